What follows belongs to an exercise in optimizing a design on an open flow for small area, a short achievable clock period and few clock cycles per item; a production flow would make more cautious choices. RTL that was checked went through simulation tests only; none was proved equivalent to the original. Runs are listed by start time; runs that overlapped did not see each other's results, and the first one shown may already differ from the original design. Not every run is shown, and edits may drop behaviour that the tests do not exercise. For runs 2 to 6, 8 to 11 and 15, only the layout was checked, not whether the RTL still works.

$ cat flow/design.v
package ptl_pkg;
	localparam int GLYPH_COUNT = 94;
	localparam int FIRST_CODE  = 33;
	localparam int COORD_BITS  = 16;
	localparam int GIDX_BITS = (GLYPH_COUNT > 1) ? $clog2(GLYPH_COUNT) : 1;
	localparam int ADD_BITS  = 9;
	localparam int CNT_BITS  = $clog2(COORD_BITS);
	localparam logic [7:0] CHAR_TAB   = 8'h09;
	localparam logic [7:0] CHAR_NL    = 8'h0A;
	localparam logic [7:0] CHAR_SPACE = 8'h20;
	localparam logic [7:0] CHAR_QMARK = 8'h3F;
	localparam logic [2:0] REG_LETTER = 3'd0;
	localparam logic [2:0] REG_WORD   = 3'd1;
	localparam logic [2:0] REG_LINE   = 3'd2;
	localparam logic [2:0] REG_TAB    = 3'd3;
	localparam logic [2:0] REG_START  = 3'd4;
	localparam logic KIND_CHAR = 1'b0;
	localparam logic KIND_LOAD = 1'b1;
	typedef struct packed {
		logic busy;
		logic done;
	} div_stat_t;
	function automatic logic [COORD_BITS-1:0] sat_add(input logic [COORD_BITS-1:0] a,
		input logic [ADD_BITS-1:0] b);
		logic [COORD_BITS:0] sum;
		sum = (COORD_BITS+1)'(a) + (COORD_BITS+1)'(b);
		if (sum[COORD_BITS]) begin
			sat_add = {COORD_BITS{1'b1}};
		end else begin
			sat_add = sum[COORD_BITS-1:0];
		end
	endfunction
	function automatic logic [GIDX_BITS-1:0] glyph_of(input logic [7:0] code);
		logic [9:0] c;
		logic [9:0] q;
		c = 10'(code);
		q = 10'(CHAR_QMARK);
		if (c >= 10'(FIRST_CODE) && c < 10'(FIRST_CODE + GLYPH_COUNT)) begin
			glyph_of = GIDX_BITS'(c - 10'(FIRST_CODE));
		end else if (q >= 10'(FIRST_CODE) && q < 10'(FIRST_CODE + GLYPH_COUNT)) begin
			glyph_of = GIDX_BITS'(q - 10'(FIRST_CODE));
		end else begin
			glyph_of = {GIDX_BITS{1'b0}};
		end
	endfunction
endpackage
module ptl_div (
	input  logic                            clk,
	input  logic                            arst_n,
	input  logic                            start,
	input  logic [ptl_pkg::COORD_BITS-1:0] dividend,
	input  logic [7:0]                      divisor,
	output ptl_pkg::div_stat_t              stat,
	output logic [7:0]                      remainder
);
	localparam logic [ptl_pkg::CNT_BITS-1:0] LAST = ptl_pkg::CNT_BITS'(ptl_pkg::COORD_BITS - 1);
	logic                            busy_q;
	logic                            done_q;
	logic [ptl_pkg::CNT_BITS-1:0]   cnt_q;
	logic [8:0]                      rem_q;
	logic [ptl_pkg::COORD_BITS-1:0] num_q;
	logic [7:0]                      dvs_q;
	logic [8:0]                      trial;
	logic [8:0]                      rem_next;
	always_comb begin
		trial = {rem_q[7:0], num_q[ptl_pkg::COORD_BITS-1]};
		if (trial >= {1'b0, dvs_q}) begin
			rem_next = trial - {1'b0, dvs_q};
		end else begin
			rem_next = trial;
		end
	end
	always_ff @(posedge clk or negedge arst_n) begin
		if (!arst_n) begin
			busy_q <= 1'b0;
			done_q <= 1'b0;
			cnt_q  <= '0;
		end else begin
			done_q <= 1'b0;
			if (start) begin
				busy_q <= 1'b1;
				cnt_q  <= '0;
			end else if (busy_q) begin
				cnt_q <= cnt_q + 1'b1;
				if (cnt_q == LAST) begin
					busy_q <= 1'b0;
					done_q <= 1'b1;
				end
			end
		end
	end
	always_ff @(posedge clk) begin
		if (start) begin
			rem_q <= '0;
			num_q <= dividend;
			dvs_q <= divisor;
		end else if (busy_q) begin
			rem_q <= rem_next;
			num_q <= {num_q[ptl_pkg::COORD_BITS-2:0], 1'b0};
		end
	end
	assign stat.busy = busy_q;
	assign stat.done = done_q;
	assign remainder = rem_q[7:0];
endmodule
module proportional_text_layout_top (
	input  logic                            clk,
	input  logic                            arst_n,
	input  logic                            in_valid,
	output logic                            in_ready,
	input  logic                            in_kind,
	input  logic                            in_first_of_text,
	input  logic [7:0]                      in_char_code,
	input  logic [6:0]                      in_width_slot,
	input  logic [7:0]                      in_width_value,
	output logic                            out_valid,
	input  logic                            out_ready,
	output logic [ptl_pkg::COORD_BITS-1:0] out_glyph_x,
	output logic [ptl_pkg::COORD_BITS-1:0] out_glyph_y,
	output logic [ptl_pkg::GIDX_BITS-1:0]  out_glyph_index,
	input  logic                            cfg_we,
	input  logic [2:0]                      cfg_index,
	input  logic [15:0]                     cfg_data
);
	typedef enum logic [3:0] {
		ST_IDLE  = 4'b0001,
		ST_PLACE = 4'b0010,
		ST_ADV   = 4'b0100,
		ST_DIV   = 4'b1000
	} state_t;
	localparam int CB = ptl_pkg::COORD_BITS;
	localparam int GB = ptl_pkg::GIDX_BITS;
	state_t           state_q;
	logic [7:0]       letter_q;
	logic [7:0]       word_q;
	logic [7:0]       line_q;
	logic [7:0]       tab_q;
	logic [15:0]      start_row_q;
	logic [CB-1:0]    pen_x_q;
	logic [CB-1:0]    pen_y_q;
	logic [GB-1:0]    gidx_q;
	logic [7:0]       width_q;
	logic [7:0]       rd_q;
	logic             out_valid_q;
	logic [CB-1:0]    out_x_q;
	logic [CB-1:0]    out_y_q;
	logic [GB-1:0]    out_idx_q;
	logic [7:0]       width_mem [ptl_pkg::GLYPH_COUNT];
	logic             accept;
	logic             is_load;
	logic [CB-1:0]    px0;
	logic [CB-1:0]    py0;
	logic [GB-1:0]    gidx;
	logic             div_start;
	ptl_pkg::div_stat_t div_stat;
	logic [7:0]       div_rem;
	logic             out_free;
	logic [7:0]       gap;
	logic [CB-1:0]    centre_x;
	logic [CB-1:0]    tab_x;
	assign in_ready = (state_q == ST_IDLE);
	assign accept        = in_valid && in_ready;
	assign is_load       = (in_kind == ptl_pkg::KIND_LOAD);
	assign px0           = in_first_of_text ? '0 : pen_x_q;
	assign py0           = in_first_of_text ? CB'(start_row_q) : pen_y_q;
	assign gidx          = ptl_pkg::glyph_of(in_char_code);
	assign div_start     = accept && !is_load && (in_char_code == ptl_pkg::CHAR_TAB)
		&& (tab_q != 8'd0);
	assign out_free      = !out_valid_q || out_ready;
	assign gap           = (pen_x_q != '0) ? letter_q : 8'd0;
	assign centre_x      = ptl_pkg::sat_add(pen_x_q,
		ptl_pkg::ADD_BITS'(gap) + ptl_pkg::ADD_BITS'(rd_q[7:1]));
	assign tab_x         = ptl_pkg::sat_add(pen_x_q - CB'(div_rem), ptl_pkg::ADD_BITS'(tab_q));
	ptl_div u_div (
		.clk       (clk),
		.arst_n    (arst_n),
		.start     (div_start),
		.dividend  (px0),
		.divisor   (tab_q),
		.stat      (div_stat),
		.remainder (div_rem)
	);
	always_ff @(posedge clk) begin
		if (accept && is_load && (9'(in_width_slot) < 9'(ptl_pkg::GLYPH_COUNT))) begin
			width_mem[in_width_slot[GB-1:0]] <= in_width_value;
		end
		if (accept && !is_load) begin
			rd_q <= width_mem[gidx];
		end
	end
	always_ff @(posedge clk or negedge arst_n) begin
		if (!arst_n) begin
			letter_q    <= 8'd1;
			word_q      <= 8'd6;
			line_q      <= 8'd25;
			tab_q       <= 8'd28;
			start_row_q <= 16'd175;
		end else if (cfg_we) begin
			case (cfg_index)
				ptl_pkg::REG_LETTER: letter_q    <= cfg_data[7:0];
				ptl_pkg::REG_WORD:   word_q      <= cfg_data[7:0];
				ptl_pkg::REG_LINE:   line_q      <= cfg_data[7:0];
				ptl_pkg::REG_TAB:    tab_q       <= cfg_data[7:0];
				ptl_pkg::REG_START:  start_row_q <= cfg_data;
				default: ;
			endcase
		end
	end
	always_ff @(posedge clk or negedge arst_n) begin
		if (!arst_n) begin
			state_q     <= ST_IDLE;
			pen_x_q     <= '0;
			pen_y_q     <= CB'(175);
			out_valid_q <= 1'b0;
		end else begin
			if (out_ready) begin
				out_valid_q <= 1'b0;
			end
			case (state_q)
				ST_IDLE: begin
					if (accept && !is_load) begin
						pen_x_q <= px0;
						pen_y_q <= py0;
						if (in_char_code == ptl_pkg::CHAR_SPACE) begin
							pen_x_q <= ptl_pkg::sat_add(px0, ptl_pkg::ADD_BITS'(word_q));
						end else if (in_char_code == ptl_pkg::CHAR_NL) begin
							pen_x_q <= '0;
							pen_y_q <= ptl_pkg::sat_add(py0, ptl_pkg::ADD_BITS'(line_q));
						end else if (in_char_code == ptl_pkg::CHAR_TAB) begin
							if (tab_q != 8'd0) begin
								state_q <= ST_DIV;
							end
						end else begin
							state_q <= ST_PLACE;
						end
					end
				end
				ST_PLACE: begin
					if (out_free) begin
						pen_x_q     <= centre_x;
						out_valid_q <= 1'b1;
						state_q     <= ST_ADV;
					end
				end
				ST_ADV: begin
					pen_x_q <= ptl_pkg::sat_add(pen_x_q,
						ptl_pkg::ADD_BITS'(width_q[7:1]) + ptl_pkg::ADD_BITS'(width_q[0]));
					state_q <= ST_IDLE;
				end
				ST_DIV: begin
					if (div_stat.done) begin
						pen_x_q <= tab_x;
						state_q <= ST_IDLE;
					end
				end
				default: state_q <= ST_IDLE;
			endcase
		end
	end
	always_ff @(posedge clk) begin
		if (accept && !is_load) begin
			gidx_q <= gidx;
		end
		if (state_q == ST_PLACE && out_free) begin
			out_x_q   <= centre_x;
			out_y_q   <= pen_y_q;
			out_idx_q <= gidx_q;
			width_q   <= rd_q;
		end
	end
	assign out_valid       = out_valid_q;
	assign out_glyph_x     = out_x_q;
	assign out_glyph_y     = out_y_q;
	assign out_glyph_index = out_idx_q;
endmodule
$ cat flow/run.sh
#!/bin/bash
# synth_recipe.tcl (not shown) runs the flow's synth.tcl, then flattens the netlist and writes it again
# the make line also repeats each setting of config.mk as NAME=value (left out here)
make -C /OpenROAD-flow-scripts/flow DESIGN_CONFIG=/design/flow/config.mk WORK_HOME=/design/flow/orfs CLKGATE_MAP_FILE= SYNTH_SCRIPT=/design/flow/synth_recipe.tcl finish
$ cat flow/config.mk
export PLATFORM = sky130hd
export DESIGN_NAME = proportional_text_layout_top
export DESIGN_NICKNAME = proportional_text_layout_top
export VERILOG_FILES = /design/flow/design.v
export SDC_FILE = /design/flow/constraint.sdc
export NUM_CORES = 4
export LEC_CHECK = 0
export CAP_MARGIN = 20
export CORE_MARGIN = 2
export CORE_UTILIZATION = 40
export SLEW_MARGIN = 20
$ cat flow/constraint.sdc
create_clock -name core_clock -period 5.0 [get_ports {clk}]
set_input_delay 1.0000 -clock core_clock [delete_from_list [all_inputs] [get_ports {clk}]]
set_output_delay 1.0000 -clock core_clock [all_outputs]
set_load 0.01 [all_outputs]
==> results.cfg, run 1 <==
[min_path]
hold_path_class = reg2reg
min_to = out_idx_q[2]$_DFFE_PP_
min_path_cells = 0
min_from = gidx_q[2]$_DFFE_PP_

[route]
drt_wl_total_um = 128000
firstDrtPassIters = 9
drc = 0
final_antenna_net_count = 0
routed_via_density = 5.90
wl_per_cell_um = 26.4
vias = 28500
drtIter0Drc = 3864

[clock_network]
clk-insertion-delay-late_ps = 700
clock-sinks = 937
ctsHtreeMaxLevel = 3
tritoncts = built
cts-root-buf = clkbuf_16
cts.path.max_buffers = 3
hold_buffers = 0
numCtsBuffers = 99
path_clk_slew_ps = 60

[timing]
finalCritPeriodShare_pct = 93.9
slew_violations = 0
timing.slew.headroom_pct = 21.1
fin_ws_ps = 304
final.setup.tns_ps = 0
fin_crit_ps = 4700
tightest_slew_ps = 1150
rsz0062_at_grt = no
skew_ps = 39.9
fmax_mhz = 213
finalHoldViolCount = 0
timing.final.setup_violations = 0

[cells_and_area]
drive_gt1_share_pct = 16.6
multiInputGateArea_sq_um = 13200
final_nets = 3493
areaGrowthSynthToFinish_pct = 17.5
nFillCells = 9048
register_area_sq_um = 27600

[critical_path]
worstSetupEndpointType = flop
path_max_fanout = 14
cp_slowest_cell = or4_1
max_stage_delay_ps = 530
r2r_cells = 18
crit_path_cell_trace = or4_1 -> or3_1 -> nor2_1 -> nand4_1 -> buf_4 -> nand2_1 -> fa_1 -> inv_1 -> ha_1 -> a21o_1 -> a21oi_1 -> o21ai_0 -> a41oi_1 -> buf_4 -> or2_2 -> nand2_1 -> a211o_1 -> o221a_2
worstPathRequired_ps = 5560
cp-start-kind = flop
reg2reg_to = pen_x_q[15]$_DFFE_PN0P_
cp.arrival_ps = 5260
rr_startpoint = pen_x_q[10]$_DFFE_PN0P_
crit_type = reg2reg
r2r_setup_slack_ps = 300

[floorplan]
start_util_pct = 40.3
die_w_um = 327
core_sq_um = 103000
fp.dieH_um = 327
rows = 118
dieArea_sq_um = 107000
ios = 90

[logic_synthesis]
ys_ff_latch = 937
yosys.area.top_type = edfxtp_1
synth_cell_types = 93
yosys_warnings = 2
syn_nets = 3239
postSynthAreaPerCell_sq_um = 13.4
synth_top_area_share_pct = 60.3
synthCells = 3115
ys_seq_area_share_pct = 66.2
syn_area_sq_um = 41700
synth_flop_cell = edfxtp_1
synth_edf_count = 838
synth_area_leaders = edfxtp_1 (60%), dfrtp_1 (4.1%), mux2i_1 (3.8%), mux2_2 (2.5%), nand2_1 (2.5%)
async_reset_ff_share_pct = 9.71

[grt]
grt_pass1_wl_um = 187000
antenna_found_initial = 2
grtUsageTotal_pct = 23.5
grt_pass1_vias = 27500
overflow = 0
grt_max_degree = 95

[placed_design]
dp_slack_ps = -55.9
dp_hpwl_um = 84100
routabilityCongestion = 0.921
portBuffers = 89

[job]
drv_cap = 0

[outcome]
outcome = complete, no violations
## cells in the mapped netlist, drive strengths merged (34+ instances only)
master and number:
edfxtp 838, nand2 279, nor2 215, a21oi 195, mux2i 160, o21ai 153, clkbuf 115, nand3 106
mux2 97, dfrtp 69, buf 67, inv 64, ha 60, a221oi 46, nor3 41, a211oi 39
xnor2 39, o221ai 37, o211ai 34
## metal layers
metal	up-vias	wire (um)	GRT usage [%]
met2	1506	59200	37.0
met3	274	12000	4.28
li1	12500	-	-
met1	14200	51700	32.6
met4	0	4800	8.97
met5	-	0	0
## how the worst max path moves through the flow
stage	start	endpoint	cells past startpoint
4_1_cts	pen_x_q[10]$_DFFE_PN0P_	pen_x_q[15]$_DFFE_PN0P_	17
3_3_place_gp	in_char_code[2]	rd_q[5]$_DFFE_PP_	11
3_5_place_dp	in_char_code[2]	rd_q[5]$_DFFE_PP_	11
5_1_grt	pen_x_q[10]$_DFFE_PN0P_	pen_x_q[7]$_DFFE_PN0P_	18
6_report	pen_x_q[10]$_DFFE_PN0P_	pen_x_q[15]$_DFFE_PN0P_	18
2_1_floorplan	in_char_code[0]	rd_q[6]$_DFFE_PP_	17
## layout make-up
class / instances / area share [%]
Sequential cell: 937 / 56.4
Timing Repair Buffer: 335 / 5.96
Clock buffer: 127 / 5.48
Inverter: 64 / 0.495
Multi-Input combinational cell: 1932 / 27.0
Clock inverter: 56 / 1.17
Antenna cell: 3 / 0.0153
Tap cell: 1380 / 3.52
## cells in the final DEF (no fill, tap or decap), types with 18 or more instances in the layout
cell / n
edfxtp_1: 838
nand2_1: 279
buf_4: 239
nor2_1: 212
a21oi_1: 193
mux2i_1: 160
o21ai_0: 136
nand3_1: 106
clkbuf_16: 103
mux2_2: 94
clkdlybuf4s50_1: 78
dfrtp_1: 69
inv_1: 59
ha_1: 59
a221oi_1: 44
nor3_1: 40
xnor2_1: 38
o221ai_1: 37
a211oi_1: 35
o211ai_1: 34
nor2b_1: 32
a31oi_1: 32
o22ai_1: 27
xor2_1: 24
nand2b_1: 22
clkbuf_1: 22
dfstp_2: 22
nand4_1: 20
clkinv_1: 20
and2_1: 18
## per-stage QoR
step	hold slack, ps	area [sq um]	util [%]	std cells
after detailed placement	406	45700	44.2	4646
after global routing	426	49000	47.4	4831
final	417	49000	47.4	4834
after global placement	403	45700	44.2	4646
after floorplan	400	41700	-	3115
after CTS	421	49000	47.3	4829
## worst max-delay path, delay by kind of cell (launching register included)
kind	cells	cell delay [ps]
AOI/OAI and AO/OA	6	1370
adders and majority gates	2	650
buffers and inverters	3	440
DFF	1	370
and+or+nand+nor	7	1760
## flip-flops by register name, summed over array words and instances, names as in the netlist, 16 cells and up
name	flops
pen_x_q	16
out_x_q	16
u_div.num_q	16
width_mem	752
out_y_q	16
start_row_q	16
pen_y_q	16
## what timing repair did
action / 4_1_cts / 5_1_grt
endpoints found under the setup margin: 0 / 8
resized for setup: 0 / 0
setup buffers: 0 / 1
## cell families (layout without fill, tap and decap cells)
family	count (synthesis)	count (layout)	synth area share [%]
AOI/OAI and AO/OA	723	723	11.6
xor gates and xnor gates	64	64	1.34
adders and majority gates	75	75	2.52
buffers and inverters	246	582	2.41
DFF	937	937	66.2
muxes	269	269	7.10
other	0	3	0
and+or+nand+nor	801	801	8.81
Testbench counts, summed over its fixed seeds: cycles 36,372, items 12,000.
Power of run 1 is not shown: the default activity estimate is doubtful for this run.
==> run 2: changes to the inputs <==
==> flow/design.v (replaced) <==
package ptl_pkg;
	localparam int GLYPH_COUNT = 94;
	localparam int FIRST_CODE  = 33;
	localparam int COORD_BITS  = 16;
	localparam int GIDX_BITS = (GLYPH_COUNT > 1) ? $clog2(GLYPH_COUNT) : 1;
	localparam logic [7:0] CHAR_TAB   = 8'h09;
	localparam logic [7:0] CHAR_NL    = 8'h0A;
	localparam logic [7:0] CHAR_SPACE = 8'h20;
	localparam logic [7:0] CHAR_QMARK = 8'h3F;
	localparam logic [2:0] REG_LETTER = 3'd0;
	localparam logic [2:0] REG_WORD   = 3'd1;
	localparam logic [2:0] REG_LINE   = 3'd2;
	localparam logic [2:0] REG_TAB    = 3'd3;
	localparam logic [2:0] REG_START  = 3'd4;
	localparam logic [1:0] CLS_GLYPH = 2'd0;
	localparam logic [1:0] CLS_SPACE = 2'd1;   
	localparam logic [1:0] CLS_NL    = 2'd2;
	localparam logic [1:0] CLS_TAB   = 2'd3;
	function automatic logic [GIDX_BITS-1:0] glyph_of(input logic [7:0] code);
		if (code >= 8'(FIRST_CODE) && code < 8'(FIRST_CODE + GLYPH_COUNT)) begin
			glyph_of = GIDX_BITS'(code - 8'(FIRST_CODE));
		end else begin
			glyph_of = GIDX_BITS'(CHAR_QMARK - 8'(FIRST_CODE));
		end
	endfunction
endpackage
module ptl_div (
	input  logic [7:0] rem,
	input  logic       bit_in,
	input  logic [7:0] divisor,
	output logic [7:0] rem_next
);
	logic [8:0] trial;
	logic [9:0] diff;
	always_comb begin
		trial = {rem, bit_in};
		diff  = {1'b0, trial} - {2'b0, divisor};
		if (!diff[9]) begin
			rem_next = diff[7:0];
		end else begin
			rem_next = trial[7:0];
		end
	end
endmodule
module proportional_text_layout_top (
	input  logic                            clk,
	input  logic                            arst_n,
	input  logic                            in_valid,
	output logic                            in_ready,
	input  logic                            in_kind,
	input  logic                            in_first_of_text,
	input  logic [7:0]                      in_char_code,
	input  logic [6:0]                      in_width_slot,
	input  logic [7:0]                      in_width_value,
	output logic                            out_valid,
	input  logic                            out_ready,
	output logic [ptl_pkg::COORD_BITS-1:0] out_glyph_x,
	output logic [ptl_pkg::COORD_BITS-1:0] out_glyph_y,
	output logic [ptl_pkg::GIDX_BITS-1:0]  out_glyph_index,
	input  logic                            cfg_we,
	input  logic [2:0]                      cfg_index,
	input  logic [15:0]                     cfg_data
);
	localparam int CB = ptl_pkg::COORD_BITS;
	localparam int GB = ptl_pkg::GIDX_BITS;
	logic [7:0]  letter_q, word_q, line_q, tab_q;
	logic [15:0] start_row_q;
	always_ff @(posedge clk or negedge arst_n) begin
		if (!arst_n) begin
			letter_q    <= 8'd1;
			word_q      <= 8'd6;
			line_q      <= 8'd25;
			tab_q       <= 8'd28;
			start_row_q <= 16'd175;
		end else if (cfg_we) begin
			case (cfg_index)
				ptl_pkg::REG_LETTER: letter_q    <= cfg_data[7:0];
				ptl_pkg::REG_WORD:   word_q      <= cfg_data[7:0];
				ptl_pkg::REG_LINE:   line_q      <= cfg_data[7:0];
				ptl_pkg::REG_TAB:    tab_q       <= cfg_data[7:0];
				ptl_pkg::REG_START:  start_row_q <= cfg_data;
				default: ;
			endcase
		end
	end
	logic          s1_v, s1_load;
	logic [GB-1:0] s1_idx;
	logic [7:0]    s1_val;
	logic          sk_v, sk_load;
	logic [GB-1:0] sk_idx;
	logic [7:0]    sk_val;
	logic          accept;
	logic          in_keep;
	logic [GB-1:0] in_idx;
	logic [7:0]    in_val;
	logic [1:0]    in_cls;
	always_comb begin
		if (in_char_code == ptl_pkg::CHAR_SPACE)    in_cls = ptl_pkg::CLS_SPACE;
		else if (in_char_code == ptl_pkg::CHAR_NL)  in_cls = ptl_pkg::CLS_NL;
		else if (in_char_code == ptl_pkg::CHAR_TAB) in_cls = ptl_pkg::CLS_TAB;
		else                                        in_cls = ptl_pkg::CLS_GLYPH;
	end
	assign in_idx  = in_kind ? in_width_slot : ptl_pkg::glyph_of(in_char_code);
	assign in_val  = in_kind ? in_width_value : {5'd0, in_first_of_text, in_cls};
	assign in_keep = !in_kind || (in_width_slot < 7'(ptl_pkg::GLYPH_COUNT));
	logic [7:0] width_mem [ptl_pkg::GLYPH_COUNT];
	logic [7:0] rd_w;
	always_ff @(posedge clk) begin
		if (s1_v && s1_load) begin
			width_mem[s1_idx] <= s1_val;
		end
	end
	assign rd_w = width_mem[s1_idx];
	logic          s2_v, s2_first;
	logic [1:0]    s2_cls;
	logic [GB-1:0] s2_g;
	logic [7:0]    s2_w;
	logic [7:0]    s2_d;       
	logic [CB-1:0] s2_y;
	logic [CB-1:0] y_q;        
	logic          s1_first;
	logic [1:0]    s1_cls, s1_cls_eff;
	logic [7:0]    s1_d;
	logic [CB-1:0] s1_yb;
	logic [CB:0]   s1_ynl;
	assign s1_first = s1_val[2];
	assign s1_cls   = s1_val[1:0];
	always_comb begin
		s1_cls_eff = s1_cls;
		case (s1_cls)
			ptl_pkg::CLS_GLYPH: s1_d = letter_q;
			ptl_pkg::CLS_SPACE: s1_d = word_q;
			ptl_pkg::CLS_TAB: begin
				s1_d = tab_q;
				if (tab_q == 8'd0) s1_cls_eff = ptl_pkg::CLS_SPACE;
			end
			default: s1_d = line_q;
		endcase
	end
	assign s1_yb  = s1_first ? start_row_q : y_q;
	assign s1_ynl = {1'b0, s1_yb} + {9'd0, line_q};
	logic [CB-1:0] x_q;
	logic          z_q;        
	logic [7:0]    s_q;        
	logic          rv_q;
	logic          div_busy_q, div_done_q;
	logic [3:0]    div_cnt_q;
	logic          out_valid_q;
	logic [CB-1:0] out_x_q, out_y_q;
	logic [GB-1:0] out_idx_q;
	logic s2_glyph, s2_space, s2_nl, s2_tab;
	logic zb, tab_fast, tab_slow, out_block, s2_go, s2_free, s1_go, s1_free;
	assign s2_glyph = (s2_cls == ptl_pkg::CLS_GLYPH);
	assign s2_space = (s2_cls == ptl_pkg::CLS_SPACE);
	assign s2_nl    = (s2_cls == ptl_pkg::CLS_NL);
	assign s2_tab   = (s2_cls == ptl_pkg::CLS_TAB);
	assign zb        = s2_first || z_q;
	assign tab_fast  = zb || rv_q || div_done_q;
	assign tab_slow  = s2_v && s2_tab && !tab_fast;
	assign out_block = s2_glyph && out_valid_q && !out_ready;
	assign s2_go     = s2_v && !out_block && !tab_slow;
	assign s2_free   = !s2_v || s2_go;
	assign s1_go     = s1_v && (s1_load || s2_free);
	assign s1_free   = !s1_v || s1_go;
	assign in_ready = !sk_v && !(s1_v && !s1_load && tab_slow);
	assign accept   = in_valid && in_ready;
	logic [8:0]    op_a;
	logic [7:0]    op_b;
	logic [CB-1:0] x_adv, x_ctr, x_next;
	assign op_a = {1'b0, s2_tab ? s_q : s2_d};
	assign op_b = s2_glyph ? s2_w : 8'd0;
	logic [CB:0] t_adv, t_ctr;
	assign t_adv = {1'b0, x_q} + 17'(op_a) + 17'(op_b);
	assign t_ctr = {1'b0, x_q} + 17'(s2_d) + 17'(s2_w[7:1]);
	assign x_adv = t_adv[CB] ? {CB{1'b1}} : t_adv[CB-1:0];
	assign x_ctr = t_ctr[CB] ? {CB{1'b1}} : t_ctr[CB-1:0];
	always_comb begin
		if (s2_nl) begin
			x_next = '0;
		end else if (zb) begin
			x_next = s2_glyph ? CB'(s2_w) : CB'(s2_d);
		end else begin
			x_next = x_adv;
		end
	end
	logic [8:0] s_dd;
	logic [7:0] s_eff;
	logic [9:0] u0, u1, u2;
	logic [7:0] s_red;
	logic       s_ok;
	assign s_dd  = s2_glyph ? (zb ? {1'b0, s2_w} : {1'b0, s2_d} + {1'b0, s2_w}) : {1'b0, s2_d};
	assign s_eff = zb ? tab_q : s_q;
	assign u0    = {2'b0, s_eff} - {1'b0, s_dd};
	assign u1    = u0 + {2'b0, tab_q};
	assign u2    = u1 + {2'b0, tab_q};
	always_comb begin
		s_ok  = 1'b1;
		if (!u0[9] && u0 != 10'd0)      s_red = u0[7:0];
		else if (!u1[9] && u1 != 10'd0) s_red = u1[7:0];
		else if (!u2[9] && u2 != 10'd0) s_red = u2[7:0];
		else begin
			s_red = s_q;
			s_ok  = 1'b0;
		end
	end
	logic [7:0] div_rem_next;
	ptl_div u_div (
		.rem      (s_q),
		.bit_in   (x_q[4'd15 - div_cnt_q]),
		.divisor  (s2_d),
		.rem_next (div_rem_next)
	);
	always_ff @(posedge clk or negedge arst_n) begin
		if (!arst_n) begin
			s1_v        <= 1'b0;
			sk_v        <= 1'b0;
			s2_v        <= 1'b0;
			y_q         <= CB'(175);
			x_q         <= '0;
			z_q         <= 1'b1;
			s_q         <= 8'd28;
			rv_q        <= 1'b1;
			div_busy_q  <= 1'b0;
			div_done_q  <= 1'b0;
			div_cnt_q   <= '0;
			out_valid_q <= 1'b0;
		end else begin
			if (s1_free) begin
				if (sk_v) begin
					s1_v <= 1'b1;
					sk_v <= 1'b0;
				end else begin
					s1_v <= accept && in_keep;
				end
			end else if (accept && in_keep) begin
				sk_v <= 1'b1;
			end
			if (s2_free) begin
				s2_v <= s1_v && !s1_load;
				if (s1_v && !s1_load) begin
					if (s1_cls == ptl_pkg::CLS_NL) begin
						y_q <= s1_ynl[CB] ? {CB{1'b1}} : s1_ynl[CB-1:0];
					end else begin
						y_q <= s1_yb;
					end
				end
			end
			if (out_ready) begin
				out_valid_q <= 1'b0;
			end
			if (s2_go) begin
				x_q <= x_next;
				if (s2_glyph) begin
					out_valid_q <= 1'b1;
				end
				if (s2_nl) begin
					z_q  <= 1'b1;
					s_q  <= tab_q;
					rv_q <= 1'b1;
				end else if (s2_tab) begin
					z_q        <= 1'b0;
					s_q        <= tab_q;
					rv_q       <= (s2_d == tab_q);
					div_done_q <= 1'b0;
				end else begin
					z_q  <= zb && ((s2_glyph ? s2_w : s2_d) == 8'd0);
					s_q  <= s_red;
					rv_q <= (zb || rv_q) && s_ok;
				end
			end else if (tab_slow) begin
				if (!div_busy_q) begin
					div_busy_q <= 1'b1;
					div_cnt_q  <= '0;
					s_q        <= 8'd0;
				end else begin
					div_cnt_q <= div_cnt_q + 4'd1;
					if (div_cnt_q == 4'd15) begin
						div_busy_q <= 1'b0;
						div_done_q <= 1'b1;
						s_q        <= s2_d - div_rem_next;
					end else begin
						s_q <= div_rem_next;
					end
				end
			end
			if (cfg_we && cfg_index == ptl_pkg::REG_TAB) begin
				rv_q <= 1'b0;
			end
		end
	end
	always_ff @(posedge clk) begin
		if (s1_free) begin
			if (sk_v) begin
				s1_load <= sk_load;
				s1_idx  <= sk_idx;
				s1_val  <= sk_val;
			end else begin
				s1_load <= in_kind;
				s1_idx  <= in_idx;
				s1_val  <= in_val;
			end
		end else if (!sk_v) begin
			sk_load <= in_kind;
			sk_idx  <= in_idx;
			sk_val  <= in_val;
		end
		if (s2_free) begin
			s2_first <= s1_first;
			s2_cls   <= s1_cls_eff;
			s2_g     <= s1_idx;
			s2_w     <= rd_w;
			s2_d     <= s1_d;
			s2_y     <= s1_yb;
		end
		if (s2_go && s2_glyph) begin
			out_x_q   <= zb ? CB'(s2_w[7:1]) : x_ctr;
			out_y_q   <= s2_y;
			out_idx_q <= s2_g;
		end
	end
	assign out_valid       = out_valid_q;
	assign out_glyph_x     = out_x_q;
	assign out_glyph_y     = out_y_q;
	assign out_glyph_index = out_idx_q;
endmodule
==> run 2 against run 1 <==
Net effect: the layout now fails its checks (setup timing); global-route usage shrank 2.1 points; routed wire length shrank 8.9%; critical endpoint is now s_q[1]$_DFFE_PN0P_; sequential share of layout area grew 0.95 points; synthesized area shrank 0.45%; via count shrank 3.3%; first-iteration DRC count shrank 20%; clock-buffer cell count shrank 9; worst hold slack lost 5.0 ps; clock skew grew 18 ps; die area shrank 0.45%.
==> results.cfg, run 2 <==
[cells_and_area]
final_cell_area_sq_um = 49700
final_util_pct = 48.2
drive_gt1_share_pct = 19.9
layout_commonest_cell = edfxtp_1
antennaDiodeCount = 0
nFillCells = 8784
areaGrowthSynthToFinish_pct = 19.7
largest_reg_flops = 752
final_cell_mix = edfxtp_1 (865), buf_4 (327), a22oi_1 (253), nor2_1 (183), nand2_1 (143)
final_nets = 3425

[timing]
final.setup.tns_ps = -8570
finalHoldViolCount = 0
rsz0062_at_grt = yes
timing.final.setup_violations = 9
slew_violations = 0
timing.slew.headroom_pct = 26.7
finalCritPeriodShare_pct = 120
skew_ps = 57.5
fin_ws_ps = -990
tightest_slew_ps = 1100
fmax_mhz = 167
fin_crit_ps = 5990
whs_ps = 412

[route]
drc = 0
routed_via_density = 5.83
vias = 27600
final_antenna_net_count = 0
drt_wl_total_um = 116000
drtIter0Drc = 3080
firstDrtPassIters = 6
wl_per_cell_um = 24.6

[placed_design]
routabilityCongestion = 0.908
dp_hpwl_um = 75000
place_area_sq_um = 46300
portBuffers = 89

[critical_path]
worstSetupEndpointType = flop
worstPathRequired_ps = 5510
cp-start-kind = flop
cp.arrival_ps = 6500
path_max_fanout = 4
crit_type = reg2reg

[grt]
grt_pass1_vias = 27500
overflow = 0
grtUsageTotal_pct = 21.4
grt-busiest-layer = met2
grt_pass1_wl_um = 175000
use_met3_pct = 3.03
gr-usage-met2_pct = 35.4
grtUsageMet1_pct = 29.6
grt_max_degree = 100
antenna_found_initial = 1

[clock_network]
clk-insertion-delay-late_ps = 690
cts.path.max_buffers = 3
tritoncts = built
ctsHtreeMaxLevel = 3
path_clk_slew_ps = 60
cts-root-buf = clkbuf_16
hold_buffers = 0
clock-sinks = 965
numCtsBuffers = 96

[logic_synthesis]
ys_seq_area_share_pct = 68.6
synth-simple-area-share_pct = 6.46
yosys-top-cells-count = edfxtp_1 (865), a22oi_1 (253), nor2_1 (191)
synth_top_area_share_pct = 62.5
synth_comb_area_leader = compound AO/OA/AOI/OAI gates
yosys_warnings = 2
synth-compound-area-share_pct = 14.1
synth.most_common_cell = edfxtp_1
ys_ff_latch = 965
muxShareOfSynthArea_pct = 3.53
synth_edf_count = 865
synthCells = 2903
synth_cell_types = 87
async_reset_ff_share_pct = 10.4
syn_area_sq_um = 41500
postSynthAreaPerCell_sq_um = 14.3
synth_flop_cell = edfxtp_1
synth_adder_area_share_pct = 3.63
synth_area_leaders = edfxtp_1 (63%), a22oi_1 (4.6%), dfrtp_1 (4.5%), ha_1 (2.5%), mux2_2 (2.0%)
yosys.area.top_type = edfxtp_1
synth_xor_area_share_pct = 1.22
syn_nets = 3058

[floorplan]
start_util_pct = 40.3
fp.dieH_um = 326
ios = 90
core_sq_um = 103000
die_w_um = 326
dieArea_sq_um = 106000
rows = 118

[min_path]
hold_path_class = in2async

[job]
drv_cap = 0

[outcome]
violations = setup timing
outcome = finished with violations
## run 2: cell types whose count changed after synthesis, sizes merged, moves of 23 or more
cell / previous run / this run
a21oi: 195 / 100
a22o: 0 / 65
a22oi: 14 / 253
buf: 67 / 38
edfxtp: 838 / 865
inv: 64 / 102
mux2: 97 / 72
mux2i: 160 / 34
nand2: 279 / 144
nand3: 106 / 49
nand4: 20 / 43
o21ai: 153 / 128
o221ai: 37 / 2
## run 2: final timing paths
| path | from | endpoint | slack, ps | cells after the start |
|---|---|---|---|---|
| worst max register to register | s2_d[0]$_DFFE_PP_ | s_q[1]$_DFFE_PN0P_ | -990 | 27 |
| worst max-delay path | s2_d[0]$_DFFE_PP_ | s_q[1]$_DFFE_PN0P_ | -990 | 27 |
| min in group core_clock | s2_y[6]$_DFFE_PP_ | out_y_q[6]$_DFFE_PP_ | 420 | 0 |
| worst min register to register | s2_y[6]$_DFFE_PP_ | out_y_q[6]$_DFFE_PP_ | 420 | 0 |
| worst min-delay path | arst_n | start_row_q[10]$_DFFE_PN0P_ | 410 | 1 |
| max in group asynchronous | arst_n | s_q[2]$_DFFE_PN1P_ | 3430 | 2 |
## run 2: logic make-up (layout without fill, tap and decap cells)
logic type / after synthesis / after routing
xor gates and xnor gates: 58 / 58
DFF: 965 / 965
AOI/OAI and AO/OA: 819 / 819
and+or+nand+nor: 571 / 571
muxes: 120 / 120
adders and majority gates: 106 / 106
buffers and inverters: 264 / 712
## run 2: layout make-up
| class | count | area, sq um | share of cell area (%) |
|---|---|---|---|
| well taps | 1380 | 1730 | 3.47 |
| clock buffers | 118 | 2540 | 5.10 |
| flip-flops and latches | 965 | 28500 | 57.3 |
| clock inverters | 61 | 621 | 1.25 |
| inverters | 102 | 383 | 0.770 |
| repair buffers | 431 | 3600 | 7.24 |
| multi-input cells | 1674 | 12400 | 24.9 |
## run 2: routing by layer
layer,part of all wire [%],vias up,routed length [um]
met2,49,1124,56600
met1,42,14100,48900
met3,6.8,190,7890
li1,-,12200,-
met5,0,-,0
met4,2.5,0,2950
## run 2: timing repair
action / in CTS / in global routing
endpoints found under the setup margin: 9 / 9
resized for setup: 18 / 13
setup buffers: 11 / 3
pin swaps: 24 / 25
## run 2: critical path: stages (launching register included)
cell	delay [ps]
edfxtp_1	390
ha_2	220
fa_2	420
a211oi_4	280
nor2_2	80
o311ai_2	270
o21ai_1	110
ha_1	340
nand2_1	80
a211oi_2	280
nor2b_2	90
xnor2_2	280
ha_1	300
a221o_1	360
buf_6	140
nor3_4	170
nor2_4	80
ha_4	280
o21ai_0	90
nor2_1	190
o22ai_4	100
inv_1	60
a21oi_1	70
or4_1	490
nand3_2	150
a21oi_4	80
buf_6	140
mux2_4	290
## run 2: stage by stage
| stage | worst slack [ps] | instances |
|---|---|---|
| finish | -990 | 4731 |
| global route | -1300 | 4731 |
| CTS | -861 | 4729 |
| detailed placement | -1060 | 4539 |
| global placement | -892 | 4539 |
| floorplan | -655 | 2903 |
Power of run 2 is not shown: the default activity estimate is doubtful for this run.
==> run 3: changes to the inputs <==
--- a/flow/design.v
+++ b/flow/design.v
@@ -113,3 +113,3 @@
 	assign rd_w = width_mem[s1_idx];
-	logic          s2_v, s2_first;
+	logic          s2_v, s2_first, s2_ep;
 	logic [1:0]    s2_cls;
@@ -118,4 +118,8 @@
 	logic [7:0]    s2_d;       
+	logic [9:0]    s2_e1;      
+	logic [9:0]    s2_e2;      
+	logic [9:0]    s2_zc;      
 	logic [CB-1:0] s2_y;
 	logic [CB-1:0] y_q;        
+	logic          ep_q;       
 	logic          s1_first;
@@ -123,4 +127,5 @@
 	logic [7:0]    s1_d;
-	logic [CB-1:0] s1_yb;
-	logic [CB:0]   s1_ynl;
+	logic [CB-1:0] s1_yb, s1_ynl;
+	logic [8:0]    s1_ylo;
+	logic [7:0]    s1_yhi_inc;
 	assign s1_first = s1_val[2];
@@ -132,16 +137,18 @@
 			ptl_pkg::CLS_SPACE: s1_d = word_q;
-			ptl_pkg::CLS_TAB: begin
+			default: begin
 				s1_d = tab_q;
-				if (tab_q == 8'd0) s1_cls_eff = ptl_pkg::CLS_SPACE;
+				if (s1_cls == ptl_pkg::CLS_TAB && tab_q == 8'd0) s1_cls_eff = ptl_pkg::CLS_SPACE;
 			end
-			default: s1_d = line_q;
 		endcase
 	end
-	assign s1_yb  = s1_first ? start_row_q : y_q;
-	assign s1_ynl = {1'b0, s1_yb} + {9'd0, line_q};
+	assign s1_yb      = s1_first ? start_row_q : y_q;
+	assign s1_ylo     = {1'b0, s1_yb[7:0]} + {1'b0, line_q};
+	assign s1_yhi_inc = s1_yb[15:8] + 8'd1;
+	assign s1_ynl     = !s1_ylo[8] ? {s1_yb[15:8], s1_ylo[7:0]} :
+		(&s1_yb[15:8]) ? {CB{1'b1}} : {s1_yhi_inc, s1_ylo[7:0]};
 	logic [CB-1:0] x_q;
 	logic          z_q;        
-	logic [7:0]    s_q;        
+	logic [7:0]    sm_q;       
 	logic          rv_q;
-	logic          div_busy_q, div_done_q;
+	logic          div_busy_q, div_fin_q, div_done_q;
 	logic [3:0]    div_cnt_q;
@@ -150,6 +157,5 @@
 	logic [GB-1:0] out_idx_q;
-	logic s2_glyph, s2_space, s2_nl, s2_tab;
-	logic zb, tab_fast, tab_slow, out_block, s2_go, s2_free, s1_go, s1_free;
+	logic s2_glyph, s2_nl, s2_tab;
+	logic zb, ep_ok, tab_fast, tab_slow, out_block, s2_go, s2_free, s1_go, s1_free;
 	assign s2_glyph = (s2_cls == ptl_pkg::CLS_GLYPH);
-	assign s2_space = (s2_cls == ptl_pkg::CLS_SPACE);
 	assign s2_nl    = (s2_cls == ptl_pkg::CLS_NL);
@@ -157,3 +163,4 @@
 	assign zb        = s2_first || z_q;
-	assign tab_fast  = zb || rv_q || div_done_q;
+	assign ep_ok     = (s2_ep == ep_q);
+	assign tab_fast  = zb || div_done_q || (rv_q && ep_ok);
 	assign tab_slow  = s2_v && s2_tab && !tab_fast;
@@ -166,12 +173,22 @@
 	assign accept   = in_valid && in_ready;
-	logic [8:0]    op_a;
-	logic [7:0]    op_b;
+	function automatic logic [CB-1:0] pen_add(input logic [CB-1:0] x, input logic [7:0] a,
+		input logic [7:0] b, input logic cin);
+		logic [8:0] cs_s, cs_c;
+		logic [9:0] lo;
+		logic [6:0] hi_inc;
+		cs_s   = x[8:0] ^ {1'b0, a} ^ {1'b0, b};
+		cs_c   = (x[8:0] & {1'b0, a}) | (x[8:0] & {1'b0, b}) | ({1'b0, a} & {1'b0, b});
+		lo     = {1'b0, cs_s} + {cs_c, cin};
+		hi_inc = x[15:9] + 7'd1;
+		if (!lo[9]) begin
+			pen_add = {x[15:9], lo[8:0]};
+		end else if (&x[15:9]) begin
+			pen_add = {CB{1'b1}};
+		end else begin
+			pen_add = {hi_inc, lo[8:0]};
+		end
+	endfunction
 	logic [CB-1:0] x_adv, x_ctr, x_next;
-	assign op_a = {1'b0, s2_tab ? s_q : s2_d};
-	assign op_b = s2_glyph ? s2_w : 8'd0;
-	logic [CB:0] t_adv, t_ctr;
-	assign t_adv = {1'b0, x_q} + 17'(op_a) + 17'(op_b);
-	assign t_ctr = {1'b0, x_q} + 17'(s2_d) + 17'(s2_w[7:1]);
-	assign x_adv = t_adv[CB] ? {CB{1'b1}} : t_adv[CB-1:0];
-	assign x_ctr = t_ctr[CB] ? {CB{1'b1}} : t_ctr[CB-1:0];
+	assign x_adv = pen_add(x_q, s2_tab ? sm_q : s2_d, s2_glyph ? s2_w : 8'd0, s2_tab);
+	assign x_ctr = pen_add(x_q, s2_d, {1'b0, s2_w[7:1]}, 1'b0);
 	always_comb begin
@@ -185,20 +202,25 @@
 	end
-	logic [8:0] s_dd;
-	logic [7:0] s_eff;
-	logic [9:0] u0, u1, u2;
-	logic [7:0] s_red;
-	logic       s_ok;
-	assign s_dd  = s2_glyph ? (zb ? {1'b0, s2_w} : {1'b0, s2_d} + {1'b0, s2_w}) : {1'b0, s2_d};
-	assign s_eff = zb ? tab_q : s_q;
-	assign u0    = {2'b0, s_eff} - {1'b0, s_dd};
-	assign u1    = u0 + {2'b0, tab_q};
-	assign u2    = u1 + {2'b0, tab_q};
+	function automatic logic [10:0] add3(input logic [10:0] a, input logic [10:0] b,
+		input logic [10:0] c, input logic cin);
+		logic [10:0] cs_s, cs_c;
+		cs_s = a ^ b ^ c;
+		cs_c = (a & b) | (a & c) | (b & c);
+		add3 = cs_s + {cs_c[9:0], cin};
+	endfunction
+	logic [10:0] sm_base, nw, n0, u1, u2;
+	logic [7:0]  sm_red;
+	logic        sm_ok;
+	assign sm_base = zb ? {s2_zc[9], s2_zc} : {3'b0, sm_q};
+	assign nw      = ~{3'b0, s2_glyph ? s2_w : 8'd0};
+	assign n0      = add3({3'b0, s2_d}, {3'b0, s2_glyph ? s2_w : 8'd0}, ~sm_base, 1'b0);
+	assign u1      = add3(sm_base, {s2_e1[9], s2_e1}, nw, 1'b1);
+	assign u2      = add3(sm_base, {s2_e2[9], s2_e2}, nw, 1'b1);
 	always_comb begin
-		s_ok  = 1'b1;
-		if (!u0[9] && u0 != 10'd0)      s_red = u0[7:0];
-		else if (!u1[9] && u1 != 10'd0) s_red = u1[7:0];
-		else if (!u2[9] && u2 != 10'd0) s_red = u2[7:0];
+		sm_ok = 1'b1;
+		if (n0[10])       sm_red = ~n0[7:0];
+		else if (!u1[10]) sm_red = u1[7:0];
+		else if (!u2[10]) sm_red = u2[7:0];
 		else begin
-			s_red = s_q;
-			s_ok  = 1'b0;
+			sm_red = sm_q;
+			sm_ok  = 1'b0;
 		end
@@ -207,3 +229,3 @@
 	ptl_div u_div (
-		.rem      (s_q),
+		.rem      (sm_q),
 		.bit_in   (x_q[4'd15 - div_cnt_q]),
@@ -220,5 +242,7 @@
 			z_q         <= 1'b1;
-			s_q         <= 8'd28;
+			sm_q        <= 8'd27;
 			rv_q        <= 1'b1;
+			ep_q        <= 1'b0;
 			div_busy_q  <= 1'b0;
+			div_fin_q   <= 1'b0;
 			div_done_q  <= 1'b0;
@@ -240,7 +264,3 @@
 				if (s1_v && !s1_load) begin
-					if (s1_cls == ptl_pkg::CLS_NL) begin
-						y_q <= s1_ynl[CB] ? {CB{1'b1}} : s1_ynl[CB-1:0];
-					end else begin
-						y_q <= s1_yb;
-					end
+					y_q <= (s1_cls == ptl_pkg::CLS_NL) ? s1_ynl : s1_yb;
 				end
@@ -257,3 +277,3 @@
 					z_q  <= 1'b1;
-					s_q  <= tab_q;
+					sm_q <= tab_q - 8'd1;
 					rv_q <= 1'b1;
@@ -261,4 +281,4 @@
 					z_q        <= 1'b0;
-					s_q        <= tab_q;
-					rv_q       <= (s2_d == tab_q);
+					sm_q       <= tab_q - 8'd1;
+					rv_q       <= ep_ok;
 					div_done_q <= 1'b0;
@@ -266,18 +286,20 @@
 					z_q  <= zb && ((s2_glyph ? s2_w : s2_d) == 8'd0);
-					s_q  <= s_red;
-					rv_q <= (zb || rv_q) && s_ok;
+					sm_q <= sm_red;
+					rv_q <= (zb || rv_q) && sm_ok && ep_ok;
 				end
 			end else if (tab_slow) begin
-				if (!div_busy_q) begin
+				if (div_fin_q) begin
+					div_fin_q  <= 1'b0;
+					div_done_q <= 1'b1;
+					sm_q       <= s2_d + ~sm_q;
+				end else if (!div_busy_q) begin
 					div_busy_q <= 1'b1;
 					div_cnt_q  <= '0;
-					s_q        <= 8'd0;
+					sm_q       <= 8'd0;
 				end else begin
 					div_cnt_q <= div_cnt_q + 4'd1;
+					sm_q      <= div_rem_next;
 					if (div_cnt_q == 4'd15) begin
 						div_busy_q <= 1'b0;
-						div_done_q <= 1'b1;
-						s_q        <= s2_d - div_rem_next;
-					end else begin
-						s_q <= div_rem_next;
+						div_fin_q  <= 1'b1;
 					end
@@ -287,2 +309,3 @@
 				rv_q <= 1'b0;
+				ep_q <= !ep_q;
 			end
@@ -312,2 +335,6 @@
 			s2_d     <= s1_d;
+			s2_e1    <= {2'b0, tab_q} - {2'b0, s1_d};
+			s2_e2    <= {1'b0, tab_q, 1'b0} - {2'b0, s1_d};
+			s2_zc    <= {2'b0, tab_q} - 10'd1 + ((s1_cls == ptl_pkg::CLS_GLYPH) ? {2'b0, s1_d} : 10'd0);
+			s2_ep    <= ep_q;
 			s2_y     <= s1_yb;
==> run 3 against run 2 <==
Net effect: now clean on timing, DRC and antenna; maximum frequency rose by 36%; worst hold slack got worse by 54 ps; sequential cell count is 31 higher; critical path depth down 12; largest cell class unchanged; synthesized area grew 6.0%; utilization decreased by 1.6 points; non-clock buffer count is 164 lower; register-to-register slack better by 1600 ps.
==> results.cfg, run 3 <==
[placed_design]
dp_hpwl_um = 80100
routabilityCongestion = 0.882
portBuffers = 89

[route]
final_antenna_net_count = 0
drtIter0Drc = 3119
vias = 28000
drt_wl_total_um = 122000
routed_via_density = 5.83
wl_per_cell_um = 25.4
firstDrtPassIters = 5
drc = 0

[critical_path]
crit_family = compound AO/OA/AOI/OAI gates
crit_path_cell_trace = or2_2 -> buf_4 -> o21ai_1 -> xnor2_1 -> xnor2_1 -> inv_1 -> fa_1 -> and2b_1 -> o2111ai_1 -> and4b_1 -> o22a_1 -> o41ai_4 -> buf_4 -> nand2_1 -> o31ai_1
cp-start-kind = flop
cp.arrival_ps = 5010
cp_slowest_cell = o41ai_4
worstSetupEndpointType = flop
crit_buf_inv = 3
max_stage_delay_ps = 530
worstPathRequired_ps = 5590
crit_type = reg2reg
path_max_fanout = 17

[logic_synthesis]
synth_area_leaders = edfxtp_1 (61%), dfrtp_1 (4.3%), a22oi_1 (3.9%), ha_1 (3.2%), mux2_2 (2.6%)
ys_seq_area_share_pct = 66.8
ys_ff_latch = 996
postSynthAreaPerCell_sq_um = 14.2
synth_cell_types = 83
synthCells = 3106
yosys-top-cells-count = edfxtp_1 (894), a22oi_1 (228), nor2_1 (200)
yosys_warnings = 2
synth_top_area_share_pct = 61.0
synth_flop_cell = edfxtp_1
synth_edf_count = 894
syn_nets = 3300
yosys.area.top_type = edfxtp_1
synth.most_common_cell = edfxtp_1
syn_area_sq_um = 44000
async_reset_ff_share_pct = 10.2

[clock_network]
numCtsBuffers = 100
cts-root-buf = clkbuf_16
cts_resized = 0
path_clk_slew_ps = 70
hold_buffers = 0
clk-insertion-delay-late_ps = 700
clock-sinks = 996
tritoncts = built
post_cts.repair.setup_buffers = 0
ctsHtreeMaxLevel = 3
cts.path.max_buffers = 3

[floorplan]
rows = 121
start_util_pct = 40.4
fp.dieH_um = 336
core_sq_um = 109000
dieArea_sq_um = 113000
die_w_um = 336
ios = 90

[grt]
antenna_found_initial = 2
grtUsageTotal_pct = 21.6
grt_max_degree = 96
grt_pass1_wl_um = 182000
grt_pass1_vias = 27200
overflow = 0

[timing]
timing.final.setup_violations = 0
finalCritPeriodShare_pct = 88.4
final.setup.tns_ps = 0
finalHoldViolCount = 0
skew_ps = 53.6
tightest_slew_ps = 1090
rsz0062_at_grt = no
fin_crit_ps = 4420
slew_violations = 0
timing.slew.headroom_pct = 27.1
fmax_mhz = 226

[outcome]
outcome = complete, no violations

[cells_and_area]
layout_commonest_cell = edfxtp_1
largest_reg_flops = 752
final_cell_mix = edfxtp_1 (894), a22oi_1 (228), nor2_1 (199), buf_4 (170), nand2_1 (164)
final_nets = 3510
drive_gt1_share_pct = 14.3
areaGrowthSynthToFinish_pct = 15.4

[min_path]
hold_path_class = in2async

[job]
drv_cap = 0
[run 3: cell count changes in the layout (fill, tap and decap cells not counted), moves of 13 or more]
cell,delta
edfxtp_1,+29
a22o_1,-16
o31ai_1,+22
xnor2_1,+16
a22oi_1,-25
nand2_1,+21
xor2_1,+17
inv_1,+19
nor2_1,+16
buf_4,-157
nand2b_1,+13
ha_1,+33
mux2_2,+35
[run 3: final cells by class]
type	instances	area [sq um]
flip-flops and latches	996	29400
clock buffers	121	2610
well taps	1414	1770
clock inverters	61	663
diodes	1	2.50
inverters	121	454
multi-input cells	1830	13500
repair buffers	267	2360
fillers	9519	58200
[run 3: logic make-up (layout without fill, tap and decap cells)]
| family | after synthesis | after routing | synth area share, % |
|---|---|---|---|
| buffers and inverters | 280 | 570 | 2.70 |
| xor gates and xnor gates | 87 | 87 | 1.73 |
| and+or+nand+nor | 622 | 622 | 6.68 |
| AOI/OAI and AO/OA | 818 | 818 | 13.1 |
| other | 0 | 1 | 0 |
| muxes | 157 | 157 | 4.23 |
| adders and majority gates | 146 | 146 | 4.72 |
| DFF | 996 | 996 | 66.8 |
[run 3: through the flow]
| step | hold slack, ps | setup slack, ps | util [%] | std cells | area, sq um |
|---|---|---|---|---|---|
| finish | 359 | 580 | 46.6 | 4811 | 50800 |
| global route | 382 | 247 | 46.6 | 4811 | 50800 |
| CTS | 346 | 554 | 46.5 | 4807 | 50700 |
| detailed placement | 405 | 638 | 43.5 | 4625 | 47400 |
| global placement | 401 | 730 | 43.5 | 4625 | 47400 |
| floorplan | 400 | 477 | - | 3106 | 44000 |
[run 3: layer usage]
metal,GRT usage (%),vias up,share of wire (%)
met5,0,-,0
met4,6.45,0,3.0
met1,30.9,14100,44
li1,-,12600,-
met2,34.1,1103,47
met3,3.16,228,6.7
[run 3: final timing paths]
check                                         from                          to  slack (ps)  depth (start not counted)
worst max-delay path            s2_first$_DFFE_PP_         sm_q[0]$_DFFE_PN1P_         580                         15
worst min-delay path                        arst_n          x_q[7]$_DFFE_PN0P_         360                          1
worst max register to register  s2_first$_DFFE_PP_         sm_q[0]$_DFFE_PN1P_         580                         15
worst min register to register  s2_y[11]$_DFFE_PP_       out_y_q[11]$_DFFE_PP_         420                          0
max in group asynchronous                   arst_n  start_row_q[3]$_DFFE_PN1P_        3610                          2
min in group core_clock         s2_y[11]$_DFFE_PP_       out_y_q[11]$_DFFE_PP_         420                          0
[run 3: worst register-to-register path: stages (launching register included)]
cell       delay [ps]
edfxtp_1          400
or2_2             360
buf_4             240
o21ai_1           370
xnor2_1           180
xnor2_1           250
inv_1             100
fa_1              460
and2b_1           260
o2111ai_1         200
and4b_1           270
o22a_1            330
o41ai_4           530
buf_4             260
nand2_1            60
o31ai_1            70
Power of run 3 is not shown: the default activity estimate is doubtful for this run.
==> run 4: changes to the inputs <==
--- a/flow/config.mk
+++ b/flow/config.mk
@@ -7,2 +7,3 @@
 export LEC_CHECK = 0
+export ABC_CLOCK_PERIOD_IN_PS = 2500
 export CAP_MARGIN = 20
@@ -10,2 +11,3 @@
 export CORE_UTILIZATION = 40
+export SETUP_SLACK_MARGIN = 2.2
 export SLEW_MARGIN = 20
==> run 4 against run 3 <==
Net effect: synthesized cell count did not move; final cell count rose by 4.4%; largest cell class unchanged; routed wire length rose by 9.1%; non-clock buffer count rose by 202; die area did not move; synthesized area did not move; clock skew rose by 7.9 ps; critical endpoint is now sm_q[3]$_DFFE_PN1P_; register-to-register slack improved by 670 ps; sequential share of layout area fell by 4.7 points; still clean on timing, DRC and antenna; clock-buffer cell count fell by 2.
==> results.cfg, run 4 <==
[grt]
grt_pass1_wl_um = 194000
grt_max_degree = 96
overflow = 0
grt_pass1_vias = 28700
antenna_found_initial = 2
grtUsageTotal_pct = 23.2

[critical_path]
cp.arrival_ps = 4350
path_max_fanout = 8
reg2reg_to = sm_q[3]$_DFFE_PN1P_
r2r_setup_slack_ps = 1250
worstSetupEndpointType = flop
rr_startpoint = s2_first$_DFFE_PP_
worstPathRequired_ps = 5600
r2r_cells = 16
crit_type = reg2reg
cp-start-kind = flop

[timing]
rsz0062_at_grt = yes
fin_crit_ps = 3750
finalHoldViolCount = 0
skew_ps = 61.5
finalCritPeriodShare_pct = 75.1
timing.final.setup_violations = 0
final.setup.tns_ps = 0
whs_ps = 380
timing.slew.headroom_pct = 24.0
tightest_slew_ps = 1140
slew_violations = 0
fmax_mhz = 266

[cells_and_area]
nFillCells = 9172
final_cell_area_sq_um = 55300
layoutNonFillerInstCount = 5024
final_cell_mix = edfxtp_1 (894), buf_4 (263), a22oi_1 (202), nand2_1 (145), nor2_1 (143)
largest_reg_flops = 752
areaGrowthSynthToFinish_pct = 25.5
final_nets = 3718
layout_commonest_cell = edfxtp_1
drive_gt1_share_pct = 28.8

[floorplan]
core_sq_um = 109000
dieArea_sq_um = 113000
ios = 90
rows = 121
die_w_um = 336
fp.dieH_um = 336
start_util_pct = 40.4

[logic_synthesis]
ys_seq_area_share_pct = 66.8
yosys-top-cells-count = edfxtp_1 (894), a22oi_1 (228), nor2_1 (200)
synth_cell_types = 83
synthCells = 3106
synth_edf_count = 894
async_reset_ff_share_pct = 10.2
ys_ff_latch = 996
synth.most_common_cell = edfxtp_1
synth_top_area_share_pct = 61.0
syn_nets = 3300
syn_area_sq_um = 44000
synth_area_leaders = edfxtp_1 (61%), dfrtp_1 (4.3%), a22oi_1 (3.9%), ha_1 (3.2%), mux2_2 (2.6%)
synth_flop_cell = edfxtp_1
postSynthAreaPerCell_sq_um = 14.2
yosys_warnings = 2
yosys.area.top_type = edfxtp_1

[route]
drtIter0Drc = 3287
routed_via_density = 5.88
wl_per_cell_um = 26.5
final_antenna_net_count = 0
vias = 29500
drc = 0
firstDrtPassIters = 6
drt_wl_total_um = 133000

[outcome]
outcome = complete, no violations

[clock_network]
cts-root-buf = clkbuf_16
clk-insertion-delay-late_ps = 720
ctsHtreeMaxLevel = 3
tritoncts = built
path_clk_slew_ps = 70
hold_buffers = 0
cts.path.max_buffers = 3
numCtsBuffers = 100
clock-sinks = 996

[placed_design]
routabilityCongestion = 0.886
dp_hpwl_um = 81000
place_area_sq_um = 47600
place_inst = 4602
portBuffers = 89

[min_path]
hold_path_class = in2async

[job]
drv_cap = 0
[run 4: metal layers]
metal | vias to the layer above | global-route usage, % | part of all wire, %
li1 | 13000 | - | -
met1 | 15000 | 32.4 | 42
met2 | 1295 | 36.5 | 47
met3 | 266 | 4.16 | 8.1
met4 | 0 | 7.87 | 3.5
met5 | - | 0 | 0
[run 4: how the worst max path moves through the flow]
stage,startpoint,endpoint,cells past startpoint
after floorplan,s1_val[2]$_DFFE_PN_,y_q[14]$_DFFE_PN0P_,14
after global placement,s2_first$_DFFE_PP_,sm_q[7]$_DFFE_PN0P_,14
after detailed placement,z_q$_DFFE_PN1P_,sm_q[7]$_DFFE_PN0P_,12
after CTS,s2_first$_DFFE_PP_,sm_q[7]$_DFFE_PN0P_,15
after global routing,s2_first$_DFFE_PP_,sm_q[4]$_DFFE_PN1P_,16
final,s2_first$_DFFE_PP_,sm_q[3]$_DFFE_PN1P_,16
[run 4: critical path, cell delays in order, from the launching register on]
cell	delay [ps]
edfxtp_1	420
or2_4	330
buf_6	150
nand2_4	50
o21ai_4	80
fa_1	520
inv_2	50
fa_2	360
and2b_1	240
o2111ai_2	160
and4b_2	300
o22a_4	240
o41ai_4	300
buf_4	200
clkbuf_16	150
nand2_2	40
o31ai_1	60
[run 4: kinds of logic after synthesis]
group	synth area share, %
buffers and inverters	2.70
multiplexers	4.23
XOR/XNOR	1.73
AND/OR/NAND/NOR	6.68
AO/OA/AOI/OAI	13.1
flip-flops	66.8
adder cells (fa/ha/maj)	4.72
[run 4: final cells by class]
| class | count | area (sq um) | share of cell area, % |
|---|---|---|---|
| flip-flops and latches | 996 | 29400 | 53.3 |
| multi-input cells | 1836 | 15700 | 28.4 |
| repair buffers | 469 | 4720 | 8.54 |
| clock buffers | 119 | 2570 | 4.66 |
| well taps | 1414 | 1770 | 3.20 |
| clock inverters | 66 | 617 | 1.12 |
| inverters | 121 | 462 | 0.835 |
| diodes | 3 | 7.51 | 0.0136 |
[run 4: timing repair]
item / in CTS / in global routing
endpoints found under the hold margin: 0 / 0
gates resized for setup: 379 / 187
pin swaps: 110 / 112
setup endpoints to repair: 888 / 217
setup buffers: 155 / 63
gates cloned: 15 / 1
[run 4: metrics by stage]
step                setup slack, ps  utilization, %
floorplan                       965               -
global placement                529            43.6
detailed placement              421            43.6
CTS                            1280            49.5
global route                   1110            50.7
finish                         1250            50.7
Power of run 4 is not shown: the default activity estimate is doubtful for this run.
==> run 5: changes to the inputs <==
--- a/flow/design.v
+++ b/flow/design.v
@@ -105,10 +105,34 @@
 	assign in_keep = !in_kind || (in_width_slot < 7'(ptl_pkg::GLYPH_COUNT));
-	logic [7:0] width_mem [ptl_pkg::GLYPH_COUNT];
-	logic [7:0] rd_w;
+	localparam int N = ptl_pkg::GLYPH_COUNT;
+	logic [N*8-1:0] ring_q;
+	logic [GB-1:0]  t_q, t_nx;
+	logic           ring_we;
+	logic [7:0]     rd_w;
+	assign t_nx    = (t_q == GB'(N - 1)) ? '0 : t_q + 1'b1;
+	assign ring_we = s1_v && s1_load && (s1_idx == t_q);
 	always_ff @(posedge clk) begin
-		if (s1_v && s1_load) begin
-			width_mem[s1_idx] <= s1_val;
+		ring_q <= {ring_we ? s1_val : ring_q[7:0], ring_q[N*8-1:8]};
+	end
+	always_comb begin
+		rd_w = 8'd0;
+		for (int i = 0; i < N; i++) begin
+			if (s1_idx == GB'(i)) rd_w = ring_q[i*8 +: 8];
 		end
 	end
-	assign rd_w = width_mem[s1_idx];
+	function automatic logic [GB-1:0] mod_sub(input logic [GB-1:0] a, input logic [GB-1:0] b);
+		logic [GB:0] d;
+		d = {1'b0, a} - {1'b0, b};
+		mod_sub = d[GB] ? d[GB-1:0] + GB'(N) : d[GB-1:0];
+	endfunction
+	function automatic logic [GB-1:0] mod_add(input logic [GB-1:0] a, input logic [GB-1:0] b);
+		logic [GB:0] s;
+		s = {1'b0, a} + {1'b0, b};
+		mod_add = (s >= (GB+1)'(N)) ? GB'(s - (GB+1)'(N)) : s[GB-1:0];
+	endfunction
+	logic          src_kind;
+	logic [GB-1:0] src_idx;
+	logic [7:0]    src_val;
+	assign src_kind = sk_v ? sk_load : in_kind;
+	assign src_idx  = sk_v ? sk_idx : in_idx;
+	assign src_val  = sk_v ? sk_val : in_val;
 	logic          s2_v, s2_first, s2_ep;
@@ -169,3 +193,3 @@
 	assign s2_free   = !s2_v || s2_go;
-	assign s1_go     = s1_v && (s1_load || s2_free);
+	assign s1_go     = s1_v && (s1_load ? (s1_idx == t_q) : s2_free);
 	assign s1_free   = !s1_v || s1_go;
@@ -238,2 +262,3 @@
 			sk_v        <= 1'b0;
+			t_q         <= '0;
 			s2_v        <= 1'b0;
@@ -251,2 +276,3 @@
 		end else begin
+			t_q <= t_nx;
 			if (s1_free) begin
@@ -315,12 +341,9 @@
 		if (s1_free) begin
-			if (sk_v) begin
-				s1_load <= sk_load;
-				s1_idx  <= sk_idx;
-				s1_val  <= sk_val;
-			end else begin
-				s1_load <= in_kind;
-				s1_idx  <= in_idx;
-				s1_val  <= in_val;
-			end
-		end else if (!sk_v) begin
+			s1_load <= src_kind;
+			s1_idx  <= src_kind ? src_idx : mod_sub(src_idx, t_nx);
+			s1_val  <= src_val;
+		end else if (!s1_load) begin
+			s1_idx <= (s1_idx == '0) ? GB'(N - 1) : s1_idx - 1'b1;
+		end
+		if (!s1_free && !sk_v) begin
 			sk_load <= in_kind;
@@ -332,3 +355,3 @@
 			s2_cls   <= s1_cls_eff;
-			s2_g     <= s1_idx;
+			s2_g     <= mod_add(s1_idx, t_q);
 			s2_w     <= rd_w;
==> run 5 against run 4 <==
Net effect: synthesized cell count rose by 29%; non-clock buffer count rose by 122; critical path depth fell by 3; global-route usage rose by 1.7 points; highest routed layer unchanged; final area fell by 0.79%.
==> results.cfg, run 5 <==
[timing]
fin_ws_ps = 1080
whs_ps = 319
finalCritPeriodShare_pct = 78.4
tightest_slew_ps = 1030
rsz0062_at_grt = yes
fin_crit_ps = 3920
finalHoldViolCount = 0
slew_violations = 0
timing.final.setup_violations = 0
timing.slew.headroom_pct = 31.1
skew_ps = 47.5
fmax_mhz = 255

[grt]
overflow = 0
antenna_found_initial = 1
grtUsageTotal_pct = 24.9
grt_pass1_vias = 33600
grt_pass1_wl_um = 207000
grt_max_degree = 49

[critical_path]
r2r_setup_slack_ps = 1080
worstSetupEndpointType = flop
worstPathRequired_ps = 5420
cp-start-kind = flop
rr_startpoint = s1_idx[0]$_DFFE_PP_
reg2reg_to = s2_w[3]$_DFFE_PP_
cp.arrival_ps = 4330
crit_type = reg2reg
r2r_cells = 13
path_max_fanout = 7

[route]
routed_via_density = 5.73
drtIter0Drc = 3073
drt_wl_total_um = 139000
vias = 34400
drc = 0
firstDrtPassIters = 6
final_antenna_net_count = 0
wl_per_cell_um = 23.1

[cells_and_area]
final_util_pct = 53.0
antennaDiodeCount = 0
drive_gt1_share_pct = 28.7
final_cell_area_sq_um = 54800
final_cell_mix = dfxtp_1 (752), buf_4 (400), nand2_1 (282), nor2_1 (271), inv_1 (202)
layout_commonest_cell = dfxtp_1
areaGrowthSynthToFinish_pct = 31.7
largest_reg_flops = 752
nFillCells = 8942
final_nets = 4770

[clock_network]
cts.path.max_buffers = 3
ctsHtreeMaxLevel = 3
clk-insertion-delay-late_ps = 710
cts-root-buf = clkbuf_16
tritoncts = built
clock-sinks = 1003
numCtsBuffers = 102
path_clk_slew_ps = 70
hold_buffers = 0

[logic_synthesis]
yosys-top-cells-count = dfxtp_1 (752), nand2_1 (321), nor2_1 (316)
ys_ff_latch = 1003
synth.most_common_cell = dfxtp_1
async_reset_ff_share_pct = 10.9
synth_area_leaders = dfxtp_1 (36%), edfxtp_1 (10%), dfrtp_1 (4.9%), ha_1 (3.8%), nand2_1 (2.9%)
synth_cell_types = 108
yosys.area.top_type = dfxtp_1
synth_top_area_share_pct = 36.2
synth_edf_count = 142
postSynthAreaPerCell_sq_um = 10.4
syn_nets = 4223
synthCells = 3996
synth_flop_cell = dfxtp_1
syn_area_sq_um = 41600
yosys_warnings = 2
ys_seq_area_share_pct = 53.1

[placed_design]
portBuffers = 89
routabilityCongestion = 0.916
dp_hpwl_um = 97900
dp_slack_ps = -13.4
place_area_sq_um = 46100

[outcome]
outcome = complete, no violations

[floorplan]
rows = 118
ios = 90
dieArea_sq_um = 107000
fp.dieH_um = 327
core_sq_um = 103000
die_w_um = 327
start_util_pct = 40.3

[min_path]
min_to = ring_q[290]$_DFF_P_
min_from = ring_q[298]$_DFF_P_
min_path_cells = 0
hold_path_class = reg2reg

[job]
drv_cap = 0
-- run 5: changes by cell type after synthesis, sizes merged, moves of 43 or more --
cell	delta
edfxtp	-752
o21ai	+58
nand2	+158
o221ai	+43
a22oi	-207
o22ai	+56
a21oi	+130
dfxtp	+752
nor3	+63
nand3	+75
nor2	+124
inv	+101
-- run 5: critical path: stages (launching register included) --
cell       delay [ps]
edfxtp_1          480
buf_6             160
ha_4              210
buf_4             150
nand2_4           140
buf_4             210
nand3_1           190
buf_4             220
o221ai_4          240
o2111ai_4         220
or4b_4            620
a2111oi_4         460
a211oi_2          140
buf_4             180
-- run 5: logic make-up after synthesis --
family	synth area share (%)
flops	53.1
buf+inv	3.81
simple gates	13.9
mux	3.53
xor+xnor	2.16
fa+ha+maj	6.29
compound gates	17.3
-- run 5: cell type report --
type	count	area, sq um	area share [%]
well taps	1380	1730	3.15
repair buffers	591	5300	9.66
multi-input cells	2624	21200	38.8
flip-flops and latches	1003	22100	40.3
inverters	221	845	1.54
clock buffers	141	3020	5.51
clock inverters	48	599	1.09
-- run 5: metrics by stage --
step / TNS (ps) / instances
global route: 0 / 6008
finish: 0 / 6008
global placement: 0 / 5556
detailed placement: -13.4 / 5556
CTS: 0 / 5889
floorplan: 0 / 3996
-- run 5: repair_timing --
item | 4_1_cts | 5_1_grt
setup buffers | 138 | 116
endpoints found under the setup margin | 204 | 112
gates resized for setup | 338 | 341
gates cloned | 6 | 3
pin swaps | 127 | 185
-- run 5: worst max-delay path by stage --
stage | startpoint | cells past startpoint | to | slack [ps]
after floorplan | in_char_code[7] | 15 | s1_idx[6]$_DFFE_PP_ | 750
after CTS | z_q$_DFFE_PN1P_ | 16 | sm_q[3]$_DFFE_PN1P_ | 1120
after global placement | in_char_code[2] | 16 | s1_idx[6]$_DFFE_PP_ | 30
final | s1_idx[0]$_DFFE_PP_ | 13 | s2_w[3]$_DFFE_PP_ | 1080
after global routing | s2_first$_DFFE_PP_ | 17 | sm_q[7]$_DFFE_PN0P_ | 880
after detailed placement | in_char_code[2] | 16 | s1_idx[6]$_DFFE_PP_ | -10
-- run 5: routing by layer --
layer	vias to the layer above	routed length, um	GRT usage, %	part of all wire, %
met2	1385	65300	40.6	47
met3	260	9770	3.98	7.0
met5	-	0	0	0
met4	0	4300	8.00	3.1
li1	15800	-	-	-
met1	17000	59700	33.9	43
Power of run 5 is not shown: the default activity estimate is doubtful for this run.
==> run 6: changes to the inputs <==
--- a/flow/design.v
+++ b/flow/design.v
@@ -91,3 +91,3 @@
 	logic [7:0]    sk_val;
-	logic          accept;
+	logic          accept, in_ready_q;
 	logic          in_keep;
@@ -137,6 +137,6 @@
 	assign src_val  = sk_v ? sk_val : in_val;
-	logic          s2_v, s2_first, s2_ep;
-	logic [1:0]    s2_cls;
+	logic          s2_v, s2_ep;
+	logic          s2_gl, s2_sp, s2_nl, s2_tb;   
 	logic [GB-1:0] s2_g;
-	logic [7:0]    s2_w;
+	logic [7:0]    s2_wb;      
 	logic [7:0]    s2_d;       
@@ -146,6 +146,8 @@
 	logic [CB-1:0] s2_y;
+	logic          zb_q;       
 	logic [CB-1:0] y_q;        
 	logic          ep_q;       
-	logic          s1_first;
-	logic [1:0]    s1_cls, s1_cls_eff;
+	logic          s1_first, s1_char;
+	logic [1:0]    s1_cls;
+	logic          s1_tab0;
 	logic [7:0]    s1_d;
@@ -156,4 +158,5 @@
 	assign s1_cls   = s1_val[1:0];
+	assign s1_char  = s1_v && !s1_load;
+	assign s1_tab0  = (tab_q == 8'd0);
 	always_comb begin
-		s1_cls_eff = s1_cls;
 		case (s1_cls)
@@ -161,6 +164,3 @@
 			ptl_pkg::CLS_SPACE: s1_d = word_q;
-			default: begin
-				s1_d = tab_q;
-				if (s1_cls == ptl_pkg::CLS_TAB && tab_q == 8'd0) s1_cls_eff = ptl_pkg::CLS_SPACE;
-			end
+			default:            s1_d = tab_q;
 		endcase
@@ -176,4 +176,5 @@
 	logic          rv_q;
-	logic          div_busy_q, div_fin_q, div_done_q;
+	logic          div_busy_q, div_fin_q, div_app_q, div_ep_q;
 	logic [3:0]    div_cnt_q;
+	logic [7:0]    div_t_q;
 	logic          out_valid_q;
@@ -181,13 +182,9 @@
 	logic [GB-1:0] out_idx_q;
-	logic s2_glyph, s2_nl, s2_tab;
-	logic zb, ep_ok, tab_fast, tab_slow, out_block, s2_go, s2_free, s1_go, s1_free;
-	assign s2_glyph = (s2_cls == ptl_pkg::CLS_GLYPH);
-	assign s2_nl    = (s2_cls == ptl_pkg::CLS_NL);
-	assign s2_tab   = (s2_cls == ptl_pkg::CLS_TAB);
-	assign zb        = s2_first || z_q;
+	logic ep_ok, div_act, tab_fast, tab_div, out_block, s2_go, s2_free, s1_go, s1_free;
 	assign ep_ok     = (s2_ep == ep_q);
-	assign tab_fast  = zb || div_done_q || (rv_q && ep_ok);
-	assign tab_slow  = s2_v && s2_tab && !tab_fast;
-	assign out_block = s2_glyph && out_valid_q && !out_ready;
-	assign s2_go     = s2_v && !out_block && !tab_slow;
+	assign div_act   = div_busy_q || div_fin_q || div_app_q;
+	assign tab_fast  = zb_q || (rv_q && ep_ok);
+	assign tab_div   = s2_tb && !tab_fast;
+	assign out_block = s2_gl && out_valid_q && !out_ready;
+	assign s2_go     = s2_v && !div_act && !out_block;
 	assign s2_free   = !s2_v || s2_go;
@@ -195,4 +192,4 @@
 	assign s1_free   = !s1_v || s1_go;
-	assign in_ready = !sk_v && !(s1_v && !s1_load && tab_slow);
-	assign accept   = in_valid && in_ready;
+	assign in_ready = in_ready_q;
+	assign accept   = in_valid && in_ready_q;
 	function automatic logic [CB-1:0] pen_add(input logic [CB-1:0] x, input logic [7:0] a,
@@ -214,10 +211,14 @@
 	endfunction
+	logic          amode;
 	logic [CB-1:0] x_adv, x_ctr, x_next;
-	assign x_adv = pen_add(x_q, s2_tab ? sm_q : s2_d, s2_glyph ? s2_w : 8'd0, s2_tab);
-	assign x_ctr = pen_add(x_q, s2_d, {1'b0, s2_w[7:1]}, 1'b0);
+	assign amode = s2_tb || div_app_q;
+	assign x_adv = pen_add(x_q, amode ? sm_q : s2_d, div_app_q ? 8'd0 : s2_wb, amode);
+	assign x_ctr = pen_add(x_q, s2_d, {1'b0, s2_wb[7:1]}, 1'b0);
 	always_comb begin
-		if (s2_nl) begin
+		if (div_app_q) begin
+			x_next = x_adv;
+		end else if (s2_nl) begin
 			x_next = '0;
-		end else if (zb) begin
-			x_next = s2_glyph ? CB'(s2_w) : CB'(s2_d);
+		end else if (zb_q) begin
+			x_next = s2_gl ? CB'(s2_wb) : CB'(s2_d);
 		end else begin
@@ -236,5 +237,5 @@
 	logic        sm_ok;
-	assign sm_base = zb ? {s2_zc[9], s2_zc} : {3'b0, sm_q};
-	assign nw      = ~{3'b0, s2_glyph ? s2_w : 8'd0};
-	assign n0      = add3({3'b0, s2_d}, {3'b0, s2_glyph ? s2_w : 8'd0}, ~sm_base, 1'b0);
+	assign sm_base = zb_q ? {s2_zc[9], s2_zc} : {3'b0, sm_q};
+	assign nw      = ~{3'b0, s2_wb};
+	assign n0      = add3({3'b0, s2_d}, {3'b0, s2_wb}, ~sm_base, 1'b0);
 	assign u1      = add3(sm_base, {s2_e1[9], s2_e1}, nw, 1'b1);
@@ -255,5 +256,18 @@
 		.bit_in   (x_q[4'd15 - div_cnt_q]),
-		.divisor  (s2_d),
+		.divisor  (div_t_q),
 		.rem_next (div_rem_next)
 	);
+	logic s1_v_nx, s1_load_nx, sk_v_nx, z_nx, div_act_nx;
+	assign sk_v_nx     = s1_free ? 1'b0 : (sk_v || (accept && in_keep));
+	assign s1_v_nx     = s1_free ? (sk_v || (accept && in_keep)) : 1'b1;
+	assign s1_load_nx  = s1_free ? src_kind : s1_load;
+	assign div_act_nx  = (s2_go && tab_div) || div_busy_q || div_fin_q;
+	always_comb begin
+		z_nx = z_q;
+		if (s2_go) begin
+			if (s2_nl)      z_nx = 1'b1;
+			else if (s2_tb) z_nx = 1'b0;
+			else            z_nx = zb_q && ((s2_gl ? s2_wb : s2_d) == 8'd0);
+		end
+	end
 	always_ff @(posedge clk or negedge arst_n) begin
@@ -263,3 +277,5 @@
 			t_q         <= '0;
+			in_ready_q  <= 1'b1;
 			s2_v        <= 1'b0;
+			zb_q        <= 1'b1;
 			y_q         <= CB'(175);
@@ -272,3 +288,3 @@
 			div_fin_q   <= 1'b0;
-			div_done_q  <= 1'b0;
+			div_app_q   <= 1'b0;
 			div_cnt_q   <= '0;
@@ -277,18 +293,13 @@
 			t_q <= t_nx;
-			if (s1_free) begin
-				if (sk_v) begin
-					s1_v <= 1'b1;
-					sk_v <= 1'b0;
-				end else begin
-					s1_v <= accept && in_keep;
-				end
-			end else if (accept && in_keep) begin
-				sk_v <= 1'b1;
-			end
+			s1_v <= s1_v_nx;
+			sk_v <= sk_v_nx;
+			in_ready_q <= !sk_v_nx && !(s1_v_nx && !s1_load_nx && div_act_nx);
 			if (s2_free) begin
-				s2_v <= s1_v && !s1_load;
-				if (s1_v && !s1_load) begin
-					y_q <= (s1_cls == ptl_pkg::CLS_NL) ? s1_ynl : s1_yb;
+				s2_v <= s1_char;
+				if (s1_char) begin
+					zb_q <= s1_first || z_nx;
+					y_q  <= (s1_cls == ptl_pkg::CLS_NL) ? s1_ynl : s1_yb;
 				end
 			end
+			z_q <= z_nx;
 			if (out_ready) begin
@@ -297,4 +308,3 @@
 			if (s2_go) begin
-				x_q <= x_next;
-				if (s2_glyph) begin
+				if (s2_gl) begin
 					out_valid_q <= 1'b1;
@@ -302,33 +312,40 @@
 				if (s2_nl) begin
-					z_q  <= 1'b1;
+					x_q  <= x_next;
 					sm_q <= tab_q - 8'd1;
 					rv_q <= 1'b1;
-				end else if (s2_tab) begin
-					z_q        <= 1'b0;
-					sm_q       <= tab_q - 8'd1;
-					rv_q       <= ep_ok;
-					div_done_q <= 1'b0;
+				end else if (s2_tb) begin
+					if (tab_fast) begin
+						x_q  <= x_next;
+						sm_q <= tab_q - 8'd1;
+						rv_q <= ep_ok;
+					end else begin
+						div_busy_q <= 1'b1;
+						div_cnt_q  <= '0;
+						sm_q       <= 8'd0;
+					end
 				end else begin
-					z_q  <= zb && ((s2_glyph ? s2_w : s2_d) == 8'd0);
+					x_q  <= x_next;
 					sm_q <= sm_red;
-					rv_q <= (zb || rv_q) && sm_ok && ep_ok;
+					rv_q <= (zb_q || rv_q) && sm_ok && ep_ok;
 				end
-			end else if (tab_slow) begin
-				if (div_fin_q) begin
-					div_fin_q  <= 1'b0;
-					div_done_q <= 1'b1;
-					sm_q       <= s2_d + ~sm_q;
-				end else if (!div_busy_q) begin
-					div_busy_q <= 1'b1;
-					div_cnt_q  <= '0;
-					sm_q       <= 8'd0;
-				end else begin
-					div_cnt_q <= div_cnt_q + 4'd1;
-					sm_q      <= div_rem_next;
-					if (div_cnt_q == 4'd15) begin
-						div_busy_q <= 1'b0;
-						div_fin_q  <= 1'b1;
-					end
+			end
+			if (div_busy_q) begin
+				div_cnt_q <= div_cnt_q + 4'd1;
+				sm_q      <= div_rem_next;
+				if (div_cnt_q == 4'd15) begin
+					div_busy_q <= 1'b0;
+					div_fin_q  <= 1'b1;
 				end
 			end
+			if (div_fin_q) begin
+				div_fin_q <= 1'b0;
+				div_app_q <= 1'b1;
+				sm_q      <= div_t_q + ~sm_q;
+			end
+			if (div_app_q) begin
+				div_app_q <= 1'b0;
+				x_q       <= x_next;
+				sm_q      <= tab_q - 8'd1;
+				rv_q      <= (div_ep_q == ep_q);
+			end
 			if (cfg_we && cfg_index == ptl_pkg::REG_TAB) begin
@@ -353,15 +370,21 @@
 		if (s2_free) begin
-			s2_first <= s1_first;
-			s2_cls   <= s1_cls_eff;
-			s2_g     <= mod_add(s1_idx, t_q);
-			s2_w     <= rd_w;
-			s2_d     <= s1_d;
-			s2_e1    <= {2'b0, tab_q} - {2'b0, s1_d};
-			s2_e2    <= {1'b0, tab_q, 1'b0} - {2'b0, s1_d};
-			s2_zc    <= {2'b0, tab_q} - 10'd1 + ((s1_cls == ptl_pkg::CLS_GLYPH) ? {2'b0, s1_d} : 10'd0);
-			s2_ep    <= ep_q;
-			s2_y     <= s1_yb;
+			s2_gl <= (s1_cls == ptl_pkg::CLS_GLYPH);
+			s2_sp <= (s1_cls == ptl_pkg::CLS_SPACE) || (s1_cls == ptl_pkg::CLS_TAB && s1_tab0);
+			s2_nl <= (s1_cls == ptl_pkg::CLS_NL);
+			s2_tb <= (s1_cls == ptl_pkg::CLS_TAB) && !s1_tab0;
+			s2_g  <= mod_add(s1_idx, t_q);
+			s2_wb <= (s1_cls == ptl_pkg::CLS_GLYPH) ? rd_w : 8'd0;
+			s2_d  <= s1_d;
+			s2_e1 <= {2'b0, tab_q} - {2'b0, s1_d};
+			s2_e2 <= {1'b0, tab_q, 1'b0} - {2'b0, s1_d};
+			s2_zc <= {2'b0, tab_q} - 10'd1 + ((s1_cls == ptl_pkg::CLS_GLYPH) ? {2'b0, s1_d} : 10'd0);
+			s2_ep <= ep_q;
+			s2_y  <= s1_yb;
+		end
+		if (s2_go && s2_tb && !tab_fast) begin
+			div_t_q  <= s2_d;
+			div_ep_q <= s2_ep;
 		end
-		if (s2_go && s2_glyph) begin
-			out_x_q   <= zb ? CB'(s2_w[7:1]) : x_ctr;
+		if (s2_go && s2_gl) begin
+			out_x_q   <= zb_q ? CB'(s2_wb[7:1]) : x_ctr;
 			out_y_q   <= s2_y;
==> run 6 against run 5 <==
Net effect: final area shrank 2.9%; global-route usage fell by 0.81 points; synthesized area decreased by 0.35%; register-to-register slack better by 130 ps; worst hold slack lost 19 ps; via count decreased by 2.9%; die area fell by 0.35%; non-clock buffer count decreased by 94; final cell count down 2.4%; largest cell class unchanged.
==> results.cfg, run 6 <==
[outcome]
outcome = complete, no violations

[logic_synthesis]
synth_area_leaders = dfxtp_1 (36%), edfxtp_1 (11%), dfrtp_1 (4.9%), ha_1 (3.8%), nand2_1 (2.9%)
syn_nets = 4167
syn_area_sq_um = 41500
postSynthAreaPerCell_sq_um = 10.5
yosys_warnings = 2
synth_flop_cell = dfxtp_1
yosys.area.top_type = dfxtp_1
synthCells = 3940
ys_ff_latch = 1014
synth.most_common_cell = dfxtp_1
synth_edf_count = 150
ys_seq_area_share_pct = 54.0
yosys-top-cells-count = dfxtp_1 (753), nand2_1 (320), nor2_1 (320)
synth_cell_types = 96
synth_top_area_share_pct = 36.4
async_reset_ff_share_pct = 10.9

[job]
drv_cap = 0

[critical_path]
crit_type = reg2reg
r2r_cells = 12
cp.arrival_ps = 4380
r2r_setup_slack_ps = 1210
rr_startpoint = s1_idx[1]$_DFFE_PP_
worstSetupEndpointType = flop
reg2reg_to = s2_wb[6]$_SDFFCE_PN0P_
worstPathRequired_ps = 5590
cp-start-kind = flop
path_max_fanout = 4

[cells_and_area]
final_cell_mix = dfxtp_1 (753), buf_4 (321), nand2_1 (285), nor2_1 (270), inv_1 (177)
areaGrowthSynthToFinish_pct = 28.4
final_nets = 4626
largest_reg_flops = 752
layoutNonFillerInstCount = 5865
layout_commonest_cell = dfxtp_1
drive_gt1_share_pct = 26.1
antennaDiodeCount = 0

[grt]
grtUsageTotal_pct = 24.1
grt_pass1_wl_um = 200000
antenna_found_initial = 1
grt_max_degree = 64
grt_pass1_vias = 33000
overflow = 0

[timing]
rsz0062_at_grt = yes
slew_violations = 0
fmax_mhz = 264
fin_ws_ps = 1210
finalHoldViolCount = 0
timing.slew.headroom_pct = 24.8
tightest_slew_ps = 1120
fin_crit_ps = 3790
timing.final.setup_violations = 0
finalCritPeriodShare_pct = 75.8
final.setup.tns_ps = 0
skew_ps = 110

[floorplan]
rows = 118
fp.dieH_um = 326
ios = 90
die_w_um = 326
start_util_pct = 40.2
dieArea_sq_um = 106000
core_sq_um = 103000

[clock_network]
cts-root-buf = clkbuf_16
clock-sinks = 1014
numCtsBuffers = 102
path_clk_slew_ps = 60
hold_buffers = 0
ctsHtreeMaxLevel = 3
clk-insertion-delay-late_ps = 720
cts.path.max_buffers = 3
tritoncts = built

[placed_design]
routabilityCongestion = 0.909
place_inst = 5434
portBuffers = 89
dp_hpwl_um = 93600
dp_slack_ps = 70.2

[route]
routed_via_density = 5.70
firstDrtPassIters = 6
drt_wl_total_um = 133000
vias = 33400
final_antenna_net_count = 0
drtIter0Drc = 2760
drc = 0
wl_per_cell_um = 22.7

[min_path]
min_to = ring_q[563]$_DFF_P_
min_from = ring_q[571]$_DFF_P_
hold_path_class = reg2reg
min_path_cells = 0
## run 6: cell count changes after synthesis, moves of 13 or more
cell,previous run,this run
a21boi_0,19,5
a21oi_1,235,207
a221oi_1,48,69
a22oi_1,21,38
buf_2,30,43
clkbuf_1,90,76
inv_1,220,197
nand3_1,128,105
nor3_1,99,118
## run 6: per-stage QoR
stage / hold slack (ps) / utilization (%) / cell area [sq um]
2_1_floorplan: 322 / - / 42200
3_3_place_gp: 326 / 43.9 / 45300
3_5_place_dp: 328 / 43.9 / 45300
4_1_cts: 296 / 49.9 / 51500
5_1_grt: 308 / 51.6 / 53200
6_report: 299 / 51.6 / 53200
## run 6: what timing repair did
action,4_1_cts,5_1_grt
gates cloned,4,3
setup buffers,156,78
endpoints found under the hold margin,0,0
setup endpoints to repair,205,137
pin swaps,125,159
resized for setup,322,254
## run 6: cell type report
cell class | count | area (sq um)
Fill cell | 8993 | 50000
Sequential cell | 1014 | 22400
Multi-Input combinational cell | 2586 | 20200
Timing Repair Buffer | 497 | 4580
Clock buffer | 149 | 3030
Tap cell | 1380 | 1730
Inverter | 198 | 779
Clock inverter | 41 | 518
## run 6: how the worst max path moves through the flow
stage / startpoint / end / slack (ps)
detailed placement: in_char_code[0] / s1_idx[5]$_DFFE_PP_ / 70
global placement: in_char_code[1] / s1_idx[5]$_DFFE_PP_ / 90
CTS: in_char_code[0] / s1_idx[5]$_DFFE_PP_ / 1270
global route: zb_q$_DFFE_PN1P_ / rv_q$_DFFE_PN1P_ / 1140
finish: s1_idx[1]$_DFFE_PP_ / s2_wb[6]$_SDFFCE_PN0P_ / 1210
floorplan: in_char_code[1] / s1_idx[5]$_DFFE_PP_ / 1000
## run 6: critical path: stages (launching register included)
cell	delay, ps
edfxtp_1	510
inv_2	170
ha_4	210
or4b_4	550
buf_4	210
nor3_4	220
a221oi_1	180
a2111oi_2	400
o31a_1	300
nand4_1	230
a31oi_4	330
o31a_1	230
o31a_1	140
## run 6: cells by family after synthesis
kind of cell    after synthesis  synth area share (%)
simple gates               1165                  14.0
fa+ha+maj                   178                  6.31
flops                      1014                  54.0
compound gates             1018                  16.9
xor+xnor                    102                  2.15
buf+inv                     342                  3.46
mux                         121                  3.24
## run 6: metal layers
layer  vias up  track usage, %  share of wire [%]
met5         -               0             0.0090
met1     16500            30.6                 41
met2      1156            40.9                 48
met3       354            2.86                5.4
met4         2            11.2                5.0
li1      15400               -                  -
Power of run 6 is not shown: the default activity estimate is doubtful for this run.
==> run 7: changes to the inputs <==
--- a/flow/design.v
+++ b/flow/design.v
@@ -106,3 +106,3 @@
 	localparam int N = ptl_pkg::GLYPH_COUNT;
-	logic [N*8-1:0] ring_q;
+	logic [7:0]     ring_q [N];
 	logic [GB-1:0]  t_q, t_nx;
@@ -113,10 +113,8 @@
 	always_ff @(posedge clk) begin
-		ring_q <= {ring_we ? s1_val : ring_q[7:0], ring_q[N*8-1:8]};
-	end
-	always_comb begin
-		rd_w = 8'd0;
-		for (int i = 0; i < N; i++) begin
-			if (s1_idx == GB'(i)) rd_w = ring_q[i*8 +: 8];
+		for (int i = 0; i < N - 1; i++) begin
+			ring_q[i] <= ring_q[i+1];
 		end
+		ring_q[N-1] <= ring_we ? s1_val : ring_q[0];
 	end
+	assign rd_w = ring_q[s1_idx];
 	function automatic logic [GB-1:0] mod_sub(input logic [GB-1:0] a, input logic [GB-1:0] b);
==> run 7 against run 6 <==
Net effect: sequential share of layout area increased by 4.0 points; utilization rose by 0.52 points; critical path depth up 9; die area is 9.4% lower.
==> results.cfg, run 7 <==
[route]
vias = 28900
final_antenna_net_count = 0
routed_via_density = 5.79
drc = 0
wl_per_cell_um = 27.2
drtIter0Drc = 3495
drt_wl_total_um = 136000
firstDrtPassIters = 8

[cells_and_area]
largest_reg_flops = 752
final_nets = 3883
layout_commonest_cell = dfxtp_1
drive_gt1_share_pct = 27.2
areaGrowthSynthToFinish_pct = 29.5
final_cell_mix = dfxtp_1 (753), a22oi_1 (345), buf_4 (258), nand2_1 (230), inv_1 (173)

[outcome]
outcome = complete, no violations

[timing]
final.setup.tns_ps = 0
slew_violations = 0
rsz0062_at_grt = yes
timing.final.setup_violations = 0
finalCritPeriodShare_pct = 76.0
tightest_slew_ps = 1140
fin_crit_ps = 3800
timing.slew.headroom_pct = 23.8
skew_ps = 57.1
fmax_mhz = 263
finalHoldViolCount = 0

[logic_synthesis]
ys_seq_area_share_pct = 59.7
synth_cell_types = 83
yosys.area.top_type = dfxtp_1
syn_nets = 3429
synth_area_leaders = dfxtp_1 (40%), edfxtp_1 (12%), a22oi_1 (7.2%), dfrtp_1 (5.5%), ha_1 (4.2%)
synth_flop_cell = dfxtp_1
synth_top_area_share_pct = 40.2
syn_area_sq_um = 37500
async_reset_ff_share_pct = 10.9
synthCells = 3202
yosys_warnings = 3
synth.most_common_cell = dfxtp_1
synth_edf_count = 150
postSynthAreaPerCell_sq_um = 11.7
ys_ff_latch = 1014
yosys-top-cells-count = dfxtp_1 (753), a22oi_1 (361), nand2_1 (241)

[placed_design]
routabilityCongestion = 0.981
portBuffers = 89
dp_hpwl_um = 87400

[clock_network]
path_clk_slew_ps = 70
clock-sinks = 1014
ctsHtreeMaxLevel = 3
cts-root-buf = clkbuf_16
cts.path.max_buffers = 3
numCtsBuffers = 95
clk-insertion-delay-late_ps = 700
tritoncts = built

[floorplan]
die_w_um = 310
fp.dieH_um = 310
rows = 112
ios = 90
dieArea_sq_um = 96200
core_sq_um = 93200
start_util_pct = 40.2

[critical_path]
worstSetupEndpointType = flop
path_max_fanout = 3
r2r_setup_slack_ps = 1270
cp.arrival_ps = 4190
crit_type = in2reg
worstPathRequired_ps = 5390
cp-start-kind = input port

[grt]
grt_pass1_vias = 28200
overflow = 0
grt_max_degree = 66
grt_pass1_wl_um = 191000
antenna_found_initial = 1
grtUsageTotal_pct = 27.4

[min_path]
hold_path_class = reg2reg

[job]
drv_cap = 0
==> run 7: repair_timing <==
action	4_1_cts	5_1_grt
pin swaps	126	147
gates cloned	3	0
setup buffers	168	57
endpoints found under the setup margin	220	132
resized for setup	354	171
hold buffers	0	0
==> run 7: worst paths after layout <==
kind,from,cells after the start,to
worst max-delay path,in_char_code[1],21,s1_idx[6]$_DFFE_PP_
worst max register to register,zb_q$_DFFE_PN1P_,15,sm_q[1]$_DFFE_PN1P_
worst min register to register,ring_q[29][0]$_DFF_P_,0,ring_q[28][0]$_DFF_P_
max in group asynchronous,arst_n,2,in_ready_q$_DFF_PN1_
min in group asynchronous,arst_n,1,word_q[0]$_DFFE_PN0P_
worst min-delay path,ring_q[29][0]$_DFF_P_,0,ring_q[28][0]$_DFF_P_
==> run 7: kinds of logic after synthesis <==
group	Yosys count	synth area share, %
and+or+nand+nor	739	9.63
buffers and inverters	270	2.92
muxes	128	3.86
AOI/OAI and AO/OA	776	14.6
DFF	1014	59.7
adders and majority gates	178	6.98
xor gates and xnor gates	97	2.27
==> run 7: final cells by class <==
type	count	area [sq um]
Fill cell	7935	44600
Multi-Input combinational cell	1919	16400
Clock inverter	37	587
Clock buffer	140	2780
Antenna cell	1	2.50
Inverter	194	790
Sequential cell	1014	22400
Tap cell	1254	1570
Timing Repair Buffer	432	4050
==> run 7: metal layers <==
metal  vias up  wire, um  track usage, %
met1     14100     51900            34.1
met5         -       245            1.31
met4        10      9200            15.6
met3       547     13500            7.19
li1      12600         -               -
met2      1650     60900            42.9
==> run 7: metrics by stage <==
stage | setup WS, ps | utilization [%] | cell area [sq um] | std cells | hold slack [ps]
global placement | 116 | 43.9 | 40900 | 4585 | 332
global route | 1010 | 52.1 | 48600 | 4990 | 317
finish | 1200 | 52.1 | 48600 | 4991 | 323
detailed placement | 91.7 | 43.9 | 40900 | 4585 | 336
CTS | 1210 | 50.8 | 47300 | 4933 | 309
floorplan | 913 | - | 38000 | 3202 | 327
==> run 7: critical path, cell delays in order <==
cell,delay (ps)
buf_6,90
buf_8,130
inv_16,50
ha_4,130
or4b_4,460
o211ai_1,210
a211oi_2,120
buf_4,150
a21oi_2,130
mux2_4,190
buf_6,100
inv_1,40
fa_2,370
inv_2,50
a21o_1,140
a21oi_4,70
xnor2_2,220
nor3_2,80
o21ai_1,170
xnor2_1,150
o221ai_1,130
Testbench counts for the RTL of run 7, summed over its fixed seeds: cycles 12,024, items 12,000.
Power of run 7 is not shown: the default activity estimate is doubtful for this run.
==> run 8: changes to the inputs <==
--- a/flow/design.v
+++ b/flow/design.v
@@ -141,5 +141,3 @@
 	logic [9:0]    s2_e1;      
-	logic [9:0]    s2_e2;      
 	logic [9:0]    s2_zc;      
-	logic [CB-1:0] s2_y;
 	logic          zb_q;       
@@ -232,3 +230,3 @@
 	endfunction
-	logic [10:0] sm_base, nw, n0, u1, u2;
+	logic [10:0] sm_base, nw, n0, u1;
 	logic [7:0]  sm_red;
@@ -239,3 +237,2 @@
 	assign u1      = add3(sm_base, {s2_e1[9], s2_e1}, nw, 1'b1);
-	assign u2      = add3(sm_base, {s2_e2[9], s2_e2}, nw, 1'b1);
 	always_comb begin
@@ -244,3 +241,2 @@
 		else if (!u1[10]) sm_red = u1[7:0];
-		else if (!u2[10]) sm_red = u2[7:0];
 		else begin
@@ -376,6 +372,4 @@
 			s2_e1 <= {2'b0, tab_q} - {2'b0, s1_d};
-			s2_e2 <= {1'b0, tab_q, 1'b0} - {2'b0, s1_d};
 			s2_zc <= {2'b0, tab_q} - 10'd1 + ((s1_cls == ptl_pkg::CLS_GLYPH) ? {2'b0, s1_d} : 10'd0);
 			s2_ep <= ep_q;
-			s2_y  <= s1_yb;
 		end
@@ -387,3 +381,3 @@
 			out_x_q   <= zb_q ? CB'(s2_wb[7:1]) : x_ctr;
-			out_y_q   <= s2_y;
+			out_y_q   <= y_q;
 			out_idx_q <= s2_g;
--- a/flow/config.mk
+++ b/flow/config.mk
@@ -11,3 +11,3 @@
 export CORE_UTILIZATION = 40
-export SETUP_SLACK_MARGIN = 2.2
+export SETUP_SLACK_MARGIN = 3.0
 export SLEW_MARGIN = 20
==> run 8 against run 7 <==
Net effect: sequential cell count fell by 25; final area up 0.67%; critical endpoint is now s1_idx[3]$_DFFE_PP_; clock skew grew 2.5 ps; first-iteration DRC count rose by 4.3%; worst hold slack worse by 16 ps.
==> results.cfg, run 8 <==
[floorplan]
dieArea_sq_um = 92800
start_util_pct = 40.2
die_w_um = 305
core_sq_um = 89900
ios = 90
rows = 110
fp.dieH_um = 305

[cells_and_area]
largest_reg_flops = 752
final_nets = 3818
layout_commonest_cell = dfxtp_1
nFillCells = 7424
final_util_pct = 54.4
final_cell_mix = dfxtp_1 (753), a22oi_1 (321), buf_4 (302), nand2_1 (161), edfxtp_1 (125)
drive_gt1_share_pct = 34.4
areaGrowthSynthToFinish_pct = 35.2

[placed_design]
portBuffers = 89
routabilityCongestion = 0.960
dp_hpwl_um = 91300

[min_path]
hold_path_class = reg2reg

[logic_synthesis]
synth-compound-area-share_pct = 15.2
yosys.area.top_type = dfxtp_1
synth_flop_cell = dfxtp_1
syn_nets = 3265
synth_area_leaders = dfxtp_1 (42%), edfxtp_1 (10%), a22oi_1 (6.9%), dfrtp_1 (5.7%), ha_1 (3.7%)
synth.most_common_cell = dfxtp_1
syn_area_sq_um = 36200
synth_xor_area_share_pct = 2.06
async_reset_ff_share_pct = 11.2
yosys_warnings = 3
synth_top_area_share_pct = 41.7
synth_comb_area_leader = compound AO/OA/AOI/OAI gates
synthCells = 3066
ys_ff_latch = 989
synth_adder_area_share_pct = 6.06
synth_edf_count = 125
synth_cell_types = 94
yosys-top-cells-count = dfxtp_1 (753), a22oi_1 (334), nand2_1 (185)
postSynthAreaPerCell_sq_um = 11.8
ys_seq_area_share_pct = 59.8
muxShareOfSynthArea_pct = 3.79
synth-simple-area-share_pct = 10.4

[critical_path]
max_stage_delay_ps = 480
cp_slowest_cell = or4b_4
crit_path_cell_trace = buf_6 -> buf_6 -> inv_12 -> ha_4 -> or4b_4 -> o21ai_4 -> a2111oi_4 -> buf_4 -> a22o_1 -> mux2i_1 -> ha_2 -> buf_6 -> nor2b_4 -> o31a_1 -> o31ai_4 -> a21o_1 -> nand2_1 -> xnor2_1 -> a221o_1
worstSetupEndpointType = flop
path_max_fanout = 5
crit_type = in2reg
cp-start-kind = input port
crit_buf_inv = 5
cp.arrival_ps = 4260
worstPathRequired_ps = 5440
path_common_cell = buf_6
crit_family = compound AO/OA/AOI/OAI gates

[clock_network]
numCtsBuffers = 97
path_clk_slew_ps = 60
cts-root-buf = clkbuf_16
hold_buffers = 0
cts.path.max_buffers = 3
clk-insertion-delay-late_ps = 700
tritoncts = built
clock-sinks = 989
ctsHtreeMaxLevel = 3

[grt]
grtUsageTotal_pct = 28.9
antenna_found_initial = 3
grt_pass1_vias = 28400
grt_pass1_wl_um = 196000
grt_max_degree = 44
overflow = 0

[route]
drc = 0
firstDrtPassIters = 7
final_antenna_net_count = 0
vias = 29100
drtIter0Drc = 3644
wl_per_cell_um = 28.5
routed_via_density = 5.97
drt_wl_total_um = 139000

[timing]
timing.final.setup_violations = 0
tightest_slew_ps = 1230
timing.slew.headroom_pct = 17.7
final.setup.tns_ps = 0
fin_crit_ps = 3820
fmax_mhz = 262
skew_ps = 59.7
finalCritPeriodShare_pct = 76.3
finalHoldViolCount = 0
slew_violations = 0
rsz0062_at_grt = yes
whs_ps = 307

[job]
drv_cap = 0

[outcome]
outcome = complete, no violations
run 8: routing by layer:
metal  track usage [%]  vias up  routed length, um
li1                  -    12500                  -
met1              37.1    14300              54100
met2              44.1     1830              60300
met3              7.10      555              14500
met4              17.1        3               9910
met5             0.879        -                 81
run 8: through the flow:
stage | instances | setup WS, ps | area, sq um
after CTS | 4797 | 1160 | 47500
after global placement | 4388 | -27.0 | 40300
after detailed placement | 4389 | -112 | 40300
final | 4880 | 1180 | 48900
after floorplan | 3066 | 872 | 37500
after global routing | 4877 | 1030 | 48900
run 8: path summary, 6_finish.rpt:
check | startpoint | to | slack (ps) | cells after the start
min in group asynchronous | arst_n | x_q[3]$_DFFE_PN0P_ | 320 | 1
hold / removal | ring_q[58][1]$_DFF_P_ | ring_q[57][1]$_DFF_P_ | 310 | 0
max in group asynchronous | arst_n | s2_v$_DFFE_PN0P_ | 3590 | 2
setup / recovery | in_char_code[0] | s1_idx[3]$_DFFE_PP_ | 1180 | 19
setup reg to reg | zb_q$_DFFE_PN1P_ | sm_q[6]$_DFFE_PN0P_ | 1460 | 17
hold reg to reg | ring_q[58][1]$_DFF_P_ | ring_q[57][1]$_DFF_P_ | 310 | 0
run 8: logic make-up (layout without fill, tap and decap cells):
| family | Yosys count | after routing |
|---|---|---|
| flops | 989 | 989 |
| compound gates | 758 | 760 |
| simple gates | 727 | 738 |
| buf+inv | 233 | 855 |
| fa+ha+maj | 150 | 150 |
| mux | 124 | 124 |
| xor+xnor | 85 | 85 |
| other cells | 0 | 3 |
run 8: cell type report:
type                    instances  area [sq um]  area share, %
clock inverters                56           682           1.39
inverters                     152           624           1.28
well taps                    1176          1470           3.01
clock buffers                 125          2700           5.51
diodes                          3          7.51         0.0154
multi-input cells            1857         16800           34.4
flip-flops and latches        989         21700           44.3
repair buffers                522          4930           10.1
run 8: what timing repair did:
action / 4_1_cts / 5_1_grt
pin swaps: 162 / 118
gates resized for setup: 570 / 165
endpoints found under the setup margin: 331 / 247
setup buffers: 204 / 80
endpoints found under the hold margin: 0 / 0
cloned: 23 / 0
Power of run 8 is not shown: the default activity estimate is doubtful for this run.
==> run 9: changes to the inputs <==
--- a/flow/design.v
+++ b/flow/design.v
@@ -118,3 +118,4 @@
 	end
-	assign rd_w = ring_q[s1_idx];
+	logic [GB-1:0] s1_ridx_n;
+	assign rd_w = ring_q[~s1_ridx_n];
 	function automatic logic [GB-1:0] mod_sub(input logic [GB-1:0] a, input logic [GB-1:0] b);
@@ -130,7 +131,17 @@
 	logic          src_kind;
-	logic [GB-1:0] src_idx;
 	logic [7:0]    src_val;
 	assign src_kind = sk_v ? sk_load : in_kind;
-	assign src_idx  = sk_v ? sk_idx : in_idx;
 	assign src_val  = sk_v ? sk_val : in_val;
+	logic [GB-1:0] k1_q, k2_q, p30_q, t_nx2;
+	logic          in_range;
+	logic [GB-1:0] in_p, s1_idx_d;
+	assign t_nx2    = (t_nx == GB'(N - 1)) ? '0 : t_nx + 1'b1;
+	assign in_range = !in_char_code[7] && (in_char_code[6:0] >= 7'd33) && (in_char_code[6:0] != 7'd127);
+	assign in_p     = !in_range ? p30_q :
+		(in_char_code[6:0] >= k1_q) ? in_char_code[6:0] - k1_q : in_char_code[6:0] + k2_q;
+	always_ff @(posedge clk) begin
+		k1_q  <= t_nx2 + 7'd33;
+		k2_q  <= 7'd61 - t_nx2;
+		p30_q <= mod_sub(7'd30, t_nx2);
+	end
 	logic          s2_v, s2_ep;
@@ -230,9 +241,14 @@
 	endfunction
-	logic [10:0] sm_base, nw, n0, u1;
+	logic [10:0] nw, n0, u1;
 	logic [7:0]  sm_red;
 	logic        sm_ok;
-	assign sm_base = zb_q ? {s2_zc[9], s2_zc} : {3'b0, sm_q};
+	logic [10:0] zc_x, n0_s, n0_z, u1_s, u1_z;
+	assign zc_x    = {s2_zc[9], s2_zc};
 	assign nw      = ~{3'b0, s2_wb};
-	assign n0      = add3({3'b0, s2_d}, {3'b0, s2_wb}, ~sm_base, 1'b0);
-	assign u1      = add3(sm_base, {s2_e1[9], s2_e1}, nw, 1'b1);
+	assign n0_s    = add3({3'b0, s2_d}, {3'b0, s2_wb}, ~{3'b0, sm_q}, 1'b0);
+	assign n0_z    = add3({3'b0, s2_d}, {3'b0, s2_wb}, ~zc_x, 1'b0);
+	assign u1_s    = add3({3'b0, sm_q}, {s2_e1[9], s2_e1}, nw, 1'b1);
+	assign u1_z    = add3(zc_x, {s2_e1[9], s2_e1}, nw, 1'b1);
+	assign n0      = zb_q ? n0_z : n0_s;
+	assign u1      = zb_q ? u1_z : u1_s;
 	always_comb begin
@@ -257,2 +273,12 @@
 	assign s1_load_nx  = s1_free ? src_kind : s1_load;
+	always_comb begin
+		if (s1_free) begin
+			if (sk_v) s1_idx_d = sk_load ? sk_idx : mod_sub(sk_idx, t_nx);
+			else      s1_idx_d = in_kind ? in_width_slot : in_p;
+		end else if (!s1_load) begin
+			s1_idx_d = (s1_idx == '0) ? GB'(N - 1) : s1_idx - 1'b1;
+		end else begin
+			s1_idx_d = s1_idx;
+		end
+	end
 	assign div_act_nx  = (s2_go && tab_div) || div_busy_q || div_fin_q;
@@ -353,7 +379,6 @@
 			s1_load <= src_kind;
-			s1_idx  <= src_kind ? src_idx : mod_sub(src_idx, t_nx);
 			s1_val  <= src_val;
-		end else if (!s1_load) begin
-			s1_idx <= (s1_idx == '0) ? GB'(N - 1) : s1_idx - 1'b1;
 		end
+		s1_idx    <= s1_idx_d;
+		s1_ridx_n <= ~s1_idx_d;
 		if (!s1_free && !sk_v) begin
--- a/flow/config.mk
+++ b/flow/config.mk
@@ -11,3 +11,3 @@
 export CORE_UTILIZATION = 40
-export SETUP_SLACK_MARGIN = 3.0
+export SETUP_SLACK_MARGIN = 2.2
 export SLEW_MARGIN = 20
==> run 9 against run 8 <==
Net effect: clock skew fell by 18 ps; die area up 9.6%; sequential share of layout area fell by 0.97 points; setup slack better by 150 ps; synthesized cell count up 14%; final area up 4.6%; non-clock buffer count shrank 24.
==> results.cfg, run 9 <==
[route]
routed_via_density = 5.92
drtIter0Drc = 3972
drt_wl_total_um = 147000
wl_per_cell_um = 27.6
drc = 0
final_antenna_net_count = 0
firstDrtPassIters = 6
vias = 31600

[logic_synthesis]
yosys_warnings = 3
synth_flop_cell = dfxtp_1
ys_seq_area_share_pct = 55.7
muxShareOfSynthArea_pct = 4.03
yosys-top-cells-count = dfxtp_1 (787), a22oi_1 (238), nor2_1 (222)
yosys.area.top_type = dfxtp_1
synth_edf_count = 118
syn_area_sq_um = 39700
async_reset_ff_share_pct = 10.9
postSynthAreaPerCell_sq_um = 11.4
synth-compound-area-share_pct = 16.2
ys_ff_latch = 1016
syn_nets = 3733
synth_cell_types = 112
synth_adder_area_share_pct = 7.54
synth-simple-area-share_pct = 10.1
synth.most_common_cell = dfxtp_1
synth_xor_area_share_pct = 2.93
synth_area_leaders = dfxtp_1 (40%), edfxtp_1 (8.9%), dfrtp_1 (5.2%), a22oi_1 (4.5%), ha_1 (4.4%)
synth_comb_area_leader = compound AO/OA/AOI/OAI gates
synth_top_area_share_pct = 39.7
synthCells = 3482

[min_path]
min_path_cells = 0
hold_path_class = reg2reg

[placed_design]
routabilityCongestion = 1.02
portBuffers = 89
dp_hpwl_um = 101000
dp_slack_ps = 849

[floorplan]
start_util_pct = 40.3
die_w_um = 319
core_sq_um = 98400
dieArea_sq_um = 102000
rows = 115
ios = 90
fp.dieH_um = 319

[cells_and_area]
drive_gt1_share_pct = 27.7
areaGrowthSynthToFinish_pct = 28.9
final_nets = 4208
layout_commonest_cell = dfxtp_1
largest_reg_flops = 752
final_cell_mix = dfxtp_1 (779), buf_4 (323), a22oi_1 (233), nor2_1 (178), inv_1 (175)
nFillCells = 8487

[grt]
grt_max_degree = 48
grtUsageTotal_pct = 27.9
antenna_found_initial = 8
overflow = 0
grt_pass1_vias = 30700
grt_pass1_wl_um = 209000

[critical_path]
r2r_setup_slack_ps = 1340
cp-start-kind = flop
worstPathRequired_ps = 5550
path_max_fanout = 7
cp.arrival_ps = 4220
crit_type = reg2reg
r2r_cells = 15
worstSetupEndpointType = flop

[job]
drv_cap = 0

[timing]
tightest_slew_ps = 1060
finalHoldViolCount = 0
fin_ws_ps = 1340
rsz0062_at_grt = yes
skew_ps = 41.3
final.setup.tns_ps = 0
fmax_mhz = 273
slew_violations = 0
timing.slew.headroom_pct = 29.5
fin_crit_ps = 3660
finalCritPeriodShare_pct = 73.3
timing.final.setup_violations = 0

[clock_network]
clk-insertion-delay-late_ps = 690
path_clk_slew_ps = 60
cts-root-buf = clkbuf_16
clock-sinks = 1016
tritoncts = built
ctsHtreeMaxLevel = 3
numCtsBuffers = 101
cts.path.max_buffers = 3

[outcome]
outcome = complete, no violations
run 9: cell count changes after synthesis, sizes merged, moves of 22 or more:
cell and delta:
dfxtp +34, clkbuf +24, a22oi -96, inv +52, a32oi +27, a21oi +72
ha +32, xnor2 +25, nor2 +68, buf +22
run 9: per-stage QoR:
step,cells,util (%),instance area [sq um],hold slack (ps)
3_3_place_gp,4849,43.7,43000,332
6_report,5333,52.0,51100,321
5_1_grt,5330,52.0,51100,328
2_1_floorplan,3482,-,40200,326
4_1_cts,5243,50.4,49600,325
3_5_place_dp,4849,43.7,43000,335
run 9: worst paths after layout:
kind | start | end
worst max-delay path | s2_wb[3]$_SDFFCE_PN0P_ | sm_q[2]$_DFFE_PN0P_
worst min-delay path | ring_q[54][1]$_DFF_P_ | ring_q[53][1]$_DFF_P_
worst max register to register | s2_wb[3]$_SDFFCE_PN0P_ | sm_q[2]$_DFFE_PN0P_
worst min register to register | ring_q[54][1]$_DFF_P_ | ring_q[53][1]$_DFF_P_
max in group asynchronous | arst_n | start_row_q[4]$_DFFE_PN0P_
min in group asynchronous | arst_n | x_q[4]$_DFFE_PN0P_
run 9: area by class of cell:
| type | instances | area [sq um] | area share, % |
|---|---|---|---|
| diodes | 3 | 7.51 | 0.0147 |
| clock buffers | 142 | 3000 | 5.86 |
| clock inverters | 47 | 642 | 1.26 |
| inverters | 203 | 807 | 1.58 |
| multi-input cells | 2137 | 18300 | 35.9 |
| flip-flops and latches | 1016 | 22200 | 43.3 |
| well taps | 1287 | 1610 | 3.15 |
| repair buffers | 498 | 4570 | 8.94 |
run 9: worst max-delay path: stages (launching register included):
cell and delay, ps:
edfxtp_1 560, buf_6 190, clkinvlp_4 150, fa_2 570, inv_2 50, ha_4 260, nand3_2 60, o211ai_1 280
o311ai_2 110, buf_4 170, a21oi_4 250, nand4_1 200, a2bb2oi_4 230, buf_12 170, buf_6 110, o21a_1 150
run 9: cells by family after synthesis:
group,Yosys count
AOI/OAI and AO/OA,888
DFF,1016
xor gates and xnor gates,125
muxes,143
and+or+nand+nor,778
adders and majority gates,202
buffers and inverters,330
run 9: repair_timing:
item / in CTS / in global routing
endpoints found under the hold margin: 0 / 0
pin swaps: 113 / 124
resized for setup: 288 / 199
setup endpoints to repair: 168 / 155
hold buffers: 0 / 0
gates cloned: 3 / 1
setup buffers: 202 / 86
run 9: metal layers:
layer	vias up	wire length [um]	track usage, %
met3	560	14700	6.97
met4	14	9370	15.0
li1	13800	-	-
met1	15400	57200	35.6
met2	1792	65700	43.6
met5	-	126	0
Power of run 9 is not shown: the default activity estimate is doubtful for this run.
==> run 10: changes to the inputs <==
--- a/flow/design.v
+++ b/flow/design.v
@@ -119,3 +119,3 @@
 	logic [GB-1:0] s1_ridx_n;
-	assign rd_w = ring_q[~s1_ridx_n];
+	assign rd_w = ring_q[s1_idx];
 	function automatic logic [GB-1:0] mod_sub(input logic [GB-1:0] a, input logic [GB-1:0] b);
==> run 10 against run 9 <==
Net effect: final area fell by 0.41%; worst hold slack got worse by 17 ps; die area fell by 4.0%; clock-buffer cell count fell by 10; setup slack improved by 150 ps; sequential share of layout area barely moved; synthesized area fell by 4.0%; sequential cell count fell by 7; utilization rose by 1.8 points; critical path type unchanged.
==> results.cfg, run 10 <==
[grt]
grt_pass1_wl_um = 207000
grt_pass1_vias = 29900
overflow = 0
grtUsageTotal_pct = 28.9
grt_max_degree = 63
antenna_found_initial = 9

[floorplan]
core_sq_um = 94700
rows = 113
dieArea_sq_um = 97700
start_util_pct = 40.2
fp.dieH_um = 313
ios = 90
die_w_um = 313

[clock_network]
cts.path.max_buffers = 3
path_clk_slew_ps = 70
tritoncts = built
cts-root-buf = clkbuf_16
numCtsBuffers = 98
clock-sinks = 1009
clk-insertion-delay-late_ps = 720
hold_buffers = 0
ctsHtreeMaxLevel = 3

[cells_and_area]
drive_gt1_share_pct = 31.5
areaGrowthSynthToFinish_pct = 33.7
final_nets = 4050
layout_commonest_cell = dfxtp_1
nFillCells = 7912
final_cell_mix = dfxtp_1 (773), buf_4 (327), inv_1 (184), a22oi_1 (125), edfxtp_1 (125)
largest_reg_flops = 752

[route]
drc = 0
wl_per_cell_um = 28.4
firstDrtPassIters = 7
drtIter0Drc = 4048
vias = 30500
drt_wl_total_um = 146000
final_antenna_net_count = 0
routed_via_density = 5.93

[logic_synthesis]
ys_ff_latch = 1009
yosys_warnings = 3
synth_area_leaders = dfxtp_1 (41%), edfxtp_1 (9.9%), dfrtp_1 (5.4%), ha_1 (4.7%), fa_1 (3.3%)
synth_cell_types = 93
yosys.area.top_type = dfxtp_1
synthCells = 3237
syn_area_sq_um = 38100
synth.most_common_cell = dfxtp_1
ys_seq_area_share_pct = 57.9
yosys-top-cells-count = dfxtp_1 (773), inv_1 (211), nor2_1 (186)
synth_top_area_share_pct = 40.6
postSynthAreaPerCell_sq_um = 11.8
syn_nets = 3492
synth_edf_count = 125
synth_flop_cell = dfxtp_1
async_reset_ff_share_pct = 11.0

[critical_path]
worstSetupEndpointType = flop
cp-start-kind = flop
path_max_fanout = 4
r2r_setup_slack_ps = 1490
cp.arrival_ps = 4060
crit_type = reg2reg
worstPathRequired_ps = 5540
r2r_cells = 13

[placed_design]
routabilityCongestion = 0.970
portBuffers = 89
dp_hpwl_um = 93100

[min_path]
hold_path_class = reg2reg
min_path_cells = 0

[timing]
final.setup.tns_ps = 0
slew_violations = 0
timing.final.setup_violations = 0
finalHoldViolCount = 0
fin_crit_ps = 3510
rsz0062_at_grt = yes
timing.slew.headroom_pct = 33.8
fmax_mhz = 285
skew_ps = 75.9
finalCritPeriodShare_pct = 70.2
tightest_slew_ps = 990

[job]
drv_cap = 0

[outcome]
outcome = complete, no violations
## run 10: cell count changes after synthesis, sizes merged, moves of 18 or more
cell	delta
a22oi	-109
a221oi	+88
a22o	+88
nor2	-51
buf	-39
nand2	-36
a32oi	-25
nand4	+24
o22ai	-22
a21oi	-19
a222oi	-19
and3	-18
clkbuf	-18
## run 10: timing repair
action / in CTS / in global routing
setup buffers: 275 / 73
setup endpoints to repair: 154 / 135
cloned: 6 / 1
pin swaps: 154 / 139
hold endpoints to repair: 0 / 0
gates resized for setup: 471 / 152
## run 10: layout make-up
| cell class | instances | area (sq um) | area share (%) |
|---|---|---|---|
| timing repair buffer | 521 | 4830 | 9.49 |
| clock inverter | 51 | 762 | 1.50 |
| sequential | 1009 | 22100 | 43.3 |
| clock buffer | 132 | 2830 | 5.56 |
| antenna | 4 | 10.0 | 0.0197 |
| tap | 1265 | 1580 | 3.11 |
| inverter | 213 | 823 | 1.62 |
| multi-input combinational | 1952 | 18000 | 35.4 |
## run 10: layer usage
layer,up-vias,GRT usage [%],share of wire [%]
met4,10,16.4,6.9
met5,-,0,0.074
li1,13100,-,-
met3,635,7.96,10
met1,14900,36.9,39
met2,1853,44.2,44
## run 10: worst max-delay path: stages (launching register included)
cell and delay, ps:
dfstp_2 570, inv_2 80, fa_1 530, inv_2 50
fa_2 340, a211oi_2 200, nor2_2 70, o31a_1 260
nor2_2 120, o221ai_2 110, a211o_1 390, o31ai_4 290
a211oi_2 80, a222oi_1 300
## run 10: path summary, 6_finish.rpt
| kind | startpoint | endpoint |
|---|---|---|
| max in group asynchronous | arst_n | t_q[4]$_DFF_PN0_ |
| min | ring_q[56][6]$_DFF_P_ | ring_q[55][6]$_DFF_P_ |
| min in group asynchronous | arst_n | x_q[4]$_DFFE_PN0P_ |
| min reg2reg | ring_q[56][6]$_DFF_P_ | ring_q[55][6]$_DFF_P_ |
| max | sm_q[0]$_DFFE_PN1P_ | sm_q[1]$_DFFE_PN1P_ |
| max reg2reg | sm_q[0]$_DFFE_PN1P_ | sm_q[1]$_DFFE_PN1P_ |
## run 10: metrics by stage
stage / instance area, sq um / hold slack [ps] / instances / util [%] / setup slack [ps]
global route: 50900 / 307 / 5143 / 53.7 / 1370
detailed placement: 41600 / 336 / 4605 / 43.9 / 393
CTS: 49600 / 293 / 5069 / 52.4 / 1450
global placement: 41600 / 332 / 4605 / 43.9 / 497
finish: 50900 / 305 / 5147 / 53.8 / 1490
floorplan: 38600 / 330 / 3237 / - / 1580
## run 10: cell families (layout without fill, tap and decap cells)
| group | Yosys count | count (layout) | synth area share (%) |
|---|---|---|---|
| adders and majority gates | 206 | 206 | 7.99 |
| buffers and inverters | 283 | 917 | 2.92 |
| AOI/OAI and AO/OA | 825 | 826 | 15.8 |
| and+or+nand+nor | 653 | 659 | 8.50 |
| xor gates and xnor gates | 129 | 129 | 2.99 |
| other | 0 | 4 | 0 |
| muxes | 132 | 132 | 3.90 |
| DFF | 1009 | 1009 | 57.9 |
Power of run 10 is not shown: the default activity estimate is doubtful for this run.
==> run 11: changes to the inputs <==
--- a/flow/design.v
+++ b/flow/design.v
@@ -218,18 +218,8 @@
 	endfunction
-	logic          amode;
-	logic [CB-1:0] x_adv, x_ctr, x_next;
-	assign amode = s2_tb || div_app_q;
-	assign x_adv = pen_add(x_q, amode ? sm_q : s2_d, div_app_q ? 8'd0 : s2_wb, amode);
+	logic          amode_q, xk_q, zbn_q;
+	logic [CB-1:0] x_adv, x_ctr, x_next, x_k;
+	assign x_adv = pen_add(x_q, amode_q ? sm_q : s2_d, div_app_q ? 8'd0 : s2_wb, amode_q);
 	assign x_ctr = pen_add(x_q, s2_d, {1'b0, s2_wb[7:1]}, 1'b0);
-	always_comb begin
-		if (div_app_q) begin
-			x_next = x_adv;
-		end else if (s2_nl) begin
-			x_next = '0;
-		end else if (zb_q) begin
-			x_next = s2_gl ? CB'(s2_wb) : CB'(s2_d);
-		end else begin
-			x_next = x_adv;
-		end
-	end
+	assign x_k    = s2_nl ? '0 : s2_gl ? CB'(s2_wb) : CB'(s2_d);
+	assign x_next = xk_q ? x_k : x_adv;
 	function automatic logic [10:0] add3(input logic [10:0] a, input logic [10:0] b,
@@ -270,2 +260,3 @@
 	logic s1_v_nx, s1_load_nx, sk_v_nx, z_nx, div_act_nx;
+	logic s1_tb_eff, zb_nx, nl_nx;
 	assign sk_v_nx     = s1_free ? 1'b0 : (sk_v || (accept && in_keep));
@@ -284,2 +275,5 @@
 	assign div_act_nx  = (s2_go && tab_div) || div_busy_q || div_fin_q;
+	assign s1_tb_eff   = (s1_cls == ptl_pkg::CLS_TAB) && !s1_tab0;
+	assign zb_nx       = (s2_free && s1_char) ? (s1_first || z_nx) : zb_q;
+	assign nl_nx       = s2_free ? (s1_cls == ptl_pkg::CLS_NL) : s2_nl;
 	always_comb begin
@@ -300,2 +294,5 @@
 			zb_q        <= 1'b1;
+			zbn_q       <= 1'b0;
+			amode_q     <= 1'b0;
+			xk_q        <= 1'b1;
 			y_q         <= CB'(175);
@@ -316,2 +313,6 @@
 			in_ready_q <= !sk_v_nx && !(s1_v_nx && !s1_load_nx && div_act_nx);
+			zb_q    <= zb_nx;
+			zbn_q   <= !zb_nx;
+			amode_q <= (s2_free ? s1_tb_eff : s2_tb) || div_fin_q;
+			xk_q    <= !div_fin_q && (nl_nx || zb_nx);
 			if (s2_free) begin
@@ -319,3 +320,2 @@
 				if (s1_char) begin
-					zb_q <= s1_first || z_nx;
 					y_q  <= (s1_cls == ptl_pkg::CLS_NL) ? s1_ynl : s1_yb;
@@ -392,3 +392,3 @@
 			s2_nl <= (s1_cls == ptl_pkg::CLS_NL);
-			s2_tb <= (s1_cls == ptl_pkg::CLS_TAB) && !s1_tab0;
+			s2_tb <= s1_tb_eff;
 			s2_g  <= mod_add(s1_idx, t_q);
@@ -405,3 +405,3 @@
 		if (s2_go && s2_gl) begin
-			out_x_q   <= zb_q ? CB'(s2_wb[7:1]) : x_ctr;
+			out_x_q   <= zbn_q ? x_ctr : CB'(s2_wb[7:1]);
 			out_y_q   <= y_q;
--- a/flow/config.mk
+++ b/flow/config.mk
@@ -11,2 +11,3 @@
 export CORE_UTILIZATION = 40
+export CTS_BUF_LIST = sky130_fd_sc_hd__clkbuf_8
 export SETUP_SLACK_MARGIN = 2.2
==> run 11 against run 10 <==
Net effect: still clean on timing, DRC and antenna; synthesized cell count is 6.5% higher; final cell count is 7.9% higher; utilization is 0.97 points higher; sequential cell count is 3 higher; highest routed layer unchanged.
==> results.cfg, run 11 <==
[clock_network]
clock-sinks = 1012
tritoncts = built
clk-insertion-delay-late_ps = 890
ctsHtreeMaxLevel = 4
cts-root-buf = clkbuf_8
numCtsBuffers = 160
path_clk_slew_ps = 70
cts.path.max_buffers = 3

[logic_synthesis]
yosys-top-cells-count = dfxtp_1 (775), a22oi_1 (331), nand2_1 (235)
synth.most_common_cell = dfxtp_1
yosys.area.top_type = dfxtp_1
synth_edf_count = 123
synthCells = 3449
synth_flop_cell = dfxtp_1
syn_nets = 3703
postSynthAreaPerCell_sq_um = 11.4
synth_top_area_share_pct = 39.6
yosys_warnings = 3
synth_area_leaders = dfxtp_1 (40%), edfxtp_1 (9.4%), a22oi_1 (6.3%), dfrtp_1 (5.4%), ha_1 (4.6%)
syn_area_sq_um = 39200
synth_cell_types = 108
ys_seq_area_share_pct = 56.4
ys_ff_latch = 1012
async_reset_ff_share_pct = 11.3

[grt]
overflow = 0
grt_pass1_wl_um = 216000
grt_max_degree = 57
grt_pass1_vias = 32200
antenna_found_initial = 7
grtUsageTotal_pct = 29.7

[critical_path]
worstPathRequired_ps = 5690
r2r_cells = 13
path_max_fanout = 24
rr_startpoint = s1_idx[3]$_DFFE_PP_
worstSetupEndpointType = flop
r2r_setup_slack_ps = 1480
crit_type = reg2reg
cp.arrival_ps = 4210
cp-start-kind = flop
reg2reg_to = s2_wb[3]$_SDFFCE_PN0N_

[route]
routed_via_density = 6.00
final_antenna_net_count = 0
vias = 33300
drt_wl_total_um = 156000
drtIter0Drc = 4640
dr_wl_met2_um = 64700
firstDrtPassIters = 9
drc = 0
wl_met3_um = 19200
wl_per_cell_um = 28.1
top_layer = met5
wl_met1_um = 61200

[floorplan]
ios = 90
rows = 114
dieArea_sq_um = 101000
start_util_pct = 40.5
fp.dieH_um = 317
die_w_um = 317
core_sq_um = 96900

[timing]
skew_ps = 74.7
slew_violations = 0
timing.final.setup_violations = 0
fin_ws_ps = 1480
timing.slew.headroom_pct = 29.4
tightest_slew_ps = 1060
rsz0062_at_grt = yes
finalCritPeriodShare_pct = 70.5
fmax_mhz = 284
finalHoldViolCount = 0
final.setup.tns_ps = 0
fin_crit_ps = 3520

[placed_design]
routabilityCongestion = 1.01
dp_slack_ps = 813
portBuffers = 89
dp_hpwl_um = 99000

[cells_and_area]
register_area_sq_um = 22100
drive_gt1_share_pct = 33.0
final_cell_mix = dfxtp_1 (775), buf_4 (363), a22oi_1 (299), nand2_1 (219), inv_1 (211)
areaGrowthSynthToFinish_pct = 35.2
nFillCells = 7903
largest_reg_flops = 752
final_nets = 4403
multiInputGateArea_sq_um = 19100
layout_commonest_cell = dfxtp_1

[min_path]
hold_path_class = in2async

[outcome]
outcome = complete, no violations

[job]
drv_cap = 0
-- run 11: cell families after synthesis --
group / share of synthesized area (%)
fa+ha+maj: 7.73
flops: 56.4
buf+inv: 2.99
mux: 3.87
xor+xnor: 2.60
compound gates: 15.4
simple gates: 11.1
-- run 11: how the worst max path moves through the flow --
stage                                   from                endpoint  slack, ps  cells after the start
floorplan           div_cnt_q[0]$_DFFE_PN0P_     sm_q[7]$_DFFE_PN0P_       1750                     12
global placement         s1_idx[2]$_DFFE_PP_  s2_wb[1]$_SDFFCE_PN0N_        940                      9
detailed placement    s2_wb[3]$_SDFFCE_PN0N_     sm_q[3]$_DFFE_PN1P_        810                     12
CTS                 div_cnt_q[0]$_DFFE_PN0P_     sm_q[7]$_DFFE_PN0P_       1490                     12
global route        div_cnt_q[0]$_DFFE_PN0P_     sm_q[7]$_DFFE_PN0P_       1390                     12
finish                   s1_idx[3]$_DFFE_PP_  s2_wb[3]$_SDFFCE_PN0N_       1480                     13
-- run 11: layer usage --
layer | track usage [%] | up-vias
li1 | - | 14100
met1 | 38.7 | 16100
met2 | 42.5 | 2409
met3 | 10.4 | 746
met4 | 17.1 | 8
met5 | 0 | -
-- run 11: critical path, cell delays in order, from the launching register on --
cell,delay (ps)
edfxtp_1,370
buf_4,150
buf_8,220
nand2b_4,210
buf_4,220
nor3_4,140
buf_12,170
a2111oi_4,350
nand4_1,290
a2111oi_2,470
and3_4,410
buf_6,130
nand2_2,40
a41oi_2,150
-- run 11: layout make-up --
cell class | instances | area share (%)
clock buffer | 208 | 5.40
clock inverter | 81 | 1.12
timing repair buffer | 624 | 11.2
tap | 1276 | 3.01
sequential | 1012 | 41.7
multi-input combinational | 2149 | 36.0
antenna | 4 | 0.0189
inverter | 202 | 1.49
-- run 11: repair_timing --
item                       4_1_cts  5_1_grt
resized for setup              479      263
hold endpoints to repair         0        0
setup buffers                  288      137
setup endpoints to repair      194      112
cloned                           4        1
pin swaps                      205      190
hold buffers                     0        0
-- run 11: per-stage QoR --
stage	hold slack [ps]	instance area [sq um]	cells	util, %
after global placement	331	42600	4833	44.0
final	257	53000	5556	54.7
after CTS	217	50700	5414	52.3
after detailed placement	336	42600	4833	44.0
after global routing	291	53000	5553	54.7
after floorplan	327	39700	3449	-
Power of run 11 is not shown: the default activity estimate is doubtful for this run.
==> run 12: changes to the inputs <==
--- a/flow/design.v
+++ b/flow/design.v
@@ -118,3 +118,2 @@
 	end
-	logic [GB-1:0] s1_ridx_n;
 	assign rd_w = ring_q[s1_idx];
@@ -146,3 +145,3 @@
 	end
-	logic          s2_v, s2_ep;
+	logic          s2_v, s2_first;
 	logic          s2_gl, s2_sp, s2_nl, s2_tb;   
@@ -151,7 +150,4 @@
 	logic [7:0]    s2_d;       
-	logic [9:0]    s2_e1;      
-	logic [9:0]    s2_zc;      
-	logic          zb_q;       
+	logic [CB-1:0] s2_y;       
 	logic [CB-1:0] y_q;        
-	logic          ep_q;       
 	logic          s1_first, s1_char;
@@ -179,7 +175,25 @@
 		(&s1_yb[15:8]) ? {CB{1'b1}} : {s1_yhi_inc, s1_ylo[7:0]};
+	logic          s3_v, s3_tw_q;
+	logic          s3_gl, s3_nl, s3_tb;
+	logic [GB-1:0] s3_g;
+	logic [CB-1:0] s3_y;
+	logic [8:0]    s3_d1;      
+	logic [8:0]    s3_dc;      
+	logic [7:0]    s3_k;       
+	logic [9:0]    s3_e1;      
+	logic [7:0]    s3_zs;      
+	logic          s3_zok;
+	logic [7:0]    s2_k;
+	logic [8:0]    s2_d1;
+	logic [9:0]    s2_c0, s2_c1;
+	assign s2_k  = s2_gl ? s2_wb : s2_d;
+	assign s2_d1 = {1'b0, s2_d} + {1'b0, s2_wb};
+	assign s2_c0 = {2'b0, tab_q} - 10'd1 - {2'b0, s2_k};
+	assign s2_c1 = {1'b0, tab_q, 1'b0} - 10'd1 - {2'b0, s2_k};
 	logic [CB-1:0] x_q;
 	logic          z_q;        
+	logic          zb_q;       
 	logic [7:0]    sm_q;       
 	logic          rv_q;
-	logic          div_busy_q, div_fin_q, div_app_q, div_ep_q;
+	logic          div_busy_q, div_fin_q, div_app_q;
 	logic [3:0]    div_cnt_q;
@@ -189,9 +203,13 @@
 	logic [GB-1:0] out_idx_q;
-	logic ep_ok, div_act, tab_fast, tab_div, out_block, s2_go, s2_free, s1_go, s1_free;
-	assign ep_ok     = (s2_ep == ep_q);
+	logic t_ok, t_wr, div_act, tab_fast, tab_div, out_block;
+	logic s3_go, s3_free, s2_go, s2_free, s1_go, s1_free;
+	assign t_ok      = (s3_d1[7:0] == tab_q);
+	assign t_wr      = cfg_we && (cfg_index == ptl_pkg::REG_TAB);
 	assign div_act   = div_busy_q || div_fin_q || div_app_q;
-	assign tab_fast  = zb_q || (rv_q && ep_ok);
-	assign tab_div   = s2_tb && !tab_fast;
-	assign out_block = s2_gl && out_valid_q && !out_ready;
-	assign s2_go     = s2_v && !div_act && !out_block;
+	assign tab_fast  = zb_q || (rv_q && t_ok);
+	assign tab_div   = s3_tb && !tab_fast;
+	assign out_block = s3_gl && out_valid_q && !out_ready;
+	assign s3_go     = s3_v && !div_act && !out_block;
+	assign s3_free   = !s3_v || s3_go;
+	assign s2_go     = s2_v && s3_free;
 	assign s2_free   = !s2_v || s2_go;
@@ -201,10 +219,7 @@
 	assign accept   = in_valid && in_ready_q;
-	function automatic logic [CB-1:0] pen_add(input logic [CB-1:0] x, input logic [7:0] a,
-		input logic [7:0] b, input logic cin);
-		logic [8:0] cs_s, cs_c;
+	function automatic logic [CB-1:0] pen_add(input logic [CB-1:0] x, input logic [8:0] a,
+		input logic cin);
 		logic [9:0] lo;
 		logic [6:0] hi_inc;
-		cs_s   = x[8:0] ^ {1'b0, a} ^ {1'b0, b};
-		cs_c   = (x[8:0] & {1'b0, a}) | (x[8:0] & {1'b0, b}) | ({1'b0, a} & {1'b0, b});
-		lo     = {1'b0, cs_s} + {cs_c, cin};
+		lo     = {1'b0, x[8:0]} + {1'b0, a} + 10'(cin);
 		hi_inc = x[15:9] + 7'd1;
@@ -220,32 +235,23 @@
 	logic [CB-1:0] x_adv, x_ctr, x_next, x_k;
-	assign x_adv = pen_add(x_q, amode_q ? sm_q : s2_d, div_app_q ? 8'd0 : s2_wb, amode_q);
-	assign x_ctr = pen_add(x_q, s2_d, {1'b0, s2_wb[7:1]}, 1'b0);
-	assign x_k    = s2_nl ? '0 : s2_gl ? CB'(s2_wb) : CB'(s2_d);
+	assign x_adv  = pen_add(x_q, amode_q ? {1'b0, sm_q} : s3_d1, amode_q);
+	assign x_ctr  = pen_add(x_q, s3_dc, 1'b0);
+	assign x_k    = s3_nl ? '0 : CB'(s3_k);
 	assign x_next = xk_q ? x_k : x_adv;
-	function automatic logic [10:0] add3(input logic [10:0] a, input logic [10:0] b,
-		input logic [10:0] c, input logic cin);
-		logic [10:0] cs_s, cs_c;
-		cs_s = a ^ b ^ c;
-		cs_c = (a & b) | (a & c) | (b & c);
-		add3 = cs_s + {cs_c[9:0], cin};
-	endfunction
-	logic [10:0] nw, n0, u1;
+	logic [10:0] u0, u1;
 	logic [7:0]  sm_red;
 	logic        sm_ok;
-	logic [10:0] zc_x, n0_s, n0_z, u1_s, u1_z;
-	assign zc_x    = {s2_zc[9], s2_zc};
-	assign nw      = ~{3'b0, s2_wb};
-	assign n0_s    = add3({3'b0, s2_d}, {3'b0, s2_wb}, ~{3'b0, sm_q}, 1'b0);
-	assign n0_z    = add3({3'b0, s2_d}, {3'b0, s2_wb}, ~zc_x, 1'b0);
-	assign u1_s    = add3({3'b0, sm_q}, {s2_e1[9], s2_e1}, nw, 1'b1);
-	assign u1_z    = add3(zc_x, {s2_e1[9], s2_e1}, nw, 1'b1);
-	assign n0      = zb_q ? n0_z : n0_s;
-	assign u1      = zb_q ? u1_z : u1_s;
+	assign u0 = {3'b0, sm_q} - {2'b0, s3_d1};
+	assign u1 = {3'b0, sm_q} + {s3_e1[9], s3_e1};
 	always_comb begin
-		sm_ok = 1'b1;
-		if (n0[10])       sm_red = ~n0[7:0];
-		else if (!u1[10]) sm_red = u1[7:0];
-		else begin
-			sm_red = sm_q;
-			sm_ok  = 1'b0;
+		if (zb_q) begin
+			sm_red = s3_zs;
+			sm_ok  = s3_zok && !s3_tw_q;
+		end else begin
+			sm_ok = rv_q;
+			if (!u0[10])      sm_red = u0[7:0];
+			else if (!u1[10]) sm_red = u1[7:0];
+			else begin
+				sm_red = sm_q;
+				sm_ok  = 1'b0;
+			end
 		end
@@ -259,4 +265,3 @@
 	);
-	logic s1_v_nx, s1_load_nx, sk_v_nx, z_nx, div_act_nx;
-	logic s1_tb_eff, zb_nx, nl_nx;
+	logic s1_v_nx, s1_load_nx, sk_v_nx, z_nx, div_act_nx, s1_tb_eff, zb_nx, nl_nx;
 	assign sk_v_nx     = s1_free ? 1'b0 : (sk_v || (accept && in_keep));
@@ -264,2 +269,6 @@
 	assign s1_load_nx  = s1_free ? src_kind : s1_load;
+	assign div_act_nx  = (s3_go && tab_div) || div_busy_q || div_fin_q;
+	assign s1_tb_eff   = (s1_cls == ptl_pkg::CLS_TAB) && !s1_tab0;
+	assign zb_nx       = (s3_free && s2_v) ? (s2_first || z_nx) : zb_q;
+	assign nl_nx       = s3_free ? s2_nl : s3_nl;
 	always_comb begin
@@ -274,12 +283,8 @@
 	end
-	assign div_act_nx  = (s2_go && tab_div) || div_busy_q || div_fin_q;
-	assign s1_tb_eff   = (s1_cls == ptl_pkg::CLS_TAB) && !s1_tab0;
-	assign zb_nx       = (s2_free && s1_char) ? (s1_first || z_nx) : zb_q;
-	assign nl_nx       = s2_free ? (s1_cls == ptl_pkg::CLS_NL) : s2_nl;
 	always_comb begin
 		z_nx = z_q;
-		if (s2_go) begin
-			if (s2_nl)      z_nx = 1'b1;
-			else if (s2_tb) z_nx = 1'b0;
-			else            z_nx = zb_q && ((s2_gl ? s2_wb : s2_d) == 8'd0);
+		if (s3_go) begin
+			if (s3_nl)      z_nx = 1'b1;
+			else if (s3_tb) z_nx = 1'b0;
+			else            z_nx = zb_q && (s3_k == 8'd0);
 		end
@@ -293,2 +298,3 @@
 			s2_v        <= 1'b0;
+			s3_v        <= 1'b0;
 			zb_q        <= 1'b1;
@@ -302,3 +308,3 @@
 			rv_q        <= 1'b1;
-			ep_q        <= 1'b0;
+			s3_tw_q     <= 1'b0;
 			div_busy_q  <= 1'b0;
@@ -313,6 +319,2 @@
 			in_ready_q <= !sk_v_nx && !(s1_v_nx && !s1_load_nx && div_act_nx);
-			zb_q    <= zb_nx;
-			zbn_q   <= !zb_nx;
-			amode_q <= (s2_free ? s1_tb_eff : s2_tb) || div_fin_q;
-			xk_q    <= !div_fin_q && (nl_nx || zb_nx);
 			if (s2_free) begin
@@ -320,5 +322,13 @@
 				if (s1_char) begin
-					y_q  <= (s1_cls == ptl_pkg::CLS_NL) ? s1_ynl : s1_yb;
+					y_q <= (s1_cls == ptl_pkg::CLS_NL) ? s1_ynl : s1_yb;
 				end
 			end
+			if (s3_free) begin
+				s3_v <= s2_v;
+			end
+			s3_tw_q <= t_wr || (s3_tw_q && !s3_free);
+			zb_q    <= zb_nx;
+			zbn_q   <= !zb_nx;
+			amode_q <= (s3_free ? s2_tb : s3_tb) || div_fin_q;
+			xk_q    <= !div_fin_q && (nl_nx || zb_nx);
 			z_q <= z_nx;
@@ -327,7 +337,7 @@
 			end
-			if (s2_go) begin
-				if (s2_gl) begin
+			if (s3_go) begin
+				if (s3_gl) begin
 					out_valid_q <= 1'b1;
 				end
-				if (s2_nl) begin
+				if (s3_nl) begin
 					x_q  <= x_next;
@@ -335,3 +345,3 @@
 					rv_q <= 1'b1;
-				end else if (s2_tb) begin
+				end else if (s3_tb) begin
 					if (tab_fast) begin
@@ -339,3 +349,3 @@
 						sm_q <= tab_q - 8'd1;
-						rv_q <= ep_ok;
+						rv_q <= t_ok;
 					end else begin
@@ -348,3 +358,3 @@
 					sm_q <= sm_red;
-					rv_q <= (zb_q || rv_q) && sm_ok && ep_ok;
+					rv_q <= sm_ok;
 				end
@@ -368,7 +378,6 @@
 				sm_q      <= tab_q - 8'd1;
-				rv_q      <= (div_ep_q == ep_q);
+				rv_q      <= (div_t_q == tab_q);
 			end
-			if (cfg_we && cfg_index == ptl_pkg::REG_TAB) begin
+			if (t_wr) begin
 				rv_q <= 1'b0;
-				ep_q <= !ep_q;
 			end
@@ -382,3 +391,2 @@
 		s1_idx    <= s1_idx_d;
-		s1_ridx_n <= ~s1_idx_d;
 		if (!s1_free && !sk_v) begin
@@ -389,21 +397,32 @@
 		if (s2_free) begin
-			s2_gl <= (s1_cls == ptl_pkg::CLS_GLYPH);
-			s2_sp <= (s1_cls == ptl_pkg::CLS_SPACE) || (s1_cls == ptl_pkg::CLS_TAB && s1_tab0);
-			s2_nl <= (s1_cls == ptl_pkg::CLS_NL);
-			s2_tb <= s1_tb_eff;
-			s2_g  <= mod_add(s1_idx, t_q);
-			s2_wb <= (s1_cls == ptl_pkg::CLS_GLYPH) ? rd_w : 8'd0;
-			s2_d  <= s1_d;
-			s2_e1 <= {2'b0, tab_q} - {2'b0, s1_d};
-			s2_zc <= {2'b0, tab_q} - 10'd1 + ((s1_cls == ptl_pkg::CLS_GLYPH) ? {2'b0, s1_d} : 10'd0);
-			s2_ep <= ep_q;
-		end
-		if (s2_go && s2_tb && !tab_fast) begin
-			div_t_q  <= s2_d;
-			div_ep_q <= s2_ep;
-		end
-		if (s2_go && s2_gl) begin
-			out_x_q   <= zbn_q ? x_ctr : CB'(s2_wb[7:1]);
-			out_y_q   <= y_q;
-			out_idx_q <= s2_g;
+			s2_first <= s1_first;
+			s2_gl    <= (s1_cls == ptl_pkg::CLS_GLYPH);
+			s2_sp    <= (s1_cls == ptl_pkg::CLS_SPACE) || (s1_cls == ptl_pkg::CLS_TAB && s1_tab0);
+			s2_nl    <= (s1_cls == ptl_pkg::CLS_NL);
+			s2_tb    <= s1_tb_eff;
+			s2_g     <= mod_add(s1_idx, t_q);
+			s2_wb    <= (s1_cls == ptl_pkg::CLS_GLYPH) ? rd_w : 8'd0;
+			s2_d     <= s1_d;
+			s2_y     <= s1_yb;
+		end
+		if (s3_free) begin
+			s3_gl  <= s2_gl;
+			s3_nl  <= s2_nl;
+			s3_tb  <= s2_tb;
+			s3_g   <= s2_g;
+			s3_y   <= s2_y;
+			s3_d1  <= s2_d1;
+			s3_dc  <= {1'b0, s2_d} + {2'b0, s2_wb[7:1]};
+			s3_k   <= s2_k;
+			s3_e1  <= {2'b0, tab_q} - {1'b0, s2_d1};
+			s3_zs  <= !s2_c0[9] ? s2_c0[7:0] : s2_c1[7:0];
+			s3_zok <= !s2_c0[9] || !s2_c1[9];
+		end
+		if (s3_go && tab_div) begin
+			div_t_q  <= s3_d1[7:0];
+		end
+		if (s3_go && s3_gl) begin
+			out_x_q   <= zbn_q ? x_ctr : CB'(s3_k[7:1]);
+			out_y_q   <= s3_y;
+			out_idx_q <= s3_g;
 		end
==> run 12 against run 11 <==
Net effect: global-route usage shrank 1.4 points; non-clock buffer count shrank 173; final cell count shrank 2.0%; critical path depth grew 1; clock skew grew 23 ps; utilization shrank 2.9 points; sequential share of layout area grew 4.9 points; via count shrank 5.8%; synthesized area grew 2.8%; register-to-register slack gained 280 ps; critical endpoint is now sm_q[6]$_DFFE_PN0P_; largest cell class unchanged; highest routed layer unchanged.
==> results.cfg, run 12 <==
[outcome]
outcome = complete, no violations

[grt]
grt_pass1_wl_um = 210000
grt_pass1_vias = 30100
overflow = 0
antenna_found_initial = 9
grt_max_degree = 57
grtUsageTotal_pct = 28.3

[logic_synthesis]
yosys.area.top_type = dfxtp_1
syn_area_sq_um = 40300
synth_area_leaders = dfxtp_1 (38%), edfxtp_1 (14%), a22oi_1 (6.2%), dfrtp_1 (5.3%), ha_1 (4.5%)
async_reset_ff_share_pct = 10.6
postSynthAreaPerCell_sq_um = 11.7
synth_cell_types = 102
yosys_warnings = 3
ys_seq_area_share_pct = 59.9
syn_nets = 3670
yosys-top-cells-count = dfxtp_1 (775), a22oi_1 (332), nand2_1 (254)
synth_top_area_share_pct = 38.5
synth.most_common_cell = dfxtp_1
synth_flop_cell = dfxtp_1
synth_edf_count = 190
ys_ff_latch = 1080
synthCells = 3459

[timing]
fin_ws_ps = 1750
fin_crit_ps = 3250
final.setup.tns_ps = 0
tightest_slew_ps = 1190
timing.slew.headroom_pct = 20.2
skew_ps = 97.9
finalHoldViolCount = 0
fmax_mhz = 308
finalCritPeriodShare_pct = 64.9
slew_violations = 0
timing.final.setup_violations = 0
rsz0062_at_grt = yes

[route]
drtIter0Drc = 3704
final_antenna_net_count = 0
routed_via_density = 5.76
drc = 0
vias = 31400
firstDrtPassIters = 8
drt_wl_total_um = 150000
wl_per_cell_um = 27.6

[critical_path]
critical_path.endpoint = sm_q[6]$_DFFE_PN0P_
worstPathRequired_ps = 5750
worstSetupEndpointType = flop
cp.arrival_ps = 4000
setup.worst_path.start = div_cnt_q[0]$_DFFE_PN0P_
reg2reg_to = sm_q[6]$_DFFE_PN0P_
crit_type = reg2reg
cp-start-kind = flop
path_max_fanout = 3
rr_startpoint = div_cnt_q[0]$_DFFE_PN0P_
r2r_cells = 14
r2r_setup_slack_ps = 1750

[min_path]
hold_path_class = in2async

[floorplan]
fp.dieH_um = 321
dieArea_sq_um = 103000
core_sq_um = 100000
ios = 90
start_util_pct = 40.3
die_w_um = 321
rows = 116

[placed_design]
dp_hpwl_um = 98900
dp_slack_ps = 1080
routabilityCongestion = 0.973
portBuffers = 89
place_area_sq_um = 43600

[cells_and_area]
final_cell_mix = dfxtp_1 (775), a22oi_1 (315), buf_4 (284), nand2_1 (237), clkbuf_8 (205)
largest_reg_flops = 752
final_cell_area_sq_um = 51900
areaGrowthSynthToFinish_pct = 28.6
drive_gt1_share_pct = 28.7
final_nets = 4204
layout_commonest_cell = dfxtp_1

[clock_network]
tritoncts = built
numCtsBuffers = 171
path_clk_slew_ps = 60
clock-sinks = 1080
cts-root-buf = clkbuf_8
ctsHtreeMaxLevel = 4
clk-insertion-delay-late_ps = 890
cts.path.max_buffers = 3

[job]
drv_cap = 0
run 12: cell count changes in the layout (fill, tap and decap cells not counted), moves of 24 or more:
cell	previous run	this run
buf_4	363	284
buf_6	122	56
a21oi_1	60	89
edfxtp_1	123	190
buf_12	41	17
fa_1	48	7
inv_1	211	187
run 12: how the worst min path moves through the flow:
stage | cells past startpoint | startpoint | to
after floorplan | 0 | ring_q[86][0]$_DFF_P_ | ring_q[85][0]$_DFF_P_
after global placement | 0 | ring_q[70][1]$_DFF_P_ | ring_q[69][1]$_DFF_P_
after detailed placement | 0 | ring_q[54][6]$_DFF_P_ | ring_q[53][6]$_DFF_P_
after CTS | 1 | arst_n | letter_q[3]$_DFFE_PN0P_
after global routing | 1 | arst_n | letter_q[3]$_DFFE_PN0P_
final | 1 | arst_n | letter_q[3]$_DFFE_PN0P_
run 12: critical path: stages, from the launching register on:
cell and delay (ps):
dfrtp_2 410, mux4_2 500, mux2_4 300, o21ai_4 200
ha_4 170, buf_6 90, fa_2 200, nor2b_1 50
o21ai_1 130, nand2b_1 90, a21o_1 190, a21oi_2 190
xor2_2 200, o2111ai_4 130, a41o_1 270
run 12: stage by stage:
step / cells / hold WS, ps / util (%)
floorplan: 3459 / 327 / -
global placement: 4841 / 332 / 43.6
detailed placement: 4842 / 335 / 43.6
CTS: 5321 / 82.1 / 49.9
global route: 5438 / 116 / 51.8
finish: 5444 / 131 / 51.9
run 12: kinds of logic after synthesis:
logic type	Yosys count	share of synthesized area (%)
XOR/XNOR	139	3.02
multiplexers	137	3.84
adder cells (fa/ha/maj)	162	5.34
AO/OA/AOI/OAI	858	14.9
AND/OR/NAND/NOR	834	10.6
flip-flops	1080	59.9
buffers and inverters	249	2.53
run 12: final cells by class:
cell class              count  area [sq um]
multi-input cells        2133         17600
well taps                1298          1620
flip-flops and latches   1080         24200
repair buffers            451          4060
fillers                  8614         48100
diodes                      8          20.0
clock inverters           113           918
inverters                 156           622
clock buffers             205          2820
run 12: metal layers:
layer,wire length (um),GRT usage (%),vias up,share of wire (%)
met5,54,0,-,0.036
met1,60200,36.0,15300,40
li1,-,-,13900,-
met2,65800,42.8,1724,44
met3,14200,7.79,533,9.5
met4,10100,17.1,4,6.7
run 12: repair_timing:
action | 4_1_cts | 5_1_grt
hold buffers | 0 | 0
gates cloned | 2 | 2
gates resized for setup | 300 | 224
pin swaps | 120 | 125
setup buffers | 159 | 113
endpoints found under the setup margin | 289 | 171
Testbench counts for the RTL of run 12, summed over its fixed seeds: cycles 12,032, items 12,000.
Power of run 12 is not shown: the default activity estimate is doubtful for this run.
==> run 13: changes to the inputs <==
--- a/flow/config.mk
+++ b/flow/config.mk
@@ -11,4 +11,3 @@
 export CORE_UTILIZATION = 40
-export CTS_BUF_LIST = sky130_fd_sc_hd__clkbuf_8
-export SETUP_SLACK_MARGIN = 2.2
+export SETUP_SLACK_MARGIN = 2.7
 export SLEW_MARGIN = 20
==> run 13 against run 12 <==
Net effect: sequential share of layout area is 1.9 points lower; final area is 4.3% higher; global-route usage is 0.33 points higher; routed wire length is 2.3% higher; setup slack worse by 46 ps; critical path type unchanged.
==> results.cfg, run 13 <==
[outcome]
outcome = complete, no violations

[critical_path]
worstPathRequired_ps = 5580
crit_buf_inv = 0
crit_path_cell_trace = mux4_2 -> mux2_4 -> o21ai_4 -> ha_4 -> nor2b_2 -> o31a_1 -> o31a_1 -> o21ai_2 -> nor4b_4 -> a2111o_1 -> a32oi_1 -> mux2_2
cp-start-kind = flop
max_stage_delay_ps = 480
reg2reg_to = sm_q[7]$_DFFE_PN0P_
crit_family = compound AO/OA/AOI/OAI gates
path_max_fanout = 6
worstSetupEndpointType = flop
rr_startpoint = x_q[15]$_DFFE_PN0P_
cp.arrival_ps = 3870
crit_type = reg2reg
crit_cells = 12
critical_path.endpoint = sm_q[7]$_DFFE_PN0P_
path_common_cell = o31a_1
setup.worst_path.start = x_q[15]$_DFFE_PN0P_
cp_slowest_cell = mux4_2
r2r_setup_slack_ps = 1710
r2r_cells = 12

[logic_synthesis]
synth_flop_cell = dfxtp_1
synth.most_common_cell = dfxtp_1
ys_ff_latch = 1080
yosys_warnings = 3
async_reset_ff_share_pct = 10.6
synth_top_area_share_pct = 38.5
synth_area_leaders = dfxtp_1 (38%), edfxtp_1 (14%), a22oi_1 (6.2%), dfrtp_1 (5.3%), ha_1 (4.5%)
yosys-top-cells-count = dfxtp_1 (775), a22oi_1 (332), nand2_1 (254)
synth_edf_count = 190
synthCells = 3459
ys_seq_area_share_pct = 59.9
yosys.area.top_type = dfxtp_1
syn_area_sq_um = 40300
syn_nets = 3670
postSynthAreaPerCell_sq_um = 11.7
synth_cell_types = 102

[placed_design]
routabilityCongestion = 1.02
portBuffers = 89
place_inst = 4853
dp_hpwl_um = 99500

[timing]
finalHoldViolCount = 0
fmax_mhz = 304
timing.slew.headroom_pct = 25.6
final.setup.tns_ps = 0
rsz0062_at_grt = yes
skew_ps = 90.4
slew_violations = 0
timing.final.setup_violations = 0
tightest_slew_ps = 1110
finalCritPeriodShare_pct = 65.8
fin_crit_ps = 3290

[job]
drv_cap = 0

[floorplan]
rows = 116
dieArea_sq_um = 103000
ios = 90
die_w_um = 321
start_util_pct = 40.3
core_sq_um = 100000
fp.dieH_um = 321

[grt]
grtUsageTotal_pct = 28.6
grt_pass1_wl_um = 215000
grt_pass1_vias = 31500
antenna_found_initial = 2
grt_max_degree = 73
overflow = 0

[cells_and_area]
drive_gt1_share_pct = 34.3
final_nets = 4285
largest_reg_flops = 752
areaGrowthSynthToFinish_pct = 34.1
final_util_pct = 54.1
layout_commonest_cell = dfxtp_1
layoutNonFillerInstCount = 5459
final_cell_mix = dfxtp_1 (775), buf_4 (349), a22oi_1 (303), nand2_1 (223), edfxtp_1 (190)

[clock_network]
clock-sinks = 1080
clk-insertion-delay-late_ps = 750
ctsHtreeMaxLevel = 3
tritoncts = built
path_clk_slew_ps = 70
numCtsBuffers = 106
cts.path.max_buffers = 3
cts-root-buf = clkbuf_16

[route]
drc = 0
vias = 32200
wl_per_cell_um = 28.2
firstDrtPassIters = 7
final_antenna_net_count = 0
drt_wl_total_um = 154000
routed_via_density = 5.90
drtIter0Drc = 4404

[min_path]
hold_path_class = reg2reg
[run 13: cell counts after synthesis]
No cell type changed its count.
[run 13: what timing repair did]
item	CTS	global route
cloned	7	3
hold buffers	0	0
setup buffers	312	89
pin swaps	214	157
setup endpoints to repair	265	254
hold endpoints to repair	0	0
resized for setup	637	228
[run 13: layout make-up]
| type | count | area [sq um] |
|---|---|---|
| multi-input cells | 2136 | 18700 |
| flip-flops and latches | 1080 | 24200 |
| clock buffers | 143 | 3040 |
| fillers | 8244 | 45900 |
| well taps | 1298 | 1620 |
| inverters | 156 | 631 |
| repair buffers | 594 | 5410 |
| clock inverters | 50 | 546 |
| diodes | 2 | 5.00 |
[run 13: kinds of logic (layout without fill, tap and decap cells)]
| kind of cell | after synthesis | count (layout) | share of synthesized area [%] |
|---|---|---|---|
| DFF | 1080 | 1080 | 59.9 |
| AOI/OAI and AO/OA | 858 | 858 | 14.9 |
| and+or+nand+nor | 834 | 840 | 10.6 |
| buffers and inverters | 249 | 943 | 2.53 |
| adders and majority gates | 162 | 162 | 5.34 |
| xor gates and xnor gates | 139 | 139 | 3.02 |
| muxes | 137 | 137 | 3.84 |
| other | 0 | 2 | 0 |
[run 13: per-stage QoR]
stage | worst slack, ps | instance area (sq um) | hold slack [ps]
3_3_place_gp | 1040 | 44200 | 333
6_report | 1710 | 54100 | 316
2_1_floorplan | 1920 | 41400 | 330
3_5_place_dp | 971 | 44200 | 337
4_1_cts | 1640 | 52400 | 295
5_1_grt | 1590 | 54100 | 302
[run 13: worst min-delay path by stage]
stage	endpoint	startpoint	slack, ps	depth (start not counted)
5_1_grt	ring_q[40][0]$_DFF_P_	ring_q[41][0]$_DFF_P_	300	0
4_1_cts	ring_q[61][1]$_DFF_P_	ring_q[62][1]$_DFF_P_	300	0
6_report	ring_q[40][0]$_DFF_P_	ring_q[41][0]$_DFF_P_	320	0
3_3_place_gp	ring_q[72][6]$_DFF_P_	ring_q[73][6]$_DFF_P_	330	0
3_5_place_dp	ring_q[9][1]$_DFF_P_	ring_q[10][1]$_DFF_P_	340	0
2_1_floorplan	ring_q[20][4]$_DFF_P_	ring_q[21][4]$_DFF_P_	330	0
[run 13: per-layer routing]
| metal | part of all wire (%) | up-vias | global-route usage (%) | wire length, um |
|---|---|---|---|---|
| met1 | 39 | 15600 | 36.4 | 60500 |
| met2 | 43 | 1942 | 42.9 | 66300 |
| li1 | - | 14000 | - | - |
| met4 | 6.9 | 11 | 16.4 | 10600 |
| met3 | 11 | 633 | 8.75 | 16200 |
| met5 | 0.18 | - | 1.84 | 272 |
Power of run 13 is not shown: the default activity estimate is doubtful for this run.
==> run 14: changes to the inputs <==
--- a/flow/design.v
+++ b/flow/design.v
@@ -102,3 +102,3 @@
 	end
-	assign in_idx  = in_kind ? in_width_slot : ptl_pkg::glyph_of(in_char_code);
+	assign in_idx  = in_kind ? in_width_slot : in_p;
 	assign in_val  = in_kind ? in_width_value : {5'd0, in_first_of_text, in_cls};
@@ -119,7 +119,2 @@
 	assign rd_w = ring_q[s1_idx];
-	function automatic logic [GB-1:0] mod_sub(input logic [GB-1:0] a, input logic [GB-1:0] b);
-		logic [GB:0] d;
-		d = {1'b0, a} - {1'b0, b};
-		mod_sub = d[GB] ? d[GB-1:0] + GB'(N) : d[GB-1:0];
-	endfunction
 	function automatic logic [GB-1:0] mod_add(input logic [GB-1:0] a, input logic [GB-1:0] b);
@@ -133,6 +128,5 @@
 	assign src_val  = sk_v ? sk_val : in_val;
-	logic [GB-1:0] k1_q, k2_q, p30_q, t_nx2;
+	logic [GB-1:0] k1_q, k2_q, p30_q;
 	logic          in_range;
-	logic [GB-1:0] in_p, s1_idx_d;
-	assign t_nx2    = (t_nx == GB'(N - 1)) ? '0 : t_nx + 1'b1;
+	logic [GB-1:0] in_p, s1_idx_d, sk_p_dec;
 	assign in_range = !in_char_code[7] && (in_char_code[6:0] >= 7'd33) && (in_char_code[6:0] != 7'd127);
@@ -140,7 +134,14 @@
 		(in_char_code[6:0] >= k1_q) ? in_char_code[6:0] - k1_q : in_char_code[6:0] + k2_q;
-	always_ff @(posedge clk) begin
-		k1_q  <= t_nx2 + 7'd33;
-		k2_q  <= 7'd61 - t_nx2;
-		p30_q <= mod_sub(7'd30, t_nx2);
+	always_ff @(posedge clk or negedge arst_n) begin
+		if (!arst_n) begin
+			k1_q  <= 7'd34;
+			k2_q  <= 7'd60;
+			p30_q <= 7'd29;
+		end else begin
+			k1_q  <= (k1_q == 7'd126) ? 7'd33 : k1_q + 7'd1;
+			k2_q  <= (k1_q == 7'd126) ? 7'd61 : k2_q - 7'd1;
+			p30_q <= (p30_q == 7'd0) ? 7'd93 : p30_q - 7'd1;
+		end
 	end
+	assign sk_p_dec = sk_load ? sk_idx : (sk_idx == '0) ? GB'(N - 1) : sk_idx - 1'b1;
 	logic          s2_v, s2_first;
@@ -199,2 +200,3 @@
 	logic [3:0]    div_cnt_q;
+	logic          div_bit_q;  
 	logic [7:0]    div_t_q;
@@ -261,3 +263,3 @@
 		.rem      (sm_q),
-		.bit_in   (x_q[4'd15 - div_cnt_q]),
+		.bit_in   (div_bit_q),
 		.divisor  (div_t_q),
@@ -275,4 +277,4 @@
 		if (s1_free) begin
-			if (sk_v) s1_idx_d = sk_load ? sk_idx : mod_sub(sk_idx, t_nx);
-			else      s1_idx_d = in_kind ? in_width_slot : in_p;
+			if (sk_v) s1_idx_d = sk_p_dec;
+			else      s1_idx_d = in_idx;
 		end else if (!s1_load) begin
@@ -313,2 +315,3 @@
 			div_cnt_q   <= '0;
+			div_bit_q   <= 1'b0;
 			out_valid_q <= 1'b0;
@@ -353,2 +356,3 @@
 						div_cnt_q  <= '0;
+						div_bit_q  <= x_q[15];
 						sm_q       <= 8'd0;
@@ -363,2 +367,3 @@
 				div_cnt_q <= div_cnt_q + 4'd1;
+				div_bit_q <= x_q[4'd14 - div_cnt_q];
 				sm_q      <= div_rem_next;
@@ -395,2 +400,4 @@
 			sk_val  <= in_val;
+		end else if (!s1_free) begin
+			sk_idx  <= sk_p_dec;
 		end
--- a/flow/config.mk
+++ b/flow/config.mk
@@ -11,3 +11,4 @@
 export CORE_UTILIZATION = 40
-export SETUP_SLACK_MARGIN = 2.7
+export CTS_BUF_LIST = sky130_fd_sc_hd__clkbuf_8
+export SETUP_SLACK_MARGIN = 2.2
 export SLEW_MARGIN = 20
==> run 14 against run 13 <==
Net effect: critical path depth increased by 1; sequential cell count increased by 2; clock skew is 40 ps lower; routed wire length fell by 5.4%; global-route usage down 0.71 points; final cell count fell by 4.1%; non-clock buffer count decreased by 144; register-to-register slack better by 160 ps; final area fell by 6.9%; critical path type unchanged.
==> results.cfg, run 14 <==
[timing]
finalHoldViolCount = 0
timing.slew.headroom_pct = 22.7
whs_ps = 252
finalCritPeriodShare_pct = 62.7
rsz0062_at_grt = yes
tightest_slew_ps = 1150
final.setup.tns_ps = 0
skew_ps = 50.7
fin_crit_ps = 3130
slew_violations = 0
timing.final.setup_violations = 0
fmax_mhz = 319

[logic_synthesis]
syn_nets = 3488
yosys.area.top_type = dfxtp_1
ys_ff_latch = 1082
postSynthAreaPerCell_sq_um = 11.9
yosys_warnings = 3
synth_cell_types = 88
synth_edf_count = 190
synth_area_leaders = dfxtp_1 (38%), edfxtp_1 (15%), dfrtp_1 (6.2%), a22oi_1 (5.8%), ha_1 (4.2%)
ys_seq_area_share_pct = 61.8
syn_area_sq_um = 39300
synth_flop_cell = dfxtp_1
synth_top_area_share_pct = 38.5
async_reset_ff_share_pct = 12.7
yosys-top-cells-count = dfxtp_1 (755), a22oi_1 (305), nand2_1 (216)
synthCells = 3292
synth.most_common_cell = dfxtp_1

[grt]
grtUsageTotal_pct = 27.9
overflow = 0
antenna_found_initial = 5
grt_pass1_vias = 29800
grt_pass1_wl_um = 205000
grt_max_degree = 89

[critical_path]
crit_family = compound AO/OA/AOI/OAI gates
path_common_cell = xnor2_1
reg2reg_to = s3_e1[8]$_DFFE_PP_
path_max_fanout = 3
crit_buf_inv = 2
max_stage_delay_ps = 530
crit_path_cell_trace = ha_1 -> a21o_1 -> a21oi_4 -> o21bai_4 -> a21oi_2 -> o21bai_1 -> a21oi_1 -> xnor2_1 -> inv_1 -> ha_4 -> buf_4 -> a221oi_2 -> xnor2_1
worstPathRequired_ps = 5540
worstSetupEndpointType = flop
r2r_setup_slack_ps = 1870
cp-start-kind = flop
cp_slowest_cell = edfxtp_1
r2r_cells = 13
crit_type = reg2reg
rr_startpoint = s2_wb[1]$_SDFFCE_PN0P_
cp.arrival_ps = 3670

[cells_and_area]
final_cell_area_sq_um = 50300
largest_reg_flops = 752
final_cell_mix = dfxtp_1 (755), a22oi_1 (296), buf_4 (275), nand2_1 (201), clkbuf_8 (201)
final_nets = 4011
drive_gt1_share_pct = 28.0
areaGrowthSynthToFinish_pct = 28.1
nFillCells = 8289
layout_commonest_cell = dfxtp_1

[route]
drc = 0
drtIter0Drc = 4183
firstDrtPassIters = 13
final_antenna_net_count = 0
vias = 30800
drt_wl_total_um = 146000
routed_via_density = 5.89
wl_per_cell_um = 27.8

[floorplan]
fp.dieH_um = 317
core_sq_um = 97000
rows = 114
ios = 90
die_w_um = 317
dieArea_sq_um = 101000
start_util_pct = 40.5

[job]
drv_cap = 0

[placed_design]
place_area_sq_um = 42700
portBuffers = 89
dp_hpwl_um = 95600
routabilityCongestion = 1.01

[clock_network]
clock-sinks = 1082
ctsHtreeMaxLevel = 4
clk-insertion-delay-late_ps = 850
tritoncts = built
path_clk_slew_ps = 60
cts-root-buf = clkbuf_8
cts.path.max_buffers = 3
numCtsBuffers = 165

[outcome]
outcome = complete, no violations

[min_path]
hold_path_class = in2async
## run 14: cell types whose count changed after synthesis, moves of 13 or more
cell     before  now
o21ai_0     133  119
nand2_1     254  216
a22oi_1     332  305
dfxtp_1     775  755
ha_1        145  131
nor3_2       17    3
nand3_1      60   47
## run 14: stage by stage
stage / std cells / worst slack (ps) / utilization, %
3_3_place_gp: 4655 / 960 / 44.0
3_5_place_dp: 4655 / 825 / 44.0
5_1_grt: 5233 / 1770 / 51.9
6_report: 5237 / 1870 / 51.9
4_1_cts: 5170 / 1850 / 50.7
2_1_floorplan: 3292 / 1950 / -
## run 14: final cells by class
type | count | area (sq um) | share of cell area, %
flip-flops and latches | 1082 | 24300 | 48.3
multi-input cells | 1970 | 16300 | 32.5
repair buffers | 450 | 4070 | 8.09
clock buffers | 201 | 2770 | 5.49
well taps | 1276 | 1600 | 3.17
clock inverters | 105 | 658 | 1.31
inverters | 146 | 578 | 1.15
diodes | 7 | 17.5 | 0.0348
## run 14: timing repair
item / 4_1_cts / 5_1_grt
setup buffers: 206 / 60
pin swaps: 128 / 115
hold endpoints to repair: 0 / 0
gates cloned: 3 / 0
hold buffers: 0 / 0
endpoints found under the setup margin: 296 / 103
resized for setup: 320 / 158
## run 14: cells by family after synthesis
group / share of synthesized area [%]
AO/OA/AOI/OAI: 14.2
XOR/XNOR: 3.12
adder cells (fa/ha/maj): 5.01
buffers and inverters: 2.47
flip-flops: 61.8
multiplexers: 4.04
AND/OR/NAND/NOR: 9.32
## run 14: routing by layer
layer / vias up / wire length, um / GRT usage [%]
li1: 13300 / - / -
met1: 14900 / 56800 / 35.1
met2: 1969 / 62700 / 41.7
met3: 685 / 14700 / 8.16
met4: 6 / 11400 / 18.1
met5: - / 164 / 1.42
## run 14: worst max-delay path by stage
stage | startpoint | end | slack (ps) | depth (start not counted)
finish | s2_wb[1]$_SDFFCE_PN0P_ | s3_e1[8]$_DFFE_PP_ | 1870 | 13
floorplan | in_char_code[2] | s1_idx[1]$_DFFE_PP_ | 1950 | 9
global placement | s1_idx[1]$_DFFE_PP_ | s2_wb[4]$_SDFFCE_PN0P_ | 960 | 10
detailed placement | s1_idx[1]$_DFFE_PP_ | s2_wb[7]$_SDFFCE_PN0P_ | 830 | 10
global route | s1_idx[0]$_DFFE_PP_ | s2_wb[6]$_SDFFCE_PN0P_ | 1770 | 14
CTS | s2_wb[1]$_SDFFCE_PN0P_ | s3_e1[8]$_DFFE_PP_ | 1850 | 14
## run 14: worst reg2reg max path: cells and delay by family, from the launching register on
kind                     cells  cell delay [ps]
buffers and inverters        2              250
XOR/XNOR                     2              290
flip-flops                   1              530
adder cells (fa/ha/maj)      2              590
AO/OA/AOI/OAI                7             1160
Testbench counts for the RTL of run 14, summed over its fixed seeds: cycles 12,032, items 12,000.
Power of run 14 is not shown: the default activity estimate is doubtful for this run.
==> run 15: changes to the inputs <==
--- a/flow/design.v
+++ b/flow/design.v
@@ -158,4 +158,2 @@
 	logic [CB-1:0] s1_yb, s1_ynl;
-	logic [8:0]    s1_ylo;
-	logic [7:0]    s1_yhi_inc;
 	assign s1_first = s1_val[2];
@@ -171,7 +169,13 @@
 	end
-	assign s1_yb      = s1_first ? start_row_q : y_q;
-	assign s1_ylo     = {1'b0, s1_yb[7:0]} + {1'b0, line_q};
-	assign s1_yhi_inc = s1_yb[15:8] + 8'd1;
-	assign s1_ynl     = !s1_ylo[8] ? {s1_yb[15:8], s1_ylo[7:0]} :
-		(&s1_yb[15:8]) ? {CB{1'b1}} : {s1_yhi_inc, s1_ylo[7:0]};
+	function automatic logic [CB-1:0] y_add(input logic [CB-1:0] y, input logic [7:0] g);
+		logic [8:0] lo;
+		logic [7:0] hi_inc;
+		lo     = {1'b0, y[7:0]} + {1'b0, g};
+		hi_inc = y[15:8] + 8'd1;
+		if (!lo[8])        y_add = {y[15:8], lo[7:0]};
+		else if (&y[15:8]) y_add = {CB{1'b1}};
+		else               y_add = {hi_inc, lo[7:0]};
+	endfunction
+	assign s1_yb  = s1_first ? start_row_q : y_q;
+	assign s1_ynl = s1_first ? y_add(start_row_q, line_q) : y_add(y_q, line_q);
 	logic          s3_v, s3_tw_q;
@@ -189,2 +193,7 @@
 	logic [9:0]    s2_c0, s2_c1;
+	logic [9:0] e1_t, e1_s, e1_c, s2_e1;
+	assign e1_t  = {2'b0, tab_q} + 10'd1;
+	assign e1_s  = e1_t ^ ~{2'b0, s2_d} ^ ~{2'b0, s2_wb};
+	assign e1_c  = (e1_t & ~{2'b0, s2_d}) | (e1_t & ~{2'b0, s2_wb}) | (~{2'b0, s2_d} & ~{2'b0, s2_wb});
+	assign s2_e1 = e1_s + {e1_c[8:0], 1'b1};
 	assign s2_k  = s2_gl ? s2_wb : s2_d;
@@ -423,3 +432,3 @@
 			s3_k   <= s2_k;
-			s3_e1  <= {2'b0, tab_q} - {1'b0, s2_d1};
+			s3_e1  <= s2_e1;
 			s3_zs  <= !s2_c0[9] ? s2_c0[7:0] : s2_c1[7:0];
==> run 15 against run 14 <==
Net effect: global-route usage is 0.47 points lower; maximum frequency is 0.84% lower; sequential cell count stayed put; register-to-register slack worse by 30 ps; utilization is 0.79 points lower; synthesized area is 5.7% higher; worst hold slack worse by 46 ps.
==> results.cfg, run 15 <==
[grt]
antenna_found_initial = 6
grt_pass1_wl_um = 216000
grt_max_degree = 83
grtUsageTotal_pct = 27.4
grt_pass1_vias = 32100
overflow = 0

[logic_synthesis]
postSynthAreaPerCell_sq_um = 11.5
synth-compound-area-share_pct = 14.8
muxShareOfSynthArea_pct = 3.17
synth_flop_cell = dfxtp_1
yosys.area.top_type = dfxtp_1
synth_xor_area_share_pct = 2.99
async_reset_ff_share_pct = 12.7
synth_cell_types = 106
synth_area_leaders = dfxtp_1 (36%), edfxtp_1 (14%), dfrtp_1 (5.8%), a22oi_1 (4.6%), ha_1 (4.5%)
ys_ff_latch = 1082
yosys_warnings = 3
yosys-top-cells-count = dfxtp_1 (755), a22oi_1 (256), nand2_1 (195)
syn_area_sq_um = 41600
synth_comb_area_leader = compound AO/OA/AOI/OAI gates
ys_seq_area_share_pct = 58.5
synth-simple-area-share_pct = 11.7
synth.most_common_cell = dfxtp_1
synth_top_area_share_pct = 36.4
synth_edf_count = 190
synthCells = 3615
synth_adder_area_share_pct = 5.72
syn_nets = 3839

[timing]
fin_crit_ps = 3160
fmax_mhz = 317
finalHoldViolCount = 0
tightest_slew_ps = 1010
slew_violations = 0
timing.slew.headroom_pct = 32.0
skew_ps = 78.7
rsz0062_at_grt = yes
final.setup.tns_ps = 0
finalCritPeriodShare_pct = 63.2
timing.final.setup_violations = 0

[critical_path]
worstPathRequired_ps = 5730
cp_slowest_cell = a32oi_1
cp.arrival_ps = 3890
crit_type = reg2reg
max_stage_delay_ps = 660
path_max_fanout = 6
crit_path_cell_trace = inv_2 -> ha_4 -> buf_8 -> buf_6 -> buf_12 -> a32oi_1 -> nand3_1 -> nor4_4 -> nand3_2 -> buf_6 -> buf_12 -> o2bb2ai_1
crit_family = simple AND/OR/NAND/NOR gates
cp-start-kind = flop
rr_startpoint = s1_idx[0]$_DFFE_PP_
r2r_cells = 12
reg2reg_to = s2_wb[5]$_SDFFCE_PN0P_
setup.worst_path.start = s1_idx[0]$_DFFE_PP_
crit_buf_inv = 6
r2r_setup_slack_ps = 1840
worstSetupEndpointType = flop

[floorplan]
die_w_um = 326
rows = 118
start_util_pct = 40.2
dieArea_sq_um = 106000
ios = 90
core_sq_um = 103000
fp.dieH_um = 326

[clock_network]
ctsHtreeMaxLevel = 4
hold_buffers = 0
clock-sinks = 1082
cts.path.max_buffers = 3
tritoncts = built
numCtsBuffers = 164
path_clk_slew_ps = 70
clk-insertion-delay-late_ps = 880
cts-root-buf = clkbuf_8

[route]
routed_via_density = 5.96
drc = 0
drtIter0Drc = 4547
drt_wl_total_um = 153000
vias = 33300
final_antenna_net_count = 0
wl_per_cell_um = 27.5
firstDrtPassIters = 9

[placed_design]
routabilityCongestion = 0.980
dp_hpwl_um = 100000
portBuffers = 89

[cells_and_area]
drive_gt1_share_pct = 27.1
areaGrowthSynthToFinish_pct = 27.1
final_util_pct = 51.1
largest_reg_flops = 752
register_area_sq_um = 24300
layout_commonest_cell = dfxtp_1
multiInputGateArea_sq_um = 18400
final_cell_mix = dfxtp_1 (755), buf_4 (273), a22oi_1 (238), clkbuf_8 (194)
final_nets = 4303
nFillCells = 9001

[min_path]
hold_path_class = in2async

[job]
drv_cap = 0

[outcome]
outcome = complete, no violations
[run 15: cell count changes after synthesis, moves of 14 or more]
cell / delta
ha_1: +19
nand2_1: -21
clkbuf_1: +52
a22oi_1: -49
a222oi_1: -14
a2111oi_0: +27
a221oi_1: -17
and2_1: +44
nand3_1: +54
a32oi_1: +58
a22o_1: -17
mux2i_1: -16
and3_1: +81
[run 15: worst max path at each step]
stage / endpoint / cells after the start / slack, ps
2_1_floorplan: s1_idx[5]$_DFFE_PP_ / 9 / 1780
3_3_place_gp: s1_idx[3]$_DFFE_PP_ / 9 / 800
3_5_place_dp: sk_idx[3]$_DFFE_PP_ / 9 / 780
4_1_cts: s3_e1[8]$_DFFE_PP_ / 12 / 2060
5_1_grt: s2_wb[5]$_SDFFCE_PN0P_ / 12 / 1690
6_report: s2_wb[5]$_SDFFCE_PN0P_ / 12 / 1840
[run 15: area by class of cell]
type | count | share of cell area [%]
diodes | 2 | 0.00947
clock buffers | 194 | 5.05
clock inverters | 97 | 1.66
inverters | 163 | 1.21
multi-input cells | 2217 | 34.8
flip-flops and latches | 1082 | 46.0
well taps | 1380 | 3.27
repair buffers | 450 | 7.98
repair inverters | 1 | 0.0142
[run 15: through the flow]
step                area (sq um)  worst slack, ps  hold slack (ps)  instances
floorplan                  41800             1780              323       3615
global placement           44500              800              326       5020
detailed placement         44500              784              331       5020
CTS                        51000             2060              192       5492
global route               52800             1690              249       5585
finish                     52800             1840              206       5586
[run 15: repair_timing]
item | in CTS | in global routing
resized for setup | 385 | 215
gates cloned | 4 | 6
setup endpoints to repair | 142 | 154
setup buffers | 177 | 86
pin swaps | 104 | 128
[run 15: logic make-up after synthesis]
kind of cell	count (synthesis)
muxes	115
DFF	1082
buffers and inverters	321
AOI/OAI and AO/OA	863
adders and majority gates	175
xor gates and xnor gates	142
and+or+nand+nor	917
[run 15: per-layer routing]
layer	wire, um	part of all wire [%]	vias up	GRT usage [%]
met5	41	0.027	-	0
met4	10400	6.8	4	15.8
met3	17200	11	654	7.06
li1	-	-	14400	-
met1	60200	39	16100	35.8
met2	65600	43	2164	41.3
Power of run 15 is not shown: the default activity estimate is doubtful for this run.
==> run 16: changes to the inputs <==
--- a/flow/design.v
+++ b/flow/design.v
@@ -158,2 +158,4 @@
 	logic [CB-1:0] s1_yb, s1_ynl;
+	logic [8:0]    s1_ylo;
+	logic [7:0]    s1_yhi_inc;
 	assign s1_first = s1_val[2];
@@ -169,13 +171,7 @@
 	end
-	function automatic logic [CB-1:0] y_add(input logic [CB-1:0] y, input logic [7:0] g);
-		logic [8:0] lo;
-		logic [7:0] hi_inc;
-		lo     = {1'b0, y[7:0]} + {1'b0, g};
-		hi_inc = y[15:8] + 8'd1;
-		if (!lo[8])        y_add = {y[15:8], lo[7:0]};
-		else if (&y[15:8]) y_add = {CB{1'b1}};
-		else               y_add = {hi_inc, lo[7:0]};
-	endfunction
-	assign s1_yb  = s1_first ? start_row_q : y_q;
-	assign s1_ynl = s1_first ? y_add(start_row_q, line_q) : y_add(y_q, line_q);
+	assign s1_yb      = s1_first ? start_row_q : y_q;
+	assign s1_ylo     = {1'b0, s1_yb[7:0]} + {1'b0, line_q};
+	assign s1_yhi_inc = s1_yb[15:8] + 8'd1;
+	assign s1_ynl     = !s1_ylo[8] ? {s1_yb[15:8], s1_ylo[7:0]} :
+		(&s1_yb[15:8]) ? {CB{1'b1}} : {s1_yhi_inc, s1_ylo[7:0]};
 	logic          s3_v, s3_tw_q;
@@ -193,7 +189,2 @@
 	logic [9:0]    s2_c0, s2_c1;
-	logic [9:0] e1_t, e1_s, e1_c, s2_e1;
-	assign e1_t  = {2'b0, tab_q} + 10'd1;
-	assign e1_s  = e1_t ^ ~{2'b0, s2_d} ^ ~{2'b0, s2_wb};
-	assign e1_c  = (e1_t & ~{2'b0, s2_d}) | (e1_t & ~{2'b0, s2_wb}) | (~{2'b0, s2_d} & ~{2'b0, s2_wb});
-	assign s2_e1 = e1_s + {e1_c[8:0], 1'b1};
 	assign s2_k  = s2_gl ? s2_wb : s2_d;
@@ -432,3 +423,3 @@
 			s3_k   <= s2_k;
-			s3_e1  <= s2_e1;
+			s3_e1  <= {2'b0, tab_q} - {1'b0, s2_d1};
 			s3_zs  <= !s2_c0[9] ? s2_c0[7:0] : s2_c1[7:0];
--- a/flow/config.mk
+++ b/flow/config.mk
@@ -10,3 +10,3 @@
 export CORE_MARGIN = 2
-export CORE_UTILIZATION = 40
+export CORE_UTILIZATION = 55
 export CTS_BUF_LIST = sky130_fd_sc_hd__clkbuf_8
==> run 16 against run 15 <==
Net effect: clock skew down 34 ps; synthesized area down 5.4%; utilization up 19 points; routed wire length down 3.5%; final area fell by 5.6%; global-route usage is 12 points higher; via count fell by 5.7%; non-clock buffer count decreased by 30; register-to-register slack got worse by 60 ps; largest cell class unchanged.
==> results.cfg, run 16 <==
[cells_and_area]
largest_reg_flops = 752
final_nets = 3984
areaGrowthSynthToFinish_pct = 26.8
multiInputGateArea_sq_um = 16500
final_cell_mix = dfxtp_1 (755), a22oi_1 (296), buf_4 (264), clkbuf_8 (205), nand2_1 (196)
register_area_sq_um = 24300
nFillCells = 5058
layout_commonest_cell = dfxtp_1
drive_gt1_share_pct = 28.0

[grt]
grt_max_degree = 82
antenna_found_initial = 8
grt_pass1_vias = 31000
overflow = 0
grt_pass1_wl_um = 209000
grtUsageTotal_pct = 39.1

[logic_synthesis]
synth.most_common_cell = dfxtp_1
postSynthAreaPerCell_sq_um = 11.9
synth_top_area_share_pct = 38.5
yosys-top-cells-count = dfxtp_1 (755), a22oi_1 (305), nand2_1 (216)
yosys.area.top_type = dfxtp_1
syn_area_sq_um = 39300
synth_area_leaders = dfxtp_1 (38%), edfxtp_1 (15%), dfrtp_1 (6.2%), a22oi_1 (5.8%), ha_1 (4.2%)
ys_ff_latch = 1082
synth_edf_count = 190
synth_cell_types = 88
yosys_warnings = 3
synthCells = 3292
async_reset_ff_share_pct = 12.7
synth_flop_cell = dfxtp_1
ys_seq_area_share_pct = 61.8
syn_nets = 3488

[timing]
final.setup.tns_ps = 0
fmax_mhz = 311
finalHoldViolCount = 0
skew_ps = 44.7
finalCritPeriodShare_pct = 64.3
tightest_slew_ps = 1140
fin_crit_ps = 3210
timing.final.setup_violations = 0
rsz0062_at_grt = yes
timing.slew.headroom_pct = 23.6
slew_violations = 0

[floorplan]
fp.dieH_um = 271
start_util_pct = 55.3
die_w_um = 271
rows = 98
ios = 90
core_sq_um = 71100
dieArea_sq_um = 73600

[min_path]
hold_path_class = in2async

[route]
drtIter0Drc = 4321
drc = 0
drt_wl_total_um = 148000
vias = 31400
wl_per_cell_um = 30.3
final_antenna_net_count = 0
firstDrtPassIters = 10
routed_via_density = 6.44

[critical_path]
r2r_cells = 13
r2r_setup_slack_ps = 1790
rr_startpoint = s1_idx[0]$_DFFE_PP_
crit_type = reg2reg
cp.arrival_ps = 3780
worstPathRequired_ps = 5570
reg2reg_to = s2_wb[0]$_SDFFCE_PN0P_
path_max_fanout = 9
worstSetupEndpointType = flop
cp-start-kind = flop

[clock_network]
numCtsBuffers = 166
path_clk_slew_ps = 70
ctsHtreeMaxLevel = 4
hold_buffers = 0
clock-sinks = 1082
cts-root-buf = clkbuf_8
clk-insertion-delay-late_ps = 860
tritoncts = built
cts.path.max_buffers = 3

[placed_design]
portBuffers = 89
routabilityCongestion = 1.02
dp_hpwl_um = 95800

[job]
drv_cap = 0

[outcome]
outcome = complete, no violations
## run 16: changes by cell type in the layout (fill, tap and decap cells not counted), moves of 14 or more
cell / previous run / this run
and3_1: 84 / 11
a22oi_1: 238 / 296
nand3_1: 97 / 42
a32oi_1: 60 / 6
and2_4: 44 / 2
nor2_1: 132 / 99
ha_1: 126 / 99
nor2_4: 21 / 42
a22o_1: 6 / 22
a2111oi_4: 16 / 1
nor2_2: 11 / 26
a21oi_1: 97 / 83
a222oi_1: 6 / 20
a31oi_1: 39 / 25
## run 16: logic make-up after synthesis
kind of cell             count (synthesis)  share of synthesized area [%]
AO/OA/AOI/OAI                          800                           14.2
XOR/XNOR                               140                           3.12
adder cells (fa/ha/maj)                148                           5.01
buffers and inverters                  241                           2.47
flip-flops                            1082                           61.8
multiplexers                           141                           4.04
AND/OR/NAND/NOR                        740                           9.32
## run 16: timing repair
action / 4_1_cts / 5_1_grt
cloned: 2 / 2
setup buffers: 176 / 63
pin swaps: 94 / 85
setup endpoints to repair: 139 / 93
gates resized for setup: 288 / 180
## run 16: metal layers
metal | share of wire [%] | routed length (um) | track usage [%] | vias up
li1 | - | - | - | 13200
met1 | 36 | 53500 | 46.7 | 15200
met2 | 44 | 64400 | 59.4 | 2212
met5 | 0.089 | 132 | 0.706 | -
met3 | 11 | 16400 | 13.3 | 801
met4 | 9.1 | 13400 | 27.4 | 10
## run 16: layout make-up
class                           instances  share of cell area (%)
Clock buffer                          205                    5.66
Clock inverter                        100                    1.40
Sequential cell                      1082                    48.8
Antenna cell                            4                  0.0201
Multi-Input combinational cell       1972                    33.1
Inverter                              146                    1.12
Timing Repair Buffer                  420                    7.56
Tap cell                              950                    2.38
## run 16: per-stage QoR
step / utilization (%) / cells / setup slack [ps] / instance area [sq um] / hold WS (ps)
final: 70.1 / 4879 / 1790 / 49800 / 159
after global routing: 70.1 / 4876 / 1760 / 49800 / 208
after CTS: 68.1 / 4808 / 1930 / 48400 / 169
after detailed placement: 59.4 / 4325 / 676 / 42200 / 336
after global placement: 59.3 / 4324 / 791 / 42200 / 332
after floorplan: - / 3292 / 1950 / 39700 / 326
## run 16: worst max-delay path, stage by stage (launching register included)
cell and delay, ps:
edfxtp_1 440, buf_6 160, inv_2 110, ha_4 240, or4b_4 550, nor2_4 520
nor4_2 90, nand4_1 150, or3_4 150, nor4_4 50, buf_4 150, buf_6 120
nand2_4 70, a41oi_2 120
## run 16: worst max-delay path by stage
stage,slack (ps),end,start,depth (start not counted)
2_1_floorplan,1950,s1_idx[1]$_DFFE_PP_,in_char_code[2],9
3_3_place_gp,790,s2_wb[7]$_SDFFCE_PN0P_,s1_idx[6]$_DFFE_PP_,10
3_5_place_dp,680,s2_wb[7]$_SDFFCE_PN0P_,s1_idx[6]$_DFFE_PP_,9
4_1_cts,1930,s3_e1[8]$_DFFE_PP_,s2_wb[1]$_SDFFCE_PN0P_,14
5_1_grt,1760,s2_wb[2]$_SDFFCE_PN0P_,s1_idx[1]$_DFFE_PP_,14
6_report,1790,s2_wb[0]$_SDFFCE_PN0P_,s1_idx[0]$_DFFE_PP_,13
Testbench counts for the RTL of run 16, summed over its fixed seeds: cycles 12,032, items 12,000.
Power of run 16 is not shown: the default activity estimate is doubtful for this run.

[what the ideal ports hide]
In the flow no input, the clock included, has a driving cell. The finished layouts below were timed again as built, in two steps. Step 1 sets driving cells, clkbuf_16 on the clock port and buf_2 on the other inputs (assumed; they add their load-dependent delay and slew). Step 2 times the ports against the registers' clock, not the clock port: input delays grow and output delays shrink by t, the midpoint of the rising clock arrivals with the driver on. a / b / c = ideal ports / drivers / drivers and shift; a / b = the first two.
| run | shift t [ns] | setup WS [ns] | slew at the worst register clock pin (ns) | worst data-port slew with drivers (ns) |
|---|---|---|---|---|
| run 1 | 0.742 | 0.304 / 0.304 / -0.196 | 0.07 / 0.07 | 0.09 |
| run 2 | 0.724 | -0.990 / -0.990 / -0.990 | 0.07 / 0.07 | 0.06 |
| run 3 | 0.734 | 0.580 / 0.580 / 0.580 | 0.07 / 0.07 | 0.07 |
| run 4 | 0.761 | 1.247 / 1.247 / 1.247 | 0.07 / 0.07 | 0.07 |
| run 5 | 0.751 | 1.082 / 1.082 / 0.517 | 0.07 / 0.07 | 0.08 |
| run 6 | 0.738 | 1.211 / 1.211 / 0.585 | 0.07 / 0.07 | 0.05 |
| run 7 | 0.741 | 1.202 / 1.231 / 0.490 | 0.07 / 0.07 | 0.07 |
| run 8 | 0.738 | 1.184 / 1.227 / 0.488 | 0.07 / 0.07 | 0.05 |
| run 9 | 0.745 | 1.335 / 1.335 / 1.335 | 0.08 / 0.08 | 0.08 |
| run 10 | 0.750 | 1.488 / 1.488 / 1.366 | 0.07 / 0.07 | 0.05 |
| run 11 | 0.923 | 1.477 / 1.477 / 0.983 | 0.08 / 0.08 | 0.06 |
| run 12 | 0.919 | 1.754 / 1.754 / 1.083 | 0.07 / 0.07 | 0.11 |
| run 13 | 0.781 | 1.709 / 1.709 / 1.367 | 0.07 / 0.07 | 0.11 |
| run 14 | 0.903 | 1.867 / 1.867 / 1.432 | 0.08 / 0.08 | 0.08 |
| run 15 | 0.913 | 1.841 / 1.841 / 1.210 | 0.07 / 0.07 | 0.08 |
| run 16 | 0.916 | 1.786 / 1.786 / 1.390 | 0.07 / 0.07 | 0.06 |
With both steps, setup timing fails in run 1, where it was met with ideal ports. For run 7, which loses most, drivers alone change the setup slack by +0.029 ns; drivers and shift together by -0.712 ns.
